From an optimization exercise on the open Yosys and OpenROAD flow, aimed at small area and few clock cycles; shortcuts taken in it are not production practice. RTL that was checked went through simulation tests only; none was proved equivalent to the original. Runs are listed by start time; runs that overlapped did not see each other's results, and the first one shown may already differ from the original design. The series may have gaps, and a smaller design here may also do less where the tests do not look. The RTL of runs 2 to 6, 8, 9 and 12 was laid out without a check of its function. No activity file was given, so power comes from the tool's default toggle rates.

==> flow/design.v <==
package axil_split_pkg;
  localparam int ADDR_W = 32;
  localparam int DATA_W = 32;
  localparam int STRB_W = DATA_W / 8;
  localparam int RESP_W = 2;
  localparam logic [RESP_W-1:0] RESP_OKAY   = 2'd0;
  localparam logic [RESP_W-1:0] RESP_SLVERR = 2'd2;
  localparam logic [ADDR_W-1:0] SPLIT_BASE = 32'h0000_8000;
  localparam int FIFO_DEPTH = 4;
  localparam int RESP_CNT_W = 3;
  localparam logic [3:0] IDLE    = 4'b0001;
  localparam logic [3:0] LO_ADDR = 4'b0010;
  localparam logic [3:0] HI_ADDR = 4'b0100;
  localparam logic [3:0] FLUSH   = 4'b1000;
endpackage
`timescale 1ns/1ps
import axil_split_pkg::*;
module axil_fifo #(
  parameter int WIDTH = 8
) (
  input  logic             aclk,
  input  logic             aresetn,
  input  logic             wr_en,
  input  logic [WIDTH-1:0] wr_data,
  output logic             full,
  input  logic             rd_en,
  output logic [WIDTH-1:0] rd_data,
  output logic             empty
);
  logic [WIDTH-1:0]                mem [FIFO_DEPTH];
  logic [$clog2(FIFO_DEPTH)-1:0]   wr_ptr;
  logic [$clog2(FIFO_DEPTH)-1:0]   rd_ptr;
  logic [$clog2(FIFO_DEPTH+1)-1:0] count;
  logic [$clog2(FIFO_DEPTH+1)-1:0] count_nxt;
  logic                            push;
  logic                            pop;
  assign push = wr_en && !full;
  assign pop  = rd_en && !empty;
  assign rd_data = mem[rd_ptr];
  always_comb
  begin
    case ({push, pop})
      2'b10:   count_nxt = count + 1'b1;
      2'b01:   count_nxt = count - 1'b1;
      default: count_nxt = count;
    endcase
  end
  always_ff @(posedge aclk)
  begin
    if (!aresetn)
    begin
      wr_ptr <= '0;
      rd_ptr <= '0;
      count  <= '0;
      full   <= 1'b0;
      empty  <= 1'b1;
    end
    else
    begin
      if (push)
        wr_ptr <= (int'(wr_ptr) == FIFO_DEPTH - 1) ? '0 : wr_ptr + 1'b1;
      if (pop)
        rd_ptr <= (int'(rd_ptr) == FIFO_DEPTH - 1) ? '0 : rd_ptr + 1'b1;
      count <= count_nxt;
      full  <= (int'(count_nxt) == FIFO_DEPTH);
      empty <= (count_nxt == '0);
    end
  end
  always_ff @(posedge aclk)
  begin
    if (push)
      mem[wr_ptr] <= wr_data;
  end
endmodule
`timescale 1ns/1ps
import axil_split_pkg::*;
module axil_s_wr_fifos (
  input  logic                            aclk,
  input  logic                            aresetn,
  input  logic                            s_awvalid,
  output logic                            s_awready,
  input  logic [axil_split_pkg::ADDR_W-1:0] s_awaddr,
  input  logic                            s_wvalid,
  output logic                            s_wready,
  input  logic [axil_split_pkg::DATA_W-1:0] s_wdata,
  input  logic [axil_split_pkg::STRB_W-1:0] s_wstrb,
  output logic                            s_bvalid,
  input  logic                            s_bready,
  output logic [axil_split_pkg::RESP_W-1:0] s_bresp,
  input  logic                            aw_rd_en,
  output logic [axil_split_pkg::ADDR_W-1:0] aw_rd_addr,
  output logic                            aw_rd_empty,
  input  logic                            w_rd_en,
  output logic [axil_split_pkg::DATA_W-1:0] w_rd_data,
  output logic [axil_split_pkg::STRB_W-1:0] w_rd_strb,
  output logic                            w_rd_empty,
  input  logic                            b_wr_en,
  input  logic [axil_split_pkg::RESP_W-1:0] b_wr_resp,
  output logic                            b_wr_full
);
  logic                     aw_full;
  logic                     w_full;
  logic                     b_empty;
  logic [STRB_W+DATA_W-1:0] w_head;
  assign s_awready = !aw_full;
  assign s_wready  = !w_full;
  axil_fifo #(.WIDTH(ADDR_W)) u_aw_fifo (
    .aclk    (aclk),
    .aresetn (aresetn),
    .wr_en   (s_awvalid && s_awready),
    .wr_data (s_awaddr),
    .full    (aw_full),
    .rd_en   (aw_rd_en),
    .rd_data (aw_rd_addr),
    .empty   (aw_rd_empty)
  );
  axil_fifo #(.WIDTH(STRB_W + DATA_W)) u_w_fifo (
    .aclk    (aclk),
    .aresetn (aresetn),
    .wr_en   (s_wvalid && s_wready),
    .wr_data ({s_wstrb, s_wdata}),
    .full    (w_full),
    .rd_en   (w_rd_en),
    .rd_data (w_head),
    .empty   (w_rd_empty)
  );
  assign {w_rd_strb, w_rd_data} = w_head;
  assign s_bvalid = !b_empty;
  axil_fifo #(.WIDTH(RESP_W)) u_b_fifo (
    .aclk    (aclk),
    .aresetn (aresetn),
    .wr_en   (b_wr_en),
    .wr_data (b_wr_resp),
    .full    (b_wr_full),
    .rd_en   (s_bvalid && s_bready),
    .rd_data (s_bresp),
    .empty   (b_empty)
  );
endmodule
`timescale 1ns/1ps
import axil_split_pkg::*;
module axil_m_wr_fifos (
  input  logic                            aclk,
  input  logic                            aresetn,
  output logic                            m_awvalid,
  input  logic                            m_awready,
  output logic [axil_split_pkg::ADDR_W-1:0] m_awaddr,
  output logic                            m_wvalid,
  input  logic                            m_wready,
  output logic [axil_split_pkg::DATA_W-1:0] m_wdata,
  output logic [axil_split_pkg::STRB_W-1:0] m_wstrb,
  input  logic                            m_bvalid,
  output logic                            m_bready,
  input  logic [axil_split_pkg::RESP_W-1:0] m_bresp,
  input  logic                            aw_wr_en,
  input  logic [axil_split_pkg::ADDR_W-1:0] aw_wr_addr,
  output logic                            aw_wr_full,
  input  logic                            w_wr_en,
  input  logic [axil_split_pkg::DATA_W-1:0] w_wr_data,
  input  logic [axil_split_pkg::STRB_W-1:0] w_wr_strb,
  output logic                            w_wr_full,
  input  logic                            b_rd_en,
  output logic [axil_split_pkg::RESP_W-1:0] b_rd_resp,
  output logic                            b_rd_empty
);
  logic                     aw_empty;
  logic                     w_empty;
  logic                     b_full;
  logic [STRB_W+DATA_W-1:0] w_head;
  assign m_awvalid = !aw_empty;
  assign m_wvalid  = !w_empty;
  axil_fifo #(.WIDTH(ADDR_W)) u_aw_fifo (
    .aclk    (aclk),
    .aresetn (aresetn),
    .wr_en   (aw_wr_en),
    .wr_data (aw_wr_addr),
    .full    (aw_wr_full),
    .rd_en   (m_awvalid && m_awready),
    .rd_data (m_awaddr),
    .empty   (aw_empty)
  );
  axil_fifo #(.WIDTH(STRB_W + DATA_W)) u_w_fifo (
    .aclk    (aclk),
    .aresetn (aresetn),
    .wr_en   (w_wr_en),
    .wr_data ({w_wr_strb, w_wr_data}),
    .full    (w_wr_full),
    .rd_en   (m_wvalid && m_wready),
    .rd_data (w_head),
    .empty   (w_empty)
  );
  assign {m_wstrb, m_wdata} = w_head;
  assign m_bready = !b_full;
  axil_fifo #(.WIDTH(RESP_W)) u_b_fifo (
    .aclk    (aclk),
    .aresetn (aresetn),
    .wr_en   (m_bvalid && m_bready),
    .wr_data (m_bresp),
    .full    (b_full),
    .rd_en   (b_rd_en),
    .rd_data (b_rd_resp),
    .empty   (b_rd_empty)
  );
endmodule
`timescale 1ns/1ps
import axil_split_pkg::*;
module axil_wr_split (
  input  logic                            aclk,
  input  logic                            aresetn,
  input  logic                            s_awvalid,
  output logic                            s_awready,
  input  logic [axil_split_pkg::ADDR_W-1:0] s_awaddr,
  input  logic                            s_wvalid,
  output logic                            s_wready,
  input  logic [axil_split_pkg::DATA_W-1:0] s_wdata,
  input  logic [axil_split_pkg::STRB_W-1:0] s_wstrb,
  output logic                            s_bvalid,
  input  logic                            s_bready,
  output logic [axil_split_pkg::RESP_W-1:0] s_bresp,
  output logic                            m0_awvalid,
  input  logic                            m0_awready,
  output logic [axil_split_pkg::ADDR_W-1:0] m0_awaddr,
  output logic                            m0_wvalid,
  input  logic                            m0_wready,
  output logic [axil_split_pkg::DATA_W-1:0] m0_wdata,
  output logic [axil_split_pkg::STRB_W-1:0] m0_wstrb,
  input  logic                            m0_bvalid,
  output logic                            m0_bready,
  input  logic [axil_split_pkg::RESP_W-1:0] m0_bresp,
  output logic                            m1_awvalid,
  input  logic                            m1_awready,
  output logic [axil_split_pkg::ADDR_W-1:0] m1_awaddr,
  output logic                            m1_wvalid,
  input  logic                            m1_wready,
  output logic [axil_split_pkg::DATA_W-1:0] m1_wdata,
  output logic [axil_split_pkg::STRB_W-1:0] m1_wstrb,
  input  logic                            m1_bvalid,
  output logic                            m1_bready,
  input  logic [axil_split_pkg::RESP_W-1:0] m1_bresp
);
  logic              aw_rd_en;
  logic [ADDR_W-1:0] aw_rd_addr;
  logic              aw_rd_empty;
  logic              w_rd_en;
  logic [DATA_W-1:0] w_rd_data;
  logic [STRB_W-1:0] w_rd_strb;
  logic              w_rd_empty;
  logic              b_wr_en;
  logic [RESP_W-1:0] b_wr_resp;
  logic              b_wr_full;
  logic [1:0]             m_awvalid;
  logic [1:0]             m_awready;
  logic [1:0][ADDR_W-1:0] m_awaddr;
  logic [1:0]             m_wvalid;
  logic [1:0]             m_wready;
  logic [1:0][DATA_W-1:0] m_wdata;
  logic [1:0][STRB_W-1:0] m_wstrb;
  logic [1:0]             m_bvalid;
  logic [1:0]             m_bready;
  logic [1:0][RESP_W-1:0] m_bresp;
  logic [1:0]             m_aw_wr_en;
  logic [1:0]             m_aw_wr_full;
  logic [1:0]             m_w_wr_en;
  logic [1:0]             m_w_wr_full;
  logic [1:0]             m_b_rd_en;
  logic [1:0][RESP_W-1:0] m_b_rd_resp;
  logic [1:0]             m_b_rd_empty;
  logic [3:0]            state;
  logic [3:0]            next_state;
  logic [3:0]            want_state;
  logic [1:0]            route;
  logic                  fwd_ok;
  logic [RESP_CNT_W-1:0] resp_cnt;
  logic                  resp_done;
  axil_s_wr_fifos u_s_fifos (.*);
  assign {m1_awvalid, m0_awvalid} = m_awvalid;
  assign {m1_awaddr, m0_awaddr}   = m_awaddr;
  assign {m1_wvalid, m0_wvalid}   = m_wvalid;
  assign {m1_wdata, m0_wdata}     = m_wdata;
  assign {m1_wstrb, m0_wstrb}     = m_wstrb;
  assign {m1_bready, m0_bready}   = m_bready;
  assign m_awready = {m1_awready, m0_awready};
  assign m_wready  = {m1_wready, m0_wready};
  assign m_bvalid  = {m1_bvalid, m0_bvalid};
  assign m_bresp   = {m1_bresp, m0_bresp};
  assign want_state = (aw_rd_addr < SPLIT_BASE) ? LO_ADDR : HI_ADDR;
  assign resp_done  = (resp_cnt == '0);
  always_ff @(posedge aclk)
  begin
    if (!aresetn)
      state <= IDLE;
    else
      state <= next_state;
  end
  always_comb
  begin
    next_state = state;
    case (state)
      IDLE:
      begin
        if (!aw_rd_empty)
          next_state = want_state;
      end
      LO_ADDR, HI_ADDR:
      begin
        if (!aw_rd_empty && want_state != state)
          next_state = FLUSH;
      end
      FLUSH:
      begin
        if (resp_done)
          next_state = aw_rd_empty ? IDLE : want_state;
      end
      default:
        next_state = IDLE;
    endcase
  end
  assign route[0] = (next_state == LO_ADDR);
  assign route[1] = (next_state == HI_ADDR);
  assign fwd_ok = !aw_rd_empty && !w_rd_empty && (resp_cnt < RESP_CNT_W'(FIFO_DEPTH));
  for (genvar j = 0; j < 2; j++)
  begin : g_m_port
    assign m_aw_wr_en[j] = route[j] && fwd_ok && !m_aw_wr_full[j] && !m_w_wr_full[j];
    assign m_w_wr_en[j]  = m_aw_wr_en[j];
    assign m_b_rd_en[j]  = !m_b_rd_empty[j] && !b_wr_full;
    axil_m_wr_fifos u_m_fifos (
      .aclk       (aclk),
      .aresetn    (aresetn),
      .m_awvalid  (m_awvalid[j]),
      .m_awready  (m_awready[j]),
      .m_awaddr   (m_awaddr[j]),
      .m_wvalid   (m_wvalid[j]),
      .m_wready   (m_wready[j]),
      .m_wdata    (m_wdata[j]),
      .m_wstrb    (m_wstrb[j]),
      .m_bvalid   (m_bvalid[j]),
      .m_bready   (m_bready[j]),
      .m_bresp    (m_bresp[j]),
      .aw_wr_en   (m_aw_wr_en[j]),
      .aw_wr_addr (aw_rd_addr),
      .aw_wr_full (m_aw_wr_full[j]),
      .w_wr_en    (m_w_wr_en[j]),
      .w_wr_data  (w_rd_data),
      .w_wr_strb  (w_rd_strb),
      .w_wr_full  (m_w_wr_full[j]),
      .b_rd_en    (m_b_rd_en[j]),
      .b_rd_resp  (m_b_rd_resp[j]),
      .b_rd_empty (m_b_rd_empty[j])
    );
  end
  assign aw_rd_en  = |m_aw_wr_en;
  assign w_rd_en   = |m_w_wr_en;
  assign b_wr_en   = |m_b_rd_en;
  assign b_wr_resp = m_b_rd_empty[0] ? m_b_rd_resp[1] : m_b_rd_resp[0];
  always_ff @(posedge aclk)
  begin
    if (!aresetn)
      resp_cnt <= '0;
    else
    begin
      case ({aw_rd_en, b_wr_en})
        2'b10:   resp_cnt <= resp_cnt + 1'b1;
        2'b01:   resp_cnt <= resp_cnt - 1'b1;
        default: resp_cnt <= resp_cnt;
      endcase
    end
  end
endmodule
==> flow/run.sh <==
#!/bin/bash
# synth_recipe.tcl (not shown) runs the flow's synth.tcl, then flattens the netlist and writes it again
# the make line also repeats each setting of config.mk as NAME=value (left out here)
make -C /OpenROAD-flow-scripts/flow DESIGN_CONFIG=/design/flow/config.mk WORK_HOME=/design/flow/orfs CLKGATE_MAP_FILE= SYNTH_SCRIPT=/design/flow/synth_recipe.tcl finish
==> flow/config.mk <==
export PLATFORM = sky130hd
export DESIGN_NAME = axil_wr_split
export DESIGN_NICKNAME = axil_wr_split
export VERILOG_FILES = /design/flow/design.v
export SDC_FILE = /design/flow/constraint.sdc
export NUM_CORES = 4
export LEC_CHECK = 0
export CAP_MARGIN = 20
export CORE_MARGIN = 2
export CORE_UTILIZATION = 40
export PLACE_DENSITY = 0.6
export SLEW_MARGIN = 20
==> flow/constraint.sdc <==
create_clock -name core_clock -period 5.0 [get_ports {aclk}]
set_input_delay 1.0000 -clock core_clock [delete_from_list [all_inputs] [get_ports {aclk}]]
set_output_delay 1.0000 -clock core_clock [all_outputs]
set_load 0.01 [all_outputs]
==> out/qor.yml, run 1 <==
clk_pin_slew_ns: 0.06
synth-compound-area-share_pct: 1.09
end_kind: "flip-flop"
cts_post_setup_buffers_inserted: 0
post_cts_resized: 0
grt_max_degree: 46
grt.total_usage_pct: 16.5
die_x_um: 302
relSlewSlack_pct: 33.4
ir_drop_mv: 0.305
yosysTopAreaCell: "edfxtp_1"
post-route-util_pct: 48.3
wl_mm: 74.8
ant_nets: 0
report.final.slew_viol_count: 0
dp_hpwl_mm: 46.5
core_mm2: 0.0882
dieHeight_um: 302
synth-edff-count: 840
first_global_vias: 17536
grt_overflow: 0
ys_warn_count: 4
clock.fmax_ghz: 0.216
synth_ff_type: "edfxtp_1"
cts_root_buf: "clkbuf_16"
synthMuxAreaShare_pct: 14.1
portBuffers: 229
worstMarginPinSlew_ns: 0.998
required_ns: 5.60
ys_seq_area_share_pct: 77.0
drc: 0
ys_seq_elements: 946
multi_input_area_mm2: 0.00763
clock_skew_ns: 0.0744
area_growth_pct: 20.1
cts_tree: "done"
drive_gt1_share_pct: 20.2
syn_avg_cell_area_um2: 21.0
worstHoldPathType: "flip-flop to flip-flop"
wl_per_cell_um: 23.0
initial_core_util_pct: 40.2
dr.pass1.iters: 5
regArea_mm2: 0.0274
critPathArrivalTime_ns: 5.23
hold_buffers: 0
crit_path_top_delay_cell: "mux4_2"
antenna_found_initial: 5
period_minus_slack_ns: 4.63
syn_area_mm2: 0.0355
status: "no timing/DRC/antenna violations"
crit_path_start_kind: "flip-flop"
critPathKind: "flip-flop to flip-flop"
setup_tns_ns: 0
crit_chain: "buf_12 -> mux4_2 -> nor4_1 -> nand4_1 -> nor4_1 -> o311a_1 -> ha_1 -> inv_1 -> fa_1 -> xor2_1 -> nor2_1 -> xnor2_1 -> nor2_1 -> a21oi_1"
synthCells: 1693
clockBufferDepth: 3
gp_congestion: 0.724
vias_per_cell: 5.12
drt_iter0_markers: 1401
vias: 16631
p_per_area_mw_per_mm2: 467
worstPathMaxFanout: 27
clkLatencyLatePin_ns: 0.68
synth-async-reset-ratio_pct: 0
netlist.area_leader.share_pct: 71.0
synthSimpleGateAreaFrac_pct: 3.05
yosys.area_share.xor_xnor_pct: 0.715
synth_comb_area_leader: "multiplexers"
finalSetupViolations: 0
slowest_delay_ns: 0.66
nFillCells: 7116
synth.distinct_cells: 47
final_nets: 2150
p_leak_nw: 13.6
grt_pass1_wl_mm: 111
rows: 109
synthAdderAreaFrac_pct: 2.50
clock-sinks: 946
h-tree-depth: 3
period_share_pct: 92.6
ys_top_cells_by_area: "edfxtp_1, mux4_2, dfxtp_1"
maxCapViolations: 0
die-area_mm2: 0.0912
hold_viol_final: 0
cts_inserted_buffers: 96
rsz0062_at_grt: "no"
io_pins: 230
power breakdown:
group	leakage, nW	switching (W)	internal (W)
Sequential	8.48	0.000318	0.00941
Combinational	3.57	0.00166	0.00148
Clock	1.50	0.00301	0.00402
state kept, by name, summed over array words and instances, names as in the netlist, 6 cells and up, named ones only:
signal,flops
u_s_fifos.u_w_fifo.mem,144
g_m_port.u_m_fifos.u_b_fifo.mem,16
g_m_port.u_m_fifos.u_w_fifo.count,6
u_s_fifos.u_aw_fifo.mem,128
g_m_port.u_m_fifos.u_aw_fifo.mem,256
g_m_port.u_m_fifos.u_w_fifo.mem,288
g_m_port.u_m_fifos.u_b_fifo.count,6
g_m_port.u_m_fifos.u_aw_fifo.count,6
u_s_fifos.u_b_fifo.mem,8
final timing paths:
kind	end	depth (start not counted)	startpoint	slack (ns)
worst max-delay path	u_s_fifos.u_aw_fifo.empty	14	flip-flop	0.37
worst min-delay path	flip-flop	2	u_s_fifos.u_w_fifo.rd_ptr[1]	0.48
worst max register to register	u_s_fifos.u_aw_fifo.empty	14	flip-flop	0.37
worst min register to register	flip-flop	2	u_s_fifos.u_w_fifo.rd_ptr[1]	0.48
through the flow:
step	setup slack (ns)	area, µm²	instances	hold WS (ns)	power, W
2_1_floorplan	1.12	35500	1693	0.454	0.0118
3_3_place_gp	0.478	39500	3069	0.464	0.0130
3_5_place_dp	0.304	39500	3069	0.474	0.0131
4_1_cts	0.298	42600	3246	0.485	0.0202
5_1_grt	0.0313	42600	3249	0.519	0.0208
6_report	0.370	42600	3250	0.482	0.0199
critical path, delay by kind of cell, from the launching register on:
kind	cells	cell delay, ns
AOI/OAI and AO/OA	2	0.64
buffers and inverters	2	0.33
muxes	1	0.66
and+or+nand+nor	5	1.50
xor gates and xnor gates	2	0.32
DFF	1	0.46
adders and majority gates	2	0.64
cell usage in the layout, fill, tap and decap left out, drive strengths merged, types with 36 or more instances in the layout:
cell type / synthesis / final
nor2: 82 / 82
edfxtp: 840 / 840
ha: 55 / 55
mux4: 210 / 210
buf: 26 / 48
dfxtp: 106 / 106
clkbuf: 40 / 120
clkdlybuf4s50: 0 / 229
inv: 70 / 74
a21oi: 37 / 37
clkinv: 0 / 39
and2: 36 / 36
layer usage:
layer  global-route usage (%)  vias to the layer above  routed length, µm
met2                     28.1                      368              37700
li1                         -                     7396                  -
met5                        0                        -                 16
met3                     3.20                       92               3860
met4                     4.57                        2               1370
met1                     21.8                     8773              31800
cell families after synthesis:
| group | Yosys count |
|---|---|
| AO/OA/AOI/OAI | 64 |
| XOR/XNOR | 29 |
| adder cells (fa/ha/maj) | 65 |
| buffers and inverters | 136 |
| flip-flops | 946 |
| multiplexers | 237 |
| AND/OR/NAND/NOR | 216 |
cell type report:
class | instances | area share (%)
tap | 1165 | 3.42
clock inverter | 57 | 1.52
multi-input combinational | 611 | 17.9
sequential | 946 | 64.1
inverter | 70 | 0.616
clock buffer | 120 | 5.87
timing repair buffer | 277 | 6.51
antenna | 4 | 0.0235
Yosys cell counts (all sizes together), types with 2 or more instances:
master  number
or2          2
and2        36
nand2       29
a31oi        5
inv         70
buf         26
and3         5
nand4        2
o311a        3
or4          3
ha          55
o21ai        9
nor3b        9
nor3        19
fa          10
mux2i       22
nor2b       12
xnor2        9
clkbuf      40
mux4       210
mux2         5
or3          7
nor2        82
xor2        20
a21oi       37
nor4         3
nand2b       3
edfxtp     840
dfxtp      106
Testbench counts, summed over its fixed seeds: cycles 16,282.
==> inputs of run 2 (changes only) <==
==> flow/design.v (replaced) <==
package axil_split_pkg;
  localparam int ADDR_W = 32;
  localparam int DATA_W = 32;
  localparam int STRB_W = DATA_W / 8;
  localparam int RESP_W = 2;
  localparam logic [ADDR_W-1:0] SPLIT_BASE = 32'h0000_8000;
  localparam int ORD_DEPTH = 8;
endpackage
`timescale 1ns/1ps
import axil_split_pkg::*;
module axil_fifo #(
  parameter int DEPTH = ORD_DEPTH
) (
  input  logic aclk,
  input  logic aresetn,
  input  logic push,
  input  logic push_port,
  output logic full,
  input  logic w_adv,
  output logic w_avail,
  output logic w_port,
  input  logic pop,
  output logic head_port,
  output logic head_ok
);
  localparam int PW = $clog2(DEPTH);
  logic [DEPTH-1:0] q;
  logic [PW:0]      tail;
  logic [PW:0]      wptr;
  logic [PW:0]      head;
  assign full      = (tail[PW-1:0] == head[PW-1:0]) && (tail[PW] != head[PW]);
  assign w_avail   = (wptr != tail);
  assign w_port    = q[wptr[PW-1:0]];
  assign head_port = q[head[PW-1:0]];
  assign head_ok   = (head != wptr);
  always_ff @(posedge aclk)
  begin
    if (!aresetn)
    begin
      tail <= '0;
      wptr <= '0;
      head <= '0;
    end
    else
    begin
      if (push)
        tail <= tail + 1'b1;
      if (w_adv)
        wptr <= wptr + 1'b1;
      if (pop)
        head <= head + 1'b1;
    end
  end
  always_ff @(posedge aclk)
  begin
    if (push)
      q[tail[PW-1:0]] <= push_port;
  end
endmodule
`timescale 1ns/1ps
import axil_split_pkg::*;
module axil_s_wr_fifos (
  input  logic              aclk,
  input  logic              aresetn,
  input  logic              s_awvalid,
  output logic              s_awready,
  input  logic [ADDR_W-1:0] s_awaddr,
  input  logic              room,
  output logic              take,
  output logic              take_port,
  output logic [1:0]        m_awvalid,
  input  logic [1:0]        m_awready,
  output logic [ADDR_W-1:0] m_awaddr
);
  logic aw_v;
  logic aw_p;
  assign take_port = (s_awaddr >= SPLIT_BASE);
  assign s_awready = room && (!aw_v || m_awready[aw_p]);
  assign take      = s_awvalid && s_awready;
  assign m_awvalid = {aw_v && aw_p, aw_v && !aw_p};
  always_ff @(posedge aclk)
  begin
    if (!aresetn)
      aw_v <= 1'b0;
    else if (take)
      aw_v <= 1'b1;
    else if (m_awready[aw_p])
      aw_v <= 1'b0;
  end
  always_ff @(posedge aclk)
  begin
    if (take)
    begin
      aw_p     <= take_port;
      m_awaddr <= s_awaddr;
    end
  end
endmodule
`timescale 1ns/1ps
import axil_split_pkg::*;
module axil_m_wr_fifos (
  input  logic              aclk,
  input  logic              aresetn,
  input  logic              m_bvalid,
  output logic              m_bready,
  input  logic [RESP_W-1:0] m_bresp,
  input  logic              sel,
  input  logic              pop,
  output logic              b_valid,
  output logic [RESP_W-1:0] b_resp
);
  logic              rv;
  logic [RESP_W-1:0] rr;
  assign m_bready = !rv || (sel && pop);
  assign b_valid  = rv || m_bvalid;
  assign b_resp   = rv ? rr : m_bresp;
  always_ff @(posedge aclk)
  begin
    if (!aresetn)
      rv <= 1'b0;
    else if (m_bready)
      rv <= m_bvalid && !(sel && pop && !rv);
  end
  always_ff @(posedge aclk)
  begin
    if (m_bready)
      rr <= m_bresp;
  end
endmodule
`timescale 1ns/1ps
import axil_split_pkg::*;
module axil_wr_split (
  input  logic                            aclk,
  input  logic                            aresetn,
  input  logic                            s_awvalid,
  output logic                            s_awready,
  input  logic [axil_split_pkg::ADDR_W-1:0] s_awaddr,
  input  logic                            s_wvalid,
  output logic                            s_wready,
  input  logic [axil_split_pkg::DATA_W-1:0] s_wdata,
  input  logic [axil_split_pkg::STRB_W-1:0] s_wstrb,
  output logic                            s_bvalid,
  input  logic                            s_bready,
  output logic [axil_split_pkg::RESP_W-1:0] s_bresp,
  output logic                            m0_awvalid,
  input  logic                            m0_awready,
  output logic [axil_split_pkg::ADDR_W-1:0] m0_awaddr,
  output logic                            m0_wvalid,
  input  logic                            m0_wready,
  output logic [axil_split_pkg::DATA_W-1:0] m0_wdata,
  output logic [axil_split_pkg::STRB_W-1:0] m0_wstrb,
  input  logic                            m0_bvalid,
  output logic                            m0_bready,
  input  logic [axil_split_pkg::RESP_W-1:0] m0_bresp,
  output logic                            m1_awvalid,
  input  logic                            m1_awready,
  output logic [axil_split_pkg::ADDR_W-1:0] m1_awaddr,
  output logic                            m1_wvalid,
  input  logic                            m1_wready,
  output logic [axil_split_pkg::DATA_W-1:0] m1_wdata,
  output logic [axil_split_pkg::STRB_W-1:0] m1_wstrb,
  input  logic                            m1_bvalid,
  output logic                            m1_bready,
  input  logic [axil_split_pkg::RESP_W-1:0] m1_bresp
);
  logic              full;
  logic              take;
  logic              take_port;
  logic              w_avail;
  logic              w_port;
  logic              w_go;
  logic              head_port;
  logic              head_ok;
  logic              b_pop;
  logic [1:0]        m_awvalid;
  logic [ADDR_W-1:0] m_awaddr;
  logic [1:0]        b_valid;
  logic [1:0][RESP_W-1:0] b_resp;
  axil_s_wr_fifos u_aw (
    .aclk      (aclk),
    .aresetn   (aresetn),
    .s_awvalid (s_awvalid),
    .s_awready (s_awready),
    .s_awaddr  (s_awaddr),
    .room      (!full),
    .take      (take),
    .take_port (take_port),
    .m_awvalid (m_awvalid),
    .m_awready ({m1_awready, m0_awready}),
    .m_awaddr  (m_awaddr)
  );
  assign {m1_awvalid, m0_awvalid} = m_awvalid;
  assign m0_awaddr = m_awaddr;
  assign m1_awaddr = m_awaddr;
  axil_fifo u_ord (
    .aclk      (aclk),
    .aresetn   (aresetn),
    .push      (take),
    .push_port (take_port),
    .full      (full),
    .w_adv     (w_go),
    .w_avail   (w_avail),
    .w_port    (w_port),
    .pop       (b_pop),
    .head_port (head_port),
    .head_ok   (head_ok)
  );
  assign m0_wvalid = s_wvalid && w_avail && !w_port;
  assign m1_wvalid = s_wvalid && w_avail && w_port;
  assign m0_wdata  = s_wdata;
  assign m1_wdata  = s_wdata;
  assign m0_wstrb  = s_wstrb;
  assign m1_wstrb  = s_wstrb;
  assign s_wready  = w_avail && (w_port ? m1_wready : m0_wready);
  assign w_go      = s_wvalid && s_wready;
  axil_m_wr_fifos u_b0 (
    .aclk     (aclk),
    .aresetn  (aresetn),
    .m_bvalid (m0_bvalid),
    .m_bready (m0_bready),
    .m_bresp  (m0_bresp),
    .sel      (!head_port),
    .pop      (b_pop),
    .b_valid  (b_valid[0]),
    .b_resp   (b_resp[0])
  );
  axil_m_wr_fifos u_b1 (
    .aclk     (aclk),
    .aresetn  (aresetn),
    .m_bvalid (m1_bvalid),
    .m_bready (m1_bready),
    .m_bresp  (m1_bresp),
    .sel      (head_port),
    .pop      (b_pop),
    .b_valid  (b_valid[1]),
    .b_resp   (b_resp[1])
  );
  assign s_bvalid = head_ok && b_valid[head_port];
  assign s_bresp  = b_resp[head_port];
  assign b_pop    = s_bvalid && s_bready;
endmodule
==> run 2 against run 1 <==
Global-route usage is 2.3 points lower. Non-clock buffer count is 155 lower. Via count is 87% lower. Final cell count is 86% lower. Synthesized cell count is 81% lower. Combinational power is 92% lower. Sequential power is 94% lower. Synthesized area is 90% lower. Critical path type is now flip-flop to primary output.
==> out/qor.yml, run 2 <==
status: "no timing/DRC/antenna violations"
synth-async-reset-ratio_pct: 0
drc: 0
final_nets: 422
syn_avg_cell_area_um2: 11.2
setup_tns_ns: 0
hold_buffers: 0
crit_path_start_kind: "flip-flop"
drive_gt1_share_pct: 8.04
netlist.area_leader.share_pct: 38.4
layout_common_cells: "clkdlybuf4s50_1, edfxtp_1, nand2_1"
nFillCells: 801
required_ns: 4.00
dieHeight_um: 97.8
synthCells: 314
clk_pin_slew_ns: 0.07
cts_root_buf: "clkbuf_8"
antenna_cells: 0
worstPathMaxFanout: 8
clock.fmax_ghz: 0.262
ant_nets: 0
synth-edff-count: 45
multi_input_area_mm2: 0.00101
gp_congestion: 0.752
worstHoldPathType: "flip-flop to flip-flop"
die_x_um: 97.8
dp_hpwl_mm: 5.28
yosysMostFrequentCell: "buf_4"
end_kind: "primary output"
regArea_mm2: 0.00165
ys_seq_elements: 60
ir_drop_mv: 0.115
portBuffers: 121
place_ws_ns: 1.28
grt_pass1_wl_mm: 10.8
ys_warn_count: 3
ys_top_cells_by_area: "edfxtp_1, buf_4, dfxtp_1"
report.final.slew_viol_count: 0
synth_ff_type: "edfxtp_1"
maxCapViolations: 0
top_register: "u_aw.m_awaddr"
first_global_vias: 2084
ys_top_cells_by_count: "buf_4, edfxtp_1, nand2_1"
clock_skew_ns: 0.00926
grt.total_usage_pct: 14.3
synth.distinct_cells: 41
rows: 34
io_pins: 230
cts_tree: "done"
cts_post_setup_buffers_inserted: 0
p_leak_nw: 1.46
yosysTopAreaCell: "edfxtp_1"
vias_per_cell: 4.71
mostFrequentLayoutCell: "clkdlybuf4s50_1"
drt_iter0_markers: 102
period_share_pct: 76.4
clkLatencyLatePin_ns: 0.32
wl_mm: 6.87
h-tree-depth: 3
initial_core_util_pct: 40.8
vias: 2092
core_mm2: 0.00864
die-area_mm2: 0.00957
finalSetupViolations: 0
antenna_found_initial: 0
critPathKind: "flip-flop to primary output"
hold_viol_final: 0
syn_area_mm2: 0.00352
worstMarginPinSlew_ns: 0.673
clockBufferDepth: 2
placed_area_mm2: 0.00404
relSlewSlack_pct: 55.0
dr.pass1.iters: 4
ys_seq_area_share_pct: 46.9
largest_reg_flops: 32
area_growth_pct: 19.3
rsz0062_at_grt: "no"
wl_per_cell_um: 15.5
p_per_area_mw_per_mm2: 290
worst_slack_ns: 1.18
clock-sinks: 60
cts_inserted_buffers: 9
fin_area_mm2: 0.00420
post_cts_resized: 0
grt_max_degree: 38
period_minus_slack_ns: 3.82
grt_overflow: 0
critPathArrivalTime_ns: 2.82
[run 2: changes by cell type in the layout (fill, tap and decap cells not counted), moves of 19 or more]
cell	delta
a21oi_1	-33
and2_1	-20
buf_4	-37
clkbuf_1	-23
clkbuf_16	-96
clkdlybuf4s50_1	-108
clkinv_1	-20
dfxtp_1	-83
edfxtp_1	-795
ha_1	-48
inv_1	-64
mux4_2	-206
nor2_1	-74
nor3_1	-19
[run 2: power breakdown]
group	total (W)	switching [W]	internal [W]
Combinational	0.000247	0.000101	0.000145
Sequential	0.000604	0.0000297	0.000574
Clock	0.000366	0.000190	0.000176
Total	0.00122	0.000321	0.000896
[run 2: path summary, 6_finish.rpt]
check | startpoint | endpoint | slack, ns | cells after the start
setup reg to reg | u_ord.head[0] | u_ord.head[3] | 2.55 | 5
setup / recovery | u_ord.head[0] | s_bvalid | 1.18 | 5
hold / removal | u_ord.wptr[3] | u_ord.wptr[3] | 0.53 | 2
hold reg to reg | u_ord.wptr[3] | u_ord.wptr[3] | 0.53 | 2
[run 2: per-stage QoR]
step	hold WS [ns]	utilization, %	total power (W)	cells
detailed placement	0.521	46.7	0.000864	429
floorplan	0.487	-	0.000803	314
CTS	0.531	48.6	0.00124	444
finish	0.533	48.6	0.00122	444
global placement	0.513	46.7	0.000861	429
global route	0.576	48.6	0.00128	444
[run 2: routing by layer]
metal | vias to the layer above | track usage [%] | share of wire, %
met2 | 65 | 22.9 | 50
li1 | 1020 | - | -
met5 | - | 0 | 0
met3 | 15 | 3.29 | 5.6
met4 | 0 | 7.48 | 1.8
met1 | 992 | 17.9 | 43
[run 2: layout make-up]
type	count	area share (%)
multi-input cells	134	24.1
flip-flops and latches	60	39.3
inverters	5	0.447
clock buffers	9	2.95
clock inverters	6	0.983
well taps	108	3.22
repair buffers	122	29.0
[run 2: cells by family after synthesis]
| family | Yosys count | share of synthesized area (%) |
|---|---|---|
| simple gates | 70 | 10.6 |
| compound gates | 22 | 4.16 |
| flops | 60 | 46.9 |
| xor+xnor | 16 | 3.98 |
| mux | 19 | 7.53 |
| buf+inv | 120 | 24.4 |
| fa+ha+maj | 7 | 2.49 |
[run 2: critical path, stage by stage (launching register included)]
cell and delay (ns):
dfxtp_1 0.55, mux4_2 0.59, mux2i_4 0.27, mux2_4 0.36, and2b_1 0.20, clkdlybuf4s50_1 0.53
==> inputs of run 3 (changes only) <==
--- a/flow/design.v
+++ b/flow/design.v
@@ -190,7 +190,7 @@
     .m_awaddr  (m_awaddr)
   );
   assign {m1_awvalid, m0_awvalid} = m_awvalid;
-  assign m0_awaddr = m_awaddr;
+  assign m0_awaddr = {{(ADDR_W-15){1'b0}}, m_awaddr[14:0]};
   assign m1_awaddr = m_awaddr;
   axil_fifo u_ord (
     .aclk      (aclk),
==> flow/flow/run.sh (new file) <==
#!/bin/bash
# Standard layout, with the smallest buffer on every input and output port.
export BUFFER_PORTS_ARGS="-buffer_cell sky130_fd_sc_hd__buf_1"
bash standard.sh > standard.log 2>&1
==> flow/standard.sh (new file) <==
#!/bin/bash
# synth_recipe.tcl (not shown) runs the flow's synth.tcl, then flattens the netlist and writes it again
# the make line also repeats each setting of config.mk as NAME=value (left out here)
make -C /OpenROAD-flow-scripts/flow DESIGN_CONFIG=/design/flow/config.mk WORK_HOME=/design/flow/orfs CLKGATE_MAP_FILE= SYNTH_SCRIPT=/design/flow/synth_recipe.tcl "${@:-finish}"
removed: flow/run.sh
==> run 3 against run 2 <==
Largest power group unchanged. Die area grew 0.10%. Synthesized area grew 0.11%. Worst setup slack better by 0.38 ns. Still clean on timing, DRC and antenna. Global-route usage is 1.2 points lower. Count of clock-buffer cells in the layout unchanged. Hold slack got worse by 0.0067 ns. Highest routed layer unchanged. Clock power is 5% higher. Combinational power down 31%. Critical endpoint unchanged. Final cell count increased by 0.23%. First-iteration DRC count fell by 9.8%. Sequential power decreased by 0.7%. Clock skew about the same.
==> out/qor.yml, run 3 <==
vias_per_cell: 4.74
dp_cells: 429
vias: 2109
ys_top_cells_by_count: "buf_4, edfxtp_1, nand2_1"
final_nets: 422
p_sw_w: 0.000332
maxCapViolations: 0
clock-sinks: 60
required_ns: 4.00
die_x_um: 97.9
grt_pass1_wl_mm: 9.92
synthCells: 315
hold_start: "u_ord.wptr[3]"
clk_pin_slew_ns: 0.07
wl_mm: 6.19
h-tree-depth: 3
whs_path_depth: 2
synth.distinct_cells: 42
largest_reg_flops: 32
drt_iter0_markers: 92
regToRegSetupSlack_ns: 2.55
grt.total_usage_pct: 13.1
ys_seq_elements: 60
gp_congestion: 0.757
period_share_pct: 68.8
r2r-end: "u_ord.head[3]"
r2r_cells: 5
yosysTopAreaCell: "edfxtp_1"
layout_common_cells: "buf_1, edfxtp_1, nand2_1"
netlist.area_leader.share_pct: 38.3
report.final.slew_viol_count: 0
clock_skew_ns: 0.00956
hold_buffers: 0
crit_path_start_kind: "flip-flop"
syn_avg_cell_area_um2: 11.2
p_clk_share_pct: 33.3
first_global_vias: 2042
area_growth_pct: -2.02
period_minus_slack_ns: 3.44
synth-async-reset-ratio_pct: 0
status: "no timing/DRC/antenna violations"
instances_no_fill: 445
critPathKind: "flip-flop to primary output"
cts_post_setup_buffers_inserted: 0
mostFrequentLayoutCell: "buf_1"
synth-edff-count: 45
yosysMostFrequentCell: "buf_4"
cts_inserted_buffers: 9
comb_power_share_pct: 14.7
initial_core_util_pct: 40.8
setup_tns_ns: 0
hold_viol_final: 0
p_leak_nw: 1.16
clock.fmax_ghz: 0.291
ir_drop_mv: 0.103
multi_input_area_mm2: 0.00107
syn_area_mm2: 0.00352
r2r-start: "u_ord.head[0]"
regArea_mm2: 0.00165
worstHoldPathType: "flip-flop to flip-flop"
antenna_cells: 0
antenna_found_initial: 0
sw_frac_of_total_pct: 28.7
post_cts_resized: 0
cts_root_buf: "clkbuf_8"
grt_overflow: 0
ys_warn_count: 3
relSlewSlack_pct: 47.8
dp_hpwl_mm: 4.64
dieHeight_um: 97.9
worstPathMaxFanout: 8
io_pins: 230
critPathArrivalTime_ns: 2.44
clkLatencyLatePin_ns: 0.34
finalSetupViolations: 0
clockBufferDepth: 2
hold_end: "u_ord.wptr[3]"
worstMarginPinSlew_ns: 0.782
die-area_mm2: 0.00958
core_mm2: 0.00864
power_frac_seq_pct: 51.9
p_per_area_mw_per_mm2: 334
wl_per_cell_um: 13.9
synth_ff_type: "edfxtp_1"
p_int_w: 0.000823
ant_nets: 0
rsz0062_at_grt: "no"
nFillCells: 866
dr.pass1.iters: 4
end_kind: "primary output"
drive_gt1_share_pct: 8.01
grt_max_degree: 42
portBuffers: 104
rows: 34
top_register: "u_aw.m_awaddr"
ys_top_cells_by_area: "edfxtp_1, buf_4, dfxtp_1"
ys_seq_area_share_pct: 46.9
holdWs_ns: 0.526
cts_tree: "done"
drc: 0
==> run 3: metrics by stage <==
| step | worst slack (ns) | area [µm²] | util, % | total power, W |
|---|---|---|---|---|
| 2_1_floorplan | 2.23 | 3580 | - | 0.000801 |
| 3_3_place_gp | 1.97 | 3280 | 38.0 | 0.000779 |
| 3_5_place_dp | 1.93 | 3280 | 38.0 | 0.000782 |
| 4_1_cts | 1.54 | 3450 | 40.0 | 0.00117 |
| 5_1_grt | 1.41 | 3450 | 40.0 | 0.00121 |
| 6_report | 1.56 | 3450 | 40.0 | 0.00115 |
==> run 3: area by class of cell <==
| type | count | share of cell area [%] |
|---|---|---|
| Clock buffer | 9 | 3.59 |
| Clock inverter | 7 | 1.49 |
| Inverter | 5 | 0.543 |
| Multi-Input combinational cell | 151 | 31.1 |
| Sequential cell | 60 | 47.8 |
| Tap cell | 108 | 3.91 |
| Timing Repair Buffer | 105 | 11.5 |
==> run 3: how the worst max path moves through the flow <==
| stage | startpoint | endpoint | slack (ns) |
|---|---|---|---|
| final | u_ord.head[0] | s_bvalid | 1.56 |
| after global routing | u_ord.head[0] | s_bvalid | 1.41 |
| after CTS | u_ord.head[0] | s_bvalid | 1.54 |
| after detailed placement | u_ord.head[0] | s_bvalid | 1.93 |
| after global placement | u_ord.head[0] | s_bvalid | 1.97 |
| after floorplan | u_ord.head[0] | s_bvalid | 2.23 |
==> run 3: per-layer routing <==
| layer | vias up | routed length (µm) | track usage (%) |
|---|---|---|---|
| li1 | 1002 | - | - |
| met1 | 1022 | 2400 | 14.2 |
| met2 | 62 | 3240 | 22.3 |
| met3 | 23 | 409 | 4.72 |
| met4 | 0 | 137 | 6.94 |
| met5 | - | 0 | 0 |
==> run 3: cells by family (layout without fill, tap and decap cells) <==
logic type / count (synthesis) / after routing / synth area share (%)
adders and majority gates: 7 / 7 / 2.48
buffers and inverters: 120 / 126 / 24.4
xor gates and xnor gates: 16 / 16 / 3.98
other: 1 / 17 / 0.106
and+or+nand+nor: 70 / 70 / 10.5
DFF: 60 / 60 / 46.9
AOI/OAI and AO/OA: 22 / 22 / 4.15
muxes: 19 / 19 / 7.53
==> run 3: power by group through the flow <==
stage | clock, W | sequential [W] | combinational [W]
2_1_floorplan | 0 | 0.000607 | 0.000194
3_3_place_gp | 0 | 0.000609 | 0.000169
3_5_place_dp | 0 | 0.000611 | 0.000171
4_1_cts | 0.000398 | 0.000600 | 0.000172
5_1_grt | 0.000420 | 0.000605 | 0.000189
6_report | 0.000384 | 0.000600 | 0.000170
==> run 3: worst max-delay path, stage by stage (launching register included) <==
cell and delay (ns):
dfxtp_1 0.53, mux4_2 0.58, mux2i_4 0.29, mux2_4 0.37
and2b_1 0.19, buf_1 0.14
==> inputs of run 4 (changes only) <==
==> flow/run.sh (new file) <==
#!/bin/bash
# synth_recipe.tcl (not shown) runs the flow's synth.tcl, then flattens the netlist and writes it again
# the make line also repeats each setting of config.mk as NAME=value (left out here)
make -C /OpenROAD-flow-scripts/flow DESIGN_CONFIG=/design/flow/config.mk WORK_HOME=/design/flow/orfs CLKGATE_MAP_FILE= SYNTH_SCRIPT=/design/flow/synth_recipe.tcl finish
--- a/flow/config.mk
+++ b/flow/config.mk
@@ -8,5 +8,6 @@
 export CAP_MARGIN = 20
 export CORE_MARGIN = 2
 export CORE_UTILIZATION = 40
+export CTS_BUF_LIST = sky130_fd_sc_hd__clkbuf_2 sky130_fd_sc_hd__clkbuf_4
 export PLACE_DENSITY = 0.6
 export SLEW_MARGIN = 20
removed: flow/flow/run.sh
removed: flow/standard.sh
==> run 4 against run 3 <==
Still clean on timing, DRC and antenna. Critical path depth stayed put. Non-clock buffer count stayed put. Sequential share of layout area is 7.4 points lower. Clock skew is 0.00073 ns higher. Core utilization is 7.3 points higher. Hold slack better by 0.012 ns. Final area is 18% higher. Critical endpoint unchanged. Highest routed layer unchanged.
==> out/qor.yml, run 4 <==
clock.fmax_ghz: 0.260
relSlewSlack_pct: 58.3
dieHeight_um: 97.9
first_global_vias: 2053
r2r-end: "u_ord.head[3]"
yosysMostFrequentCell: "buf_4"
clkLatencyLatePin_ns: 0.38
final_nets: 422
rsz0062_at_grt: "no"
worstPathMaxFanout: 8
dp_hpwl_mm: 4.90
die_x_um: 97.9
gp_congestion: 0.752
worst_slack_ns: 1.15
drt-met1-wl_mm: 2.67
hold_viol_final: 0
wl_per_cell_um: 14.6
regArea_mm2: 0.00165
dr_wl_met2_mm: 3.34
worstMarginPinSlew_ns: 0.623
crit_path_start_kind: "flip-flop"
initial_core_util_pct: 40.8
area_growth_pct: 15.8
hold_end: "u_ord.wptr[3]"
largest_reg_flops: 32
ys_top_cells_by_count: "buf_4, edfxtp_1, nand2_1"
cts_tree: "done"
cp-startpoint: "u_ord.head[0]"
end_kind: "primary output"
cts_root_buf: "clkbuf_4"
drc: 0
r2r-start: "u_ord.head[0]"
r2r_cells: 5
cts_post_setup_buffers_inserted: 0
ys_seq_elements: 60
mostFrequentLayoutCell: "clkdlybuf4s50_1"
vias_per_cell: 4.64
route.met3.wl_um: 311
top_register: "u_aw.m_awaddr"
ys_top_cells_by_area: "edfxtp_1, buf_4, dfxtp_1"
worstHoldPathType: "flip-flop to flip-flop"
critPathArrivalTime_ns: 2.85
path_buf_inv: 1
drt_iter0_markers: 106
ir_drop_mv: 0.111
drive_gt1_share_pct: 7.42
netlist.area_leader.share_pct: 38.3
grt.total_usage_pct: 13.8
vias: 2064
synth-async-reset-ratio_pct: 0
rows: 34
antenna_cells: 0
die-area_mm2: 0.00958
h-tree-depth: 3
period_share_pct: 77.0
cts_inserted_buffers: 9
regToRegSetupSlack_ns: 2.56
synth-edff-count: 45
grt_max_degree: 42
status: "no timing/DRC/antenna violations"
report.final.slew_viol_count: 0
layout_common_cells: "clkdlybuf4s50_1, edfxtp_1, nand2_1"
antenna_found_initial: 0
ys_warn_count: 3
top_layer_used: "met4"
p_per_area_mw_per_mm2: 296
crit_path_top_delay_cell: "mux4_2"
portBuffers: 104
synth_ff_type: "edfxtp_1"
place_ws_ns: 1.29
grt_pass1_wl_mm: 10.4
synthCells: 315
syn_area_mm2: 0.00352
setup_tns_ns: 0
hold_buffers: 0
ant_nets: 0
post_cts_resized: 0
clock-sinks: 60
core_mm2: 0.00864
grt_overflow: 0
hold_start: "u_ord.wptr[3]"
crit_chain: "mux4_2 -> mux2i_4 -> mux2_4 -> and2b_1 -> clkdlybuf4s50_1"
clk_pin_slew_ns: 0.10
syn_avg_cell_area_um2: 11.2
ys_seq_area_share_pct: 46.9
p_leak_nw: 1.45
io_pins: 230
yosysTopAreaCell: "edfxtp_1"
maxCapViolations: 0
clock_skew_ns: 0.0103
dr.pass1.iters: 4
clockBufferDepth: 2
synth.distinct_cells: 42
required_ns: 4.00
wl_mm: 6.51
whs_path_depth: 2
cp_top_family: "multiplexers"
slowest_delay_ns: 0.59
finalSetupViolations: 0
multi_input_area_mm2: 0.00107
period_minus_slack_ns: 3.85
critPathKind: "flip-flop to primary output"
nFillCells: 823
==> run 4: cell counts after synthesis <==
Identical to the previous run, type by type.
==> run 4: worst register-to-register path, delay by kind of cell, from the launching register on <==
| family | cells | cell delay [ns] |
|---|---|---|
| flip-flops | 1 | 0.54 |
| AO/OA/AOI/OAI | 1 | 0.16 |
| multiplexers | 3 | 1.22 |
| AND/OR/NAND/NOR | 1 | 0.46 |
==> run 4: per-layer routing <==
layer | up-vias | GRT usage, %
li1 | 1004 | -
met2 | 54 | 22.9
met5 | - | 0
met3 | 24 | 2.93
met1 | 982 | 16.3
met4 | 0 | 8.33
==> run 4: cells by family after synthesis <==
logic type / share of synthesized area [%]
buffers and inverters: 24.4
and+or+nand+nor: 10.5
DFF: 46.9
AOI/OAI and AO/OA: 4.15
muxes: 7.53
xor gates and xnor gates: 3.98
adders and majority gates: 2.48
other: 0.106
==> run 4: worst max path at each step <==
stage | end | cells after the start
3_3_place_gp | m1_bready | 5
3_5_place_dp | m1_bready | 5
4_1_cts | s_bvalid | 5
6_report | s_bvalid | 5
2_1_floorplan | s_bvalid | 5
5_1_grt | s_bvalid | 5
==> run 4: where the power goes <==
part / switching (W) / internal [W]
logic: 0.000100 / 0.000133
registers: 0.0000271 / 0.000573
clock network: 0.000172 / 0.000204
==> run 4: area by class of cell <==
| cell class | count | share of cell area, % |
|---|---|---|
| inverter | 5 | 0.460 |
| clock inverter | 6 | 1.93 |
| timing repair buffer | 105 | 25.7 |
| clock buffer | 10 | 1.84 |
| tap | 108 | 3.31 |
| sequential | 60 | 40.5 |
| multi-input combinational | 151 | 26.3 |
==> run 4: per-stage QoR <==
step | hold WS [ns] | util [%] | total power (W) | instance area, µm² | instances
floorplan | 0.487 | - | 0.000801 | 3580 | 331
global placement | 0.514 | 45.5 | 0.000843 | 3930 | 429
detailed placement | 0.525 | 45.5 | 0.000847 | 3930 | 429
CTS | 0.540 | 47.3 | 0.00123 | 4080 | 445
global route | 0.599 | 47.3 | 0.00127 | 4080 | 445
finish | 0.538 | 47.3 | 0.00121 | 4080 | 445
==> inputs of run 5 (changes only) <==
--- a/flow/design.v
+++ b/flow/design.v
@@ -20,19 +20,19 @@
   output logic w_avail,
   output logic w_port,
   input  logic pop,
-  output logic head_port,
-  output logic head_ok
+  output logic head_port
 );
   localparam int PW = $clog2(DEPTH);
   logic [DEPTH-1:0] q;
-  logic [PW:0]      tail;
-  logic [PW:0]      wptr;
-  logic [PW:0]      head;
-  assign full      = (tail[PW-1:0] == head[PW-1:0]) && (tail[PW] != head[PW]);
+  logic [PW-1:0]    tail;
+  logic [PW-1:0]    tail_nxt;
+  logic [PW-1:0]    wptr;
+  logic [PW-1:0]    head;
+  assign tail_nxt  = tail + 1'b1;
+  assign full      = (tail_nxt == head);
   assign w_avail   = (wptr != tail);
-  assign w_port    = q[wptr[PW-1:0]];
-  assign head_port = q[head[PW-1:0]];
-  assign head_ok   = (head != wptr);
+  assign w_port    = q[wptr];
+  assign head_port = q[head];
   always_ff @(posedge aclk)
   begin
     if (!aresetn)
@@ -44,7 +44,7 @@
     else
     begin
       if (push)
-        tail <= tail + 1'b1;
+        tail <= tail_nxt;
       if (w_adv)
         wptr <= wptr + 1'b1;
       if (pop)
@@ -54,7 +54,7 @@
   always_ff @(posedge aclk)
   begin
     if (push)
-      q[tail[PW-1:0]] <= push_port;
+      q[tail] <= push_port;
   end
 endmodule
 `timescale 1ns/1ps
@@ -68,11 +68,11 @@
   input  logic              room,
   output logic              take,
   output logic              take_port,
+  output logic              aw_v,
   output logic [1:0]        m_awvalid,
   input  logic [1:0]        m_awready,
   output logic [ADDR_W-1:0] m_awaddr
 );
-  logic aw_v;
   logic aw_p;
   assign take_port = (s_awaddr >= SPLIT_BASE);
   assign s_awready = room && (!aw_v || m_awready[aw_p]);
@@ -167,10 +167,12 @@
   logic              take;
   logic              take_port;
   logic              w_avail;
+  logic              aw_v;
+  logic              w_ok;
+  logic              w_sel;
   logic              w_port;
   logic              w_go;
   logic              head_port;
-  logic              head_ok;
   logic              b_pop;
   logic [1:0]        m_awvalid;
   logic [ADDR_W-1:0] m_awaddr;
@@ -182,9 +184,10 @@
     .s_awvalid (s_awvalid),
     .s_awready (s_awready),
     .s_awaddr  (s_awaddr),
-    .room      (!full),
+    .room      (!full || b_pop),
     .take      (take),
     .take_port (take_port),
+    .aw_v      (aw_v),
     .m_awvalid (m_awvalid),
     .m_awready ({m1_awready, m0_awready}),
     .m_awaddr  (m_awaddr)
@@ -202,16 +205,17 @@
     .w_avail   (w_avail),
     .w_port    (w_port),
     .pop       (b_pop),
-    .head_port (head_port),
-    .head_ok   (head_ok)
-  );
-  assign m0_wvalid = s_wvalid && w_avail && !w_port;
-  assign m1_wvalid = s_wvalid && w_avail && w_port;
+    .head_port (head_port)
+  );
+  assign w_ok      = w_avail;
+  assign w_sel     = w_port;
+  assign m0_wvalid = s_wvalid && w_ok && !w_sel;
+  assign m1_wvalid = s_wvalid && w_ok && w_sel;
   assign m0_wdata  = s_wdata;
   assign m1_wdata  = s_wdata;
   assign m0_wstrb  = s_wstrb;
   assign m1_wstrb  = s_wstrb;
-  assign s_wready  = w_avail && (w_port ? m1_wready : m0_wready);
+  assign s_wready  = w_ok && (w_sel ? m1_wready : m0_wready);
   assign w_go      = s_wvalid && s_wready;
   axil_m_wr_fifos u_b0 (
     .aclk     (aclk),
@@ -235,7 +239,7 @@
     .b_valid  (b_valid[1]),
     .b_resp   (b_resp[1])
   );
-  assign s_bvalid = head_ok && b_valid[head_port];
+  assign s_bvalid = b_valid[head_port];
   assign s_bresp  = b_resp[head_port];
   assign b_pop    = s_bvalid && s_bready;
 endmodule
==> flow/flow/run.sh (new file) <==
#!/bin/bash
# Standard layout, with the smallest buffer on every input and output port.
export BUFFER_PORTS_ARGS="-buffer_cell sky130_fd_sc_hd__buf_1"
bash standard.sh > standard.log 2>&1
==> flow/standard.sh (new file) <==
#!/bin/bash
# synth_recipe.tcl (not shown) runs the flow's synth.tcl, then flattens the netlist and writes it again
# the make line also repeats each setting of config.mk as NAME=value (left out here)
make -C /OpenROAD-flow-scripts/flow DESIGN_CONFIG=/design/flow/config.mk WORK_HOME=/design/flow/orfs CLKGATE_MAP_FILE= SYNTH_SCRIPT=/design/flow/synth_recipe.tcl "${@:-finish}"
--- a/flow/config.mk
+++ b/flow/config.mk
@@ -8,6 +8,8 @@
 export CAP_MARGIN = 20
 export CORE_MARGIN = 2
 export CORE_UTILIZATION = 40
-export CTS_BUF_LIST = sky130_fd_sc_hd__clkbuf_2 sky130_fd_sc_hd__clkbuf_4
+export CTS_BUF_LIST = sky130_fd_sc_hd__clkbuf_8
+export CTS_CLUSTER_DIAMETER = 200
+export CTS_CLUSTER_SIZE = 60
 export PLACE_DENSITY = 0.6
 export SLEW_MARGIN = 20
removed: flow/run.sh
==> run 5 against run 4 <==
Largest cell class unchanged. Final area down 18%. Register-to-register slack worse by 0.30 ns. Clock skew about the same. Largest power group unchanged. Highest routed layer unchanged. Final cell count down 3.6%. Fmax up 12%. Via count down 2.1%. Hold slack worse by 0.016 ns. Core utilization down 6.3 points. Synthesized cell count down 5.4%. Sequential share of layout area up 6.9 points. First-iteration DRC count down 28%.
==> out/qor.yml, run 5 <==
status: "no timing/DRC/antenna violations"
synth_ff_type: "edfxtp_1"
layout_common_cells: "buf_1, edfxtp_1, nand2_1"
die_x_um: 96
antenna_cells: 0
rsz0062_at_grt: "no"
clockBufferDepth: 2
cts_tree: "done"
dieHeight_um: 96
clkLatencyLatePin_ns: 0.34
p_per_area_mw_per_mm2: 545
period_share_pct: 68.6
cts_post_setup_buffers_inserted: 0
nFillCells: 805
crit_chain: "mux4_1 -> mux2_4 -> mux2_2 -> or2_2 -> buf_1"
critPathKind: "flip-flop to primary output"
place_ws_ns: 1.72
synthCells: 298
p_leak_nw: 1.17
area_growth_pct: -0.628
worst_slack_ns: 1.57
drive_gt1_share_pct: 7.72
clk_pin_slew_ns: 0.07
ys_seq_elements: 57
syn_area_mm2: 0.00339
placed_area_mm2: 0.00316
wl_mm: 5.99
crit_path_top_delay_cell: "mux4_1"
synth-edff-count: 45
io_pins: 230
dr.pass1.iters: 4
setup_tns_ns: 0
clock_skew_ns: 0.0103
ant_nets: 0
antenna_found_initial: 0
yosysTopAreaCell: "edfxtp_1"
yosysMostFrequentCell: "buf_4"
grt_overflow: 0
clock-sinks: 57
relSlewSlack_pct: 61.7
h-tree-depth: 3
initial_core_util_pct: 41.2
netlist.area_leader.share_pct: 39.9
synth-async-reset-ratio_pct: 0
end_kind: "primary output"
top_register: "u_aw.m_awaddr"
wl_per_cell_um: 14.0
critPathArrivalTime_ns: 2.43
instances_no_fill: 429
fin_area_mm2: 0.00336
dp_cells: 413
largest_reg_flops: 32
core_mm2: 0.00822
slowest_delay_ns: 0.61
syn_avg_cell_area_um2: 11.4
gp_congestion: 0.829
ys_top_cells_by_count: "buf_4, edfxtp_1, nand2_1"
vias_per_cell: 4.71
final_nets: 408
worstPathMaxFanout: 6
grt.total_usage_pct: 13.3
vias: 2021
grt_max_degree: 44
mostFrequentLayoutCell: "buf_1"
period_minus_slack_ns: 3.43
report.final.slew_viol_count: 0
worstHoldPathType: "flip-flop to flip-flop"
clock.fmax_ghz: 0.292
first_global_vias: 1870
hold_buffers: 0
worstMarginPinSlew_ns: 0.574
ys_seq_area_share_pct: 47.0
finalSetupViolations: 0
grt_pass1_wl_mm: 8.98
die-area_mm2: 0.00922
cts_root_buf: "clkbuf_8"
cts_inserted_buffers: 9
ys_warn_count: 3
rows: 33
ir_drop_mv: 0.216
drt_iter0_markers: 76
crit_path_start_kind: "flip-flop"
required_ns: 4.00
dp_hpwl_mm: 4.47
portBuffers: 104
drc: 0
maxCapViolations: 0
hold_viol_final: 0
synth.distinct_cells: 41
post_cts_resized: 0
ys_top_cells_by_area: "edfxtp_1, buf_4, dfxtp_1"
holdWs_ns: 0.523
run 5: cell count changes in the layout (fill, tap and decap cells not counted), moves of 4 or more:
| cell | delta |
|---|---|
| clkbuf_4 | -10 |
| clkdlybuf4s50_1 | -104 |
| o21ai_0 | +4 |
| a211oi_1 | +4 |
| clkbuf_8 | +9 |
| buf_1 | +104 |
| xnor2_1 | -9 |
| nand4_1 | -4 |
| mux4_1 | +4 |
| mux4_2 | -4 |
run 5: power by group:
group	total [W]	leakage, nW	switching (W)	internal [W]
logic	0.000601	0.539	0.000376	0.000225
clock network	0.000437	0.100	0.000203	0.000234
registers	0.000796	0.531	0.0000950	0.000701
total	0.00183	1.17	0.000674	0.00116
run 5: final timing paths:
path	startpoint	to	slack [ns]	cells after the start
max	u_ord.head[0]	s_awready	1.57	5
min	u_ord.wptr[2]	u_ord.wptr[2]	0.52	2
max reg2reg	u_ord.tail[0]	u_aw.m_awaddr[11]	2.26	6
min reg2reg	u_ord.wptr[2]	u_ord.wptr[2]	0.52	2
run 5: cell families after synthesis:
logic type / Yosys count / share of synthesized area [%]
buf+inv: 114 / 24.2
fa+ha+maj: 8 / 2.81
other cells: 1 / 0.111
compound gates: 26 / 4.77
simple gates: 62 / 9.50
flops: 57 / 47.0
mux: 22 / 9.13
xor+xnor: 8 / 2.48
run 5: stage by stage:
stage / utilization [%] / total power, W
2_1_floorplan: - / 0.00131
3_3_place_gp: 38.5 / 0.00140
3_5_place_dp: 38.5 / 0.00142
4_1_cts: 40.9 / 0.00186
5_1_grt: 40.9 / 0.00196
6_report: 40.9 / 0.00183
run 5: metal layers:
layer | GRT usage [%] | vias to the layer above | share of wire (%)
met4 | 7.26 | 0 | 1.9
li1 | - | 966 | -
met2 | 22.3 | 73 | 53
met5 | 0 | - | 0
met3 | 4.31 | 17 | 6.1
met1 | 15.0 | 965 | 39
run 5: cell type report:
class,instances,area (µm²),area share (%)
Inverter,4,15.0,0.446
Clock buffer,9,124,3.68
Clock inverter,7,77.6,2.31
Multi-Input combinational cell,143,1030,30.8
Timing Repair Buffer,104,390,11.6
Tap cell,105,131,3.90
Sequential cell,57,1590,47.3
run 5: worst max-delay path, delay by kind of cell, from the launching register on:
family / cells / cell delay, ns
and+or+nand+nor: 1 / 0.28
muxes: 3 / 1.25
buffers and inverters: 1 / 0.13
DFF: 1 / 0.45
==> inputs of run 6 (changes only) <==
--- a/flow/config.mk
+++ b/flow/config.mk
@@ -8,8 +8,8 @@
 export CAP_MARGIN = 20
 export CORE_MARGIN = 2
 export CORE_UTILIZATION = 40
-export CTS_BUF_LIST = sky130_fd_sc_hd__clkbuf_8
-export CTS_CLUSTER_DIAMETER = 200
-export CTS_CLUSTER_SIZE = 60
+export CTS_BUF_LIST = sky130_fd_sc_hd__clkbuf_4
+export CTS_CLUSTER_DIAMETER = 100
+export CTS_CLUSTER_SIZE = 30
 export PLACE_DENSITY = 0.6
 export SLEW_MARGIN = 20
==> run 6 against run 5 <==
Combinational power about the same. Via count shrank 1.5%. Sequential cell count stayed put. Sequential power barely moved. Count of clock-buffer cells in the layout stayed put. Power down 4.8%. Critical endpoint unchanged.
==> out/qor.yml, run 6 <==
maxCapViolations: 0
r2r_cells: 6
finalSetupViolations: 0
synth-async-reset-ratio_pct: 0
io_pins: 230
drc: 0
required_ns: 4.00
synth_ff_type: "edfxtp_1"
vias: 1991
ys_warn_count: 3
critPathKind: "flip-flop to primary output"
clk_pin_slew_ns: 0.10
status: "no timing/DRC/antenna violations"
clock_skew_ns: 0.0140
use_met2_pct: 21.7
nFillCells: 815
syn_avg_cell_area_um2: 11.4
portBuffers: 104
wl_mm: 5.94
clockBufferDepth: 2
rsz0062_at_grt: "no"
setup_tns_ns: 0
multi_input_area_mm2: 0.00103
yosysMostFrequentCell: "buf_4"
grt_pass1_wl_mm: 8.87
vias_per_cell: 4.64
drive_gt1_share_pct: 7.72
top_register: "u_aw.m_awaddr"
die_x_um: 96
area_growth_pct: -2.29
synth-edff-count: 45
ant_nets: 0
end_kind: "primary output"
yosysTopAreaCell: "edfxtp_1"
wl_per_cell_um: 13.8
synthCells: 298
syn_area_mm2: 0.00339
dp_cells: 413
critPathArrivalTime_ns: 2.54
h-tree-depth: 3
crit_chain: "mux4_1 -> mux2_4 -> mux2_2 -> or2_2 -> buf_1"
ys_seq_elements: 57
first_global_vias: 1847
final_nets: 408
period_minus_slack_ns: 3.54
cp_num_cells: 5
regToRegSetupSlack_ns: 2.25
rows: 33
gr-usage-met1_pct: 14.8
gr-usage-met3_pct: 4.31
busiest_layer: "met2"
cts_tree: "done"
period_share_pct: 70.8
ir_drop_mv: 0.216
crit_path_start_kind: "flip-flop"
place_ws_ns: 1.72
antenna_found_initial: 0
antenna_cells: 0
instances_no_fill: 429
post_cts_resized: 0
crit_path_top_delay_cell: "mux4_1"
ys_top_cells_by_area: "edfxtp_1, buf_4, dfxtp_1"
clock-sinks: 57
slowest_delay_ns: 0.61
core_mm2: 0.00822
ys_seq_area_share_pct: 47.0
clkLatencyLatePin_ns: 0.41
report.final.slew_viol_count: 0
worstPathMaxFanout: 6
hold_start: "u_ord.wptr[2]"
die-area_mm2: 0.00922
regArea_mm2: 0.00159
grt_max_degree: 44
cp-startpoint: "u_ord.head[0]"
largest_reg_flops: 32
p_per_area_mw_per_mm2: 528
hold_buffers: 0
synth.distinct_cells: 41
path_buf_inv: 1
p_leak_nw: 1.15
relSlewSlack_pct: 61.7
layout_common_cells: "buf_1, edfxtp_1, nand2_1"
hold_viol_final: 0
cp_top_family: "multiplexers"
mostFrequentLayoutCell: "buf_1"
dieHeight_um: 96
netlist.area_leader.share_pct: 39.9
ys_top_cells_by_count: "buf_4, edfxtp_1, nand2_1"
grt.total_usage_pct: 13.1
cts_post_setup_buffers_inserted: 0
worstMarginPinSlew_ns: 0.574
worst_slack_ns: 1.46
dr.pass1.iters: 6
dp_hpwl_mm: 4.47
initial_core_util_pct: 41.2
cts_inserted_buffers: 9
whs_path_depth: 2
grt_overflow: 0
clock.fmax_ghz: 0.282
gp_congestion: 0.829
drt_iter0_markers: 68
worstHoldPathType: "flip-flop to flip-flop"
cts_root_buf: "clkbuf_4"
r2r-start: "u_ord.tail[0]"
run 6: final timing paths:
check	end
setup / recovery	s_awready
hold / removal	u_ord.wptr[2]
setup reg to reg	u_aw.m_awaddr[11]
hold reg to reg	u_ord.wptr[2]
run 6: cells by family after synthesis:
kind of cell,after synthesis,synth area share [%]
AO/OA/AOI/OAI,26,4.77
XOR/XNOR,8,2.48
adder cells (fa/ha/maj),8,2.81
buffers and inverters,114,24.2
flip-flops,57,47.0
multiplexers,22,9.13
other,1,0.111
AND/OR/NAND/NOR,62,9.50
run 6: cell type report:
cell class              instances  area share, %
clock buffers                   9           2.04
inverters                       4          0.454
repair buffers                104           11.8
flip-flops and latches         57           48.1
clock inverters                 7           2.34
well taps                     105           3.97
multi-input cells             143           31.3
run 6: per-layer routing:
metal / up-vias / wire, µm / share of wire [%]
li1: 973 / - / -
met1: 932 / 2380 / 40
met3: 17 / 344 / 5.8
met5: - / 0 / 0
met2: 69 / 3080 / 52
met4: 0 / 134 / 2.3
run 6: power breakdown:
| part | switching [W] | total [W] | internal, W |
|---|---|---|---|
| clock | 0.000194 | 0.000350 | 0.000156 |
| combinational | 0.000376 | 0.000601 | 0.000225 |
| sequential | 0.0000949 | 0.000795 | 0.000700 |
| total | 0.000665 | 0.00175 | 0.00108 |
run 6: through the flow:
stage / power [W] / util, % / instance area [µm²] / hold WS, ns
2_1_floorplan: 0.00131 / - / 3450 / 0.485
3_3_place_gp: 0.00140 / 38.5 / 3160 / 0.511
3_5_place_dp: 0.00142 / 38.5 / 3160 / 0.520
4_1_cts: 0.00177 / 40.3 / 3310 / 0.534
5_1_grt: 0.00187 / 40.3 / 3310 / 0.574
6_report: 0.00175 / 40.3 / 3310 / 0.528
run 6: worst register-to-register path, cell delays in order (launching register included):
cell	delay, ns
dfxtp_1	0.62
inv_1	0.16
ha_1	0.43
xnor2_1	0.17
a32oi_1	0.33
nand2_1	0.19
nand2_4	0.47
==> inputs of run 7 (changes only) <==
--- a/flow/design.v
+++ b/flow/design.v
@@ -22,39 +22,37 @@
   input  logic pop,
   output logic head_port
 );
-  localparam int PW = $clog2(DEPTH);
+  localparam int CW = $clog2(DEPTH + 1);
   logic [DEPTH-1:0] q;
-  logic [PW-1:0]    tail;
-  logic [PW-1:0]    tail_nxt;
-  logic [PW-1:0]    wptr;
-  logic [PW-1:0]    head;
-  assign tail_nxt  = tail + 1'b1;
-  assign full      = (tail_nxt == head);
-  assign w_avail   = (wptr != tail);
-  assign w_port    = q[wptr];
-  assign head_port = q[head];
+  logic [CW-1:0]    n;
+  logic [CW-1:0]    nw;
+  assign full      = (n == CW'(DEPTH));
+  assign w_avail   = (nw != '0);
+  assign w_port    = q[nw - 1'b1];
+  assign head_port = q[n - 1'b1];
   always_ff @(posedge aclk)
   begin
     if (!aresetn)
     begin
-      tail <= '0;
-      wptr <= '0;
-      head <= '0;
+      n  <= '0;
+      nw <= '0;
     end
     else
     begin
-      if (push)
-        tail <= tail_nxt;
-      if (w_adv)
-        wptr <= wptr + 1'b1;
-      if (pop)
-        head <= head + 1'b1;
+      if (push && !pop)
+        n <= n + 1'b1;
+      else if (pop && !push)
+        n <= n - 1'b1;
+      if (push && !w_adv)
+        nw <= nw + 1'b1;
+      else if (w_adv && !push)
+        nw <= nw - 1'b1;
     end
   end
   always_ff @(posedge aclk)
   begin
     if (push)
-      q[tail] <= push_port;
+      q <= {q[DEPTH-2:0], push_port};
   end
 endmodule
 `timescale 1ns/1ps
==> flow/config.mk (replaced) <==
export PLATFORM = sky130hd
export DESIGN_NAME = axil_wr_split
export DESIGN_NICKNAME = axil_wr_split
export VERILOG_FILES = /design/flow/design.v
export SDC_FILE = /design/flow/constraint.sdc
export NUM_CORES = 4
export LEC_CHECK = 0
export CAP_MARGIN = 20
export CORE_MARGIN = 2
export CORE_UTILIZATION = 60
export CTS_BUF_LIST = sky130_fd_sc_hd__clkbuf_8
export PLACE_DENSITY = 0.75
export SLEW_MARGIN = 20
==> run 7 against run 6 <==
Still clean. Critical path depth increased by 2. Non-clock buffer count increased by 1. Sequential cell count decreased by 2. Final area decreased by 11%. Final cell count decreased by 17%. Critical endpoint unchanged. Largest power group unchanged.
==> out/qor.yml, run 7 <==
largest_reg_flops: 32
finalSetupViolations: 0
ys_seq_area_share_pct: 49.8
nFillCells: 440
antenna_found_initial: 0
cts_tree: "done"
period_share_pct: 73.0
worstHoldPathType: "flip-flop to flip-flop"
p_per_area_mw_per_mm2: 427
area_growth_pct: -4.57
power_w: 0.00126
ys_seq_elements: 55
synth.distinct_cells: 35
ys_top_cells_by_area: "edfxtp_1, buf_4, dfxtp_1"
critPathKind: "flip-flop to primary output"
cts_root_buf: "clkbuf_8"
dp_hpwl_mm: 5.25
cp-startpoint: "u_ord.n[0]"
ys_top_cells_by_count: "buf_4, edfxtp_1, a21oi_1"
setup_tns_ns: 0
ys_warn_count: 3
ant_nets: 0
mostFrequentLayoutCell: "buf_1"
p_leak_nw: 1.00
drc: 0
hold_viol_final: 0
dr.pass1.iters: 4
critPathArrivalTime_ns: 2.65
final_nets: 374
clockBufferDepth: 2
wl_mm: 6.40
clock-sinks: 55
period_minus_slack_ns: 3.65
first_global_vias: 1608
crit_path_top_delay_cell: "dfxtp_1"
synth-async-reset-ratio_pct: 0
maxCapViolations: 0
vias_per_cell: 4.88
top_register: "u_aw.m_awaddr"
grt.total_usage_pct: 21.9
rows: 26
clock.fmax_ghz: 0.274
crit_path_start_kind: "flip-flop"
vias: 1734
grt_max_degree: 37
r2r-start: "u_ord.n[0]"
crit_chain: "inv_1 -> ha_1 -> mux4_1 -> mux2i_4 -> mux2_4 -> a21oi_1 -> buf_1"
slowest_delay_ns: 0.50
hold_buffers: 0
dieHeight_um: 75.8
initial_core_util_pct: 61.3
antenna_cells: 0
layout_common_cells: "buf_1, edfxtp_1, conb_1"
ir_drop_mv: 0.274
synth_ff_type: "edfxtp_1"
post_cts_resized: 0
place_ws_ns: 1.66
worst_slack_ns: 1.35
die_x_um: 75.8
synth-edff-count: 44
worstPathMaxFanout: 13
wl_per_cell_um: 18.0
portBuffers: 104
yosysTopAreaCell: "edfxtp_1"
rsz0062_at_grt: "no"
netlist.area_leader.share_pct: 42.7
hold_start: "u_ord.q[2]"
grt_overflow: 0
required_ns: 4.00
core_mm2: 0.00504
cts_inserted_buffers: 5
drt_iter0_markers: 82
status: "no timing/DRC/antenna violations"
die-area_mm2: 0.00574
synthCells: 263
clock_skew_ns: 0.0148
clkLatencyLatePin_ns: 0.31
gp_congestion: 0.792
syn_avg_cell_area_um2: 11.8
grt_pass1_wl_mm: 8.63
io_pins: 230
report.final.slew_viol_count: 0
cts_post_setup_buffers_inserted: 0
clk_pin_slew_ns: 0.10
h-tree-depth: 2
drive_gt1_share_pct: 4.91
end_kind: "primary output"
syn_area_mm2: 0.00309
yosysMostFrequentCell: "buf_4"
## run 7: cells by family after synthesis
group                    after synthesis  share of synthesized area [%]
buffers and inverters                115                           27.1
flip-flops                            55                           49.8
AND/OR/NAND/NOR                       36                           6.07
AO/OA/AOI/OAI                         28                           5.14
multiplexers                          13                           6.63
XOR/XNOR                               8                           2.27
adder cells (fa/ha/maj)                7                           2.83
other                                  1                          0.121
## run 7: worst paths after layout
path / slack [ns] / end / depth (start not counted)
hold / removal: 0.47 / u_ord.q[3] / 0
hold reg to reg: 0.47 / u_ord.q[3] / 0
setup reg to reg: 1.71 / u_ord.n[2] / 9
setup / recovery: 1.35 / s_awready / 7
## run 7: area by class of cell
cell class	count	area [µm²]	area share, %
clock inverter	3	41.3	1.40
clock buffer	5	68.8	2.33
sequential	55	1540	52.2
multi-input combinational	109	785	26.6
timing repair buffer	105	398	13.5
tap	70	87.6	2.97
inverter	8	30.0	1.02
## run 7: stage by stage
step | hold WS, ns | area [µm²] | std cells | utilization [%]
6_report | 0.468 | 2950 | 355 | 58.5
5_1_grt | 0.502 | 2950 | 355 | 58.5
2_1_floorplan | 0.436 | 3150 | 279 | -
3_5_place_dp | 0.453 | 2840 | 347 | 56.4
3_3_place_gp | 0.467 | 2840 | 347 | 56.4
4_1_cts | 0.475 | 2950 | 355 | 58.5
## run 7: critical path, delay by kind of cell (launching register included)
family / cells / cell delay [ns]
AOI/OAI and AO/OA: 1 / 0.14
adders and majority gates: 1 / 0.35
buffers and inverters: 2 / 0.27
DFF: 1 / 0.50
muxes: 3 / 1.09
## run 7: routing by layer
layer	global-route usage [%]	up-vias	share of wire, %
li1	-	826	-
met1	23.6	799	34
met2	38.4	103	54
met3	10.6	6	12
met4	6.04	0	1.0
met5	0	-	0
## run 7: where the power goes
group | switching, W | internal [W] | total [W]
Clock | 0.000143 | 0.000148 | 0.000290
Combinational | 0.000203 | 0.000151 | 0.000354
Sequential | 0.0000510 | 0.000565 | 0.000616
Total | 0.000396 | 0.000863 | 0.00126
Testbench counts for the RTL of run 7, summed over its fixed seeds: cycles 9,304.
==> inputs of run 8 (changes only) <==
--- a/flow/design.v
+++ b/flow/design.v
@@ -4,7 +4,7 @@
   localparam int STRB_W = DATA_W / 8;
   localparam int RESP_W = 2;
   localparam logic [ADDR_W-1:0] SPLIT_BASE = 32'h0000_8000;
-  localparam int ORD_DEPTH = 8;
+  localparam int ORD_DEPTH = 6;
 endpackage
 `timescale 1ns/1ps
 import axil_split_pkg::*;
==> run 8 against run 7 <==
Via count is 6.1% lower. Still clean on timing, DRC and antenna. Final area is 6.2% lower. Fmax is 1.9% lower. Clock power is about 20% lower. Sequential share of layout area is 0.15 points lower. Critical path type unchanged. Hold slack better by 0.023 ns. Count of clock-buffer cells in the layout stayed put. Wire length is 21% lower. Global-route usage is 3.7 points lower. Sequential power is 5.7% lower. Core utilization is 0.060 points higher. Die area is 5.2% lower.
==> out/qor.yml, run 8 <==
power_frac_seq_pct: 43.2
mostFrequentLayoutCell: "buf_1"
crit_path_end: "s_awready"
placed_area_mm2: 0.00268
synthSimpleGateAreaFrac_pct: 6.17
die_x_um: 73.8
slowest_delay_ns: 0.45
multi_input_area_um2: 724
wl_per_cell_um: 14.9
syn_avg_cell_area_um2: 11.7
synthCells: 250
ys_warn_count: 3
area_growth_pct: -5.27
maxCapViolations: 0
core_mm2: 0.00472
synth-edff-count: 42
synth_comb_area_leader: "buffers and inverters"
antenna_found_initial: 0
clock-sinks: 51
end_kind: "primary output"
antenna_cells: 0
holdWs_ns: 0.491
die-area_mm2: 0.00544
fin_area_mm2: 0.00277
required_ns: 4.00
grt_pass1_wl_mm: 7.31
synthAdderAreaFrac_pct: 3.77
yosysTopAreaCell: "edfxtp_1"
p_sw_w: 0.000495
dp_hpwl_mm: 4.09
comb_power_share_pct: 39.5
hold_buffers: 0
p_leak_nw: 0.954
synthMuxAreaShare_pct: 3.90
crit_chain: "inv_1 -> ha_1 -> mux4_2 -> and2_4 -> or2_0 -> o311ai_4 -> a31oi_1 -> buf_1"
ys_seq_elements: 51
dieHeight_um: 73.8
largest_reg_flops: 32
cts_post_setup_buffers_inserted: 0
clock.fmax_ghz: 0.269
cts_inserted_buffers: 5
power_w: 0.00134
rows: 25
vias: 1628
crit_path_top_delay_cell: "dfxtp_1"
portBuffers: 104
p_int_w: 0.000849
syn_area_mm2: 0.00292
period_minus_slack_ns: 3.72
h-tree-depth: 2
drc: 0
p_clk_share_pct: 17.3
r2r-end: "u_ord.n[2]"
ir_drop_mv: 0.267
period_share_pct: 74.5
initial_core_util_pct: 61.9
ant_nets: 0
path_buf_inv: 2
synth.distinct_cells: 36
finalSetupViolations: 0
critPathArrivalTime_ns: 2.72
report.final.slew_viol_count: 0
ys_top_cells_by_area: "edfxtp_1, buf_4, dfxtp_1"
rsz0062_at_grt: "no"
ys_seq_area_share_pct: 49.3
post-route-util_pct: 58.6
worstPathMaxFanout: 8
worstHoldPathType: "flip-flop to flip-flop"
cp-startpoint: "u_ord.n[0]"
drt_iter0_markers: 53
clock_skew_ns: 0.00949
post_cts_resized: 0
nFillCells: 397
status: "no timing/DRC/antenna violations"
cts_tree: "done"
netlist.area_leader.share_pct: 43.2
cts_root_buf: "clkbuf_8"
r2r_cells: 10
first_global_vias: 1534
worstMarginPinSlew_ns: 0.507
sw_frac_of_total_pct: 36.9
critPathKind: "flip-flop to primary output"
clockBufferDepth: 2
clk_pin_slew_ns: 0.09
gp_congestion: 0.761
synth-async-reset-ratio_pct: 0
io_pins: 230
p_per_area_mw_per_mm2: 486
drive_gt1_share_pct: 5.88
cp_num_cells: 8
yosysMostFrequentCell: "buf_4"
hold_start: "u_ord.q[4]"
regArea_mm2: 0.00144
crit_path_start_kind: "flip-flop"
setup_tns_ns: 0
clkLatencyLatePin_ns: 0.30
vias_per_cell: 4.80
cp_top_family: "compound AO/OA/AOI/OAI gates"
synth_ff_type: "edfxtp_1"
final_nets: 362
layout_common_cells: "buf_1, edfxtp_1, conb_1"
yosys.area_share.xor_xnor_pct: 1.80
ys_top_cells_by_count: "buf_4, edfxtp_1, o21ai_0"
wl_mm: 5.06
grt_overflow: 0
grt.total_usage_pct: 18.2
grt_max_degree: 39
top_register: "u_aw.m_awaddr"
hold_viol_final: 0
relSlewSlack_pct: 65.9
r2r-start: "u_ord.n[0]"
synth-compound-area-share_pct: 6.47
regToRegSetupSlack_ns: 1.72
dr.pass1.iters: 4
## run 8: kinds of logic after synthesis
kind of cell / Yosys count
fa+ha+maj: 9
flops: 51
simple gates: 32
mux: 10
other cells: 1
buf+inv: 115
compound gates: 26
xor+xnor: 6
## run 8: through the flow
stage	setup slack (ns)	cells
floorplan	0.00537	266
global placement	1.64	331
CTS	1.24	339
detailed placement	1.59	331
global route	1.12	339
finish	1.28	339
## run 8: cell type report
class	count	area share, %
Multi-Input combinational cell	100	26.2
Clock buffer	5	2.49
Clock inverter	3	0.769
Timing Repair Buffer	105	14.4
Inverter	8	1.08
Sequential cell	51	52.1
Tap cell	67	3.03
## run 8: how the worst min path moves through the flow
| stage | endpoint | slack, ns | cells past startpoint |
|---|---|---|---|
| 2_1_floorplan | u_ord.q[4] | 0.44 | 0 |
| 3_3_place_gp | u_ord.q[4] | 0.48 | 0 |
| 3_5_place_dp | u_ord.q[4] | 0.47 | 0 |
| 4_1_cts | u_ord.q[5] | 0.50 | 0 |
| 5_1_grt | u_ord.q[4] | 0.51 | 0 |
| 6_report | u_ord.q[5] | 0.49 | 0 |
## run 8: power groups by stage
stage | combinational (W) | sequential [W] | clock (W)
floorplan | 0.000503 | 0.000582 | 0
global placement | 0.000521 | 0.000588 | 0
detailed placement | 0.000535 | 0.000590 | 0
CTS | 0.000538 | 0.000582 | 0.000239
global route | 0.000598 | 0.000591 | 0.000251
finish | 0.000530 | 0.000581 | 0.000233
## run 8: layer usage
metal | routed length, µm | GRT usage (%) | vias to the layer above | part of all wire [%]
li1 | - | - | 780 | -
met1 | 1810 | 18.8 | 745 | 36
met2 | 2740 | 33.6 | 90 | 54
met3 | 422 | 5.62 | 13 | 8.3
met4 | 87 | 7.68 | 0 | 1.7
met5 | 0 | 0 | - | 0
==> inputs of run 9 (changes only) <==
--- a/flow/design.v
+++ b/flow/design.v
@@ -4,7 +4,7 @@
   localparam int STRB_W = DATA_W / 8;
   localparam int RESP_W = 2;
   localparam logic [ADDR_W-1:0] SPLIT_BASE = 32'h0000_8000;
-  localparam int ORD_DEPTH = 6;
+  localparam int ORD_DEPTH = 7;
 endpackage
 `timescale 1ns/1ps
 import axil_split_pkg::*;
==> run 9 against run 8 <==
Non-clock buffer count unchanged. Still clean. Register-to-register slack got worse by 0.05 ns. Die area rose by 2.3%. Largest power group unchanged. Synthesized area grew 2.5%. Power is 6.2% lower.
==> out/qor.yml, run 9 <==
p_leak_nw: 1.02
regToRegSetupSlack_ns: 1.67
die-area_mm2: 0.00557
h-tree-depth: 2
setup_tns_ns: 0
holdWs_ns: 0.496
synthMuxAreaShare_pct: 6.23
antenna_cells: 0
end_kind: "primary output"
worstPathMaxFanout: 6
clock.fmax_ghz: 0.290
cts_inserted_buffers: 5
crit_path_top_delay_cell: "dfxtp_1"
drc: 0
largest_reg_flops: 32
ys_top_cells_by_area: "edfxtp_1, buf_4, dfxtp_1"
clock_skew_ns: 0.0119
gr-usage-met1_pct: 19.2
path_buf_inv: 2
antenna_found_initial: 0
grt_max_degree: 42
synth-edff-count: 43
wl_per_cell_um: 14.3
crit_chain: "inv_1 -> ha_1 -> mux4_2 -> nand2b_4 -> a211o_1 -> a21oi_1 -> buf_1"
syn_avg_cell_area_um2: 11.7
hold_end: "u_ord.q[6]"
ant_nets: 0
clk_pin_slew_ns: 0.10
report.final.slew_viol_count: 0
vias: 1652
cts_tree: "done"
busiest_layer: "met2"
synthCells: 255
grt_overflow: 0
maxCapViolations: 0
hold_buffers: 0
period_minus_slack_ns: 3.45
portBuffers: 104
io_pins: 230
ys_warn_count: 3
first_global_vias: 1520
status: "no timing/DRC/antenna violations"
grt.total_usage_pct: 17.4
synth-async-reset-ratio_pct: 0
finalSetupViolations: 0
ys_top_cells_by_count: "buf_4, edfxtp_1, mux2i_1"
whs_path_depth: 0
vias_per_cell: 4.79
dp_cells: 337
post_cts_resized: 0
synth.distinct_cells: 39
required_ns: 4.00
worstHoldPathType: "flip-flop to flip-flop"
r2r-start: "u_ord.n[0]"
period_share_pct: 68.9
core_mm2: 0.00475
gr-usage-met3_pct: 5.09
instances_no_fill: 345
syn_area_mm2: 0.00299
slowest_delay_ns: 0.47
clockBufferDepth: 2
mostFrequentLayoutCell: "buf_1"
hold_viol_final: 0
crit_path_start_kind: "flip-flop"
initial_core_util_pct: 63.0
gp_congestion: 0.771
clock-sinks: 52
r2r-end: "u_ord.nw[2]"
grt_pass1_wl_mm: 7.17
drt_iter0_markers: 57
synth-compound-area-share_pct: 4.55
rows: 25
top_register: "u_aw.m_awaddr"
yosys.area_share.xor_xnor_pct: 2.01
synth_comb_area_leader: "buffers and inverters"
netlist.area_leader.share_pct: 43.1
wl_mm: 4.94
post-route-util_pct: 59.7
p_per_area_mw_per_mm2: 445
die_x_um: 74.6
area_growth_pct: -5.27
cts_post_setup_buffers_inserted: 0
dieHeight_um: 74.6
cts_root_buf: "clkbuf_8"
final_nets: 368
critPathArrivalTime_ns: 2.45
clkLatencyLatePin_ns: 0.31
synth_ff_type: "edfxtp_1"
use_met2_pct: 31.3
ys_seq_elements: 52
cp_top_family: "compound AO/OA/AOI/OAI gates"
synthAdderAreaFrac_pct: 3.34
r2r_cells: 10
hold_start: "u_ord.q[5]"
ir_drop_mv: 0.238
drive_gt1_share_pct: 5.04
ys_seq_area_share_pct: 49.1
synthSimpleGateAreaFrac_pct: 6.60
yosysTopAreaCell: "edfxtp_1"
yosysMostFrequentCell: "buf_4"
layout_common_cells: "buf_1, edfxtp_1, conb_1"
critPathKind: "flip-flop to primary output"
dr.pass1.iters: 4
dp_hpwl_mm: 3.91
rsz0062_at_grt: "no"
power_w: 0.00126
run 9: changes by cell type in the layout (fill, tap and decap cells not counted), moves of 3 or more:
cell	change
a211oi_1	-4
inv_1	+3
mux2i_1	+5
nor2_1	+3
o21ai_0	-6
o21ai_1	+4
run 9: cell families (layout without fill, tap and decap cells):
logic type / Yosys count / after routing
flip-flops: 52 / 52
other: 1 / 17
AO/OA/AOI/OAI: 20 / 20
multiplexers: 16 / 16
buffers and inverters: 117 / 124
XOR/XNOR: 6 / 6
AND/OR/NAND/NOR: 35 / 35
adder cells (fa/ha/maj): 8 / 8
run 9: how the worst max path moves through the flow:
stage                      from           to  slack (ns)  depth (start not counted)
CTS                  u_ord.n[0]    s_awready        1.57                          7
global placement     u_ord.n[0]  u_ord.nw[2]        1.81                         10
floorplan            u_ord.n[0]  u_ord.nw[2]        0.27                          9
global route        u_ord.nw[0]     s_wready        1.40                          7
detailed placement   u_ord.n[0]  u_ord.nw[2]        1.72                         10
finish               u_ord.n[0]    s_awready        1.55                          7
run 9: layer usage:
metal	vias up	routed length (µm)
met3	17	388
met1	746	1750
met4	0	131
met5	-	0
li1	789	-
met2	100	2680
run 9: power breakdown:
group	total [W]	switching (W)	internal (W)	leakage (nW)
Combinational	0.000458	0.000250	0.000208	0.500
Sequential	0.000571	0.0000453	0.000526	0.472
Clock	0.000232	0.000134	0.0000979	0.0497
Total	0.00126	0.000430	0.000831	1.02
run 9: through the flow:
stage / setup WS, ns / cell area, µm²
global placement: 1.81 / 2750
global route: 1.40 / 2840
floorplan: 0.274 / 3050
finish: 1.55 / 2840
detailed placement: 1.72 / 2750
CTS: 1.57 / 2840
run 9: worst reg2reg max path, stage by stage, from the launching register on:
cell	delay, ns
dfxtp_1	0.47
inv_1	0.08
ha_1	0.36
mux4_2	0.34
nand2b_4	0.18
a211o_1	0.37
a21oi_4	0.13
buf_4	0.44
ha_1	0.39
or3_1	0.36
a21boi_1	0.14
run 9: cell type report:
class	instances	area, µm²
Clock buffer	5	68.8
Clock inverter	3	17.5
Fill cell	424	1920
Inverter	11	41.3
Multi-Input combinational cell	102	756
Sequential cell	52	1470
Tap cell	67	83.8
Timing Repair Buffer	105	398
==> inputs of run 10 (changes only) <==
--- a/flow/design.v
+++ b/flow/design.v
@@ -4,7 +4,7 @@
   localparam int STRB_W = DATA_W / 8;
   localparam int RESP_W = 2;
   localparam logic [ADDR_W-1:0] SPLIT_BASE = 32'h0000_8000;
-  localparam int ORD_DEPTH = 7;
+  localparam int ORD_DEPTH = 6;
 endpackage
 `timescale 1ns/1ps
 import axil_split_pkg::*;
@@ -26,10 +26,12 @@
   logic [DEPTH-1:0] q;
   logic [CW-1:0]    n;
   logic [CW-1:0]    nw;
-  assign full      = (n == CW'(DEPTH));
-  assign w_avail   = (nw != '0);
-  assign w_port    = q[nw - 1'b1];
-  assign head_port = q[n - 1'b1];
+  assign full    = (n == CW'(DEPTH));
+  assign w_avail = (nw != '0);
+  logic [(1 << CW)-1:0] qx;
+  assign qx        = {{((1 << CW) - DEPTH){1'b0}}, q};
+  assign w_port    = qx[nw - 1'b1];
+  assign head_port = qx[n - 1'b1];
   always_ff @(posedge aclk)
   begin
     if (!aresetn)
@@ -66,11 +68,11 @@
   input  logic              room,
   output logic              take,
   output logic              take_port,
-  output logic              aw_v,
   output logic [1:0]        m_awvalid,
   input  logic [1:0]        m_awready,
   output logic [ADDR_W-1:0] m_awaddr
 );
+  logic aw_v;
   logic aw_p;
   assign take_port = (s_awaddr >= SPLIT_BASE);
   assign s_awready = room && (!aw_v || m_awready[aw_p]);
@@ -97,32 +99,40 @@
 `timescale 1ns/1ps
 import axil_split_pkg::*;
 module axil_m_wr_fifos (
-  input  logic              aclk,
-  input  logic              aresetn,
-  input  logic              m_bvalid,
-  output logic              m_bready,
-  input  logic [RESP_W-1:0] m_bresp,
-  input  logic              sel,
-  input  logic              pop,
-  output logic              b_valid,
-  output logic [RESP_W-1:0] b_resp
-);
-  logic              rv;
-  logic [RESP_W-1:0] rr;
-  assign m_bready = !rv || (sel && pop);
-  assign b_valid  = rv || m_bvalid;
-  assign b_resp   = rv ? rr : m_bresp;
+  input  logic                   aclk,
+  input  logic                   aresetn,
+  input  logic                   head_port,
+  input  logic [1:0]             m_bvalid,
+  output logic [1:0]             m_bready,
+  input  logic [1:0][RESP_W-1:0] m_bresp,
+  output logic                   take,
+  output logic                   s_bvalid,
+  input  logic                   s_bready,
+  output logic [RESP_W-1:0]      s_bresp
+);
+  logic              ov;
+  logic [RESP_W-1:0] ovr;
+  logic              free;
+  logic              hv;
+  logic [RESP_W-1:0] hr;
+  assign hv       = m_bvalid[head_port];
+  assign hr       = m_bresp[head_port];
+  assign free     = !ov || s_bready;
+  assign m_bready = {free && head_port, free && !head_port};
+  assign take     = free && hv;
+  assign s_bvalid = ov || hv;
+  assign s_bresp  = ov ? ovr : hr;
   always_ff @(posedge aclk)
   begin
     if (!aresetn)
-      rv <= 1'b0;
-    else if (m_bready)
-      rv <= m_bvalid && !(sel && pop && !rv);
-  end
-  always_ff @(posedge aclk)
-  begin
-    if (m_bready)
-      rr <= m_bresp;
+      ov <= 1'b0;
+    else if (free)
+      ov <= take && (ov || !s_bready);
+  end
+  always_ff @(posedge aclk)
+  begin
+    if (take)
+      ovr <= hr;
   end
 endmodule
 `timescale 1ns/1ps
@@ -165,27 +175,21 @@
   logic              take;
   logic              take_port;
   logic              w_avail;
-  logic              aw_v;
-  logic              w_ok;
-  logic              w_sel;
   logic              w_port;
   logic              w_go;
   logic              head_port;
-  logic              b_pop;
+  logic              b_take;
   logic [1:0]        m_awvalid;
   logic [ADDR_W-1:0] m_awaddr;
-  logic [1:0]        b_valid;
-  logic [1:0][RESP_W-1:0] b_resp;
   axil_s_wr_fifos u_aw (
     .aclk      (aclk),
     .aresetn   (aresetn),
     .s_awvalid (s_awvalid),
     .s_awready (s_awready),
     .s_awaddr  (s_awaddr),
-    .room      (!full || b_pop),
+    .room      (!full || b_take),
     .take      (take),
     .take_port (take_port),
-    .aw_v      (aw_v),
     .m_awvalid (m_awvalid),
     .m_awready ({m1_awready, m0_awready}),
     .m_awaddr  (m_awaddr)
@@ -202,42 +206,27 @@
     .w_adv     (w_go),
     .w_avail   (w_avail),
     .w_port    (w_port),
-    .pop       (b_pop),
+    .pop       (b_take),
     .head_port (head_port)
   );
-  assign w_ok      = w_avail;
-  assign w_sel     = w_port;
-  assign m0_wvalid = s_wvalid && w_ok && !w_sel;
-  assign m1_wvalid = s_wvalid && w_ok && w_sel;
+  assign m0_wvalid = s_wvalid && w_avail && !w_port;
+  assign m1_wvalid = s_wvalid && w_avail && w_port;
   assign m0_wdata  = s_wdata;
   assign m1_wdata  = s_wdata;
   assign m0_wstrb  = s_wstrb;
   assign m1_wstrb  = s_wstrb;
-  assign s_wready  = w_ok && (w_sel ? m1_wready : m0_wready);
+  assign s_wready  = w_avail && (w_port ? m1_wready : m0_wready);
   assign w_go      = s_wvalid && s_wready;
-  axil_m_wr_fifos u_b0 (
-    .aclk     (aclk),
-    .aresetn  (aresetn),
-    .m_bvalid (m0_bvalid),
-    .m_bready (m0_bready),
-    .m_bresp  (m0_bresp),
-    .sel      (!head_port),
-    .pop      (b_pop),
-    .b_valid  (b_valid[0]),
-    .b_resp   (b_resp[0])
+  axil_m_wr_fifos u_b (
+    .aclk      (aclk),
+    .aresetn   (aresetn),
+    .head_port (head_port),
+    .m_bvalid  ({m1_bvalid, m0_bvalid}),
+    .m_bready  ({m1_bready, m0_bready}),
+    .m_bresp   ({m1_bresp, m0_bresp}),
+    .take      (b_take),
+    .s_bvalid  (s_bvalid),
+    .s_bready  (s_bready),
+    .s_bresp   (s_bresp)
   );
-  axil_m_wr_fifos u_b1 (
-    .aclk     (aclk),
-    .aresetn  (aresetn),
-    .m_bvalid (m1_bvalid),
-    .m_bready (m1_bready),
-    .m_bresp  (m1_bresp),
-    .sel      (head_port),
-    .pop      (b_pop),
-    .b_valid  (b_valid[1]),
-    .b_resp   (b_resp[1])
-  );
-  assign s_bvalid = b_valid[head_port];
-  assign s_bresp  = b_resp[head_port];
-  assign b_pop    = s_bvalid && s_bready;
-endmodule
+endmodule
==> run 10 against run 9 <==
Power is 9.0% higher. Critical path type is now flip-flop to flip-flop. Clock power increased by 3%. Synthesized area fell by 5.7%. Critical path depth up 4.
==> out/qor.yml, run 10 <==
status: "no timing/DRC/antenna violations"
synthSimpleGateAreaFrac_pct: 7.00
clock_skew_ns: 0.00460
grt_max_degree: 38
synthAdderAreaFrac_pct: 3.55
synth.distinct_cells: 35
hold_buffers: 0
syn_avg_cell_area_um2: 11.9
dp_hpwl_mm: 4.05
holdWs_ns: 0.511
p_per_area_mw_per_mm2: 515
synthMuxAreaShare_pct: 5.63
fin_area_mm2: 0.00267
grt_overflow: 0
dr.pass1.iters: 4
final_nets: 353
yosys.area_share.xor_xnor_pct: 1.86
period_share_pct: 71.1
cts_root_buf: "clkbuf_8"
die-area_mm2: 0.00527
worstHoldPathType: "flip-flop to flip-flop"
critPathKind: "flip-flop to flip-flop"
clockBufferDepth: 2
maxCapViolations: 0
cts_post_setup_buffers_inserted: 0
syn_area_mm2: 0.00282
crit_path_start_kind: "flip-flop"
synth_comb_area_leader: "buffers and inverters"
hold_start: "u_ord.q[4]"
ys_top_cells_by_area: "edfxtp_1, buf_4, dfxtp_1"
h-tree-depth: 2
report.final.slew_viol_count: 0
power_frac_seq_pct: 39.8
p_sw_w: 0.000497
clkLatencyLatePin_ns: 0.29
layout_common_cells: "buf_1, edfxtp_1, conb_1"
drt_iter0_markers: 125
rows: 24
required_ns: 5.22
initial_core_util_pct: 63.5
post-route-util_pct: 60.1
synth-compound-area-share_pct: 4.61
period_minus_slack_ns: 3.55
drc: 0
worstPathMaxFanout: 37
synthCells: 238
ys_top_cells_by_count: "buf_4, edfxtp_1, inv_1"
vias_per_cell: 5.04
ir_drop_mv: 0.257
grt_pass1_wl_mm: 7.21
synth-edff-count: 40
synth_ff_type: "edfxtp_1"
r2r-start: "u_ord.n[0]"
ys_warn_count: 3
grt.total_usage_pct: 18.5
io_pins: 230
clock-sinks: 48
ys_seq_elements: 48
placed_area_mm2: 0.00258
worst_slack_ns: 1.45
p_leak_nw: 0.951
cts_tree: "done"
dieHeight_um: 72.6
setup_tns_ns: 0
cp-startpoint: "u_ord.n[0]"
clock.fmax_ghz: 0.281
p_int_w: 0.000878
wl_per_cell_um: 16.1
die_x_um: 72.6
first_global_vias: 1494
finalSetupViolations: 0
yosysTopAreaCell: "edfxtp_1"
ant_nets: 0
clk_pin_slew_ns: 0.09
gp_congestion: 0.801
ys_seq_area_share_pct: 48.2
cts_inserted_buffers: 5
comb_power_share_pct: 42.8
end_kind: "flip-flop"
top_register: "u_aw.m_awaddr"
post_cts_resized: 0
rsz0062_at_grt: "no"
antenna_found_initial: 0
drive_gt1_share_pct: 9.13
area_growth_pct: -5.32
place_ws_ns: 1.46
core_mm2: 0.00444
mostFrequentLayoutCell: "buf_1"
hold_viol_final: 0
antenna_cells: 0
p_clk_share_pct: 17.4
critPathArrivalTime_ns: 3.78
synth-async-reset-ratio_pct: 0
portBuffers: 104
netlist.area_leader.share_pct: 42.6
largest_reg_flops: 32
wl_mm: 5.08
vias: 1587
sw_frac_of_total_pct: 36.2
yosysMostFrequentCell: "buf_4"
run 10: cell count changes in the layout (fill, tap and decap cells not counted), sizes merged, moves of 2 or more:
cell | before | now
a21boi | 1 | 4
and2 | 9 | 6
edfxtp | 43 | 40
inv | 13 | 11
mux2 | 1 | 5
mux2i | 13 | 5
nor2 | 8 | 5
or3 | 1 | 3
run 10: cells by family after synthesis:
logic type / count (synthesis)
AOI/OAI and AO/OA: 19
xor gates and xnor gates: 6
adders and majority gates: 8
buffers and inverters: 114
DFF: 48
muxes: 12
other: 1
and+or+nand+nor: 30
run 10: stage by stage:
| stage | cells | total power [W] |
|---|---|---|
| 2_1_floorplan | 254 | 0.00108 |
| 3_3_place_gp | 307 | 0.00113 |
| 3_5_place_dp | 307 | 0.00115 |
| 4_1_cts | 315 | 0.00138 |
| 5_1_grt | 315 | 0.00147 |
| 6_report | 315 | 0.00138 |
run 10: layout make-up:
cell class | count | area [µm²]
Sequential cell | 48 | 1360
Multi-Input combinational cell | 92 | 714
Tap cell | 52 | 65.1
Inverter | 10 | 37.5
Clock inverter | 2 | 13.8
Clock buffer | 6 | 82.6
Timing Repair Buffer | 105 | 398
Fill cell | 375 | 1770
run 10: worst paths after layout:
kind / endpoint / slack [ns] / cells after the start
worst min-delay path: u_ord.q[5] / 0.51 / 0
worst min register to register: u_ord.q[5] / 0.51 / 0
worst max-delay path: u_ord.nw[2] / 1.45 / 11
worst max register to register: u_ord.nw[2] / 1.45 / 11
run 10: power groups by stage:
| stage | Clock [W] | Combinational [W] | Sequential, W |
|---|---|---|---|
| after floorplan | 0 | 0.000520 | 0.000556 |
| after global placement | 0 | 0.000581 | 0.000553 |
| after detailed placement | 0 | 0.000589 | 0.000557 |
| after CTS | 0.000243 | 0.000592 | 0.000548 |
| after global routing | 0.000259 | 0.000656 | 0.000557 |
| final | 0.000240 | 0.000589 | 0.000547 |
run 10: critical path, cell delays in order (launching register included):
cell and delay, ns:
dfxtp_1 0.45, inv_1 0.11, ha_1 0.39, mux4_2 0.36
nand2_4 0.12, and3_4 0.21, o21ai_2 0.11, a311oi_4 0.39
buf_4 0.47, ha_1 0.37, or3_1 0.35, a21boi_0 0.15
run 10: per-layer routing:
metal  up-vias  share of wire [%]  track usage (%)
met1       733                 34             18.8
li1        735                  -                -
met5         -                  0                0
met4         0                3.8             10.7
met2        96                 55             34.3
met3        23                7.0             4.01
Testbench counts for the RTL of run 10, summed over its fixed seeds: cycles 9,863.
==> inputs of run 11 (changes only) <==
==> flow/flow/run.sh (replaced) <==
#!/bin/bash
# Standard layout, with the smallest buffer on every input and output port
# and one tie cell shared by the constant outputs.
export BUFFER_PORTS_ARGS="-buffer_cell sky130_fd_sc_hd__buf_1"
export SKIP_REPAIR_TIE_FANOUT=1
bash standard.sh > standard.log 2>&1
==> run 11 against run 10 <==
Still clean. Count of clock-buffer cells in the layout shrank 1. Die area is the same. Clock power shrank 8%. Register-to-register slack lost 0.05 ns. Largest power group unchanged.
==> out/qor.yml, run 11 <==
maxCapViolations: 0
period_share_pct: 72.1
ir_drop_mv: 0.231
hold_buffers: 0
first_global_vias: 1514
die-area_mm2: 0.00527
cts_root_buf: "clkbuf_8"
dr.pass1.iters: 4
ys_seq_area_share_pct: 48.2
mostFrequentLayoutCell: "buf_1"
ys_warn_count: 3
dp_hpwl_mm: 3.69
rows: 24
h-tree-depth: 2
worstHoldPathType: "flip-flop to flip-flop"
synth.distinct_cells: 35
vias: 1532
p_leak_nw: 0.885
whs_path_depth: 0
worstPathMaxFanout: 39
syn_area_mm2: 0.00282
grt.total_usage_pct: 18.4
nFillCells: 378
ys_top_cells_by_area: "edfxtp_1, buf_4, dfxtp_1"
antenna_found_initial: 0
vias_per_cell: 5.12
syn_avg_cell_area_um2: 11.9
drc: 0
clk_pin_slew_ns: 0.09
initial_core_util_pct: 63.5
clock-sinks: 48
critPathKind: "flip-flop to flip-flop"
grt_max_degree: 40
ant_nets: 0
end_kind: "flip-flop"
hold_start: "u_ord.q[4]"
regToRegSetupSlack_ns: 1.39
sw_frac_of_total_pct: 36.9
area_growth_pct: -7.76
p_sw_w: 0.000503
grt_overflow: 0
cts_inserted_buffers: 5
drt_iter0_markers: 51
yosysTopAreaCell: "edfxtp_1"
yosysMostFrequentCell: "buf_4"
cts_tree: "done"
cts_post_setup_buffers_inserted: 0
clock.fmax_ghz: 0.277
holdWs_ns: 0.487
synth_ff_type: "edfxtp_1"
rsz0062_at_grt: "no"
netlist.area_leader.share_pct: 42.6
portBuffers: 104
synthCells: 238
top_register: "u_aw.m_awaddr"
largest_reg_flops: 32
status: "no timing/DRC/antenna violations"
dieHeight_um: 72.6
hold_viol_final: 0
final_nets: 337
die_x_um: 72.6
p_int_w: 0.000862
crit_path_start_kind: "flip-flop"
critPathArrivalTime_ns: 3.82
required_ns: 5.22
comb_power_share_pct: 43.9
drive_gt1_share_pct: 9.31
report.final.slew_viol_count: 0
antenna_cells: 0
setup_tns_ns: 0
grt_pass1_wl_mm: 7.32
period_minus_slack_ns: 3.61
clock_skew_ns: 0.00771
clockBufferDepth: 2
p_clk_share_pct: 16.2
ys_seq_elements: 48
r2r-end: "u_ord.nw[2]"
p_per_area_mw_per_mm2: 524
r2r_cells: 11
finalSetupViolations: 0
layout_common_cells: "buf_1, edfxtp_1, inv_1"
io_pins: 230
post_cts_resized: 0
gp_congestion: 0.816
hold_end: "u_ord.q[5]"
r2r-start: "u_ord.n[0]"
ys_top_cells_by_count: "buf_4, edfxtp_1, inv_1"
clkLatencyLatePin_ns: 0.30
power_frac_seq_pct: 39.9
synth-async-reset-ratio_pct: 0
wl_per_cell_um: 15.6
wl_mm: 4.68
synth-edff-count: 40
core_mm2: 0.00444
==> run 11: how the worst max path moves through the flow <==
stage	startpoint	endpoint	slack [ns]	depth (start not counted)
floorplan	u_ord.n[0]	u_ord.n[2]	0.50	10
global placement	u_ord.n[0]	u_ord.nw[2]	1.59	11
detailed placement	u_ord.n[0]	u_ord.nw[2]	1.39	11
CTS	u_ord.n[0]	u_ord.nw[2]	1.35	11
global route	u_ord.n[0]	u_ord.nw[2]	1.13	11
finish	u_ord.n[0]	u_ord.nw[2]	1.39	11
==> run 11: power by group through the flow <==
stage	Combinational [W]	Clock, W	Sequential (W)
finish	0.000599	0.000221	0.000545
CTS	0.000606	0.000229	0.000546
global route	0.000669	0.000245	0.000555
global placement	0.000586	0	0.000553
floorplan	0.000520	0	0.000556
detailed placement	0.000598	0	0.000556
==> run 11: area by class of cell <==
cell class,count,area (µm²),area share [%]
clock buffer,5,68.8,2.64
tap,52,65.1,2.50
sequential,48,1360,52.3
multi-input combinational,76,654,25.1
clock inverter,3,18.8,0.721
inverter,10,37.5,1.44
timing repair buffer,105,398,15.3
==> run 11: kinds of logic after synthesis <==
kind of cell	Yosys count	share of synthesized area, %
buffers and inverters	114	29.0
DFF	48	48.2
and+or+nand+nor	30	7.00
AOI/OAI and AO/OA	19	4.61
muxes	12	5.63
adders and majority gates	8	3.55
xor gates and xnor gates	6	1.86
other	1	0.133
==> run 11: worst max-delay path: stages, from the launching register on <==
cell and delay [ns]:
dfxtp_1 0.46, inv_1 0.11, ha_1 0.41, mux4_2 0.38, nand2_4 0.12, and3_4 0.21, o21ai_2 0.13, a311oi_4 0.32
buf_4 0.47, ha_1 0.37, or3_1 0.36, a21boi_0 0.17
==> run 11: through the flow <==
step                std cells  util (%)  power (W)  setup slack (ns)  instance area [µm²]
global route              299      58.6    0.00147              1.13                 2600
finish                    299      58.6    0.00137              1.39                 2600
CTS                       299      58.6    0.00138              1.35                 2600
global placement          291      56.6    0.00114              1.59                 2520
floorplan                 238         -    0.00108             0.503                 2820
detailed placement        291      56.6    0.00115              1.39                 2520
==> run 11: metal layers <==
metal | share of wire, % | vias up | routed length, µm | global-route usage, %
li1 | - | 716 | - | -
met1 | 35 | 715 | 1640 | 19.3
met2 | 55 | 85 | 2570 | 33.3
met3 | 7.3 | 16 | 342 | 5.11
met4 | 2.6 | 0 | 123 | 9.47
met5 | 0 | - | 0 | 0
==> inputs of run 12 (changes only) <==
--- a/flow/design.v
+++ b/flow/design.v
@@ -4,7 +4,7 @@
   localparam int STRB_W = DATA_W / 8;
   localparam int RESP_W = 2;
   localparam logic [ADDR_W-1:0] SPLIT_BASE = 32'h0000_8000;
-  localparam int ORD_DEPTH = 6;
+  localparam int ORD_DEPTH = 7;
 endpackage
 `timescale 1ns/1ps
 import axil_split_pkg::*;
==> flow/flow/run.sh (replaced) <==
#!/bin/bash
# Standard layout, with the smallest buffer on every input and output port.
export BUFFER_PORTS_ARGS="-buffer_cell sky130_fd_sc_hd__buf_1"
bash standard.sh > standard.log 2>&1
==> run 12 against run 11 <==
Still clean on timing, DRC and antenna. Combinational power decreased by 16%. Register-to-register slack better by 0.44 ns. Worst setup slack worse by 0.074 ns. Non-clock buffer count unchanged. Sequential share of layout area down 0.73 points. Clock skew is 0.0018 ns lower. Critical path type is now flip-flop to primary output. Critical endpoint is now s_awready.
==> out/qor.yml, run 12 <==
clockBufferDepth: 2
report.final.slew_viol_count: 0
grt_pass1_wl_mm: 6.65
synthCells: 239
syn_area_mm2: 0.00284
wl_per_cell_um: 13.9
yosysTopAreaCell: "edfxtp_1"
cts_root_buf: "clkbuf_8"
status: "no timing/DRC/antenna violations"
antenna_cells: 0
vias: 1522
comb_power_share_pct: 37.8
vias_per_cell: 4.80
die-area_mm2: 0.00530
rsz0062_at_grt: "no"
yosysMostFrequentCell: "buf_4"
dr.pass1.iters: 6
drt_iter0_markers: 46
p_leak_nw: 0.981
setup_tns_ns: 0
worstHoldPathType: "flip-flop to flip-flop"
layout_common_cells: "buf_1, edfxtp_1, conb_1"
ys_top_cells_by_count: "buf_4, edfxtp_1, mux2i_1"
p_int_w: 0.000891
grt_overflow: 0
cts_post_setup_buffers_inserted: 0
clkLatencyLatePin_ns: 0.30
clock_skew_ns: 0.00592
gp_congestion: 0.709
initial_core_util_pct: 61.4
clock.fmax_ghz: 0.272
grt_max_degree: 40
area_growth_pct: -5.02
hold_buffers: 0
synth.distinct_cells: 32
die_x_um: 72.8
ys_top_cells_by_area: "edfxtp_1, buf_4, dfxtp_1"
end_kind: "primary output"
mostFrequentLayoutCell: "buf_1"
clk_pin_slew_ns: 0.09
dieHeight_um: 72.8
synth-async-reset-ratio_pct: 0
power_frac_seq_pct: 40.3
critPathArrivalTime_ns: 2.68
cts_tree: "done"
io_pins: 230
p_per_area_mw_per_mm2: 492
drive_gt1_share_pct: 7.22
hold_viol_final: 0
drc: 0
maxCapViolations: 0
critPathKind: "flip-flop to primary output"
rows: 25
first_global_vias: 1494
period_minus_slack_ns: 3.68
post_cts_resized: 0
ir_drop_mv: 0.230
syn_avg_cell_area_um2: 11.9
antenna_found_initial: 0
p_sw_w: 0.000437
final_nets: 353
wl_mm: 4.39
instances_no_fill: 317
cts_inserted_buffers: 5
holdWs_ns: 0.521
ant_nets: 0
top_register: "u_aw.m_awaddr"
ys_seq_area_share_pct: 49.0
h-tree-depth: 2
synth_ff_type: "edfxtp_1"
core_mm2: 0.00463
finalSetupViolations: 0
required_ns: 4.00
ys_warn_count: 3
dp_cells: 309
sw_frac_of_total_pct: 32.9
ys_seq_elements: 49
crit_path_start_kind: "flip-flop"
dp_hpwl_mm: 3.46
p_clk_share_pct: 21.9
period_share_pct: 73.6
grt.total_usage_pct: 16.8
clock-sinks: 49
largest_reg_flops: 32
worstPathMaxFanout: 5
portBuffers: 104
netlist.area_leader.share_pct: 43.3
synth-edff-count: 41
[run 12: per-layer routing]
metal  GRT usage (%)  part of all wire, %  vias to the layer above  wire length (µm)
met2            29.7                   55                       71              2410
met1            17.6                   36                      708              1590
met4            8.02                  1.5                        0                67
met3            6.08                  7.6                       12               333
met5               0                    0                        -                 0
li1                -                    -                      731                 -
[run 12: cell type report]
cell class	instances	area (µm²)
fillers	401	1930
flip-flops and latches	49	1390
multi-input cells	94	697
repair buffers	105	398
clock buffers	5	68.8
well taps	54	67.6
clock inverters	3	50.0
inverters	7	26.3
[run 12: worst paths after layout]
check | to | slack [ns] | cells past startpoint | startpoint
max | s_awready | 1.32 | 8 | u_ord.n[0]
min | u_ord.q[2] | 0.52 | 0 | u_ord.q[1]
max reg2reg | u_ord.nw[2] | 1.83 | 10 | u_ord.n[0]
min reg2reg | u_ord.q[2] | 0.52 | 0 | u_ord.q[1]
[run 12: critical path, cell delays in order, from the launching register on]
cell and delay [ns]:
dfxtp_1 0.37, inv_1 0.08, ha_1 0.39, mux2i_1 0.15, mux4_2 0.56, mux2i_2 0.22
or2_4 0.29, a21oi_1 0.15, buf_1 0.16
[run 12: kinds of logic after synthesis]
| kind of cell | synth area share [%] |
|---|---|
| adder cells (fa/ha/maj) | 3.52 |
| XOR/XNOR | 1.85 |
| AO/OA/AOI/OAI | 3.57 |
| AND/OR/NAND/NOR | 6.21 |
| multiplexers | 7.09 |
| other | 0.132 |
| buffers and inverters | 28.7 |
| flip-flops | 49.0 |
[run 12: power groups by stage]
stage                     logic [W]  clock network, W  registers [W]
after floorplan            0.000464                 0       0.000547
after global placement     0.000492                 0       0.000542
after detailed placement   0.000504                 0       0.000545
after CTS                  0.000507          0.000301       0.000536
after global routing       0.000559          0.000320       0.000544
final                      0.000503          0.000291       0.000535
[run 12: per-stage QoR]
step	setup WS (ns)	power [W]	area, µm²	util [%]
floorplan	1.16	0.00101	2900	-
global placement	1.70	0.00103	2580	55.7
detailed placement	1.65	0.00105	2580	55.7
CTS	1.30	0.00134	2700	58.3
global route	1.15	0.00142	2700	58.3
finish	1.32	0.00133	2700	58.3
==> inputs of run 13 (changes only) <==
--- a/flow/design.v
+++ b/flow/design.v
@@ -4,7 +4,7 @@
   localparam int STRB_W = DATA_W / 8;
   localparam int RESP_W = 2;
   localparam logic [ADDR_W-1:0] SPLIT_BASE = 32'h0000_8000;
-  localparam int ORD_DEPTH = 7;
+  localparam int ORD_DEPTH = 5;
 endpackage
 `timescale 1ns/1ps
 import axil_split_pkg::*;
==> run 13 against run 12 <==
Final cell count is 2.2% lower. Fmax decreased by 0.82%. Still clean. Power decreased by 6.5%. Non-clock buffer count stayed put. Clock power fell by 24%. Register-to-register slack worse by 0.54 ns. Core utilization rose by 0.38 points.
==> out/qor.yml, run 13 <==
finalSetupViolations: 0
report.final.slew_viol_count: 0
period_share_pct: 74.2
syn_avg_cell_area_um2: 11.7
worstHoldPathType: "flip-flop to flip-flop"
hold_buffers: 0
clock_skew_ns: 0.00707
cpMostUsedCell: "ha_1"
clk_pin_slew_ns: 0.09
maxCapViolations: 0
gp_congestion: 0.873
clock-sinks: 47
synth_ff_type: "edfxtp_1"
drt_iter0_markers: 54
dp_hpwl_mm: 4.15
ys_top_cells_by_count: "buf_4, edfxtp_1, dfxtp_1, ha_1, inv_1"
ys_top_cells_by_area: "edfxtp_1, buf_4, dfxtp_1"
wl_mm: 5.08
p_per_area_mw_per_mm2: 483
rsz0062_at_grt: "no"
ant_nets: 0
nFillCells: 382
required_ns: 5.22
drc: 0
area_growth_pct: -6.16
antenna_found_initial: 0
setup_tns_ns: 0
cts_post_setup_buffers_inserted: 0
critPathArrivalTime_ns: 3.93
synthCells: 234
crit_chain: "inv_1 -> ha_1 -> mux4_2 -> mux2i_4 -> mux2i_1 -> or2_1 -> a311oi_4 -> buf_4 -> ha_1 -> or3_1 -> a21boi_0"
first_global_vias: 1388
h-tree-depth: 2
cts_tree: "done"
ys_seq_elements: 47
yosysMostFrequentCell: "buf_4"
post_cts_resized: 0
vias_per_cell: 4.79
clkLatencyLatePin_ns: 0.30
dr.pass1.iters: 4
crit_path_start_kind: "flip-flop"
power_w: 0.00124
ir_drop_mv: 0.243
portBuffers: 104
cts_inserted_buffers: 5
vias: 1484
end_kind: "flip-flop"
initial_core_util_pct: 62.5
grt_max_degree: 39
mostFrequentLayoutCell: "buf_1"
die-area_mm2: 0.00513
syn_area_mm2: 0.00274
grt.total_usage_pct: 19.5
crit_path_top_delay_cell: "dfxtp_1"
clockBufferDepth: 2
drive_gt1_share_pct: 6.20
p_leak_nw: 0.922
top_register: "u_aw.m_awaddr"
die_x_um: 71.6
ys_warn_count: 3
ys_seq_area_share_pct: 48.6
dieHeight_um: 71.6
period_minus_slack_ns: 3.71
cts_root_buf: "clkbuf_8"
antenna_cells: 0
rows: 24
largest_reg_flops: 32
status: "no timing/DRC/antenna violations"
hold_viol_final: 0
netlist.area_leader.share_pct: 42.7
synth.distinct_cells: 33
clock.fmax_ghz: 0.270
synth-async-reset-ratio_pct: 0
core_mm2: 0.00438
critPathKind: "flip-flop to flip-flop"
slowest_delay_ns: 0.46
grt_overflow: 0
io_pins: 230
wl_per_cell_um: 16.4
layout_common_cells: "buf_1, edfxtp_1, conb_1"
final_nets: 348
yosysTopAreaCell: "edfxtp_1"
worstPathMaxFanout: 38
synth-edff-count: 39
grt_pass1_wl_mm: 7.22
[run 13: cell types whose count changed after synthesis, moves of 2 or more]
cell	before	now
xor2_1	4	2
xnor2_1	2	4
edfxtp_1	41	39
nand2_1	5	3
mux2i_1	9	5
mux2_4	2	0
[run 13: cells by family (layout without fill, tap and decap cells)]
| kind of cell | Yosys count | after routing | share of synthesized area [%] |
|---|---|---|---|
| muxes | 12 | 12 | 5.93 |
| adders and majority gates | 8 | 8 | 3.65 |
| AOI/OAI and AO/OA | 15 | 15 | 3.51 |
| DFF | 47 | 47 | 48.6 |
| buffers and inverters | 114 | 122 | 30.1 |
| xor gates and xnor gates | 6 | 6 | 1.92 |
| other | 1 | 17 | 0.137 |
| and+or+nand+nor | 31 | 31 | 6.16 |
[run 13: power by group]
group / total [W] / switching (W) / internal, W / leakage (nW)
clock: 0.000220 / 0.000123 / 0.0000974 / 0.0418
combinational: 0.000482 / 0.000266 / 0.000216 / 0.446
sequential: 0.000540 / 0.0000462 / 0.000494 / 0.435
[run 13: routing by layer]
metal / up-vias / global-route usage, % / part of all wire [%]
li1: 710 / - / -
met1: 663 / 19.6 / 33
met2: 100 / 34.7 / 55
met3: 11 / 10.3 / 11
met4: 0 / 6.29 / 1.3
met5: - / 0 / 0
[run 13: worst paths after layout]
| kind | start | endpoint | slack, ns | cells past startpoint |
|---|---|---|---|---|
| setup / recovery | u_ord.n[0] | u_ord.nw[2] | 1.29 | 11 |
| hold / removal | u_ord.q[3] | u_ord.q[4] | 0.49 | 0 |
| setup reg to reg | u_ord.n[0] | u_ord.nw[2] | 1.29 | 11 |
| hold reg to reg | u_ord.q[3] | u_ord.q[4] | 0.49 | 0 |
[run 13: layout make-up]
cell class | instances | area, µm² | area share (%)
clock inverter | 3 | 20.0 | 0.778
inverter | 9 | 33.8 | 1.31
multi-input combinational | 89 | 656 | 25.5
clock buffer | 5 | 68.8 | 2.68
sequential | 47 | 1330 | 51.8
tap | 52 | 65.1 | 2.53
timing repair buffer | 105 | 398 | 15.5
[run 13: stage by stage]
step | util, % | area [µm²] | hold slack (ns) | setup WS, ns | cells
after floorplan | - | 2800 | 0.438 | 0.333 | 250
after global placement | 56.6 | 2480 | 0.456 | 1.42 | 302
after detailed placement | 56.6 | 2480 | 0.466 | 1.26 | 302
after CTS | 58.7 | 2570 | 0.493 | 1.26 | 310
after global routing | 58.7 | 2570 | 0.507 | 0.965 | 310
final | 58.7 | 2570 | 0.490 | 1.29 | 310
[run 13: worst max-delay path: cells and delay by family (launching register included)]
| kind | cells | cell delay [ns] |
|---|---|---|
| muxes | 3 | 0.73 |
| adders and majority gates | 2 | 0.70 |
| and+or+nand+nor | 2 | 0.70 |
| buffers and inverters | 2 | 0.52 |
| AOI/OAI and AO/OA | 2 | 0.49 |
| DFF | 1 | 0.46 |
Testbench counts for the RTL of run 13, summed over its fixed seeds: cycles 10,137.
==> inputs of run 14 (changes only) <==
--- a/flow/design.v
+++ b/flow/design.v
@@ -4,7 +4,7 @@
   localparam int STRB_W = DATA_W / 8;
   localparam int RESP_W = 2;
   localparam logic [ADDR_W-1:0] SPLIT_BASE = 32'h0000_8000;
-  localparam int ORD_DEPTH = 5;
+  localparam int ORD_DEPTH = 6;
 endpackage
 `timescale 1ns/1ps
 import axil_split_pkg::*;
==> flow/flow/run.sh (replaced) <==
#!/bin/bash
# Standard layout, with the smallest buffer on every input and output port
# and one tie cell shared by the constant outputs.
export BUFFER_PORTS_ARGS="-buffer_cell sky130_fd_sc_hd__buf_1"
export SKIP_REPAIR_TIE_FANOUT=1
bash standard.sh > standard.log 2>&1
--- a/flow/config.mk
+++ b/flow/config.mk
@@ -5,9 +5,9 @@
 export SDC_FILE = /design/flow/constraint.sdc
 export NUM_CORES = 4
 export LEC_CHECK = 0
-export CAP_MARGIN = 20
+export CAP_MARGIN = 0
 export CORE_MARGIN = 2
 export CORE_UTILIZATION = 60
 export CTS_BUF_LIST = sky130_fd_sc_hd__clkbuf_8
 export PLACE_DENSITY = 0.75
-export SLEW_MARGIN = 20
+export SLEW_MARGIN = 0
==> run 14 against run 13 <==
Count of clock-buffer cells in the layout unchanged. Global-route usage fell by 1.1 points. Final cell count decreased by 3.5%. Register-to-register slack better by 0.10 ns. Synthesized area increased by 3.0%. Largest cell class unchanged. Core utilization is 0.089 points lower. Highest routed layer unchanged. Clock skew up 0.00064 ns. Final area up 1.2%. Via count increased by 3.2%. Largest power group is now combinational logic. Wire length fell by 7.9%. Critical path depth unchanged.
==> out/qor.yml, run 14 <==
grt.total_usage_pct: 18.4
die_x_um: 72.6
holdWs_ns: 0.487
cts_root_buf: "clkbuf_8"
synthCells: 238
antenna_cells: 0
syn_area_mm2: 0.00282
report.final.slew_viol_count: 0
end_kind: "flip-flop"
p_leak_nw: 0.885
vias: 1532
dieHeight_um: 72.6
cts_post_setup_buffers_inserted: 0
mostFrequentLayoutCell: "buf_1"
post_cts_resized: 0
drt-met1-wl_mm: 1.64
core_mm2: 0.00444
clock-sinks: 48
drive_gt1_share_pct: 9.31
rows: 24
synthMuxAreaShare_pct: 5.63
top_register: "u_aw.m_awaddr"
io_pins: 230
wl_per_cell_um: 15.6
required_ns: 5.22
synth-compound-area-share_pct: 4.61
worstHoldPathType: "flip-flop to flip-flop"
layout_common_cells: "buf_1, edfxtp_1, inv_1"
largest_reg_flops: 32
gp_congestion: 0.816
nFillCells: 378
grt_pass1_wl_mm: 7.32
hold_viol_final: 0
ys_warn_count: 3
wl_mm: 4.68
yosys.area_share.xor_xnor_pct: 1.86
finalSetupViolations: 0
area_growth_pct: -7.76
maxCapViolations: 0
dr_wl_met2_mm: 2.57
portBuffers: 104
period_share_pct: 72.1
place_ws_ns: 1.39
clk_pin_slew_ns: 0.09
drt_iter0_markers: 51
clock_skew_ns: 0.00771
ys_top_cells_by_count: "buf_4, edfxtp_1, inv_1"
syn_avg_cell_area_um2: 11.9
synth_comb_area_leader: "buffers and inverters"
critPathArrivalTime_ns: 3.82
first_global_vias: 1514
synth.distinct_cells: 35
rsz0062_at_grt: "no"
synth-async-reset-ratio_pct: 0
grt_overflow: 0
setup_tns_ns: 0
multi_input_area_um2: 654
hold_buffers: 0
ys_seq_elements: 48
clock.fmax_ghz: 0.277
worstPathMaxFanout: 39
period_minus_slack_ns: 3.61
clkLatencyLatePin_ns: 0.30
antenna_found_initial: 0
synth-edff-count: 40
critPathKind: "flip-flop to flip-flop"
final_nets: 337
grt_max_degree: 40
die-area_mm2: 0.00527
ant_nets: 0
yosysMostFrequentCell: "buf_4"
dp_hpwl_mm: 3.69
vias_per_cell: 5.12
drc: 0
worst_slack_ns: 1.39
regArea_mm2: 0.00136
synthSimpleGateAreaFrac_pct: 7.00
status: "no timing/DRC/antenna violations"
clockBufferDepth: 2
ys_top_cells_by_area: "edfxtp_1, buf_4, dfxtp_1"
dr.pass1.iters: 4
crit_path_start_kind: "flip-flop"
top_layer_used: "met4"
netlist.area_leader.share_pct: 42.6
post-route-util_pct: 58.6
ir_drop_mv: 0.231
ys_seq_area_share_pct: 48.2
initial_core_util_pct: 63.5
p_per_area_mw_per_mm2: 524
cts_inserted_buffers: 5
synthAdderAreaFrac_pct: 3.55
synth_ff_type: "edfxtp_1"
route.met3.wl_um: 342
cts_tree: "done"
yosysTopAreaCell: "edfxtp_1"
h-tree-depth: 2
-- run 14: cell types whose count changed in the layout (fill, tap and decap cells not counted), moves of 2 or more --
cell	previous run	this run
nor2_1	7	5
mux2_4	0	2
nand2_4	0	2
conb_1	17	1
-- run 14: worst max-delay path, cell delays in order (launching register included) --
cell      delay (ns)
dfxtp_1         0.46
inv_1           0.11
ha_1            0.41
mux4_2          0.38
nand2_4         0.12
and3_4          0.21
o21ai_2         0.13
a311oi_4        0.32
buf_4           0.47
ha_1            0.37
or3_1           0.36
a21boi_0        0.17
-- run 14: area by class of cell --
class | instances | share of cell area (%)
clock buffer | 5 | 2.64
clock inverter | 3 | 0.721
inverter | 10 | 1.44
multi-input combinational | 76 | 25.1
sequential | 48 | 52.3
tap | 52 | 2.50
timing repair buffer | 105 | 15.3
-- run 14: per-stage QoR --
stage / instances / total power [W] / cell area [µm²]
after floorplan: 238 / 0.00108 / 2820
after global placement: 291 / 0.00114 / 2520
after detailed placement: 291 / 0.00115 / 2520
after CTS: 299 / 0.00138 / 2600
after global routing: 299 / 0.00147 / 2600
final: 299 / 0.00137 / 2600
-- run 14: cell families after synthesis --
| family | after synthesis |
|---|---|
| compound gates | 19 |
| simple gates | 30 |
| buf+inv | 114 |
| other cells | 1 |
| flops | 48 |
| xor+xnor | 6 |
| mux | 12 |
| fa+ha+maj | 8 |
-- run 14: power breakdown --
group / internal (W) / switching, W / total, W
clock network: 0.0000966 / 0.000124 / 0.000221
registers: 0.000500 / 0.0000449 / 0.000545
logic: 0.000265 / 0.000334 / 0.000599
-- run 14: path summary, 6_finish.rpt --
path	startpoint	end	slack [ns]	depth (start not counted)
worst max-delay path	u_ord.n[0]	u_ord.nw[2]	1.39	11
worst min-delay path	u_ord.q[4]	u_ord.q[5]	0.49	0
worst max register to register	u_ord.n[0]	u_ord.nw[2]	1.39	11
worst min register to register	u_ord.q[4]	u_ord.q[5]	0.49	0
-- run 14: per-layer routing --
layer  GRT usage [%]  vias up
met1            19.3      715
li1                -      716
met4            9.47        0
met2            33.3       85
met3            5.11       16
met5               0        -
Testbench counts for the RTL of run 14, summed over its fixed seeds: cycles 9,863.
==> inputs of run 15 (changes only) <==
--- a/flow/config.mk
+++ b/flow/config.mk
@@ -7,7 +7,7 @@
 export LEC_CHECK = 0
 export CAP_MARGIN = 0
 export CORE_MARGIN = 2
-export CORE_UTILIZATION = 60
+export CORE_UTILIZATION = 75
 export CTS_BUF_LIST = sky130_fd_sc_hd__clkbuf_8
-export PLACE_DENSITY = 0.75
+export PLACE_DENSITY = 0.85
 export SLEW_MARGIN = 0
==> run 15 against run 14 <==
The flow now stops in 3_2_place_iop. Synthesized cell count stayed put. Synthesized area stayed put.
==> out/qor.yml, run 15 <==
status: "aborted with a tool error"
outcome.stop_stage: "3_2_place_iop"
stop_error: "[ERROR PPL-0024] Number of IO pins (230) exceeds maximum number of available positions (226). Increase the die perimeter from 261.40um to 312.80um."
synth-edff-count: 40
initial_core_util_pct: 77.7
ys_warn_count: 3
ys_seq_area_share_pct: 48.2
syn_avg_cell_area_um2: 11.9
synth-async-reset-ratio_pct: 0
rows: 22
ys_top_cells_by_count: "buf_4, edfxtp_1, inv_1"
synth_ff_type: "edfxtp_1"
synthSimpleGateAreaFrac_pct: 7.00
synthMuxAreaShare_pct: 5.63
ys_top_cells_by_area: "edfxtp_1, buf_4, dfxtp_1"
synthCells: 238
yosysTopAreaCell: "edfxtp_1"
yosysMostFrequentCell: "buf_4"
synth.distinct_cells: 35
netlist.area_leader.share_pct: 42.6
die_x_um: 65.4
ys_seq_elements: 48
dieHeight_um: 65.4
syn_area_mm2: 0.00282
synthAdderAreaFrac_pct: 3.55
synth_comb_area_leader: "buffers and inverters"
synth-compound-area-share_pct: 4.61
yosys.area_share.xor_xnor_pct: 1.86
run 15: cells by family after synthesis:
kind of cell	Yosys count
DFF	48
adders and majority gates	8
xor gates and xnor gates	6
and+or+nand+nor	30
AOI/OAI and AO/OA	19
buffers and inverters	114
other	1
muxes	12
==> inputs of run 16 (changes only) <==
==> flow/flow/run.sh (replaced) <==
#!/bin/bash
# Standard layout with three changes: the smallest buffer on every input
# and output port, one tie cell shared by the constant outputs, and no
# dummy loads in the clock tree.
export BUFFER_PORTS_ARGS="-buffer_cell sky130_fd_sc_hd__buf_1"
export SKIP_REPAIR_TIE_FANOUT=1
export CTS_ARGS="-sink_clustering_enable -repair_clock_nets -buf_list sky130_fd_sc_hd__clkbuf_8 -dont_use_dummy_load"
bash standard.sh > standard.log 2>&1
==> flow/config.mk (replaced) <==
export PLATFORM = sky130hd
export DESIGN_NAME = axil_wr_split
export DESIGN_NICKNAME = axil_wr_split
export VERILOG_FILES = /design/flow/design.v
export SDC_FILE = /design/flow/constraint.sdc
export NUM_CORES = 4
export LEC_CHECK = 0
export CAP_MARGIN = 20
export CORE_MARGIN = 2
export CORE_UTILIZATION = 60
export CTS_BUF_LIST = sky130_fd_sc_hd__clkbuf_8
export PLACE_DENSITY = 0.75
export SLEW_MARGIN = 20
==> run 16 against run 15 <==
Now clean on timing, DRC and antenna. Synthesized area stayed put. Synthesized cell count stayed put.
==> out/qor.yml, run 16 <==
status: "no timing/DRC/antenna violations"
hold_start: "u_ord.q[4]"
p_per_area_mw_per_mm2: 520
wl_per_cell_um: 15.7
period_minus_slack_ns: 3.60
yosysMostFrequentCell: "buf_4"
synth_ff_type: "edfxtp_1"
drc: 0
finalSetupViolations: 0
r2r-start: "u_ord.n[0]"
placed_area_mm2: 0.00252
cts_root_buf: "clkbuf_8"
ys_seq_area_share_pct: 48.2
drive_gt1_share_pct: 8.61
gp_congestion: 0.816
maxCapViolations: 0
h-tree-depth: 2
slowest_delay_ns: 0.46
final_nets: 337
area_growth_pct: -8.42
grt_max_degree: 40
yosysTopAreaCell: "edfxtp_1"
antenna_cells: 0
first_global_vias: 1519
dp_cells: 291
vias: 1521
report.final.slew_viol_count: 0
cts_post_setup_buffers_inserted: 0
clkLatencyLatePin_ns: 0.30
clock-sinks: 48
netlist.area_leader.share_pct: 42.6
synth-edff-count: 40
instances_no_fill: 296
worstHoldPathType: "flip-flop to flip-flop"
worstPathMaxFanout: 39
ir_drop_mv: 0.223
syn_area_mm2: 0.00282
layout_common_cells: "buf_1, edfxtp_1, inv_1"
grt_pass1_wl_mm: 7.28
dieHeight_um: 72.6
post_cts_resized: 0
crit_path_top_delay_cell: "dfxtp_1"
synth-async-reset-ratio_pct: 0
ant_nets: 0
synth.distinct_cells: 35
critPathKind: "flip-flop to flip-flop"
whs_path_depth: 0
p_leak_nw: 0.883
wl_mm: 4.66
critPathArrivalTime_ns: 3.81
multi_input_area_um2: 654
nFillCells: 382
core_mm2: 0.00444
rows: 24
hold_viol_final: 0
ys_seq_elements: 48
largest_reg_flops: 32
end_kind: "flip-flop"
die_x_um: 72.6
clock.fmax_ghz: 0.277
syn_avg_cell_area_um2: 11.9
setup_tns_ns: 0
initial_core_util_pct: 63.5
hold_buffers: 0
portBuffers: 104
r2r_cells: 11
period_share_pct: 72.1
required_ns: 5.20
ys_top_cells_by_area: "edfxtp_1, buf_4, dfxtp_1"
regArea_mm2: 0.00136
cts_inserted_buffers: 5
clk_pin_slew_ns: 0.07
ys_top_cells_by_count: "buf_4, edfxtp_1, inv_1"
crit_path_start_kind: "flip-flop"
clock_skew_ns: 0.0159
cts_tree: "done"
clockBufferDepth: 2
vias_per_cell: 5.14
dr.pass1.iters: 4
die-area_mm2: 0.00527
io_pins: 230
grt_overflow: 0
fin_area_mm2: 0.00258
power_w: 0.00134
grt.total_usage_pct: 18.4
antenna_found_initial: 0
drt_iter0_markers: 52
crit_chain: "inv_1 -> ha_1 -> mux4_2 -> nand2_4 -> and3_4 -> o21ai_2 -> a311oi_4 -> buf_4 -> ha_1 -> or3_1 -> a21boi_0"
top_register: "u_aw.m_awaddr"
rsz0062_at_grt: "no"
dp_hpwl_mm: 3.69
mostFrequentLayoutCell: "buf_1"
cp-startpoint: "u_ord.n[0]"
synthCells: 238
cpMostUsedCell: "ha_1"
ys_warn_count: 3
-- run 16: cell counts after synthesis --
Identical to the previous run, type by type.
-- run 16: per-stage QoR --
step / util [%] / setup WS (ns) / hold slack [ns]
floorplan: - / 0.503 / 0.438
global placement: 56.6 / 1.59 / 0.475
detailed placement: 56.6 / 1.39 / 0.478
CTS: 58.2 / 1.35 / 0.480
global route: 58.2 / 1.14 / 0.497
finish: 58.2 / 1.40 / 0.483
-- run 16: power by group --
part | leakage, nW | total [W] | internal, W | switching [W]
clock network | 0.0359 | 0.000201 | 0.0000902 | 0.000110
registers | 0.434 | 0.000545 | 0.000501 | 0.0000446
logic | 0.413 | 0.000598 | 0.000265 | 0.000333
-- run 16: cell families after synthesis --
family / after synthesis / synth area share, %
flip-flops: 48 / 48.2
AND/OR/NAND/NOR: 30 / 7.00
multiplexers: 12 / 5.63
buffers and inverters: 114 / 29.0
adder cells (fa/ha/maj): 8 / 3.55
other: 1 / 0.133
XOR/XNOR: 6 / 1.86
AO/OA/AOI/OAI: 19 / 4.61
-- run 16: layout make-up --
class                           count  area share (%)
Multi-Input combinational cell     76            25.3
Clock buffer                        5            2.66
Sequential cell                    48            52.7
Tap cell                           52            2.52
Inverter                           10            1.45
Timing Repair Buffer              105            15.4
-- run 16: worst max-delay path, delay by kind of cell (launching register included) --
kind            cells  cell delay, ns
mux                 1            0.38
buf+inv             2            0.57
simple gates        3            0.69
flops               1            0.46
fa+ha+maj           2            0.78
compound gates      3            0.63
-- run 16: routing by layer --
layer,vias to the layer above,part of all wire (%),GRT usage (%)
li1,713,-,-
met1,712,36,18.9
met2,80,55,33.4
met3,16,6.9,5.11
met4,0,2.7,10.1
met5,-,0,0
-- run 16: final timing paths --
kind | to | slack [ns]
hold / removal | u_ord.q[5] | 0.48
setup / recovery | u_ord.nw[2] | 1.40
hold reg to reg | u_ord.q[5] | 0.48
setup reg to reg | u_ord.nw[2] | 1.40
==> inputs of run 17 (changes only) <==
--- a/flow/design.v
+++ b/flow/design.v
@@ -4,7 +4,7 @@
   localparam int STRB_W = DATA_W / 8;
   localparam int RESP_W = 2;
   localparam logic [ADDR_W-1:0] SPLIT_BASE = 32'h0000_8000;
-  localparam int ORD_DEPTH = 6;
+  localparam int ORD_DEPTH = 5;
 endpackage
 `timescale 1ns/1ps
 import axil_split_pkg::*;
==> run 17 against run 16 <==
Hold slack improved by 0.0014 ns. Die area is 2.7% lower. Still clean. Count of clock-buffer cells in the layout stayed put. Final area shrank 3.6%. Largest cell class unchanged. Largest power group is now sequential cells. Sequential cell count shrank 1. Final cell count fell by 1.7%. Worst setup slack got worse by 0.041 ns. Combinational power is 19% lower.
==> out/qor.yml, run 17 <==
status: "no timing/DRC/antenna violations"
maxCapViolations: 0
worstPathMaxFanout: 11
cts_inserted_buffers: 5
synthMuxAreaShare_pct: 5.93
rsz0062_at_grt: "no"
cts_post_setup_buffers_inserted: 0
clock.fmax_ghz: 0.274
grt.total_usage_pct: 19.6
wl_mm: 5.05
grt_max_degree: 30
p_per_area_mw_per_mm2: 489
netlist.area_leader.share_pct: 42.7
hold_viol_final: 0
ir_drop_mv: 0.290
synth_ff_type: "edfxtp_1"
report.final.slew_viol_count: 0
ys_seq_area_share_pct: 48.6
layout_common_cells: "buf_1, edfxtp_1, inv_1, ha_1, dfxtp_1"
antenna_cells: 0
die_x_um: 71.6
antenna_found_initial: 0
ant_nets: 0
top_register: "u_aw.m_awaddr"
dieHeight_um: 71.6
critPathKind: "flip-flop to flip-flop"
period_minus_slack_ns: 3.65
relSlewSlack_pct: 55.7
mostFrequentLayoutCell: "buf_1"
wl_per_cell_um: 17.3
yosysMostFrequentCell: "buf_4"
vias_per_cell: 5.05
synth-edff-count: 39
synthCells: 234
core_mm2: 0.00438
synth.distinct_cells: 33
synth_comb_area_leader: "buffers and inverters"
ys_top_cells_by_area: "edfxtp_1, buf_4, dfxtp_1"
clk_pin_slew_ns: 0.07
worstHoldPathType: "flip-flop to flip-flop"
ys_top_cells_by_count: "buf_4, edfxtp_1, dfxtp_1, ha_1, inv_1"
area_growth_pct: -9.08
gp_congestion: 0.812
finalSetupViolations: 0
h-tree-depth: 2
grt_overflow: 0
yosysTopAreaCell: "edfxtp_1"
required_ns: 5.20
post_cts_resized: 0
yosys.area_share.xor_xnor_pct: 1.92
die-area_mm2: 0.00513
initial_core_util_pct: 62.5
rows: 24
clock-sinks: 47
end_kind: "flip-flop"
critPathArrivalTime_ns: 3.84
synth-async-reset-ratio_pct: 0
syn_avg_cell_area_um2: 11.7
drive_gt1_share_pct: 5.86
dr.pass1.iters: 4
clkLatencyLatePin_ns: 0.29
grt_pass1_wl_mm: 7.42
vias: 1470
first_global_vias: 1440
worstMarginPinSlew_ns: 0.665
largest_reg_flops: 32
p_leak_nw: 0.865
dp_hpwl_mm: 4.18
clock_skew_ns: 0.0251
hold_buffers: 0
final_nets: 332
cts_tree: "done"
holdWs_ns: 0.484
ys_seq_elements: 47
setup_tns_ns: 0
period_share_pct: 72.9
synth-compound-area-share_pct: 3.51
drc: 0
drt_iter0_markers: 35
synthAdderAreaFrac_pct: 3.65
syn_area_mm2: 0.00274
portBuffers: 104
ys_warn_count: 3
crit_path_start_kind: "flip-flop"
cts_root_buf: "clkbuf_8"
synthSimpleGateAreaFrac_pct: 6.16
clockBufferDepth: 2
io_pins: 230
[run 17: path summary, 6_finish.rpt]
path	start	to	slack [ns]	cells after the start
setup reg to reg	u_ord.n[0]	u_ord.n[2]	1.35	10
hold / removal	u_ord.q[3]	u_ord.q[4]	0.48	0
setup / recovery	u_ord.n[0]	u_ord.n[2]	1.35	10
hold reg to reg	u_ord.q[3]	u_ord.q[4]	0.48	0
[run 17: worst max-delay path, cell delays in order, from the launching register on]
cell and delay [ns]:
dfxtp_1 0.45, inv_1 0.08, ha_1 0.34, mux4_2 0.33
mux2i_4 0.25, mux2i_1 0.18, or2_1 0.35, a311oi_4 0.67
ha_1 0.39, or3_1 0.37, a21boi_0 0.16
[run 17: cells by family (layout without fill, tap and decap cells)]
group | after synthesis | in the layout
AOI/OAI and AO/OA | 15 | 15
xor gates and xnor gates | 6 | 6
adders and majority gates | 8 | 8
buffers and inverters | 114 | 119
DFF | 47 | 47
muxes | 12 | 12
other | 1 | 1
and+or+nand+nor | 31 | 31
[run 17: cell type report]
type                       instances  area (µm²)
fill                             380        1890
sequential                        47        1330
multi-input combinational         73         596
timing repair buffer             105         398
clock buffer                       5        68.8
tap                               52        65.1
inverter                           9        33.8
[run 17: through the flow]
step	setup slack [ns]	instances	util (%)	area, µm²	total power, W
floorplan	0.333	234	-	2740	0.000990
global placement	1.49	286	55.3	2420	0.00103
detailed placement	1.36	286	55.3	2420	0.00104
CTS	1.33	291	56.8	2490	0.00123
global route	1.10	291	56.8	2490	0.00131
finish	1.35	291	56.8	2490	0.00122
[run 17: power breakdown]
group	switching [W]	leakage [nW]	internal (W)
registers	0.0000472	0.435	0.000494
clock network	0.000105	0.0359	0.0000902
logic	0.000267	0.394	0.000216
total	0.000419	0.865	0.000800
[run 17: metal layers]
metal	track usage, %	up-vias	share of wire (%)
met1	21.1	639	34
met5	0	-	0
li1	-	691	-
met3	11.5	12	14
met4	8.81	0	2.8
met2	31.3	128	50
Testbench counts for the RTL of run 17, summed over its fixed seeds: cycles 10,137.
==> inputs of run 18 (changes only) <==
==> flow/flow/run.sh (replaced) <==
#!/bin/bash
# Standard layout with four changes: synthesis maps logic with an area
# oriented ABC script, the smallest buffer goes on every input and output
# port, one tie cell is shared by the constant outputs, and the clock tree
# has no dummy loads. The ORFS scripts are copied here and only the ABC
# script that synthesis reads is replaced.
set -e
rm -rf scripts_area
cp -r "$FLOW_HOME/scripts" scripts_area
cp flow/abc_map_area.script scripts_area/abc_speed.script
export SCRIPTS_DIR="$PWD/scripts_area"
export BUFFER_PORTS_ARGS="-buffer_cell sky130_fd_sc_hd__buf_1"
export SKIP_REPAIR_TIE_FANOUT=1
export CTS_ARGS="-sink_clustering_enable -repair_clock_nets -buf_list sky130_fd_sc_hd__clkbuf_8 -dont_use_dummy_load"
bash standard.sh > standard.log 2>&1
==> flow/flow/abc_map_area.script (new file) <==
strash
dc2
dch -f
map -a
==> run 18 against run 17 <==
Largest power group is now combinational logic. Sequential cell count unchanged. Fmax decreased by 8.1%. Worst setup slack got worse by 0.32 ns. First-iteration DRC count increased by 74%. Still clean on timing, DRC and antenna. Synthesized area decreased by 1.6%. Synthesized cell count increased by 12%. Clock skew increased by 0.0030 ns.
==> out/qor.yml, run 18 <==
status: "no timing/DRC/antenna violations"
die_x_um: 71.1
period_minus_slack_ns: 3.97
synthCells: 261
end_kind: "primary output"
largest_reg_flops: 32
cts_tree: "done"
clockBufferDepth: 2
cts_root_buf: "clkbuf_8"
dp_cells: 314
yosysMostFrequentCell: "buf_4"
antenna_cells: 0
post_cts_resized: 0
grt_pass1_wl_mm: 8.33
grt_max_degree: 21
critPathArrivalTime_ns: 2.97
dr.pass1.iters: 4
drt_iter0_markers: 61
first_global_vias: 1492
area_growth_pct: -9.23
crit_path_start_kind: "flip-flop"
critPathKind: "flip-flop to primary output"
drc: 0
grt_overflow: 0
finalSetupViolations: 0
clk_pin_slew_ns: 0.06
synth_ff_type: "edfxtp_1"
cts_inserted_buffers: 5
wl_mm: 5.78
relSlewSlack_pct: 54.8
ys_warn_count: 3
antenna_found_initial: 0
drive_gt1_share_pct: 3.00
rsz0062_at_grt: "no"
rows: 24
r2r-start: "u_ord.n[0]"
h-tree-depth: 2
vias: 1615
setup_tns_ns: 0
dieHeight_um: 71.1
syn_area_mm2: 0.00270
die-area_mm2: 0.00505
portBuffers: 104
ir_drop_mv: 0.332
power_w: 0.00129
post-route-util_pct: 56.2
ant_nets: 0
cts_post_setup_buffers_inserted: 0
worstHoldPathType: "flip-flop to flip-flop"
final_nets: 360
cp-startpoint: "u_ord.n[0]"
report.final.slew_viol_count: 0
ys_top_cells_by_area: "edfxtp_1, buf_4, dfxtp_1"
worstPathMaxFanout: 8
worstMarginPinSlew_ns: 0.673
vias_per_cell: 5.06
p_per_area_mw_per_mm2: 528
initial_core_util_pct: 62.0
io_pins: 230
hold_start: "u_ord.n[2]"
required_ns: 4.00
netlist.area_leader.share_pct: 43.4
ys_seq_elements: 47
instances_no_fill: 319
synth-async-reset-ratio_pct: 0
maxCapViolations: 0
top_register: "u_aw.m_awaddr"
dp_hpwl_mm: 4.99
wl_per_cell_um: 18.1
clock_skew_ns: 0.0282
period_share_pct: 79.3
hold_buffers: 0
synth.distinct_cells: 23
p_leak_nw: 0.833
clock-sinks: 47
yosysTopAreaCell: "edfxtp_1"
grt.total_usage_pct: 23.0
gp_congestion: 0.918
synth-edff-count: 39
mostFrequentLayoutCell: "buf_1"
clkLatencyLatePin_ns: 0.30
syn_avg_cell_area_um2: 10.3
core_mm2: 0.00435
ys_seq_area_share_pct: 49.4
layout_common_cells: "buf_1, edfxtp_1, clkinv_1"
hold_viol_final: 0
clock.fmax_ghz: 0.252
ys_top_cells_by_count: "buf_4, edfxtp_1, clkinv_1"
regToRegSetupSlack_ns: 1.06
run 18: cell type report:
type / count / area (µm²)
clock buffer: 5 / 68.8
fill: 409 / 1910
inverter: 28 / 105
multi-input combinational: 82 / 480
sequential: 47 / 1330
tap: 52 / 65.1
timing repair buffer: 105 / 398
run 18: cells by family after synthesis:
logic type	count (synthesis)	synth area share, %
XOR/XNOR	3	0.974
adder cells (fa/ha/maj)	8	3.71
flip-flops	47	49.4
other	1	0.139
AO/OA/AOI/OAI	34	7.05
multiplexers	1	0.417
AND/OR/NAND/NOR	35	5.52
buffers and inverters	132	32.8
run 18: worst max-delay path, stage by stage (launching register included):
cell,delay (ns)
dfxtp_1,0.47
clkinv_1,0.16
ha_1,0.34
clkinv_1,0.11
o21ai_0,0.12
o211ai_1,0.12
nand2_1,0.14
clkinv_1,0.14
o21ai_0,0.24
clkinv_1,0.12
nor2_1,0.21
clkinv_1,0.13
a31oi_1,0.20
buf_1,0.20
run 18: report_power, final:
part / total (W) / switching (W) / leakage [nW] / internal, W
clock: 0.000196 / 0.000106 / 0.0359 / 0.0000901
combinational: 0.000554 / 0.000366 / 0.368 / 0.000188
sequential: 0.000543 / 0.0000423 / 0.428 / 0.000501
run 18: routing by layer:
layer / vias to the layer above / global-route usage [%] / wire length [µm]
met5: - / 0 / 0
met4: 0 / 6.71 / 41
met3: 6 / 24.8 / 1340
met2: 129 / 32.4 / 2560
met1: 710 / 22.7 / 1840
li1: 770 / - / -
run 18: final timing paths:
check / end / cells after the start
max: s_awready / 13
min: u_ord.n[2] / 2
max reg2reg: u_ord.n[2] / 19
min reg2reg: u_ord.n[2] / 2
run 18: metrics by stage:
step / worst slack [ns] / hold WS, ns / area [µm²]
final: 1.03 / 0.495 / 2450
after detailed placement: 1.16 / 0.479 / 2380
after global routing: 0.640 / 0.516 / 2450
after floorplan: 1.18 / 0.439 / 2700
after CTS: 1.08 / 0.493 / 2450
after global placement: 1.32 / 0.481 / 2380
==> inputs of run 19 (changes only) <==
--- a/flow/flow/run.sh
+++ b/flow/flow/run.sh
@@ -9,6 +9,7 @@
 cp -r "$FLOW_HOME/scripts" scripts_area
 cp flow/abc_map_area.script scripts_area/abc_speed.script
 export SCRIPTS_DIR="$PWD/scripts_area"
+export ADDER_MAP_FILE=
 export BUFFER_PORTS_ARGS="-buffer_cell sky130_fd_sc_hd__buf_1"
 export SKIP_REPAIR_TIE_FANOUT=1
 export CTS_ARGS="-sink_clustering_enable -repair_clock_nets -buf_list sky130_fd_sc_hd__clkbuf_8 -dont_use_dummy_load"
==> flow/flow/abc_map_area.script (replaced) <==
strash
dc2
dch -f
amap
==> run 19 against run 18 <==
First-iteration DRC count is 25% lower. Via count is 4.1% lower. Sequential share of layout area is 2.7 points higher. Clock skew is 0.0039 ns lower. Non-clock buffer count stayed put. Final cell count is 6.3% lower. Fmax is 9.7% higher. Critical path depth is 2 lower. Highest routed layer unchanged.
==> out/qor.yml, run 19 <==
status: "no timing/DRC/antenna violations"
cts_root_buf: "clkbuf_8"
hold_start: "u_ord.q[1]"
portBuffers: 104
nFillCells: 366
cts_post_setup_buffers_inserted: 0
dr.pass1.iters: 4
worstHoldPathType: "flip-flop to flip-flop"
io_pins: 230
area_growth_pct: -9.73
largest_reg_flops: 32
ys_top_cells_by_area: "edfxtp_1, buf_4, dfxtp_1"
synthCells: 243
period_minus_slack_ns: 3.61
dp_hpwl_mm: 3.47
p_clk_share_pct: 17.5
end_kind: "primary output"
yosysTopAreaCell: "edfxtp_1"
vias_per_cell: 5.18
syn_area_mm2: 0.00258
crit_path_top_delay_cell: "dfxtp_1"
cp_top_family: "compound AO/OA/AOI/OAI gates"
cpMostUsedCell: "nor2_1"
p_int_w: 0.000726
wl_per_cell_um: 14.3
p_per_area_mw_per_mm2: 485
regToRegSetupSlack_ns: 1.56
ir_drop_mv: 0.261
drt_iter0_markers: 46
setup_tns_ns: 0
place_ws_ns: 1.56
clockBufferDepth: 2
crit_chain: "clkinv_1 -> nor3_1 -> a211oi_1 -> a21boi_0 -> o22ai_1 -> clkinv_1 -> o22ai_1 -> nor2_1 -> nor2_1 -> nor2_1 -> buf_1"
vias: 1549
hold_viol_final: 0
drive_gt1_share_pct: 2.41
critPathArrivalTime_ns: 2.61
clk_pin_slew_ns: 0.07
slowest_delay_ns: 0.42
wl_mm: 4.28
synth.distinct_cells: 23
synth-edff-count: 39
cts_tree: "done"
crit_path_start_kind: "flip-flop"
clock.fmax_ghz: 0.277
path_buf_inv: 3
die_x_um: 69.6
post-route-util_pct: 57.1
mostFrequentLayoutCell: "buf_1"
sw_frac_of_total_pct: 35.8
gp_congestion: 0.857
r2r-start: "u_ord.n[0]"
worst_slack_ns: 1.39
clkLatencyLatePin_ns: 0.30
core_mm2: 0.00409
grt.total_usage_pct: 17.1
placed_area_mm2: 0.00226
comb_power_share_pct: 35.9
worstPathMaxFanout: 6
rsz0062_at_grt: "no"
finalSetupViolations: 0
maxCapViolations: 0
first_global_vias: 1400
die-area_mm2: 0.00485
final_nets: 334
dieHeight_um: 69.6
report.final.slew_viol_count: 0
initial_core_util_pct: 63.3
whs_path_depth: 0
ys_seq_area_share_pct: 51.5
period_share_pct: 72.3
hold_end: "u_ord.q[2]"
grt_pass1_wl_mm: 6.42
ys_seq_elements: 47
fin_area_mm2: 0.00233
r2r-end: "u_ord.nw[0]"
antenna_found_initial: 0
rows: 23
clock_skew_ns: 0.0243
critPathKind: "flip-flop to primary output"
syn_avg_cell_area_um2: 10.6
layout_common_cells: "buf_1, edfxtp_1, clkinv_1, nor2_1, dfxtp_1"
ant_nets: 0
drc: 0
clock-sinks: 47
cts_inserted_buffers: 5
post_cts_resized: 0
grt_max_degree: 41
top_register: "u_aw.m_awaddr"
hold_buffers: 0
p_sw_w: 0.000405
power_frac_seq_pct: 46.5
grt_overflow: 0
yosysMostFrequentCell: "buf_4"
netlist.area_leader.share_pct: 45.3
h-tree-depth: 2
antenna_cells: 0
required_ns: 4.00
ys_top_cells_by_count: "buf_4, edfxtp_1, clkinv_1, nor2_1, dfxtp_1"
synth_ff_type: "edfxtp_1"
synth-async-reset-ratio_pct: 0
r2r_cells: 16
p_leak_nw: 0.738
ys_warn_count: 3
[run 19: layout make-up]
cell class | count | area, µm² | area share [%]
clock buffers | 5 | 68.8 | 2.95
inverters | 21 | 78.8 | 3.38
multi-input cells | 71 | 394 | 16.9
flip-flops and latches | 47 | 1330 | 57.1
well taps | 50 | 62.6 | 2.68
repair buffers | 105 | 398 | 17.1
[run 19: worst max-delay path by stage]
stage | startpoint | to | slack [ns] | depth (start not counted)
floorplan | u_ord.n[0] | u_ord.nw[2] | 1.27 | 15
detailed placement | u_ord.n[0] | u_ord.nw[0] | 1.56 | 16
global placement | u_ord.n[0] | u_ord.nw[2] | 1.75 | 16
global route | u_ord.n[0] | s_awready | 1.09 | 11
CTS | u_ord.n[0] | s_awready | 1.38 | 11
finish | u_ord.n[0] | s_awready | 1.39 | 11
[run 19: per-layer routing]
layer  track usage, %  routed length [µm]
met5                0                   0
met4             6.20                  61
met3             11.0                 643
met2             26.8                2010
met1             18.9                1570
[run 19: cells by family after synthesis]
group	share of synthesized area [%]
buffers and inverters	33.3
DFF	51.5
and+or+nand+nor	6.82
AOI/OAI and AO/OA	8.28
other	0.145
[run 19: worst reg2reg max path: stages (launching register included)]
cell and delay (ns):
dfxtp_1 0.42, clkinv_1 0.16, nor3_1 0.21, a211oi_1 0.06, a21boi_0 0.13, o22ai_1 0.33, o22ai_1 0.20, nor2_1 0.33
nor2_1 0.07, nor2_1 0.14, nand2_1 0.10, clkinv_1 0.07, buf_4 0.40, nor3_1 0.12, nor2_1 0.20, clkinv_1 0.12
a221oi_1 0.28
[run 19: through the flow]
stage          std cells  power [W]  hold WS, ns
3_5_place_dp         294   0.000944        0.464
2_1_floorplan        243   0.000902        0.435
5_1_grt              299    0.00121        0.487
4_1_cts              299    0.00114        0.481
6_report             299    0.00113        0.477
3_3_place_gp         294   0.000939        0.438
[run 19: power groups by stage]
stage / Sequential, W / Combinational, W / Clock (W)
5_1_grt: 0.000533 / 0.000462 / 0.000215
4_1_cts: 0.000526 / 0.000410 / 0.000207
6_report: 0.000526 / 0.000406 / 0.000198
2_1_floorplan: 0.000541 / 0.000361 / 0
3_3_place_gp: 0.000533 / 0.000406 / 0
3_5_place_dp: 0.000535 / 0.000409 / 0
==> inputs of run 20 (changes only) <==
--- a/flow/design.v
+++ b/flow/design.v
@@ -4,7 +4,7 @@
   localparam int STRB_W = DATA_W / 8;
   localparam int RESP_W = 2;
   localparam logic [ADDR_W-1:0] SPLIT_BASE = 32'h0000_8000;
-  localparam int ORD_DEPTH = 5;
+  localparam int ORD_DEPTH = 6;
 endpackage
 `timescale 1ns/1ps
 import axil_split_pkg::*;
==> run 20 against run 19 <==
Count of clock-buffer cells in the layout stayed put. Power up 6.3%. Sequential share of layout area hardly changed. Fmax shrank 2.6%. Clock power hardly changed. Wire length grew 35%. Still clean on timing, DRC and antenna. Highest routed layer unchanged. Critical endpoint unchanged. Final area is 2.3% higher.
==> out/qor.yml, run 20 <==
status: "no timing/DRC/antenna violations"
h-tree-depth: 2
synth-async-reset-ratio_pct: 0
clk_pin_slew_ns: 0.07
slowest_delay_ns: 0.41
synth_ff_type: "edfxtp_1"
drive_gt1_share_pct: 2.33
placed_area_mm2: 0.00232
p_leak_nw: 0.743
grt.total_usage_pct: 22.9
ys_seq_area_share_pct: 51.6
cts_tree: "done"
period_share_pct: 74.2
ys_top_cells_by_area: "edfxtp_1, buf_4, dfxtp_1"
syn_area_mm2: 0.00264
wl_mm: 5.77
die_x_um: 70.3
drc: 0
hold_buffers: 0
post-route-util_pct: 55.6
vias: 1648
vias_per_cell: 5.32
synthCells: 252
clkLatencyLatePin_ns: 0.29
netlist.area_leader.share_pct: 45.6
dp_hpwl_mm: 4.82
setup_tns_ns: 0
synth.distinct_cells: 23
ant_nets: 0
report.final.slew_viol_count: 0
grt_max_degree: 30
cts_post_setup_buffers_inserted: 0
rsz0062_at_grt: "no"
layout_common_cells: "buf_1, edfxtp_1, clkinv_1"
yosysTopAreaCell: "edfxtp_1"
largest_reg_flops: 32
antenna_cells: 0
p_per_area_mw_per_mm2: 504
final_nets: 343
hold_end: "u_ord.q[4]"
crit_chain: "clkinv_1 -> o32ai_1 -> a2111oi_0 -> a31oi_1 -> o22ai_1 -> nor2_1 -> clkinv_1 -> a31oi_1 -> buf_1"
worstHoldPathType: "flip-flop to flip-flop"
regArea_mm2: 0.00136
wl_per_cell_um: 18.6
power_w: 0.00120
period_minus_slack_ns: 3.71
dr.pass1.iters: 4
core_mm2: 0.00429
top_register: "u_aw.m_awaddr"
yosysMostFrequentCell: "buf_4"
crit_path_start_kind: "flip-flop"
grt_overflow: 0
fin_area_mm2: 0.00239
initial_core_util_pct: 61.4
whs_path_depth: 0
area_growth_pct: -9.44
regToRegSetupSlack_ns: 1.36
dieHeight_um: 70.3
drt_iter0_markers: 88
clock-sinks: 48
ys_top_cells_by_count: "buf_4, edfxtp_1, clkinv_1"
r2r-end: "u_ord.n[1]"
synth-edff-count: 40
holdWs_ns: 0.464
clock.fmax_ghz: 0.270
cts_root_buf: "clkbuf_8"
clockBufferDepth: 2
worstPathMaxFanout: 6
critPathKind: "flip-flop to primary output"
ir_drop_mv: 0.258
grt_pass1_wl_mm: 8.42
rows: 24
ys_seq_elements: 48
crit_path_top_delay_cell: "dfxtp_1"
hold_start: "u_ord.q[3]"
r2r-start: "u_ord.n[0]"
first_global_vias: 1564
nFillCells: 397
post_cts_resized: 0
die-area_mm2: 0.00494
antenna_found_initial: 0
clock_skew_ns: 0.0132
syn_avg_cell_area_um2: 10.5
cts_inserted_buffers: 5
critPathArrivalTime_ns: 2.71
finalSetupViolations: 0
io_pins: 230
mostFrequentLayoutCell: "buf_1"
required_ns: 4.00
ys_warn_count: 3
hold_viol_final: 0
multi_input_area_um2: 393
end_kind: "primary output"
maxCapViolations: 0
gp_congestion: 1.03
portBuffers: 104
r2r_cells: 14
## run 20: stage by stage
stage | setup WS [ns] | std cells
floorplan | 1.30 | 252
global placement | 1.69 | 305
detailed placement | 1.39 | 305
CTS | 1.31 | 310
global route | 0.986 | 310
finish | 1.29 | 310
## run 20: cell type report
class                           count  area share (%)
Tap cell                           52            2.73
Clock buffer                        5            2.88
Timing Repair Buffer              105            16.7
Sequential cell                    48            57.0
Multi-Input combinational cell     73            16.5
Inverter                           27            4.25
## run 20: worst max path at each step
| stage | from | end | slack, ns | cells after the start |
|---|---|---|---|---|
| finish | u_ord.n[0] | s_awready | 1.29 | 9 |
| detailed placement | u_ord.n[0] | u_ord.n[1] | 1.39 | 14 |
| floorplan | u_ord.n[0] | u_ord.nw[0] | 1.30 | 15 |
| CTS | u_ord.n[0] | s_awready | 1.31 | 9 |
| global route | u_ord.n[1] | u_ord.nw[0] | 0.99 | 15 |
| global placement | u_ord.n[0] | u_ord.n[1] | 1.69 | 14 |
## run 20: layer usage
| metal | wire length, µm | vias up | track usage (%) | part of all wire, % |
|---|---|---|---|---|
| met5 | 0 | - | 0 | 0 |
| met4 | 68 | 0 | 5.13 | 1.2 |
| met3 | 1030 | 14 | 18.2 | 18 |
| met2 | 2620 | 125 | 33.9 | 45 |
| met1 | 2060 | 744 | 25.9 | 36 |
| li1 | - | 765 | - | - |
## run 20: critical path: cells and delay by family, from the launching register on
family,cells,cell delay (ns)
flops,1,0.41
buf+inv,3,0.50
compound gates,5,1.21
simple gates,1,0.29
## run 20: where the power goes
group | leakage (nW) | switching (W) | internal, W
sequential | 0.435 | 0.0000355 | 0.000504
clock | 0.0359 | 0.000110 | 0.0000903
combinational | 0.272 | 0.000316 | 0.000147
## run 20: cells by family after synthesis
logic type / synth area share, %
AO/OA/AOI/OAI: 8.31
buffers and inverters: 33.5
flip-flops: 51.6
other: 0.142
AND/OR/NAND/NOR: 6.45
Testbench counts for the RTL of run 20, summed over its fixed seeds: cycles 9,863.
==> inputs of run 21 (changes only) <==
--- a/flow/design.v
+++ b/flow/design.v
@@ -23,32 +23,32 @@
   output logic head_port
 );
   localparam int CW = $clog2(DEPTH + 1);
-  logic [DEPTH-1:0] q;
-  logic [CW-1:0]    n;
-  logic [CW-1:0]    nw;
-  assign full    = (n == CW'(DEPTH));
-  assign w_avail = (nw != '0);
+  logic [DEPTH-1:0]     q;
   logic [(1 << CW)-1:0] qx;
+  logic [CW-1:0]        hi;
+  logic [CW-1:0]        wi;
   assign qx        = {{((1 << CW) - DEPTH){1'b0}}, q};
-  assign w_port    = qx[nw - 1'b1];
-  assign head_port = qx[n - 1'b1];
+  assign full      = (hi == CW'(DEPTH - 1));
+  assign w_avail   = (wi != '1);
+  assign w_port    = qx[wi];
+  assign head_port = qx[hi];
   always_ff @(posedge aclk)
   begin
     if (!aresetn)
     begin
-      n  <= '0;
-      nw <= '0;
+      hi <= '1;
+      wi <= '1;
     end
     else
     begin
       if (push && !pop)
-        n <= n + 1'b1;
+        hi <= hi + 1'b1;
       else if (pop && !push)
-        n <= n - 1'b1;
+        hi <= hi - 1'b1;
       if (push && !w_adv)
-        nw <= nw + 1'b1;
+        wi <= wi + 1'b1;
       else if (w_adv && !push)
-        nw <= nw - 1'b1;
+        wi <= wi - 1'b1;
     end
   end
   always_ff @(posedge aclk)
==> run 21 against run 20 <==
Final area shrank 1.5%. Synthesized cell count shrank 4.0%. Sequential cell count is the same. Count of clock-buffer cells in the layout is the same. Via count shrank 5.3%. Clock power is essentially flat. Largest cell class unchanged. First-iteration DRC count shrank 17%. Register-to-register slack is essentially flat.
==> out/qor.yml, run 21 <==
syn_area_mm2: 0.00260
gp_congestion: 0.847
io_pins: 230
antenna_cells: 0
synthCells: 242
cts_tree: "done"
cts_post_setup_buffers_inserted: 0
cpMostUsedCell: "clkinv_1"
fin_area_mm2: 0.00235
clk_pin_slew_ns: 0.06
nFillCells: 357
netlist.area_leader.share_pct: 46.2
dr.pass1.iters: 4
grt_max_degree: 29
clock_skew_ns: 0.0231
busiest_layer: "met2"
worstMarginPinSlew_ns: 0.671
final_nets: 333
clock.fmax_ghz: 0.275
synth.distinct_cells: 21
vias_per_cell: 5.24
first_global_vias: 1466
ys_seq_area_share_pct: 52.3
clock-sinks: 48
gr-usage-met1_pct: 26.7
syn_avg_cell_area_um2: 10.8
ys_warn_count: 3
area_growth_pct: -9.66
drc: 0
critPathKind: "flip-flop to flip-flop"
vias: 1561
ys_top_cells_by_area: "edfxtp_1, buf_4, dfxtp_1"
maxCapViolations: 0
crit_chain: "clkinv_1 -> a22oi_1 -> o32ai_1 -> clkinv_1 -> o22ai_1 -> nor2_1 -> clkinv_1 -> a41oi_1 -> nand2_1 -> clkinv_1 -> buf_4 -> nand2_1 -> o22ai_1 -> clkinv_1 -> o221ai_1"
finalSetupViolations: 0
cts_root_buf: "clkbuf_8"
status: "no timing/DRC/antenna violations"
regToRegSetupSlack_ns: 1.37
relSlewSlack_pct: 55.2
cp_top_family: "buffers and inverters"
r2r-start: "u_ord.hi[0]"
r2r_cells: 15
placed_area_mm2: 0.00228
end_kind: "flip-flop"
crit_path_end: "u_ord.wi[2]"
path_buf_inv: 6
cts_inserted_buffers: 5
dieHeight_um: 69.9
instances_no_fill: 298
wl_mm: 5.67
drive_gt1_share_pct: 2.42
ant_nets: 0
ir_drop_mv: 0.236
crit_path_start_kind: "flip-flop"
drt_iter0_markers: 73
h-tree-depth: 2
grt_overflow: 0
top_register: "u_aw.m_awaddr"
ys_top_cells_by_count: "buf_4, edfxtp_1, clkinv_1"
synth_ff_type: "edfxtp_1"
r2r-end: "u_ord.wi[2]"
synth-edff-count: 40
initial_core_util_pct: 63.7
multi_input_area_um2: 382
clkLatencyLatePin_ns: 0.30
dp_cells: 293
ys_seq_elements: 48
use_met2_pct: 36.8
clockBufferDepth: 2
hold_buffers: 0
whs_path_depth: 0
mostFrequentLayoutCell: "buf_1"
die-area_mm2: 0.00488
yosysTopAreaCell: "edfxtp_1"
rows: 23
wl_per_cell_um: 19.0
crit_path_top_delay_cell: "o32ai_1"
largest_reg_flops: 32
cp_num_cells: 15
synth-async-reset-ratio_pct: 0
antenna_found_initial: 0
worstHoldPathType: "flip-flop to flip-flop"
core_mm2: 0.00409
critPathArrivalTime_ns: 3.77
required_ns: 5.14
place_ws_ns: 1.37
portBuffers: 104
gr-usage-met3_pct: 11.5
worst_slack_ns: 1.37
worstPathMaxFanout: 28
setup_tns_ns: 0
grt.total_usage_pct: 22.6
layout_common_cells: "buf_1, edfxtp_1, clkinv_1"
grt_pass1_wl_mm: 8.14
period_share_pct: 72.6
p_leak_nw: 0.759
rsz0062_at_grt: "no"
dp_hpwl_mm: 4.69
regArea_mm2: 0.00136
report.final.slew_viol_count: 0
hold_viol_final: 0
cp-startpoint: "u_ord.hi[0]"
die_x_um: 69.9
post_cts_resized: 0
yosysMostFrequentCell: "buf_4"
p_per_area_mw_per_mm2: 478
period_minus_slack_ns: 3.63
slowest_delay_ns: 0.58
-- run 21: cell count changes after synthesis, moves of 2 or more --
cell,before,now
nand2_1,6,13
a31oi_1,2,0
nor3_1,5,1
nor2_1,21,16
a211oi_1,3,0
o22ai_1,8,6
o221ai_1,2,6
o21ai_0,7,4
a22oi_1,1,4
clkinv_1,27,21
-- run 21: cell type report --
cell class / instances / share of cell area [%]
flip-flops and latches: 48 / 57.9
well taps: 50 / 2.66
inverters: 21 / 3.35
multi-input cells: 69 / 16.2
clock buffers: 5 / 2.93
repair buffers: 105 / 16.9
-- run 21: worst min path at each step --
stage | from | end
after CTS | u_ord.q[3] | u_ord.q[4]
after global placement | u_ord.q[2] | u_ord.q[3]
final | u_ord.q[3] | u_ord.q[4]
after global routing | u_ord.q[3] | u_ord.q[4]
after floorplan | u_ord.q[4] | u_ord.q[5]
after detailed placement | u_ord.q[2] | u_ord.q[3]
-- run 21: metal layers --
layer / wire, µm / up-vias
met5: 0 / -
met3: 689 / 9
met1: 2100 / 707
met2: 2840 / 102
met4: 36 / 0
li1: - / 743
-- run 21: cells by family (layout without fill, tap and decap cells) --
family	after synthesis	in the layout	share of synthesized area, %
AO/OA/AOI/OAI	30	30	8.27
flip-flops	48	48	52.3
buffers and inverters	125	131	33.0
other	1	1	0.144
XOR/XNOR	1	1	0.337
AND/OR/NAND/NOR	37	37	5.91
-- run 21: worst register-to-register path: stages (launching register included) --
cell and delay (ns):
dfxtp_1 0.37, clkinv_1 0.12, a22oi_1 0.09, o32ai_1 0.58
clkinv_1 0.29, o22ai_1 0.32, nor2_1 0.15, clkinv_1 0.08
a41oi_1 0.14, nand2_1 0.14, clkinv_1 0.40, buf_4 0.42
nand2_1 0.15, o22ai_1 0.10, clkinv_1 0.06, o221ai_1 0.09
-- run 21: where the power goes --
part,internal [W],switching [W],leakage [nW],total (W)
Clock,0.0000902,0.000108,0.0359,0.000198
Sequential,0.000518,0.0000452,0.434,0.000563
Combinational,0.000118,0.000246,0.290,0.000364
Total,0.000725,0.000399,0.759,0.00112
-- run 21: per-stage QoR --
step,utilization (%),hold slack (ns),total power (W)
after CTS,57.5,0.494,0.00113
after global routing,57.5,0.503,0.00120
after detailed placement,55.8,0.488,0.000935
final,57.5,0.494,0.00112
after global placement,55.8,0.496,0.000926
after floorplan,-,0.451,0.000896
Testbench counts for the RTL of run 21, summed over its fixed seeds: cycles 9,863.
==> inputs of run 22 (changes only) <==
==> flow/flow/run.sh (replaced) <==
#!/bin/bash
# Standard layout with these changes: synthesis skips the half/full adder
# extraction and maps logic with an area oriented ABC script (registers are
# untouched), the smallest buffer goes on every input and output port, one
# tie cell is shared by the constant outputs, and the clock tree has no
# dummy loads. The ORFS scripts are copied here and only the ABC script
# that synthesis reads is replaced. Tool output goes to standard.log and
# to ORFS's per-step logs under orfs/logs.
set -e
rm -rf scripts_area
cp -r "$FLOW_HOME/scripts" scripts_area
cp flow/abc_map_area.script scripts_area/abc_speed.script
export SCRIPTS_DIR="$PWD/scripts_area"
export ADDER_MAP_FILE=
export BUFFER_PORTS_ARGS="-buffer_cell sky130_fd_sc_hd__buf_1"
export SKIP_REPAIR_TIE_FANOUT=1
export CTS_ARGS="-sink_clustering_enable -repair_clock_nets -buf_list sky130_fd_sc_hd__clkbuf_8 -dont_use_dummy_load"
bash standard.sh > standard.log 2>&1
==> run 22 against run 21 <==
Clock power about the same. Via count unchanged. Synthesized cell count did not move. Largest power group unchanged. Final cell count stayed put. Non-clock buffer count unchanged.
==> out/qor.yml, run 22 <==
ys_seq_area_share_pct: 52.3
synth_ff_type: "edfxtp_1"
hold_start: "u_ord.q[3]"
period_minus_slack_ns: 3.63
end_kind: "flip-flop"
grt.total_usage_pct: 22.6
initial_core_util_pct: 63.7
relSlewSlack_pct: 55.2
dieHeight_um: 69.9
critPathArrivalTime_ns: 3.77
whs_path_depth: 0
antenna_cells: 0
ys_top_cells_by_area: "edfxtp_1, buf_4, dfxtp_1"
portBuffers: 104
drc: 0
p_leak_nw: 0.759
netlist.area_leader.share_pct: 46.2
crit_path_start_kind: "flip-flop"
p_per_area_mw_per_mm2: 478
synth-async-reset-ratio_pct: 0
gp_congestion: 0.847
cts_inserted_buffers: 5
final_nets: 333
critPathKind: "flip-flop to flip-flop"
clock-sinks: 48
wl_mm: 5.67
required_ns: 5.14
period_share_pct: 72.6
ys_warn_count: 3
worstPathMaxFanout: 28
top_register: "u_aw.m_awaddr"
syn_area_mm2: 0.00260
maxCapViolations: 0
worst_slack_ns: 1.37
die_x_um: 69.9
largest_reg_flops: 32
drt_iter0_markers: 73
synth-edff-count: 40
ant_nets: 0
core_mm2: 0.00409
setup_tns_ns: 0
grt_pass1_wl_mm: 8.14
mostFrequentLayoutCell: "buf_1"
clkLatencyLatePin_ns: 0.30
ys_seq_elements: 48
antenna_found_initial: 0
rows: 23
worstMarginPinSlew_ns: 0.671
cts_post_setup_buffers_inserted: 0
dr_wl_met2_mm: 2.84
wl_per_cell_um: 19.0
vias: 1561
layout_common_cells: "buf_1, edfxtp_1, clkinv_1"
synth.distinct_cells: 21
drt-met1-wl_mm: 2.10
ys_top_cells_by_count: "buf_4, edfxtp_1, clkinv_1"
first_global_vias: 1466
fin_area_mm2: 0.00235
route.met3.wl_um: 689
hold_buffers: 0
post_cts_resized: 0
clockBufferDepth: 2
yosysMostFrequentCell: "buf_4"
die-area_mm2: 0.00488
dr.pass1.iters: 4
grt_overflow: 0
clock.fmax_ghz: 0.275
grt_max_degree: 29
synthCells: 242
r2r-start: "u_ord.hi[0]"
rsz0062_at_grt: "no"
cts_tree: "done"
syn_avg_cell_area_um2: 10.8
status: "no timing/DRC/antenna violations"
regToRegSetupSlack_ns: 1.37
clock_skew_ns: 0.0231
top_layer_used: "met4"
ir_drop_mv: 0.236
vias_per_cell: 5.24
placed_area_mm2: 0.00228
area_growth_pct: -9.66
cts_root_buf: "clkbuf_8"
holdWs_ns: 0.494
finalSetupViolations: 0
r2r-end: "u_ord.wi[2]"
worstHoldPathType: "flip-flop to flip-flop"
place_ws_ns: 1.37
yosysTopAreaCell: "edfxtp_1"
h-tree-depth: 2
r2r_cells: 15
dp_hpwl_mm: 4.69
report.final.slew_viol_count: 0
hold_end: "u_ord.q[4]"
hold_viol_final: 0
drive_gt1_share_pct: 2.42
clk_pin_slew_ns: 0.06
io_pins: 230
## run 22: routing by layer
metal,up-vias,GRT usage (%)
li1,743,-
met1,707,26.7
met2,102,36.8
met3,9,11.5
met4,0,5.13
met5,-,0
## run 22: area by class of cell
class / count / area [µm²]
Fill cell: 357 / 1740
Sequential cell: 48 / 1360
Timing Repair Buffer: 105 / 398
Multi-Input combinational cell: 69 / 382
Inverter: 21 / 78.8
Clock buffer: 5 / 68.8
Tap cell: 50 / 62.6
## run 22: kinds of logic (layout without fill, tap and decap cells)
kind of cell,Yosys count,in the layout,share of synthesized area (%)
other,1,1,0.144
AND/OR/NAND/NOR,37,37,5.91
XOR/XNOR,1,1,0.337
buffers and inverters,125,131,33.0
AO/OA/AOI/OAI,30,30,8.27
flip-flops,48,48,52.3
## run 22: per-stage QoR
step / std cells / total power, W / util, %
floorplan: 242 / 0.000896 / -
CTS: 298 / 0.00113 / 57.5
global route: 298 / 0.00120 / 57.5
finish: 298 / 0.00112 / 57.5
global placement: 293 / 0.000926 / 55.8
detailed placement: 293 / 0.000935 / 55.8
## run 22: how the worst max path moves through the flow
stage | start | endpoint | slack, ns | cells past startpoint
floorplan | u_ord.hi[0] | u_ord.hi[2] | 1.37 | 15
global route | u_ord.hi[0] | u_ord.wi[2] | 0.92 | 16
global placement | u_ord.hi[0] | u_ord.wi[2] | 1.58 | 16
finish | u_ord.hi[0] | u_ord.wi[2] | 1.37 | 15
CTS | u_ord.hi[0] | u_ord.wi[2] | 1.36 | 16
detailed placement | u_ord.hi[0] | u_ord.wi[2] | 1.37 | 15
## run 22: power breakdown
group	leakage, nW	total, W	switching [W]	internal [W]
combinational	0.290	0.000364	0.000246	0.000118
sequential	0.434	0.000563	0.0000452	0.000518
clock	0.0359	0.000198	0.000108	0.0000902
total	0.759	0.00112	0.000399	0.000725
## run 22: worst max-delay path, stage by stage (launching register included)
cell	delay (ns)
dfxtp_1	0.37
clkinv_1	0.12
a22oi_1	0.09
o32ai_1	0.58
clkinv_1	0.29
o22ai_1	0.32
nor2_1	0.15
clkinv_1	0.08
a41oi_1	0.14
nand2_1	0.14
clkinv_1	0.40
buf_4	0.42
nand2_1	0.14
o22ai_1	0.10
clkinv_1	0.06
o221ai_1	0.09

[what the ideal ports hide]
The flow's constraints put no driver on any port. The routed layouts listed below were extracted and timed again, unchanged, in two steps.
Step 1 sets driving cells, clkbuf_16 on the clock port and buf_2 on the other inputs (assumed; they add their load-dependent delay and slew).
Step 2 adds t to the input delays and takes it off the output delays; t is the mean of the earliest and latest rising clock arrival at the registers after step 1. Input paths then give back, and output paths get back, about the clock's delay inside the block.
a / b / c = no drivers / after step 1 / after step 2; a / b = the first two.
| run | t (ns) | setup slack, ns | latest minus earliest clock arrival (ns) |
|---|---|---|---|
| run 1 | 0.715 | 0.370 / 0.370 / 0.370 | 0.077 / 0.078 |
| run 2 | 0.351 | 1.179 / 1.147 / 1.251 | 0.009 / 0.010 |
| run 3 | 0.366 | 1.561 / 1.530 / 1.897 | 0.009 / 0.009 |
| run 4 | 0.405 | 1.150 / 1.122 / 1.270 | 0.011 / 0.011 |
| run 5 | 0.364 | 1.570 / 1.538 / 1.666 | 0.010 / 0.010 |
| run 6 | 0.436 | 1.460 / 1.431 / 1.665 | 0.014 / 0.014 |
| run 7 | 0.329 | 1.348 / 1.320 / 1.648 | 0.015 / 0.015 |
| run 8 | 0.322 | 1.276 / 1.248 / 1.570 | 0.010 / 0.010 |
| run 9 | 0.328 | 1.554 / 1.527 / 1.667 | 0.012 / 0.012 |
| run 10 | 0.317 | 1.446 / 1.446 / 1.446 | 0.005 / 0.005 |
| run 11 | 0.320 | 1.395 / 1.395 / 1.395 | 0.008 / 0.007 |
| run 12 | 0.324 | 1.321 / 1.296 / 1.620 | 0.005 / 0.006 |
| run 13 | 0.323 | 1.291 / 1.291 / 1.291 | 0.007 / 0.007 |
| run 14 | 0.320 | 1.395 / 1.395 / 1.395 | 0.008 / 0.007 |
| run 16 | 0.314 | 1.396 / 1.396 / 1.396 | 0.016 / 0.016 |
| run 17 | 0.303 | 1.355 / 1.334 / 1.355 | 0.025 / 0.026 |
| run 18 | 0.312 | 1.035 / 1.010 / 1.055 | 0.028 / 0.028 |
| run 19 | 0.317 | 1.385 / 1.359 / 1.563 | 0.025 / 0.025 |
| run 20 | 0.305 | 1.291 / 1.268 / 1.359 | 0.013 / 0.014 |
| run 21 | 0.309 | 1.370 / 1.370 / 1.370 | 0.023 / 0.023 |
| run 22 | 0.309 | 1.370 / 1.370 / 1.370 | 0.023 / 0.023 |
After both steps setup and hold are still met in every run listed.
